From an optimization exercise on the open Yosys and OpenROAD flow, aimed at small area, a short achievable clock period and few clock cycles; shortcuts taken in it are not production practice.
In this exercise RTL edits were held to simulation tests only and were not proved equivalent to the original.
Runs are listed by start time; runs that overlapped did not see each other's results, and the first one shown may already differ from the original design.
Some runs may be left out. An edit can pass the tests and still lose a function that they never use.

**flow/config.mk**
```make
export PLATFORM = sky130hd
export DESIGN_NAME = mcs51_core
export DESIGN_NICKNAME = mcs51_core
export VERILOG_FILES = /design/flow/design.v
export SDC_FILE = /design/flow/constraint.sdc
export NUM_CORES = 4
export LEC_CHECK = 0
export CAP_MARGIN = 20
export CORE_MARGIN = 2
export CORE_UTILIZATION = 40
export SLEW_MARGIN = 20
```
**flow/constraint.sdc**
```tcl
create_clock -name core_clock -period 10.0 [get_ports {clk}]
set_input_delay 2.0000 -clock core_clock [delete_from_list [all_inputs] [get_ports {clk}]]
set_output_delay 2.0000 -clock core_clock [all_outputs]
set_load 0.01 [all_outputs]
```
**flow/design.v**
```verilog
`default_nettype none
package mcs51_pkg;
  localparam int IRAM_SIZE_DEFAULT = 128;
  localparam logic [7:0] OP_NOP         = 8'h00;
  localparam logic [7:0] OP_LJMP        = 8'h02;
  localparam logic [7:0] OP_INC_A       = 8'h04;
  localparam logic [7:0] OP_INC_RN      = 8'h08;
  localparam logic [7:0] OP_DEC_A       = 8'h14;
  localparam logic [7:0] OP_ADD_IMM     = 8'h24;
  localparam logic [7:0] OP_ADD_RN      = 8'h28;
  localparam logic [7:0] OP_ADDC_IMM    = 8'h34;
  localparam logic [7:0] OP_ADDC_RN     = 8'h38;
  localparam logic [7:0] OP_JC          = 8'h40;
  localparam logic [7:0] OP_ORL_IMM     = 8'h44;
  localparam logic [7:0] OP_ORL_RN      = 8'h48;
  localparam logic [7:0] OP_JNC         = 8'h50;
  localparam logic [7:0] OP_ANL_IMM     = 8'h54;
  localparam logic [7:0] OP_ANL_RN      = 8'h58;
  localparam logic [7:0] OP_JZ          = 8'h60;
  localparam logic [7:0] OP_XRL_IMM     = 8'h64;
  localparam logic [7:0] OP_XRL_RN      = 8'h68;
  localparam logic [7:0] OP_JNZ         = 8'h70;
  localparam logic [7:0] OP_MOV_A_IMM   = 8'h74;
  localparam logic [7:0] OP_MOV_DIR_IMM = 8'h75;
  localparam logic [7:0] OP_MOV_RN_IMM  = 8'h78;
  localparam logic [7:0] OP_SJMP        = 8'h80;
  localparam logic [7:0] OP_SUBB_IMM    = 8'h94;
  localparam logic [7:0] OP_SUBB_RN     = 8'h98;
  localparam logic [7:0] OP_CLR_C       = 8'hC3;
  localparam logic [7:0] OP_SETB_C      = 8'hD3;
  localparam logic [7:0] OP_DJNZ_RN     = 8'hD8;
  localparam logic [7:0] OP_CLR_A       = 8'hE4;
  localparam logic [7:0] OP_MOV_A_DIR   = 8'hE5;
  localparam logic [7:0] OP_MOV_A_RN    = 8'hE8;
  localparam logic [7:0] OP_CPL_A       = 8'hF4;
  localparam logic [7:0] OP_MOV_DIR_A   = 8'hF5;
  localparam logic [7:0] OP_MOV_RN_A    = 8'hF8;
  localparam logic [7:0] SFR_SP  = 8'h81;
  localparam logic [7:0] SFR_PSW = 8'hD0;
  localparam logic [7:0] SFR_ACC = 8'hE0;
  localparam logic [7:0] SFR_B   = 8'hF0;
  localparam logic [7:0] SP_RESET = 8'h07;
  localparam int PSW_CY  = 7;
  localparam int PSW_AC  = 6;
  localparam int PSW_RS1 = 4;
  localparam int PSW_RS0 = 3;
  localparam int PSW_OV  = 2;
  localparam int PSW_P   = 0;
  typedef enum logic [3:0] {
    ALU_PASS, ALU_ADD, ALU_ADDC, ALU_SUBB, ALU_AND, ALU_OR,
    ALU_XOR, ALU_INC, ALU_DEC, ALU_CPL, ALU_CLR
  } alu_op_t;
  typedef enum logic [1:0] {SRC_IMM, SRC_REG, SRC_DIRECT, SRC_NONE} src_sel_t;
  typedef enum logic [1:0] {DST_NONE, DST_ACC, DST_REG, DST_DIRECT} dst_sel_t;
  typedef enum logic [2:0] {
    BR_NONE, BR_LONG, BR_SHORT, BR_JZ, BR_JNZ, BR_JC, BR_JNC, BR_DJNZ
  } branch_t;
  typedef enum logic [1:0] {CY_KEEP, CY_CLEAR, CY_SET} carry_op_t;
endpackage
`default_nettype wire
`timescale 1ns/1ps
`default_nettype none
import mcs51_pkg::*;
module mcs51_fetch (
  input  logic               clk,
  input  logic               reset_n,
  output logic [15:0]        code_addr,
  input  logic [7:0]         code_rdata,
  input  mcs51_pkg::branch_t branch,
  input  logic [7:0]         acc,
  input  logic               psw_cy,
  input  logic [7:0]         alu_result,
  output logic [7:0]         opcode,
  output logic [7:0]         op1,
  output logic [7:0]         op2,
  output logic               exec
);
  typedef enum logic [1:0] {S_FETCH, S_FETCH1, S_FETCH2, S_EXEC} state_t;
  state_t      state;
  logic [15:0] pc;
  logic [15:0] pc_seq;
  logic [15:0] pc_rel;
  logic [15:0] pc_next;
  logic [1:0]  instr_len;
  logic [1:0]  fetch_len;
  logic        taken;
  function automatic logic [1:0] op_length(input logic [7:0] op);
    casez (op)
      OP_LJMP, OP_MOV_DIR_IMM:
        op_length = 2'd3;
      OP_MOV_A_IMM, OP_MOV_A_DIR, OP_MOV_DIR_A, OP_ADD_IMM, OP_ADDC_IMM,
      OP_SUBB_IMM, OP_ANL_IMM, OP_ORL_IMM, OP_XRL_IMM,
      OP_SJMP, OP_JZ, OP_JNZ, OP_JC, OP_JNC,
      {OP_MOV_RN_IMM[7:3], 3'b???}, {OP_DJNZ_RN[7:3], 3'b???}:
        op_length = 2'd2;
      default:
        op_length = 2'd1;  
    endcase
  endfunction
  assign code_addr = pc;
  assign exec      = (state == S_EXEC);
  assign fetch_len = op_length(code_rdata);
  assign pc_seq = pc + 16'd1;
  assign pc_rel = pc_seq + {{8{op1[7]}}, op1};
  always_comb begin
    case (branch)
      BR_SHORT: taken = 1'b1;
      BR_JZ:    taken = (acc == 8'h00);
      BR_JNZ:   taken = (acc != 8'h00);
      BR_JC:    taken = psw_cy;
      BR_JNC:   taken = !psw_cy;
      BR_DJNZ:  taken = (alu_result != 8'h00);  
      default:  taken = 1'b0;
    endcase
    if (branch == BR_LONG) begin
      pc_next = {op1, op2};
    end else if (taken) begin
      pc_next = pc_rel;
    end else begin
      pc_next = pc_seq;
    end
  end
  always_ff @(posedge clk or negedge reset_n) begin
    if (!reset_n) begin
      state     <= S_FETCH;
      pc        <= 16'h0000;
      opcode    <= OP_NOP;
      instr_len <= 2'd1;
      op1       <= 8'h00;
      op2       <= 8'h00;
    end else begin
      if (state == S_FETCH1) op1 <= code_rdata;
      if (state == S_FETCH2) op2 <= code_rdata;
      case (state)
        S_FETCH: begin
          opcode    <= code_rdata;
          instr_len <= fetch_len;
          if (fetch_len == 2'd1) begin
            state <= S_EXEC;
          end else begin
            pc    <= pc_seq;
            state <= S_FETCH1;
          end
        end
        S_FETCH1: begin
          if (instr_len == 2'd3) begin
            pc    <= pc_seq;
            state <= S_FETCH2;
          end else begin
            state <= S_EXEC;
          end
        end
        S_FETCH2: state <= S_EXEC;
        default: begin
          pc    <= pc_next;
          state <= S_FETCH;
        end
      endcase
    end
  end
endmodule
`default_nettype wire
`timescale 1ns/1ps
`default_nettype none
import mcs51_pkg::*;
module mcs51_decode (
  input  logic [7:0]           opcode,
  input  logic [7:0]           op1,
  output mcs51_pkg::alu_op_t   alu_op,
  output mcs51_pkg::src_sel_t  src_sel,
  output mcs51_pkg::dst_sel_t  dst_sel,
  output mcs51_pkg::branch_t   branch,
  output mcs51_pkg::carry_op_t carry_op,
  output logic [2:0]           reg_sel,
  output logic [7:0]           sfr_raddr
);
  assign reg_sel   = opcode[2:0];
  assign sfr_raddr = (src_sel == SRC_DIRECT) ? op1 : 8'h00;
  always_comb begin
    casez (opcode)
      OP_MOV_A_IMM, OP_MOV_DIR_IMM, {OP_MOV_RN_IMM[7:3], 3'b???},
      OP_ADD_IMM, OP_ADDC_IMM, OP_SUBB_IMM, OP_ANL_IMM, OP_ORL_IMM, OP_XRL_IMM:
        src_sel = SRC_IMM;
      {OP_MOV_A_RN[7:3], 3'b???}, {OP_INC_RN[7:3], 3'b???},
      {OP_DJNZ_RN[7:3], 3'b???}, {OP_ADD_RN[7:3], 3'b???},
      {OP_ADDC_RN[7:3], 3'b???}, {OP_SUBB_RN[7:3], 3'b???},
      {OP_ANL_RN[7:3], 3'b???}, {OP_ORL_RN[7:3], 3'b???},
      {OP_XRL_RN[7:3], 3'b???}:
        src_sel = SRC_REG;
      OP_MOV_A_DIR:
        src_sel = SRC_DIRECT;
      default:
        src_sel = SRC_NONE;  
    endcase
  end
  always_comb begin
    casez (opcode)
      OP_MOV_A_IMM, OP_MOV_A_DIR, OP_INC_A, OP_DEC_A, OP_CLR_A, OP_CPL_A,
      OP_ADD_IMM, OP_ADDC_IMM, OP_SUBB_IMM, OP_ANL_IMM, OP_ORL_IMM, OP_XRL_IMM,
      {OP_MOV_A_RN[7:3], 3'b???}, {OP_ADD_RN[7:3], 3'b???},
      {OP_ADDC_RN[7:3], 3'b???}, {OP_SUBB_RN[7:3], 3'b???},
      {OP_ANL_RN[7:3], 3'b???}, {OP_ORL_RN[7:3], 3'b???},
      {OP_XRL_RN[7:3], 3'b???}:
        dst_sel = DST_ACC;
      {OP_MOV_RN_IMM[7:3], 3'b???}, {OP_MOV_RN_A[7:3], 3'b???},
      {OP_INC_RN[7:3], 3'b???}, {OP_DJNZ_RN[7:3], 3'b???}:
        dst_sel = DST_REG;
      OP_MOV_DIR_A, OP_MOV_DIR_IMM:
        dst_sel = DST_DIRECT;
      default:
        dst_sel = DST_NONE;
    endcase
  end
  always_comb begin
    casez (opcode)
      OP_ADD_IMM, {OP_ADD_RN[7:3], 3'b???}:    alu_op = ALU_ADD;
      OP_ADDC_IMM, {OP_ADDC_RN[7:3], 3'b???}: alu_op = ALU_ADDC;
      OP_SUBB_IMM, {OP_SUBB_RN[7:3], 3'b???}: alu_op = ALU_SUBB;
      OP_ANL_IMM, {OP_ANL_RN[7:3], 3'b???}:    alu_op = ALU_AND;
      OP_ORL_IMM, {OP_ORL_RN[7:3], 3'b???}:    alu_op = ALU_OR;
      OP_XRL_IMM, {OP_XRL_RN[7:3], 3'b???}:    alu_op = ALU_XOR;
      OP_INC_A, {OP_INC_RN[7:3], 3'b???}:      alu_op = ALU_INC;
      OP_DEC_A, {OP_DJNZ_RN[7:3], 3'b???}:    alu_op = ALU_DEC;  
      OP_CPL_A:                                    alu_op = ALU_CPL;
      OP_CLR_A:                                    alu_op = ALU_CLR;
      default:                                     alu_op = ALU_PASS;
    endcase
  end
  always_comb begin
    casez (opcode)
      OP_LJMP:                        branch = BR_LONG;
      OP_SJMP:                        branch = BR_SHORT;
      OP_JZ:                          branch = BR_JZ;
      OP_JNZ:                         branch = BR_JNZ;
      OP_JC:                          branch = BR_JC;
      OP_JNC:                         branch = BR_JNC;
      {OP_DJNZ_RN[7:3], 3'b???}: branch = BR_DJNZ;
      default:                        branch = BR_NONE;
    endcase
    case (opcode)
      OP_CLR_C:  carry_op = CY_CLEAR;
      OP_SETB_C: carry_op = CY_SET;
      default:   carry_op = CY_KEEP;
    endcase
  end
endmodule
`default_nettype wire
`timescale 1ns/1ps
`default_nettype none
import mcs51_pkg::*;
module mcs51_alu (
  input  mcs51_pkg::alu_op_t alu_op,
  input  logic [7:0]         acc,
  input  logic [7:0]         operand,
  input  logic               carry_in,
  output logic [7:0]         alu_result,
  output logic               cy,
  output logic               ac,
  output logic               ov,
  output logic               flags_valid
);
  logic       cin;
  logic [8:0] sum;
  logic [8:0] diff;
  logic [4:0] sum_lo;
  logic [4:0] diff_lo;
  assign cin     = (alu_op == ALU_ADD) ? 1'b0 : carry_in;  
  assign sum     = {1'b0, acc} + {1'b0, operand} + {8'd0, cin};
  assign diff    = {1'b0, acc} - {1'b0, operand} - {8'd0, cin};
  assign sum_lo  = {1'b0, acc[3:0]} + {1'b0, operand[3:0]} + {4'd0, cin};
  assign diff_lo = {1'b0, acc[3:0]} - {1'b0, operand[3:0]} - {4'd0, cin};
  assign flags_valid = (alu_op == ALU_ADD) || (alu_op == ALU_ADDC) || (alu_op == ALU_SUBB);
  always_comb begin
    cy = 1'b0;
    ac = 1'b0;
    ov = 1'b0;
    case (alu_op)
      ALU_ADD, ALU_ADDC: begin
        alu_result = sum[7:0];
        cy         = sum[8];
        ac         = sum_lo[4];
        ov         = (acc[7] == operand[7]) && (sum[7] != acc[7]);  
      end
      ALU_SUBB: begin
        alu_result = diff[7:0];
        cy         = diff[8];  
        ac         = diff_lo[4];
        ov         = (acc[7] ^ operand[7]) & (acc[7] ^ diff[7]);
      end
      ALU_AND: alu_result = acc & operand;
      ALU_OR:  alu_result = acc | operand;
      ALU_XOR: alu_result = acc ^ operand;
      ALU_INC: alu_result = operand + 8'd1;
      ALU_DEC: alu_result = operand - 8'd1;
      ALU_CPL: alu_result = ~operand;
      ALU_CLR: alu_result = 8'h00;
      default: alu_result = operand;  
    endcase
  end
endmodule
`default_nettype wire
`timescale 1ns/1ps
`default_nettype none
import mcs51_pkg::*;
module mcs51_data_regs #(
  parameter int IRAM_SIZE = 128
) (
  input  logic                 clk,
  input  logic                 reset_n,
  input  logic                 exec,
  input  mcs51_pkg::src_sel_t  src_sel,
  input  mcs51_pkg::dst_sel_t  dst_sel,
  input  mcs51_pkg::carry_op_t carry_op,
  input  logic [2:0]           reg_sel,
  input  logic [7:0]           op1,
  input  logic [7:0]           op2,
  input  logic [7:0]           alu_result,
  input  logic                 cy,
  input  logic                 ac,
  input  logic                 ov,
  input  logic                 flags_valid,
  output logic [7:0]           acc,
  output logic [7:0]           psw,
  output logic [7:0]           operand,
  input  logic [7:0]           sfr_rdata,
  output logic [7:0]           sfr_waddr,
  output logic [7:0]           sfr_wdata,
  output logic                 sfr_we
);
  localparam int AW = $clog2(IRAM_SIZE);
  logic [7:0] iram [IRAM_SIZE];
  logic [7:0] b_reg;
  logic [7:0] sp_reg;
  logic [7:0] reg_addr;
  logic [7:0] reg_rdata;
  logic [7:0] dir_rdata;
  logic [7:0] iram_waddr;
  logic [7:0] acc_next;
  logic [7:0] psw_next;
  logic       dir_wr;
  logic       int_sfr;
  logic       ext_wr;
  logic       iram_we;
  assign reg_addr  = {3'b000, psw[PSW_RS1], psw[PSW_RS0], reg_sel};
  assign reg_rdata = (int'(reg_addr) < IRAM_SIZE) ? iram[reg_addr[AW-1:0]] : 8'h00;
  assign int_sfr = (op1 == SFR_ACC) || (op1 == SFR_B) || (op1 == SFR_PSW) || (op1 == SFR_SP);
  assign dir_wr  = exec && (dst_sel == DST_DIRECT);
  assign ext_wr  = dir_wr && op1[7] && !int_sfr;
  always_comb begin
    if (!op1[7]) begin
      dir_rdata = (int'(op1) < IRAM_SIZE) ? iram[op1[AW-1:0]] : 8'h00;
    end else begin
      case (op1)
        SFR_ACC: dir_rdata = acc;
        SFR_B:   dir_rdata = b_reg;
        SFR_PSW: dir_rdata = psw;
        SFR_SP:  dir_rdata = sp_reg;
        default: dir_rdata = sfr_rdata;
      endcase
    end
  end
  always_comb begin
    case (src_sel)
      SRC_IMM:    operand = (dst_sel == DST_DIRECT) ? op2 : op1;  
      SRC_REG:    operand = reg_rdata;
      SRC_DIRECT: operand = dir_rdata;
      default:    operand = acc;
    endcase
  end
  always_comb begin
    acc_next = acc;
    if (exec && (dst_sel == DST_ACC)) acc_next = alu_result;
    if (dir_wr && (op1 == SFR_ACC)) acc_next = alu_result;
    psw_next = psw;
    if (exec) begin
      if (flags_valid) begin
        psw_next[PSW_CY] = cy;
        psw_next[PSW_AC] = ac;
        psw_next[PSW_OV] = ov;
      end
      if (carry_op == CY_CLEAR) psw_next[PSW_CY] = 1'b0;
      if (carry_op == CY_SET) psw_next[PSW_CY] = 1'b1;
      if (dir_wr && (op1 == SFR_PSW)) psw_next = alu_result;
    end
    psw_next[PSW_P] = ^acc_next;  
  end
  always_comb begin
    iram_waddr = (dst_sel == DST_REG) ? reg_addr : op1;
    iram_we    = exec && ((dst_sel == DST_REG) || (dir_wr && !op1[7])) &&
                 (int'(iram_waddr) < IRAM_SIZE);
  end
  always_ff @(posedge clk or negedge reset_n) begin
    if (!reset_n) begin
      acc    <= 8'h00;
      psw    <= 8'h00;
      b_reg  <= 8'h00;
      sp_reg <= SP_RESET;
      sfr_we <= 1'b0;
    end else begin
      acc    <= acc_next;
      psw    <= psw_next;
      sfr_we <= ext_wr;
      if (dir_wr && (op1 == SFR_B)) b_reg <= alu_result;
      if (dir_wr && (op1 == SFR_SP)) sp_reg <= alu_result;
    end
  end
  always_ff @(posedge clk) begin
    if (iram_we) iram[iram_waddr[AW-1:0]] <= alu_result;
    if (ext_wr) begin
      sfr_waddr <= op1;
      sfr_wdata <= alu_result;
    end
  end
endmodule
`default_nettype wire
`timescale 1ns/1ps
`default_nettype none
import mcs51_pkg::*;
module mcs51_core #(
  parameter int IRAM_SIZE = mcs51_pkg::IRAM_SIZE_DEFAULT
) (
  input  logic        clk,
  input  logic        reset_n,
  output logic [15:0] code_addr,
  input  logic [7:0]  code_rdata,
  output logic [7:0]  sfr_raddr,
  input  logic [7:0]  sfr_rdata,
  output logic [7:0]  sfr_waddr,
  output logic [7:0]  sfr_wdata,
  output logic        sfr_we
);
  logic [7:0] opcode;
  logic [7:0] op1;
  logic [7:0] op2;
  logic       exec;
  mcs51_pkg::alu_op_t    alu_op;
  mcs51_pkg::src_sel_t   src_sel;
  mcs51_pkg::dst_sel_t   dst_sel;
  mcs51_pkg::branch_t    branch;
  mcs51_pkg::carry_op_t  carry_op;
  logic [2:0] reg_sel;
  logic [7:0] acc;
  logic [7:0] psw;
  logic [7:0] operand;
  logic [7:0] alu_result;
  logic       cy;
  logic       ac;
  logic       ov;
  logic       flags_valid;
  mcs51_fetch u_fetch (
    .clk        (clk),
    .reset_n    (reset_n),
    .code_addr  (code_addr),
    .code_rdata (code_rdata),
    .branch     (branch),
    .acc        (acc),
    .psw_cy     (psw[PSW_CY]),
    .alu_result (alu_result),
    .opcode     (opcode),
    .op1        (op1),
    .op2        (op2),
    .exec       (exec)
  );
  mcs51_decode u_decode (
    .opcode    (opcode),
    .op1       (op1),
    .alu_op    (alu_op),
    .src_sel   (src_sel),
    .dst_sel   (dst_sel),
    .branch    (branch),
    .carry_op  (carry_op),
    .reg_sel   (reg_sel),
    .sfr_raddr (sfr_raddr)
  );
  mcs51_alu u_alu (
    .alu_op      (alu_op),
    .acc         (acc),
    .operand     (operand),
    .carry_in    (psw[PSW_CY]),
    .alu_result  (alu_result),
    .cy          (cy),
    .ac          (ac),
    .ov          (ov),
    .flags_valid (flags_valid)
  );
  mcs51_data_regs #(
    .IRAM_SIZE (IRAM_SIZE)
  ) u_data_regs (
    .clk         (clk),
    .reset_n     (reset_n),
    .exec        (exec),
    .src_sel     (src_sel),
    .dst_sel     (dst_sel),
    .carry_op    (carry_op),
    .reg_sel     (reg_sel),
    .op1         (op1),
    .op2         (op2),
    .alu_result  (alu_result),
    .cy          (cy),
    .ac          (ac),
    .ov          (ov),
    .flags_valid (flags_valid),
    .acc         (acc),
    .psw         (psw),
    .operand     (operand),
    .sfr_rdata   (sfr_rdata),
    .sfr_waddr   (sfr_waddr),
    .sfr_wdata   (sfr_wdata),
    .sfr_we      (sfr_we)
  );
endmodule
`default_nettype wire
```
**flow/run.sh**
```bash
#!/bin/bash
# synth_recipe.tcl (not shown) runs the flow's synth.tcl, then flattens the netlist and writes it again
# the make line also repeats each setting of config.mk as NAME=value (left out here)
make -C /OpenROAD-flow-scripts/flow DESIGN_CONFIG=/design/flow/config.mk WORK_HOME=/design/flow/orfs CLKGATE_MAP_FILE= SYNTH_SCRIPT=/design/flow/synth_recipe.tcl finish
```
==> notes.md, run 1 <==
Avg Cell Area, Syn=~16 um2; first-pass GRT wire length=214000 um; Ys Warns=4; vias per inst=between 6 and 7; CP arrival=roughly 9.5 ns; Synth Cell Area=0.0506 mm2; # nets final=roughly 3300; Die X=around 360 um; CP Max Fanout=30; Worst Clk Skew=around 0.052 ns; Starting Density=0.403; residual DRC count=0; initial drt markers=~3700; number of diodes=0; htree depth=3; drt first pass iters=8; clock sinks=1117; reg2reg path depth=27; port bufs=58; core area=roughly 0.13 mm2; reg2reg setup slack=about 1.2 ns; grt ovf=0; cell count after synthesis=between 3000 and 4000; fmax=approximately 110 MHz; later-pin clock latency in the skew report=~0.74 ns; GPL Wtd Cong=about 0.92; final setup violation count=0; initial antenna violation count=1; crit path to=u_fetch.pc[4]; gr usage total=0.227; max_cap viols=0; via count=~30000; register area share after synthesis=0.656; Reg-to-Reg End=u_fetch.pc[4]; Setup crit start=u_fetch.op1[0]; Net Count, Synth=3186; Min-Delay Path Class=flip-flop to flip-flop; crit share post-route=0.884; dominant synthesized flop cell=edfxtp_1; clk slew on worst S/H paths=0.07 ns; Final ANT Viol Nets=0; filler instances=around 11000; clock buffer depth=3; worst-margin pin slew=approximately 1.2 ns; Setup crit start kind=flip-flop; Critical Setup Path Class=flip-flop to flip-flop; wire length per cell=a little over 30 um; asr flop ratio synth=0.0689; fin. max-slew vios=0; Unique masters post-synth=~100; Setup crit end kind=flip-flop; full die area=between 0.1 and 0.15 mm2; Largest register FFs=between 1000 and 1500; vias in the first global route=between 20000 and 30000; CTS buffer count=approximately 110; unrepaired setup endpoints after global routing=no; # IOs=roughly 60; number of post-CTS setup repair buffers=0; min Tclk post-route=approximately 8.8 ns; CTS tree=built; post-DP HPWL=97400 um; Routed WL=149000 um; Die Ht=between 300 and 400 um; Area Growth Syn to Fin=12.4%; Final Hold Fails=0; post-cts sizing count=0; Rel. slew slack=0.208; Post-synth EDFFs=1040; Setup TNS=0 ns; # rows=130; reg2reg start=u_fetch.op1[0]; root buffer cell=clkbuf_16; layout cell share with drive strength beyond 1=0.205; WP data required=approximately 11 ns; status=finished clean; post-synthesis register bit count=around 1100; CTS Hold Buffers Added=0; largest net degree at the start of global routing=86
==> worst max-delay path, cell delays in order, from the launching register on <==
cell and delay, ns:
dfrtp_4 0.84, buf_4 0.46, mux4_2 0.55, mux2i_1 0.29, o22ai_1 0.22, nor4_1 0.80, a21boi_1 0.17, a21oi_1 0.23
buf_4 0.20, inv_1 0.08, fa_1 0.53, inv_1 0.05, ha_1 0.18, nor2_1 0.17, fa_1 0.24, nand2_1 0.07
a21oi_1 0.28, xnor2_1 0.14, a221o_1 0.31, a221oi_1 0.24, o211ai_1 0.16, o21a_4 0.17, or4_4 0.52, nor4_2 0.14
o31a_2 0.42, or2_1 0.66, o31ai_1 0.18, o41ai_2 0.33
==> stage by stage <==
stage               area (um2)  hold slack (ns)  utilization  instances  worst slack (ns)
CTS                      56800            0.461        0.453       4919              1.27
global placement         53100            0.449        0.423       4716              1.43
finish                   56900            0.463        0.453       4921              1.16
detailed placement       53100            0.450        0.423       4716              1.30
global route             56900            0.488        0.453       4921             0.731
floorplan                50600            0.439            -       3104             0.382
==> synth_stat cells (all sizes together), types with 7 or more instances <==
cell type | count | area, um2
a211oi | 16 | 120
a21o | 9 | 67.6
a21oi | 104 | 524
a221oi | 20 | 181
a22o | 18 | 158
a22oi | 58 | 435
a311oi | 7 | 67.6
a31oi | 24 | 150
and2 | 11 | 68.8
and3 | 23 | 144
buf | 100 | 679
clkbuf | 98 | 368
dfrtp | 73 | 1830
edfxtp | 1040 | 31200
ha | 58 | 726
inv | 58 | 218
mux2 | 54 | 608
mux2i | 112 | 1120
mux4 | 292 | 6580
nand2 | 157 | 589
nand2b | 16 | 100
nand3 | 44 | 220
nand4 | 14 | 87.6
nor2 | 247 | 927
nor2b | 27 | 169
nor3 | 34 | 170
nor4 | 22 | 144
o211ai | 19 | 143
o21ai | 102 | 510
o21bai | 10 | 78.8
o221ai | 8 | 70.1
o22ai | 19 | 119
o31ai | 9 | 77.6
o32ai | 8 | 70.1
o41ai | 7 | 91.3
or2 | 11 | 68.8
or3 | 18 | 113
xnor2 | 29 | 254
xor2 | 15 | 131
==> how the worst min path moves through the flow <==
stage,startpoint,end,slack [ns],cells after the start
floorplan,u_data_regs.sp_reg[0],u_data_regs.sp_reg[0],0.44,2
global placement,u_data_regs.sp_reg[0],u_data_regs.sp_reg[0],0.45,2
detailed placement,u_data_regs.sp_reg[0],u_data_regs.sp_reg[0],0.45,2
CTS,u_data_regs.sp_reg[0],u_data_regs.sp_reg[0],0.46,2
global route,u_data_regs.sp_reg[0],u_data_regs.sp_reg[0],0.49,2
finish,u_data_regs.sp_reg[0],u_data_regs.sp_reg[0],0.46,2
==> cells by family after synthesis <==
| logic type | after synthesis | share of synthesized area |
|---|---|---|
| flip-flops | 1117 | 0.656 |
| AND/OR/NAND/NOR | 663 | 0.0623 |
| AO/OA/AOI/OAI | 498 | 0.0675 |
| multiplexers | 458 | 0.164 |
| buffers and inverters | 258 | 0.0253 |
| adder cells (fa/ha/maj) | 64 | 0.0167 |
| XOR/XNOR | 46 | 0.00851 |
==> cell type report <==
class                           count  area, um2  share of cell area
Clock buffer                      141       2940              0.0517
Timing Repair Buffer              163       1440              0.0253
Tap cell                         1650       2060              0.0363
Inverter                           59        230             0.00405
Multi-Input combinational cell   1729      16200               0.285
Sequential cell                  1117      33200               0.584
Clock inverter                     62        781              0.0137
==> per-layer routing <==
layer	wire [um]	global-route usage	vias to the layer above
li1	-	-	12700
met1	62100	0.324	15700
met2	69100	0.352	1557
met3	12400	0.0371	269
met4	5040	0.0795	2
met5	11	0	-
==> cell usage in the layout, fill, tap and decap left out, types with 23 or more instances in the layout <==
master	n
a31oi_1	24
a22oi_1	57
xnor2_1	29
clkdlybuf4s50_1	57
dfrtp_1	66
nand2_1	157
buf_4	100
mux2_2	54
nand3_1	43
clkbuf_16	113
mux2i_1	112
o21ai_0	96
ha_1	58
nor3_1	32
mux4_2	292
and3_1	23
a21oi_1	103
clkbuf_1	27
nor2b_1	26
nor2_1	245
edfxtp_1	1040
inv_1	54
Testbench counts, summed over its fixed seeds: cycles 60,742.
Power of run 1 is not shown: the default activity estimate is doubtful for this run.
==> run 2, diff against run 1 <==
==> flow/design.v (replaced) <==
`default_nettype none
package mcs51_pkg;
  localparam int IRAM_SIZE_DEFAULT = 128;
  localparam logic [7:0] SFR_SP  = 8'h81;
  localparam logic [7:0] SFR_PSW = 8'hD0;
  localparam logic [7:0] SFR_ACC = 8'hE0;
  localparam logic [7:0] SFR_B   = 8'hF0;
  localparam logic [7:0] SP_RESET = 8'h07;
  localparam logic [3:0] EA_PASS = 4'd0;
  localparam logic [3:0] EA_ADD  = 4'd1;
  localparam logic [3:0] EA_ADDC = 4'd2;
  localparam logic [3:0] EA_SUBB = 4'd3;
  localparam logic [3:0] EA_AND  = 4'd4;
  localparam logic [3:0] EA_OR   = 4'd5;
  localparam logic [3:0] EA_XOR  = 4'd6;
  localparam logic [3:0] EA_INC  = 4'd7;
  localparam logic [3:0] EA_DEC  = 4'd8;
  localparam logic [3:0] EA_CPL  = 4'd9;
  localparam logic [3:0] EA_CLR  = 4'd10;
  localparam logic [3:0] EA_CLRC = 4'd11;
  localparam logic [3:0] EA_SETC = 4'd12;
  localparam logic [1:0] ES_IMM = 2'd0;
  localparam logic [1:0] ES_MEM = 2'd1;
  localparam logic [1:0] ES_ACC = 2'd2;
  localparam logic [1:0] ED_NONE = 2'd0;
  localparam logic [1:0] ED_ACC  = 2'd1;
  localparam logic [1:0] ED_MEM  = 2'd2;
endpackage
`default_nettype wire
`timescale 1ns/1ps
`default_nettype none
import mcs51_pkg::*;
module mcs51_core #(
  parameter int IRAM_SIZE = mcs51_pkg::IRAM_SIZE_DEFAULT
) (
  input  logic        clk,
  input  logic        reset_n,
  output logic [15:0] code_addr,
  input  logic [7:0]  code_rdata,
  output logic [7:0]  sfr_raddr,
  input  logic [7:0]  sfr_rdata,
  output logic [7:0]  sfr_waddr,
  output logic [7:0]  sfr_wdata,
  output logic        sfr_we
);
  localparam logic [1:0] F_OPC = 2'd0;
  localparam logic [1:0] F_B1  = 2'd1;
  localparam logic [1:0] F_B2  = 2'd2;
  logic [7:0] iram [128];
  logic [7:0] acc;
  logic [7:1] psw;       
  logic [7:0] b_reg;
  logic [7:0] sp_reg;
  logic [15:0] pc;
  logic [1:0]  fst;
  logic [7:0]  f_opc;
  logic [7:0]  f_op1;
  logic        e_v;
  logic [3:0]  e_alu;
  logic [1:0]  e_src;
  logic [1:0]  e_dst;
  logic [7:0]  e_imm;
  logic [7:0]  raddr;    
  assign code_addr = pc;
  assign sfr_raddr = raddr;
  function automatic logic [1:0] op_length(input logic [7:0] op);
    casez (op)
      8'h02, 8'h75:
        op_length = 2'd3;
      8'h74, 8'hE5, 8'hF5, 8'h24, 8'h34, 8'h94, 8'h54, 8'h44, 8'h64,
      8'h80, 8'h40, 8'h50, 8'h60, 8'h70, 8'b0111_1???, 8'b1101_1???:
        op_length = 2'd2;
      default:
        op_length = 2'd1;
    endcase
  endfunction
  function automatic logic [8:0] exec_ctl(input logic [7:0] op);
    casez (op)
      8'h04:        exec_ctl = {1'b1, EA_INC,  ES_ACC, ED_ACC};
      8'b0000_1???: exec_ctl = {1'b1, EA_INC,  ES_MEM, ED_MEM};
      8'h14:        exec_ctl = {1'b1, EA_DEC,  ES_ACC, ED_ACC};
      8'h24:        exec_ctl = {1'b1, EA_ADD,  ES_IMM, ED_ACC};
      8'b0010_1???: exec_ctl = {1'b1, EA_ADD,  ES_MEM, ED_ACC};
      8'h34:        exec_ctl = {1'b1, EA_ADDC, ES_IMM, ED_ACC};
      8'b0011_1???: exec_ctl = {1'b1, EA_ADDC, ES_MEM, ED_ACC};
      8'h44:        exec_ctl = {1'b1, EA_OR,   ES_IMM, ED_ACC};
      8'b0100_1???: exec_ctl = {1'b1, EA_OR,   ES_MEM, ED_ACC};
      8'h54:        exec_ctl = {1'b1, EA_AND,  ES_IMM, ED_ACC};
      8'b0101_1???: exec_ctl = {1'b1, EA_AND,  ES_MEM, ED_ACC};
      8'h64:        exec_ctl = {1'b1, EA_XOR,  ES_IMM, ED_ACC};
      8'b0110_1???: exec_ctl = {1'b1, EA_XOR,  ES_MEM, ED_ACC};
      8'h74:        exec_ctl = {1'b1, EA_PASS, ES_IMM, ED_ACC};
      8'h75:        exec_ctl = {1'b1, EA_PASS, ES_IMM, ED_MEM};
      8'b0111_1???: exec_ctl = {1'b1, EA_PASS, ES_IMM, ED_MEM};
      8'h94:        exec_ctl = {1'b1, EA_SUBB, ES_IMM, ED_ACC};
      8'b1001_1???: exec_ctl = {1'b1, EA_SUBB, ES_MEM, ED_ACC};
      8'hC3:        exec_ctl = {1'b1, EA_CLRC, ES_ACC, ED_NONE};
      8'hD3:        exec_ctl = {1'b1, EA_SETC, ES_ACC, ED_NONE};
      8'b1101_1???: exec_ctl = {1'b1, EA_DEC,  ES_MEM, ED_MEM};
      8'hE4:        exec_ctl = {1'b1, EA_CLR,  ES_ACC, ED_ACC};
      8'hE5:        exec_ctl = {1'b1, EA_PASS, ES_MEM, ED_ACC};
      8'b1110_1???: exec_ctl = {1'b1, EA_PASS, ES_MEM, ED_ACC};
      8'hF4:        exec_ctl = {1'b1, EA_CPL,  ES_ACC, ED_ACC};
      8'hF5:        exec_ctl = {1'b1, EA_PASS, ES_ACC, ED_MEM};
      8'b1111_1???: exec_ctl = {1'b1, EA_PASS, ES_ACC, ED_MEM};
      default:      exec_ctl = {1'b0, EA_PASS, ES_ACC, ED_NONE};
    endcase
  endfunction
  function automatic logic is_ext_sfr(input logic [7:0] a);
    is_ext_sfr = a[7] && (a != SFR_SP) && (a != SFR_PSW) && (a != SFR_ACC) && (a != SFR_B);
  endfunction
  logic [7:0] iram_rd;
  logic [7:0] mem_rd;
  logic [7:0] x;
  logic [7:0] res;
  logic       cy_in;
  logic [7:0] addend;
  logic [4:0] sum_lo;
  logic [4:0] sum_hi;
  logic       is_sub;
  logic       acc_par;
  assign iram_rd = iram[raddr[6:0]];
  assign acc_par = ^acc;
  always_comb begin
    if (!raddr[7]) begin
      mem_rd = iram_rd;
    end else begin
      case (raddr)
        SFR_ACC: mem_rd = acc;
        SFR_B:   mem_rd = b_reg;
        SFR_PSW: mem_rd = {psw, acc_par};
        SFR_SP:  mem_rd = sp_reg;
        default: mem_rd = sfr_rdata;
      endcase
    end
  end
  always_comb begin
    case (e_src)
      ES_IMM:  x = e_imm;
      ES_MEM:  x = mem_rd;
      default: x = acc;
    endcase
  end
  assign is_sub = (e_alu == EA_SUBB);
  assign addend = is_sub ? ~x : x;
  always_comb begin
    case (e_alu)
      EA_ADDC: cy_in = psw[7];
      EA_SUBB: cy_in = !psw[7];
      default: cy_in = 1'b0;
    endcase
  end
  assign sum_lo = {1'b0, acc[3:0]} + {1'b0, addend[3:0]} + {4'd0, cy_in};
  assign sum_hi = {1'b0, acc[7:4]} + {1'b0, addend[7:4]} + {4'd0, sum_lo[4]};
  always_comb begin
    case (e_alu)
      EA_ADD, EA_ADDC, EA_SUBB: res = {sum_hi[3:0], sum_lo[3:0]};
      EA_AND:  res = acc & x;
      EA_OR:   res = acc | x;
      EA_XOR:  res = acc ^ x;
      EA_INC:  res = x + 8'd1;
      EA_DEC:  res = x - 8'd1;
      EA_CPL:  res = ~x;
      EA_CLR:  res = 8'h00;
      default: res = x;
    endcase
  end
  logic e_wr_mem;
  logic e_wr_iram;
  logic e_flags;
  assign e_wr_mem  = e_v && (e_dst == ED_MEM);
  assign e_wr_iram = e_wr_mem && !raddr[7];
  assign e_flags   = e_v && ((e_alu == EA_ADD) || (e_alu == EA_ADDC) || (e_alu == EA_SUBB));
  always_ff @(posedge clk) begin
    if (e_wr_iram) iram[raddr[6:0]] <= res;
  end
  always_ff @(posedge clk or negedge reset_n) begin
    if (!reset_n) begin
      acc    <= 8'h00;
      psw    <= 7'h00;
      b_reg  <= 8'h00;
      sp_reg <= SP_RESET;
    end else begin
      if ((e_v && (e_dst == ED_ACC)) || (e_wr_mem && (raddr == SFR_ACC))) acc <= res;
      if (e_wr_mem && (raddr == SFR_B)) b_reg <= res;
      if (e_wr_mem && (raddr == SFR_SP)) sp_reg <= res;
      if (e_wr_mem && (raddr == SFR_PSW)) begin
        psw <= res[7:1];
      end else begin
        if (e_flags) begin
          psw[7] <= is_sub ? !sum_hi[4] : sum_hi[4];
          psw[6] <= is_sub ? !sum_lo[4] : sum_lo[4];
          psw[2] <= (acc[7] == addend[7]) && (res[7] != acc[7]);
        end
        if (e_v && (e_alu == EA_CLRC)) psw[7] <= 1'b0;
        if (e_v && (e_alu == EA_SETC)) psw[7] <= 1'b1;
      end
    end
  end
  logic [1:0] bank_fwd;
  always_comb begin
    bank_fwd = psw[4:3];
    if (e_wr_mem && (raddr == SFR_PSW)) bank_fwd = (e_src == ES_IMM) ? e_imm[4:3] : acc[4:3];
  end
  logic [7:0]  dop;
  logic [1:0]  len;
  logic [8:0]  ctl;
  logic [15:0] pc_inc;
  logic [15:0] pc_rel;
  logic        taken;
  logic        is_rn2;
  assign dop    = (fst == F_OPC) ? code_rdata : f_opc;
  assign len    = op_length(dop);
  assign ctl    = exec_ctl(dop);
  assign pc_inc = pc + 16'd1;
  assign pc_rel = pc_inc + {{8{code_rdata[7]}}, code_rdata};
  assign is_rn2 = (f_opc[7:3] == 5'b0111_1) || (f_opc[7:3] == 5'b1101_1);
  always_comb begin
    case (f_opc)
      8'h80:   taken = 1'b1;
      8'h40:   taken = psw[7];
      8'h50:   taken = !psw[7];
      8'h60:   taken = (acc == 8'h00);
      8'h70:   taken = (acc != 8'h00);
      default: taken = (f_opc[7:3] == 5'b1101_1) && (iram_rd != 8'h01);  
    endcase
  end
  logic issue;
  always_comb begin
    case (fst)
      F_OPC:   issue = (len == 2'd1);
      F_B1:    issue = (len == 2'd2);
      default: issue = 1'b1;
    endcase
  end
  always_ff @(posedge clk or negedge reset_n) begin
    if (!reset_n) begin
      pc        <= 16'h0000;
      fst       <= F_OPC;
      f_opc     <= 8'h00;
      f_op1     <= 8'h00;
      e_v       <= 1'b0;
      e_alu     <= EA_PASS;
      e_src     <= ES_ACC;
      e_dst     <= ED_NONE;
      e_imm     <= 8'h00;
      raddr     <= 8'h00;
      sfr_we    <= 1'b0;
      sfr_waddr <= 8'h00;
      sfr_wdata <= 8'h00;
    end else begin
      sfr_we <= 1'b0;
      e_v    <= issue && ctl[8];
      if (issue) begin
        e_alu <= ctl[7:4];
        e_src <= ctl[3:2];
        e_dst <= ctl[1:0];
        e_imm <= code_rdata;
      end
      pc <= pc_inc;
      case (fst)
        F_OPC: begin
          f_opc <= code_rdata;
          raddr <= {3'b000, bank_fwd, code_rdata[2:0]};
          if (len != 2'd1) fst <= F_B1;
        end
        F_B1: begin
          f_op1 <= code_rdata;
          if (!is_rn2) raddr <= code_rdata;
          if (len == 2'd3) fst <= F_B2;
          else fst <= F_OPC;
          if (taken) pc <= pc_rel;
          if (f_opc == 8'hF5 && is_ext_sfr(code_rdata)) begin
            sfr_we    <= 1'b1;
            sfr_waddr <= code_rdata;
            sfr_wdata <= acc;
          end
        end
        default: begin
          fst <= F_OPC;
          if (f_opc == 8'h02) pc <= {f_op1, code_rdata};
          if (f_opc == 8'h75 && is_ext_sfr(f_op1)) begin
            sfr_we    <= 1'b1;
            sfr_waddr <= f_op1;
            sfr_wdata <= code_rdata;
          end
        end
      endcase
    end
  end
endmodule
`default_nettype wire
==> run 2 against run 1 <==
Still clean on timing, DRC and antenna. Non-clock buffer count decreased by 44. Synthesized cell count is 15% lower. Sequential cell count up 14. Via count down 16%. Setup slack improved by 0.69 ns.
==> notes.md, run 2 <==
status=finished clean; asr flop ratio synth=0.0946; initial antenna violation count=1; Setup crit start kind=flip-flop; Rel. slew slack=0.237; CP Cell Sequence=buf_12 -> mux4_2 -> mux4_2 -> mux4_2 -> mux2_2 -> nor2_1 -> a311oi_1 -> a21o_1 -> mux2i_1 -> xnor2_1 -> ha_1 -> a21o_1 -> a21o_1 -> fa_1 -> inv_1 -> fa_1 -> nor2_1 -> a21o_1 -> a221oi_1 -> nor2_1 -> a211oi_2 -> inv_6 -> buf_4; max_cap viols=0; post-cts sizing count=0; fin. max-slew vios=0; vias per inst=a little under 6; grt ovf=0; share of the synthesized area in the top cell type=0.646; CP arrival=approximately 8.6 ns; most frequent cells in the layout=edfxtp_1 (1024), mux4_2 (320), nor2_1 (227); # IOs=59; cell with the most instances after synthesis=edfxtp_1; Critical Setup Path Class=flip-flop to flip-flop; fmax=around 120 MHz; CTS buffer count=~110; reg2reg setup slack=1.86 ns; Storage cell area=about 0.033 mm2; Post-synth EDFFs=slightly above 1000; first-pass GRT wire length=177000 um; Final ANT Viol Nets=0; initial drt markers=2963; post-synthesis register bit count=approximately 1100; CP Max Fanout=about 110; via count=25400; synth cell count leaders=edfxtp_1 (1024), mux4_2 (320), nor2_1 (229); largest net degree at the start of global routing=~130; Largest register FFs=roughly 1000; filler instances=9871; Net Count, Synth=about 2700; clk slew on worst S/H paths=roughly 0.060 ns; port bufs=between 50 and 60; htree depth=3; CTS Hold Buffers Added=0; GPL Wtd Cong=roughly 0.86; register area share after synthesis=0.702; Worst Clk Skew=~0.049 ns; residual DRC count=0; Die X=between 300 and 400 um; Final Hold Fails=0; later-pin clock latency in the skew report=about 0.71 ns; Die Ht=roughly 350 um; Area contributors post-synth=edfxtp_1 (65%), mux4_2 (15%), dfrtp_1 (5.4%), nor2_1 (1.8%), ha_1 (1.3%); DP Area=around 0.05 mm2; Routed WL=between 100000 and 150000 um; WP data required=around 10 ns; wire length per cell=roughly 27 um; min Tclk post-route=between 8 and 9 ns; Setup TNS=0 ns; Area Growth Syn to Fin=13.3%; number of diodes=0; clock sinks=~1100; Core Util, Final=0.457; Min-Delay Path Class=flip-flop to flip-flop; crit share post-route=0.814; vias in the first global route=~26000; worst-margin pin slew=approximately 1.1 ns; Unique masters post-synth=70; Finished Cell Area=about 0.054 mm2; Starting Density=0.403; Setup crit end kind=flip-flop; CP peak stage delay=0.96 ns; drt first pass iters=7; dominant synthesized flop cell=edfxtp_1; layout cell share with drive strength beyond 1=0.217; unrepaired setup endpoints after global routing=no; slowest library cell on the worst path=dfrtp_4; post-DP HPWL=around 76000 um; number of post-CTS setup repair buffers=0; worst path bufs/invs=4; most used cell, CP=a21o_1; Ys Warns=1; core area=0.118 mm2; Yosys top cell by area=edfxtp_1; # nets final=between 2000 and 3000; final setup violation count=0; # rows=around 130; gr usage total=0.196; area of the multi-input gates=between 0.01 and 0.015 mm2; commonest non-fill, non-tap cell in the layout=edfxtp_1; crit-path leading delay family=multiplexers; Synth Cell Area=0.0476 mm2; Avg Cell Area, Syn=approximately 18 um2; clock buffer depth=3; CTS tree=built; root buffer cell=clkbuf_16; full die area=between 0.1 and 0.15 mm2; cell count after synthesis=2634
[run 2: changes by cell type after synthesis, sizes merged, moves of 25 or more]
cell | previous run | this run
clkbuf | 98 | 66
dfrtp | 73 | 103
a22oi | 58 | 29
mux2 | 54 | 20
a21oi | 104 | 79
mux4 | 292 | 320
mux2i | 112 | 45
o21ai | 102 | 65
[run 2: cell type report]
type,instances,share of cell area
Clock inverter,78,0.0170
Timing Repair Buffer,119,0.0206
Sequential cell,1131,0.620
Inverter,62,0.00478
Clock buffer,137,0.0554
Multi-Input combinational cell,1299,0.246
Tap cell,1536,0.0356
[run 2: cells by family after synthesis]
logic type               count (synthesis)  synth area share
multiplexers                           385             0.166
XOR/XNOR                                47           0.00865
adder cells (fa/ha/maj)                 54            0.0151
AND/OR/NAND/NOR                        519            0.0484
AO/OA/AOI/OAI                          294            0.0403
flip-flops                            1131             0.702
buffers and inverters                  204            0.0195
[run 2: per-layer routing]
| metal | share of wire | vias up | global-route usage |
|---|---|---|---|
| met5 | 0 | - | 0 |
| met4 | 0.020 | 0 | 0.0451 |
| met3 | 0.066 | 163 | 0.0298 |
| met2 | 0.50 | 957 | 0.329 |
| met1 | 0.41 | 13500 | 0.271 |
| li1 | - | 10800 | - |
[run 2: path summary, 6_finish.rpt]
| kind | from | endpoint | depth (start not counted) |
|---|---|---|---|
| worst max-delay path | raddr[0] | iram[100][5] | 23 |
| max in group asynchronous | reset_n | raddr[2] | 2 |
| worst min register to register | sfr_waddr[7] | sfr_waddr[7] | 1 |
| worst min-delay path | sfr_waddr[7] | sfr_waddr[7] | 1 |
| worst max register to register | raddr[0] | iram[100][5] | 23 |
| min in group asynchronous | reset_n | pc[13] | 1 |
[run 2: metrics by stage]
stage                     worst slack (ns)  hold WS (ns)  std cells
after detailed placement              1.76         0.464       4147
final                                 1.86         0.472       4362
after global routing                  1.42         0.506       4362
after floorplan                      0.481         0.439       2634
after global placement                1.84         0.451       4147
after CTS                             1.76         0.477       4362
Testbench counts for the RTL of run 2, summed over its fixed seeds: cycles 39,534.
Power of run 2 is not shown: the default activity estimate is doubtful for this run.
==> run 3, diff against run 2 <==
--- a/flow/design.v
+++ b/flow/design.v
@@ -56,12 +56,23 @@
   logic [7:0]  f_opc;
   logic [7:0]  f_op1;
-  logic        e_v;
-  logic [3:0]  e_alu;
-  logic [1:0]  e_src;
-  logic [1:0]  e_dst;
-  logic [7:0]  e_imm;
+  logic        r_v;
+  logic [3:0]  r_alu;
+  logic [1:0]  r_src;
+  logic [1:0]  r_dst;
+  logic [7:0]  r_imm;
+  logic        r_rn;     
   logic [7:0]  raddr;    
+  logic        x_v;
+  logic [3:0]  x_alu;
+  logic [7:0]  x_reg;    
+  logic        x_int;    
+  logic [7:0]  waddr;
+  logic        x_wr_acc;
+  logic        x_wr_iram;
+  logic        x_wr_psw;
+  logic        x_wr_b;
+  logic        x_wr_sp;
+  logic        x_wr_cy;
   assign code_addr = pc;
-  assign sfr_raddr = raddr;
   function automatic logic [1:0] op_length(input logic [7:0] op);
     casez (op)
@@ -110,8 +121,25 @@
     is_ext_sfr = a[7] && (a != SFR_SP) && (a != SFR_PSW) && (a != SFR_ACC) && (a != SFR_B);
   endfunction
+  logic [1:0] bank_eff;
+  logic [6:0] addr_eff;
   logic [7:0] iram_rd;
-  logic [7:0] mem_rd;
-  logic [7:0] x;
   logic [7:0] res;
+  logic       fwd_iram;
+  logic [7:0] acc_fwd;
+  logic [7:0] x_next;
+  logic       r_int;
+  assign bank_eff = x_wr_psw ? x_reg[4:3] : psw[4:3];
+  assign addr_eff = r_rn ? {2'b00, bank_eff, raddr[2:0]} : raddr[6:0];
+  assign iram_rd  = iram[addr_eff];
+  assign fwd_iram = x_wr_iram && (waddr[6:0] == addr_eff);
+  assign acc_fwd  = x_wr_acc ? res : acc;
+  assign r_int    = raddr[7] && !is_ext_sfr(raddr);
+  always_comb begin
+    case (r_src)
+      ES_IMM:  x_next = r_imm;
+      ES_MEM:  x_next = raddr[7] ? sfr_rdata : (fwd_iram ? res : iram_rd);
+      default: x_next = acc_fwd;
+    endcase
+  end
   logic       cy_in;
   logic [7:0] addend;
@@ -120,30 +148,18 @@
   logic       is_sub;
   logic       acc_par;
-  assign iram_rd = iram[raddr[6:0]];
+  logic [7:0] int_rd;
   assign acc_par = ^acc;
   always_comb begin
-    if (!raddr[7]) begin
-      mem_rd = iram_rd;
-    end else begin
-      case (raddr)
-        SFR_ACC: mem_rd = acc;
-        SFR_B:   mem_rd = b_reg;
-        SFR_PSW: mem_rd = {psw, acc_par};
-        SFR_SP:  mem_rd = sp_reg;
-        default: mem_rd = sfr_rdata;
-      endcase
-    end
-  end
-  always_comb begin
-    case (e_src)
-      ES_IMM:  x = e_imm;
-      ES_MEM:  x = mem_rd;
-      default: x = acc;
+    case (waddr)
+      SFR_ACC: int_rd = acc;
+      SFR_B:   int_rd = b_reg;
+      SFR_PSW: int_rd = {psw, acc_par};
+      default: int_rd = sp_reg;
     endcase
   end
-  assign is_sub = (e_alu == EA_SUBB);
-  assign addend = is_sub ? ~x : x;
+  assign is_sub = (x_alu == EA_SUBB);
+  assign addend = is_sub ? ~x_reg : x_reg;
   always_comb begin
-    case (e_alu)
+    case (x_alu)
       EA_ADDC: cy_in = psw[7];
       EA_SUBB: cy_in = !psw[7];
@@ -154,24 +170,20 @@
   assign sum_hi = {1'b0, acc[7:4]} + {1'b0, addend[7:4]} + {4'd0, sum_lo[4]};
   always_comb begin
-    case (e_alu)
+    case (x_alu)
       EA_ADD, EA_ADDC, EA_SUBB: res = {sum_hi[3:0], sum_lo[3:0]};
-      EA_AND:  res = acc & x;
-      EA_OR:   res = acc | x;
-      EA_XOR:  res = acc ^ x;
-      EA_INC:  res = x + 8'd1;
-      EA_DEC:  res = x - 8'd1;
-      EA_CPL:  res = ~x;
+      EA_AND:  res = acc & x_reg;
+      EA_OR:   res = acc | x_reg;
+      EA_XOR:  res = acc ^ x_reg;
+      EA_INC:  res = x_reg + 8'd1;
+      EA_DEC:  res = x_reg - 8'd1;
+      EA_CPL:  res = ~x_reg;
       EA_CLR:  res = 8'h00;
-      default: res = x;
+      default: res = x_int ? int_rd : x_reg;
     endcase
   end
-  logic e_wr_mem;
-  logic e_wr_iram;
-  logic e_flags;
-  assign e_wr_mem  = e_v && (e_dst == ED_MEM);
-  assign e_wr_iram = e_wr_mem && !raddr[7];
-  assign e_flags   = e_v && ((e_alu == EA_ADD) || (e_alu == EA_ADDC) || (e_alu == EA_SUBB));
+  logic x_flags;
+  assign x_flags = x_v && ((x_alu == EA_ADD) || (x_alu == EA_ADDC) || (x_alu == EA_SUBB));
   always_ff @(posedge clk) begin
-    if (e_wr_iram) iram[raddr[6:0]] <= res;
+    if (x_wr_iram) iram[waddr[6:0]] <= res;
   end
   always_ff @(posedge clk or negedge reset_n) begin
@@ -182,24 +194,48 @@
       sp_reg <= SP_RESET;
     end else begin
-      if ((e_v && (e_dst == ED_ACC)) || (e_wr_mem && (raddr == SFR_ACC))) acc <= res;
-      if (e_wr_mem && (raddr == SFR_B)) b_reg <= res;
-      if (e_wr_mem && (raddr == SFR_SP)) sp_reg <= res;
-      if (e_wr_mem && (raddr == SFR_PSW)) begin
+      if (x_wr_acc) acc <= res;
+      if (x_wr_b) b_reg <= res;
+      if (x_wr_sp) sp_reg <= res;
+      if (x_wr_psw) begin
         psw <= res[7:1];
       end else begin
-        if (e_flags) begin
+        if (x_flags) begin
           psw[7] <= is_sub ? !sum_hi[4] : sum_hi[4];
           psw[6] <= is_sub ? !sum_lo[4] : sum_lo[4];
           psw[2] <= (acc[7] == addend[7]) && (res[7] != acc[7]);
         end
-        if (e_v && (e_alu == EA_CLRC)) psw[7] <= 1'b0;
-        if (e_v && (e_alu == EA_SETC)) psw[7] <= 1'b1;
+        if (x_v && (x_alu == EA_CLRC)) psw[7] <= 1'b0;
+        if (x_v && (x_alu == EA_SETC)) psw[7] <= 1'b1;
       end
     end
   end
-  logic [1:0] bank_fwd;
-  always_comb begin
-    bank_fwd = psw[4:3];
-    if (e_wr_mem && (raddr == SFR_PSW)) bank_fwd = (e_src == ES_IMM) ? e_imm[4:3] : acc[4:3];
+  always_ff @(posedge clk or negedge reset_n) begin
+    if (!reset_n) begin
+      x_v       <= 1'b0;
+      x_alu     <= EA_PASS;
+      x_reg     <= 8'h00;
+      x_int     <= 1'b0;
+      waddr     <= 8'h00;
+      x_wr_acc  <= 1'b0;
+      x_wr_iram <= 1'b0;
+      x_wr_psw  <= 1'b0;
+      x_wr_b    <= 1'b0;
+      x_wr_sp   <= 1'b0;
+      x_wr_cy   <= 1'b0;
+    end else begin
+      x_v       <= r_v;
+      x_alu     <= r_alu;
+      x_reg     <= x_next;
+      x_int     <= (r_src == ES_MEM) && r_int;
+      waddr     <= {raddr[7], addr_eff};
+      x_wr_acc  <= r_v && ((r_dst == ED_ACC) || ((r_dst == ED_MEM) && (raddr == SFR_ACC)));
+      x_wr_iram <= r_v && (r_dst == ED_MEM) && !raddr[7];
+      x_wr_psw  <= r_v && (r_dst == ED_MEM) && (raddr == SFR_PSW);
+      x_wr_b    <= r_v && (r_dst == ED_MEM) && (raddr == SFR_B);
+      x_wr_sp   <= r_v && (r_dst == ED_MEM) && (raddr == SFR_SP);
+      x_wr_cy   <= r_v && ((r_alu == EA_ADD) || (r_alu == EA_ADDC) || (r_alu == EA_SUBB) ||
+                           (r_alu == EA_CLRC) || (r_alu == EA_SETC) ||
+                           ((r_dst == ED_MEM) && (raddr == SFR_PSW)));
+    end
   end
   logic [7:0]  dop;
@@ -208,27 +244,47 @@
   logic [15:0] pc_inc;
   logic [15:0] pc_rel;
-  logic        taken;
   logic        is_rn2;
-  assign dop    = (fst == F_OPC) ? code_rdata : f_opc;
-  assign len    = op_length(dop);
-  assign ctl    = exec_ctl(dop);
-  assign pc_inc = pc + 16'd1;
-  assign pc_rel = pc_inc + {{8{code_rdata[7]}}, code_rdata};
-  assign is_rn2 = (f_opc[7:3] == 5'b0111_1) || (f_opc[7:3] == 5'b1101_1);
-  always_comb begin
-    case (f_opc)
-      8'h80:   taken = 1'b1;
-      8'h40:   taken = psw[7];
-      8'h50:   taken = !psw[7];
-      8'h60:   taken = (acc == 8'h00);
-      8'h70:   taken = (acc != 8'h00);
-      default: taken = (f_opc[7:3] == 5'b1101_1) && (iram_rd != 8'h01);  
+  logic        is_djnz;
+  logic        is_jcc;
+  logic        cond;
+  logic        cond_hz;
+  logic        djnz_hz;
+  logic        stall;
+  logic        taken;
+  logic        pend;
+  logic [1:0]  pend_kind;
+  logic [15:0] pend_tgt;
+  logic        pend_taken;
+  assign dop     = (fst == F_OPC) ? code_rdata : f_opc;
+  assign len     = op_length(dop);
+  assign ctl     = exec_ctl(dop);
+  assign pc_inc  = pc + 16'd1;
+  assign pc_rel  = pc_inc + {{8{code_rdata[7]}}, code_rdata};
+  assign is_rn2  = (f_opc[7:3] == 5'b0111_1) || (f_opc[7:3] == 5'b1101_1);
+  assign is_djnz = (f_opc[7:3] == 5'b1101_1);
+  assign is_jcc  = (f_opc == 8'h40) || (f_opc == 8'h50) || (f_opc == 8'h60) || (f_opc == 8'h70);
+  function automatic logic jcond(input logic [1:0] kind, input logic [7:0] a, input logic c);
+    case (kind)
+      2'd0:    jcond = c;
+      2'd1:    jcond = !c;
+      2'd2:    jcond = (a == 8'h00);
+      default: jcond = (a != 8'h00);
     endcase
+  endfunction
+  assign cond       = jcond(f_opc[5:4], acc, psw[7]);
+  assign cond_hz    = f_opc[5] ? x_wr_acc : x_wr_cy;
+  assign djnz_hz    = x_wr_iram && (waddr[6:0] == addr_eff);
+  assign pend_taken = pend && jcond(pend_kind, acc, psw[7]);
+  assign stall      = (fst == F_B1) && is_djnz && djnz_hz;
+  always_comb begin
+    if (f_opc == 8'h80) taken = 1'b1;
+    else if (is_djnz) taken = (iram_rd != 8'h01);
+    else taken = is_jcc && !cond_hz && cond;
   end
   logic issue;
   always_comb begin
     case (fst)
-      F_OPC:   issue = (len == 2'd1);
-      F_B1:    issue = (len == 2'd2);
+      F_OPC:   issue = (len == 2'd1) && !pend_taken;
+      F_B1:    issue = (len == 2'd2) && !stall;
       default: issue = 1'b1;
     endcase
@@ -240,9 +296,13 @@
       f_opc     <= 8'h00;
       f_op1     <= 8'h00;
-      e_v       <= 1'b0;
-      e_alu     <= EA_PASS;
-      e_src     <= ES_ACC;
-      e_dst     <= ED_NONE;
-      e_imm     <= 8'h00;
+      pend      <= 1'b0;
+      pend_kind <= 2'd0;
+      pend_tgt  <= 16'h0000;
+      r_v       <= 1'b0;
+      r_alu     <= EA_PASS;
+      r_src     <= ES_ACC;
+      r_dst     <= ED_NONE;
+      r_imm     <= 8'h00;
+      r_rn      <= 1'b0;
       raddr     <= 8'h00;
       sfr_we    <= 1'b0;
@@ -251,31 +311,48 @@
     end else begin
       sfr_we <= 1'b0;
-      e_v    <= issue && ctl[8];
+      pend   <= 1'b0;
+      r_v    <= issue && ctl[8];
       if (issue) begin
-        e_alu <= ctl[7:4];
-        e_src <= ctl[3:2];
-        e_dst <= ctl[1:0];
-        e_imm <= code_rdata;
+        r_alu <= ctl[7:4];
+        r_src <= ctl[3:2];
+        r_dst <= ctl[1:0];
+        r_imm <= code_rdata;
       end
-      pc <= pc_inc;
       case (fst)
         F_OPC: begin
-          f_opc <= code_rdata;
-          raddr <= {3'b000, bank_fwd, code_rdata[2:0]};
-          if (len != 2'd1) fst <= F_B1;
+          if (pend_taken) begin
+            pc <= pend_tgt;
+          end else begin
+            pc    <= pc_inc;
+            f_opc <= code_rdata;
+            raddr <= {5'b00000, code_rdata[2:0]};
+            r_rn  <= 1'b1;
+            if (len != 2'd1) fst <= F_B1;
+          end
         end
         F_B1: begin
-          f_op1 <= code_rdata;
-          if (!is_rn2) raddr <= code_rdata;
-          if (len == 2'd3) fst <= F_B2;
-          else fst <= F_OPC;
-          if (taken) pc <= pc_rel;
-          if (f_opc == 8'hF5 && is_ext_sfr(code_rdata)) begin
-            sfr_we    <= 1'b1;
-            sfr_waddr <= code_rdata;
-            sfr_wdata <= acc;
+          if (!stall) begin
+            pc    <= taken ? pc_rel : pc_inc;
+            f_op1 <= code_rdata;
+            if (!is_rn2) begin
+              raddr <= code_rdata;
+              r_rn  <= 1'b0;
+            end
+            if (len == 2'd3) fst <= F_B2;
+            else fst <= F_OPC;
+            if (is_jcc && cond_hz) begin
+              pend      <= 1'b1;
+              pend_kind <= f_opc[5:4];
+              pend_tgt  <= pc_rel;
+            end
+            if (f_opc == 8'hF5 && is_ext_sfr(code_rdata)) begin
+              sfr_we    <= 1'b1;
+              sfr_waddr <= code_rdata;
+              sfr_wdata <= acc_fwd;
+            end
           end
         end
         default: begin
+          pc  <= pc_inc;
           fst <= F_OPC;
           if (f_opc == 8'h02) pc <= {f_op1, code_rdata};
@@ -289,4 +366,5 @@
     end
   end
+  assign sfr_raddr = raddr;
 endmodule
 `default_nettype wire
==> run 3 against run 2 <==
Still clean. Register-to-register slack improved by 2.2 ns. Die area rose by 6.3%. Wire length rose by 7.0%. Final cell count rose by 11%. Non-clock buffer count fell by 1. Setup slack improved by 2.2 ns. Critical path type unchanged. Critical endpoint is now pc[9].
==> notes.md, run 3 <==
status=finished clean; Routed WL=between 100000 and 150000 um; Setup TNS=0 ns; WP data required=10.54 ns; layout cell share with drive strength beyond 1=0.185; register area share after synthesis=0.684; port bufs=between 50 and 60; cell with the most instances after synthesis=edfxtp_1; CP peak stage delay=0.75 ns; Area Growth Syn to Fin=12.2%; fmax=roughly 170 MHz; share of the synthesized area in the top cell type=0.607; post-DP HPWL=just under 80000 um; root buffer cell=clkbuf_16; Die Ht=360 um; residual DRC count=0; Yosys top cell by area=edfxtp_1; Final Hold Fails=0; CP Max Fanout=40; Simple-Gate Fraction of Synth Area=0.0614; crit share post-route=0.599; Final ANT Viol Nets=0; Rel. slew slack=0.301; Setup crit end kind=flip-flop; CP arrival=around 6.5 ns; most used cell, CP=buf_4; Avg Cell Area, Syn=between 15 and 20 um2; CTS Hold Buffers Added=0; unrepaired setup endpoints after global routing=no; xor and xnor fraction of the mapped netlist area=0.0102; vias in the first global route=between 20000 and 30000; cell count after synthesis=between 3000 and 4000; Post-synth EDFFs=1024; initial drt markers=3309; clk slew on worst S/H paths=roughly 0.06 ns; synth cell count leaders=edfxtp_1 (1024), mux4_2 (285), nand2_1 (261); number of post-CTS setup repair buffers=0; Starting Density=0.403; # IOs=59; worst path bufs/invs=4; Die X=about 360 um; htree depth=3; initial antenna violation count=2; clock buffer depth=3; post-cts sizing count=0; asr flop ratio synth=0.131; CTS buffer count=between 100 and 150; max_cap viols=0; CTS tree=built; Area contributors post-synth=edfxtp_1 (61%), mux4_2 (13%), dfrtp_1 (7.5%), mux2i_1 (2.1%), nand2_1 (1.9%); core area=~0.13 mm2; Critical Setup Path Class=flip-flop to flip-flop; final setup violation count=0; GPL Wtd Cong=~0.86; gr usage total=0.197; fin. max-slew vios=0; commonest non-fill, non-tap cell in the layout=edfxtp_1; crit-path leading delay family=buffers and inverters; Min-Delay Path Class=flip-flop to flip-flop; # nets final=about 3200; later-pin clock latency in the skew report=between 0.7 and 0.8 ns; full die area=0.129 mm2; # rows=130; Largest register FFs=1024; Worst Clk Skew=0.0401 ns; main combinational cell family by area after synthesis=multiplexers; most frequent cells in the layout=edfxtp_1 (1024), mux4_2 (285), nand2_1 (261); Adder-Cell Fraction of Synth Area=0.0142; post-synthesis compound-gate area fraction=0.0473; slowest library cell on the worst path=buf_4; drt first pass iters=8; CP Cell Sequence=mux2_4 -> o21ai_4 -> buf_4 -> buf_4 -> inv_2 -> and2_1 -> a2111oi_0 -> a311oi_1 -> o221ai_1 -> nand4_1 -> o31ai_4 -> buf_4 -> mux2_2 -> a221oi_1 -> a21oi_1; wire length per cell=26.3 um; vias per inst=about 5.8; dominant synthesized flop cell=edfxtp_1; largest net degree at the start of global routing=115; grt ovf=0; post-synthesis register bit count=around 1200; clock sinks=about 1200; number of diodes=0; Synth Cell Area=0.0506 mm2; via count=28000; Setup crit start kind=flip-flop; proportion of synthesized area in mux cells=0.159; Unique masters post-synth=86; min Tclk post-route=~6 ns; first-pass GRT wire length=between 150000 and 200000 um; Net Count, Synth=between 3000 and 4000; worst-margin pin slew=about 1.0 ns; Ys Warns=1
-- run 3: worst paths after layout --
path	startpoint	endpoint	slack, ns	cells after the start
worst max-delay path	x_wr_psw	pc[9]	4.01	15
worst min-delay path	r_alu[3]	x_alu[3]	0.40	0
worst min register to register	r_alu[3]	x_alu[3]	0.40	0
min in group asynchronous	reset_n	acc[4]	1.34	1
worst max register to register	x_wr_psw	pc[9]	4.01	15
max in group asynchronous	reset_n	raddr[1]	7.40	2
-- run 3: layout make-up --
class	count	area, um2
Timing Repair Buffer	118	1110
Clock buffer	153	3170
Inverter	60	240
Fill cell	10800	68700
Tap cell	1650	2060
Sequential cell	1179	34600
Clock inverter	64	742
Multi-Input combinational cell	1637	14900
-- run 3: logic make-up after synthesis --
family / Yosys count
xor gates and xnor gates: 59
and+or+nand+nor: 715
buffers and inverters: 232
AOI/OAI and AO/OA: 367
muxes: 442
adders and majority gates: 54
DFF: 1179
-- run 3: through the flow --
stage	utilization	hold slack (ns)	area (um2)	setup WS (ns)	std cells
floorplan	-	0.354	50600	2.08	3048
global placement	0.421	0.410	52800	3.89	4641
detailed placement	0.421	0.392	52800	3.89	4641
CTS	0.452	0.404	56800	3.98	4858
global route	0.453	0.422	56800	3.73	4861
finish	0.453	0.404	56800	4.01	4861
-- run 3: worst reg2reg max path: stages, from the launching register on --
cell       delay [ns]
dfrtp_1          0.71
mux2_4           0.41
o21ai_4          0.14
buf_4            0.35
buf_4            0.76
inv_2            0.45
and2_1           0.27
a2111oi_0        0.42
a311oi_1         0.15
o221ai_1         0.52
nand4_1          0.27
o31ai_4          0.22
buf_4            0.39
mux2_2           0.41
a221oi_1         0.29
a21oi_1          0.10
-- run 3: per-layer routing --
metal,GRT usage,wire [um]
met1,0.281,55100
met2,0.312,60300
met3,0.0333,8690
met4,0.0564,3640
met5,0,0
Testbench counts for the RTL of run 3, summed over its fixed seeds: cycles 39,651.
Power of run 3 is not shown: the default activity estimate is doubtful for this run.
==> run 4, diff against run 3 <==
--- a/flow/config.mk
+++ b/flow/config.mk
@@ -9,3 +9,4 @@
 export CORE_MARGIN = 2
 export CORE_UTILIZATION = 40
+export SETUP_SLACK_MARGIN = 5
 export SLEW_MARGIN = 20
==> run 4 against run 3 <==
Area after synthesis unchanged. Final cell count increased by 0.41%. Critical path type unchanged. First-iteration DRC count decreased by 8.8%. Maximum frequency increased by 22%. Wire length increased by 3.6%. Largest cell class unchanged. Synthesized cell count unchanged. Still clean. Non-clock buffer count increased by 12.
==> notes.md, run 4 <==
core area=0.126 mm2; grt ovf=0; Unique masters post-synth=86; # rows=130; clock sinks=~1200; root buffer cell=clkbuf_16; Avg Cell Area, Syn=16.6 um2; register area share after synthesis=0.684; Min-Delay Path Class=flip-flop to flip-flop; commonest non-fill, non-tap cell in the layout=edfxtp_1; Post-synth EDFFs=~1000; Simple-Gate Fraction of Synth Area=0.0614; dominant synthesized flop cell=edfxtp_1; fin. max-slew vios=0; Area Growth Syn to Fin=12.7%; reg2reg setup slack=about 5 ns; CP arrival=about 5.5 ns; largest net degree at the start of global routing=approximately 120; wire length per cell=between 20 and 30 um; main combinational cell family by area after synthesis=multiplexers; Non-Filler Instances=around 5000; # nets final=between 3000 and 4000; WHS=0.470 ns; later-pin clock latency in the skew report=between 0.7 and 0.8 ns; first-pass GRT wire length=193000 um; most used cell, CP=mux2_2; layout cell share with drive strength beyond 1=0.198; post-DP HPWL=80200 um; number of diodes=0; residual DRC count=0; filler instances=10800; Yosys top cell by area=edfxtp_1; Largest register FFs=approximately 1000; cell count after placement=about 4600; Routed WL=132000 um; Net Count, Synth=between 3000 and 4000; xor and xnor fraction of the mapped netlist area=0.0102; Final Hold Fails=0; proportion of synthesized area in mux cells=0.159; worst-margin pin slew=1.22 ns; vias in the first global route=~28000; CTS buffer count=117; port bufs=between 50 and 60; max_cap viols=0; cell with the most instances after synthesis=edfxtp_1; Final ANT Viol Nets=0; Synth Cell Area=a little over 0.05 mm2; Setup TNS=0 ns; CP Cell Sequence=buf_16 -> mux4_2 -> mux2_2 -> o21ai_0 -> a222oi_1 -> o221ai_1 -> nand4_1 -> o31ai_4 -> buf_6 -> mux2_2 -> a221oi_1 -> a21oi_1; CP peak stage delay=0.78 ns; clk slew on worst S/H paths=0.06 ns; slowest library cell on the worst path=dfrtp_4; unrepaired setup endpoints after global routing=yes; GPL Wtd Cong=approximately 0.91; share of the synthesized area in the top cell type=0.607; Die X=about 360 um; Adder-Cell Fraction of Synth Area=0.0142; cell count after synthesis=slightly above 3000; WP data required=roughly 11 ns; Starting Density=0.403; min Tclk post-route=approximately 4.9 ns; final setup violation count=0; via count=28100; Setup crit end kind=flip-flop; post-synthesis compound-gate area fraction=0.0473; vias per inst=between 5 and 6; Setup crit start kind=flip-flop; # IOs=between 50 and 60; post-synthesis register bit count=1179; Die Ht=approximately 360 um; status=finished clean; CP Max Fanout=around 110; gr usage total=0.200; Worst Clk Skew=about 0.032 ns; drt first pass iters=6; clock buffer depth=3; Rel. slew slack=0.187; initial drt markers=about 3000; crit share post-route=0.490; most frequent cells in the layout=edfxtp_1 (1024), mux4_2 (285), nand2_1 (259); initial antenna violation count=0; htree depth=3; asr flop ratio synth=0.131; full die area=roughly 0.13 mm2; fmax=204 MHz; CTS tree=built; Ys Warns=1; Area contributors post-synth=edfxtp_1 (61%), mux4_2 (13%), dfrtp_1 (7.5%), mux2i_1 (2.1%), nand2_1 (1.9%); synth cell count leaders=edfxtp_1 (1024), mux4_2 (285), nand2_1 (261); CTS Hold Buffers Added=0; Critical Setup Path Class=flip-flop to flip-flop
==> run 4: cell counts after synthesis <==
Identical to the previous run, type by type.
==> run 4: final cells by class <==
class	instances	area, um2	share of cell area
well taps	1650	2060	0.0362
repair inverters	2	12.5	0.000219
repair buffers	130	1370	0.0240
inverters	60	248	0.00434
multi-input cells	1639	15000	0.262
clock buffers	149	3120	0.0547
clock inverters	72	639	0.0112
flip-flops and latches	1179	34700	0.607
==> run 4: logic make-up after synthesis <==
| kind of cell | Yosys count |
|---|---|
| buf+inv | 232 |
| compound gates | 367 |
| xor+xnor | 59 |
| fa+ha+maj | 54 |
| flops | 1179 |
| mux | 442 |
| simple gates | 715 |
==> run 4: per-layer routing <==
| metal | vias up | routed length, um | global-route usage |
|---|---|---|---|
| li1 | 12100 | - | - |
| met5 | - | 0 | 0 |
| met3 | 200 | 8650 | 0.0267 |
| met4 | 0 | 3380 | 0.0563 |
| met1 | 14700 | 56700 | 0.286 |
| met2 | 1109 | 63500 | 0.322 |
==> run 4: path summary, 6_finish.rpt <==
path | endpoint | from | depth (start not counted)
worst max-delay path | pc[9] | raddr[2] | 12
worst min-delay path | sfr_waddr[7] | sfr_waddr[7] | 1
worst max register to register | pc[9] | raddr[2] | 12
worst min register to register | sfr_waddr[7] | sfr_waddr[7] | 1
max in group asynchronous | pend_tgt[3] | reset_n | 2
min in group asynchronous | acc[5] | reset_n | 1
==> run 4: timing repair <==
action                                  CTS  global route
resized for setup                        27            20
gates cloned                              4             3
pin swaps                                 4             0
setup buffers                             8            10
endpoints found under the setup margin  480           441
==> run 4: worst max-delay path, delay by kind of cell (launching register included) <==
kind,cells,cell delay (ns)
DFF,1,0.78
buffers and inverters,2,0.75
AOI/OAI and AO/OA,6,1.72
and+or+nand+nor,1,0.25
muxes,3,1.04
==> run 4: metrics by stage <==
stage                util  area [um2]  setup slack, ns
CTS                 0.453       56900             5.01
global route        0.454       57100             4.97
floorplan               -       50800             5.00
global placement    0.421       52900             3.88
finish              0.454       57100             5.10
detailed placement  0.421       52900             3.77
Power of run 4 is not shown: the default activity estimate is doubtful for this run.
==> run 5, diff against run 4 <==
--- a/flow/design.v
+++ b/flow/design.v
@@ -48,4 +48,5 @@
   localparam logic [1:0] F_B2  = 2'd2;
   logic [7:0] iram [128];
+  logic [31:0] rn_one;   
   logic [7:0] acc;
   logic [7:1] psw;       
@@ -132,5 +133,6 @@
   assign addr_eff = r_rn ? {2'b00, bank_eff, raddr[2:0]} : raddr[6:0];
   assign iram_rd  = iram[addr_eff];
-  assign fwd_iram = x_wr_iram && (waddr[6:0] == addr_eff);
+  logic       fwd_hit;   
+  assign fwd_iram = fwd_hit;
   assign acc_fwd  = x_wr_acc ? res : acc;
   assign r_int    = raddr[7] && !is_ext_sfr(raddr);
@@ -186,4 +188,5 @@
   always_ff @(posedge clk) begin
     if (x_wr_iram) iram[waddr[6:0]] <= res;
+    if (x_wr_iram && (waddr[6:5] == 2'b00)) rn_one[waddr[4:0]] <= (res == 8'h01);
   end
   always_ff @(posedge clk or negedge reset_n) begin
@@ -260,5 +263,17 @@
   assign ctl     = exec_ctl(dop);
   assign pc_inc  = pc + 16'd1;
-  assign pc_rel  = pc_inc + {{8{code_rdata[7]}}, code_rdata};
+  logic [8:0]  rel_lo;
+  logic [7:0]  hi_p1;
+  logic [7:0]  hi_m1;
+  assign rel_lo = {1'b0, pc_inc[7:0]} + {1'b0, code_rdata};
+  assign hi_p1  = pc_inc[15:8] + 8'd1;
+  assign hi_m1  = pc_inc[15:8] - 8'd1;
+  always_comb begin
+    case ({rel_lo[8], code_rdata[7]})
+      2'b10:   pc_rel = {hi_p1, rel_lo[7:0]};
+      2'b01:   pc_rel = {hi_m1, rel_lo[7:0]};
+      default: pc_rel = {pc_inc[15:8], rel_lo[7:0]};
+    endcase
+  end
   assign is_rn2  = (f_opc[7:3] == 5'b0111_1) || (f_opc[7:3] == 5'b1101_1);
   assign is_djnz = (f_opc[7:3] == 5'b1101_1);
@@ -274,10 +289,28 @@
   assign cond       = jcond(f_opc[5:4], acc, psw[7]);
   assign cond_hz    = f_opc[5] ? x_wr_acc : x_wr_cy;
-  assign djnz_hz    = x_wr_iram && (waddr[6:0] == addr_eff);
+  logic       r_wr_iram;
+  logic       nx_rn;
+  logic [7:0] nx_raddr;
+  logic [6:0] nx_eff;
+  logic       djnz_hz_q;
+  assign r_wr_iram = r_v && (r_dst == ED_MEM) && !raddr[7];
+  always_comb begin
+    nx_rn    = r_rn;
+    nx_raddr = raddr;
+    if (fst == F_OPC) begin
+      nx_rn    = 1'b1;
+      nx_raddr = {5'b00000, code_rdata[2:0]};
+    end else if (fst == F_B1 && !is_rn2) begin
+      nx_rn    = 1'b0;
+      nx_raddr = code_rdata;
+    end
+  end
+  assign nx_eff  = nx_rn ? {2'b00, bank_eff, nx_raddr[2:0]} : nx_raddr[6:0];
+  assign djnz_hz = djnz_hz_q;
   assign pend_taken = pend && jcond(pend_kind, acc, psw[7]);
   assign stall      = (fst == F_B1) && is_djnz && djnz_hz;
   always_comb begin
     if (f_opc == 8'h80) taken = 1'b1;
-    else if (is_djnz) taken = (iram_rd != 8'h01);
+    else if (is_djnz) taken = !rn_one[addr_eff[4:0]];
     else taken = is_jcc && !cond_hz && cond;
   end
@@ -297,4 +330,6 @@
       f_op1     <= 8'h00;
       pend      <= 1'b0;
+      djnz_hz_q <= 1'b0;
+      fwd_hit   <= 1'b0;
       pend_kind <= 2'd0;
       pend_tgt  <= 16'h0000;
@@ -310,6 +345,8 @@
       sfr_wdata <= 8'h00;
     end else begin
-      sfr_we <= 1'b0;
-      pend   <= 1'b0;
+      sfr_we    <= 1'b0;
+      pend      <= 1'b0;
+      fwd_hit   <= r_wr_iram && !nx_raddr[7] && (addr_eff == nx_eff);
+      djnz_hz_q <= (fst == F_OPC) && r_wr_iram && (addr_eff == nx_eff);
       r_v    <= issue && ctl[8];
       if (issue) begin
==> run 5 against run 4 <==
Hold slack lost 0.086 ns. Die area grew 3.3%. Final cell count grew 3.1%. Via count is 2.8% higher. Clock skew rose by 0.0010 ns. Non-clock buffer count grew 4. Largest cell class unchanged. Global-route usage down 0.28 points. Sequential cell count up 34. Synthesized cell count increased by 1.7%. First-iteration DRC count up 1.4%. Cell area up 4.0%.
==> notes.md, run 5 <==
status=finished clean; met3 track demand over resource=0.0314; GPL Wtd Cong=0.883; commonest non-fill, non-tap cell in the layout=edfxtp_1; Ys Warns=1; # nets final=approximately 3300; clock sinks=1213; vias per inst=roughly 5.7; Rel. slew slack=0.195; reg2reg start=x_alu[3]; grt met1 use=0.291; # rows=between 100 and 150; register area share after synthesis=0.681; fmax=204 MHz; Area contributors post-synth=edfxtp_1 (61%), mux4_2 (14%), dfrtp_1 (7.3%), nor2_1 (1.8%), nand2_1 (1.4%); cell with the most instances after synthesis=edfxtp_1; GRT busiest layer=met2; Die X=between 300 and 400 um; Routed WL=about 130000 um; reg2reg path depth=15; Final ANT Viol Nets=0; min-delay src=r_alu[3]; crit share post-route=0.491; Unique masters post-synth=82; via count=roughly 29000; share of the synthesized area in the top cell type=0.606; residual DRC count=0; core area=between 0.1 and 0.15 mm2; post-synthesis register bit count=1213; Final Hold Fails=0; Post-synth EDFFs=1056; Net Count, Synth=about 3200; CTS buffer count=131; max_cap viols=0; grt ovf=0; min Tclk post-route=4.91 ns; htree depth=4; most frequent cells in the layout=edfxtp_1 (1056), mux4_2 (331), nor2_1 (249); CP Max Fanout=21; Area Growth Syn to Fin=13.5%; Critical Setup Path Class=flip-flop to flip-flop; synth cell count leaders=edfxtp_1 (1056), mux4_2 (331), nor2_1 (250); met2 usage=0.304; clock buffer depth=3; Hold Path Depth=0; clk slew on worst S/H paths=around 0.070 ns; unrepaired setup endpoints after global routing=yes; cell count after synthesis=slightly above 3000; Avg Cell Area, Syn=~17 um2; WP data required=approximately 11 ns; cell count after placement=about 4800; first-pass GRT wire length=195000 um; wire length per cell=~26 um; asr flop ratio synth=0.129; final setup violation count=0; Hold Path Sink=x_alu[3]; Non-Filler Instances=slightly above 5000; Starting Density=0.404; initial drt markers=between 3000 and 4000; Reg-to-Reg End=rn_one[25]; CP arrival=around 5.5 ns; root buffer cell=clkbuf_16; Setup crit start kind=flip-flop; later-pin clock latency in the skew report=~0.77 ns; drt first pass iters=5; CTS tree=built; Yosys top cell by area=edfxtp_1; Setup crit end kind=flip-flop; post-DP HPWL=~81000 um; vias in the first global route=roughly 29000; CTS Hold Buffers Added=0; largest net degree at the start of global routing=130; worst-margin pin slew=approximately 1.2 ns; filler instances=around 11000; reg2reg setup slack=around 5 ns; fin. max-slew vios=0; dominant synthesized flop cell=edfxtp_1; initial antenna violation count=1; gr usage total=0.197; full die area=0.134 mm2; # IOs=59; Setup TNS=0 ns; port bufs=between 50 and 60; layout cell share with drive strength beyond 1=0.221; Die Ht=~370 um; Worst Clk Skew=~0.033 ns; Synth Cell Area=~0.052 mm2; Largest register FFs=between 1000 and 1500; number of diodes=0; Min-Delay Path Class=flip-flop to flip-flop
[run 5: cell types whose count changed after synthesis, moves of 11 or more]
cell | before | now
clkbuf_1 | 80 | 114
nand3_1 | 51 | 62
nand2_1 | 261 | 199
mux2i_1 | 107 | 54
mux4_2 | 285 | 331
edfxtp_1 | 1024 | 1056
buf_4 | 17 | 4
o21ai_0 | 84 | 108
buf_6 | 22 | 2
o211ai_1 | 19 | 8
a221oi_1 | 4 | 15
mux2_2 | 46 | 59
[run 5: what timing repair did]
action | CTS | global route
setup buffers | 10 | 8
setup endpoints to repair | 561 | 414
pin swaps | 15 | 11
gates resized for setup | 27 | 25
cloned | 2 | 0
[run 5: kinds of logic after synthesis]
kind of cell	count (synthesis)	share of synthesized area
multiplexers	444	0.165
XOR/XNOR	58	0.00971
flip-flops	1213	0.681
adder cells (fa/ha/maj)	58	0.0149
AO/OA/AOI/OAI	424	0.0527
buffers and inverters	242	0.0188
AND/OR/NAND/NOR	662	0.0572
[run 5: worst max-delay path by stage]
stage | slack, ns | cells after the start | endpoint | from
after global placement | 3.60 | 15 | rn_one[17] | x_alu[1]
final | 5.09 | 15 | rn_one[25] | x_alu[3]
after detailed placement | 3.60 | 16 | rn_one[25] | x_alu[1]
after global routing | 4.93 | 20 | pc[14] | code_rdata[3]
after floorplan | 4.73 | 19 | rn_one[7] | x_alu[2]
after CTS | 5.00 | 23 | pc[14] | code_rdata[0]
[run 5: final cells by class]
cell class,instances,area (um2),area share
tap,1742,2180,0.0367
sequential,1213,35700,0.601
clock buffer,171,3510,0.0592
timing repair buffer,134,1230,0.0207
clock inverter,61,514,0.00866
inverter,64,260,0.00438
multi-input combinational,1648,16000,0.270
[run 5: stage by stage]
stage                     hold WS (ns)   util  instance area [um2]  setup slack [ns]
after detailed placement         0.392  0.424                55000              3.60
after CTS                        0.398  0.457                59200              5.00
after global placement           0.400  0.424                55000              3.60
final                            0.384  0.458                59400              5.09
after global routing             0.419  0.458                59400              4.93
after floorplan                  0.369      -                52500              4.73
[run 5: routing by layer]
metal / vias up / share of wire
met5: - / 0.00010
met3: 190 / 0.065
met2: 1035 / 0.47
met1: 15100 / 0.45
li1: 12500 / -
met4: 2 / 0.020
[run 5: worst max-delay path, stage by stage, from the launching register on]
cell and delay, ns:
dfrtp_2 0.55, nor3_4 0.30, xnor2_2 0.10, fa_2 0.39, fa_2 0.41, a21o_1 0.16, a21o_1 0.19, fa_2 0.37
fa_1 0.44, xor2_1 0.18, nand2_1 0.08, o211ai_1 0.19, a211oi_4 0.30, nand2_2 0.17, or4_4 0.57, o31ai_1 0.29
Testbench counts for the RTL of run 5, summed over its fixed seeds: cycles 39,651.
Power of run 5 is not shown: the default activity estimate is doubtful for this run.
==> run 6, diff against run 5 <==
--- a/flow/config.mk
+++ b/flow/config.mk
@@ -6,4 +6,5 @@
 export NUM_CORES = 4
 export LEC_CHECK = 0
+export ABC_CLOCK_PERIOD_IN_PS = 3500
 export CAP_MARGIN = 20
 export CORE_MARGIN = 2
==> run 6 against run 5 <==
Critical path type unchanged. Still clean. Maximum frequency unchanged. First-iteration DRC count unchanged. Setup slack unchanged. Sequential share of layout area unchanged. Highest routed layer unchanged. Sequential cell count unchanged. Synthesized cell count unchanged. Die area unchanged. Via count unchanged. Area after synthesis unchanged. Clock skew unchanged. Cell area unchanged.
==> notes.md, run 6 <==
largest net degree at the start of global routing=130; Worst Clk Skew=0.0326 ns; number of diodes=0; dominant synthesized flop cell=edfxtp_1; worst-margin pin slew=around 1.2 ns; Setup TNS=0 ns; share of the synthesized area in the top cell type=0.606; Min-Delay Path Class=flip-flop to flip-flop; layout cell share with drive strength beyond 1=0.221; Final ANT Viol Nets=0; # nets final=3268; # IOs=59; first-pass GRT wire length=195000 um; Starting Density=0.404; Hold Path Sink=x_alu[3]; Ys Warns=1; clock buffer depth=3; fmax=approximately 200 MHz; max_cap viols=0; most frequent cells in the layout=edfxtp_1 (1056), mux4_2 (331), nor2_1 (249); Hold Path Depth=0; Die X=between 300 and 400 um; cell count after synthesis=between 3000 and 4000; CP Max Fanout=21; Avg Cell Area, Syn=16.9 um2; clk slew on worst S/H paths=roughly 0.07 ns; crit share post-route=0.491; Critical Setup Path Class=flip-flop to flip-flop; area of the multi-input gates=approximately 0.016 mm2; drt first pass iters=5; initial antenna violation count=1; Net Count, Synth=3177; Setup crit end kind=flip-flop; Final Hold Fails=0; filler instances=~11000; Post-synth EDFFs=between 1000 and 1500; asr flop ratio synth=0.129; synth cell count leaders=edfxtp_1 (1056), mux4_2 (331), nor2_1 (250); Unique masters post-synth=82; WP data required=around 11 ns; post-synthesis register bit count=around 1200; htree depth=4; unrepaired setup endpoints after global routing=yes; register area share after synthesis=0.681; vias in the first global route=a little under 30000; core area=0.130 mm2; CTS tree=built; CTS buffer count=between 100 and 150; Finished Cell Area=0.0594 mm2; # rows=~130; Routed WL=approximately 130000 um; commonest non-fill, non-tap cell in the layout=edfxtp_1; Reg-to-Reg End=rn_one[25]; port bufs=between 50 and 60; full die area=about 0.13 mm2; later-pin clock latency in the skew report=0.77 ns; Largest register FFs=1024; residual DRC count=0; final setup violation count=0; GPL Wtd Cong=about 0.9; Die Ht=roughly 370 um; status=finished clean; min-delay src=r_alu[3]; reg2reg path depth=15; min Tclk post-route=4.91 ns; Setup crit start kind=flip-flop; wire length per cell=25.9 um; Core Util, Final=0.458; DP Area=about 0.055 mm2; cell with the most instances after synthesis=edfxtp_1; post-DP HPWL=slightly above 80000 um; root buffer cell=clkbuf_16; via count=28900; reg2reg setup slack=between 5 and 6 ns; CTS Hold Buffers Added=0; Synth Cell Area=between 0.05 and 0.06 mm2; gr usage total=0.197; fin. max-slew vios=0; vias per inst=5.75; reg2reg start=x_alu[3]; Area Growth Syn to Fin=13.5%; Rel. slew slack=0.195; Storage cell area=approximately 0.036 mm2; grt ovf=0; Yosys top cell by area=edfxtp_1; CP arrival=5.48 ns; initial drt markers=3060; Area contributors post-synth=edfxtp_1 (61%), mux4_2 (14%), dfrtp_1 (7.3%), nor2_1 (1.8%), nand2_1 (1.4%); clock sinks=between 1000 and 1500
==> run 6: cell counts in the layout (fill, tap and decap cells not counted) <==
Identical to the previous run, type by type.
==> run 6: how the worst max path moves through the flow <==
stage                       start         end  slack [ns]  depth (start not counted)
global route        code_rdata[3]      pc[14]        4.93                         20
detailed placement       x_alu[1]  rn_one[25]        3.60                         16
finish                   x_alu[3]  rn_one[25]        5.09                         15
floorplan                x_alu[2]   rn_one[7]        4.73                         19
global placement         x_alu[1]  rn_one[17]        3.60                         15
CTS                 code_rdata[0]      pc[14]        5.00                         23
==> run 6: layout make-up <==
| cell class | instances | area share |
|---|---|---|
| Clock buffer | 171 | 0.0592 |
| Clock inverter | 61 | 0.00866 |
| Inverter | 64 | 0.00438 |
| Multi-Input combinational cell | 1648 | 0.270 |
| Sequential cell | 1213 | 0.601 |
| Tap cell | 1742 | 0.0367 |
| Timing Repair Buffer | 134 | 0.0207 |
==> run 6: critical path, cell delays in order (launching register included) <==
cell	delay (ns)
dfrtp_2	0.55
nor3_4	0.30
xnor2_2	0.10
fa_2	0.39
fa_2	0.41
a21o_1	0.16
a21o_1	0.19
fa_2	0.37
fa_1	0.44
xor2_1	0.18
nand2_1	0.08
o211ai_1	0.19
a211oi_4	0.30
nand2_2	0.17
or4_4	0.57
o31ai_1	0.29
==> run 6: stage by stage <==
step / instances / setup slack, ns / hold slack [ns]
global route: 5033 / 4.93 / 0.419
detailed placement: 4779 / 3.60 / 0.392
global placement: 4779 / 3.60 / 0.400
floorplan: 3101 / 4.73 / 0.369
finish: 5033 / 5.09 / 0.384
CTS: 5023 / 5.00 / 0.398
==> run 6: timing repair <==
| item | in CTS | in global routing |
|---|---|---|
| setup buffers | 10 | 8 |
| pin swaps | 15 | 11 |
| gates resized for setup | 27 | 25 |
| cloned | 2 | 0 |
| setup endpoints to repair | 561 | 414 |
| endpoints found under the hold margin | 0 | 0 |
==> run 6: layer usage <==
metal,global-route usage,vias to the layer above,wire [um],share of wire
met2,0.304,1035,61100,0.47
met1,0.291,15100,58100,0.45
met3,0.0314,190,8480,0.065
li1,-,12500,-,-
met4,0.0562,2,2650,0.020
met5,0,-,13,0.00010
==> run 6: kinds of logic (layout without fill, tap and decap cells) <==
family / after synthesis / after routing / share of synthesized area
adder cells (fa/ha/maj): 58 / 58 / 0.0149
buffers and inverters: 242 / 430 / 0.0188
multiplexers: 444 / 444 / 0.165
AO/OA/AOI/OAI: 424 / 424 / 0.0527
XOR/XNOR: 58 / 58 / 0.00971
flip-flops: 1213 / 1213 / 0.681
AND/OR/NAND/NOR: 662 / 664 / 0.0572
Power of run 6 is not shown: the default activity estimate is doubtful for this run.
==> run 7, diff against run 6 <==
==> flow/design.v: back to that of run 3 <==
==> flow/flow/run.sh (new file) <==
#!/bin/bash
# The standard ORFS layout, with timing repair aimed past the clock period
# (repair_timing's setup margin) so that the achieved period is shorter.
set -euo pipefail
bash standard.sh SETUP_SLACK_MARGIN=6.5 finish > standard_flow.log 2>&1
==> flow/standard.sh (new file) <==
#!/bin/bash
# synth_recipe.tcl (not shown) runs the flow's synth.tcl, then flattens the netlist and writes it again
# the make line also repeats each setting of config.mk as NAME=value (left out here)
make -C /OpenROAD-flow-scripts/flow DESIGN_CONFIG=/design/flow/config.mk WORK_HOME=/design/flow/orfs CLKGATE_MAP_FILE= SYNTH_SCRIPT=/design/flow/synth_recipe.tcl "${@:-finish}"
--- a/flow/config.mk
+++ b/flow/config.mk
@@ -6,8 +6,6 @@
 export NUM_CORES = 4
 export LEC_CHECK = 0
-export ABC_CLOCK_PERIOD_IN_PS = 3500
 export CAP_MARGIN = 20
 export CORE_MARGIN = 2
 export CORE_UTILIZATION = 40
-export SETUP_SLACK_MARGIN = 5
 export SLEW_MARGIN = 20
removed: flow/run.sh
==> run 7 against run 6 <==
Global-route usage grew 4.1 points. Via count grew 7.4%. Sequential share of layout area shrank 5.6 points. Cell area grew 7.1%. Clock skew grew 0.018 ns. Critical path depth grew 5. Area after synthesis shrank 3.2%. First-iteration DRC count grew 38%. Hold slack gained 0.023 ns. Non-clock buffer count grew 324. Register-to-register slack gained 0.55 ns. Synthesized cell count shrank 1.7%. Largest cell class unchanged.
==> notes.md, run 7 <==
asr flop ratio synth=0.131; Final ANT Viol Nets=0; min Tclk post-route=4.36 ns; Critical Setup Path Class=flip-flop to flip-flop; Setup TNS=0 ns; later-pin clock latency in the skew report=between 0.7 and 0.8 ns; CTS buffer count=about 120; reg2reg start=x_alu[0]; status=finished clean; residual DRC count=0; Worst Clk Skew=around 0.05 ns; Setup crit start kind=flip-flop; root buffer cell=clkbuf_16; commonest non-fill, non-tap cell in the layout=edfxtp_1; fin. max-slew vios=0; vias in the first global route=a little over 30000; wire length per cell=30.0 um; initial drt markers=around 4200; layout cell share with drive strength beyond 1=0.322; Yosys top cell by area=edfxtp_1; gr usage total=0.238; drt first pass iters=6; Post-synth EDFFs=~1000; vias per inst=between 5 and 6; WP data required=10.69 ns; largest net degree at the start of global routing=97; Die Ht=roughly 360 um; share of the synthesized area in the top cell type=0.607; area of the multi-input gates=~0.016 mm2; Area contributors post-synth=edfxtp_1 (61%), mux4_2 (13%), dfrtp_1 (7.5%), mux2i_1 (2.1%), nand2_1 (1.9%); cell count after synthesis=between 3000 and 4000; Setup crit start=x_alu[0]; reg2reg setup slack=roughly 5.6 ns; crit share post-route=0.436; Rel. slew slack=0.135; Final Hold Fails=0; Net Count, Synth=around 3100; first-pass GRT wire length=roughly 220000 um; htree depth=3; Die X=between 300 and 400 um; Ys Warns=1; min-delay src=r_alu[3]; post-DP HPWL=between 70000 and 80000 um; port bufs=slightly below 60; Area Growth Syn to Fin=25.6%; final setup violation count=0; Reg-to-Reg End=psw[2]; crit path to=psw[2]; most frequent cells in the layout=edfxtp_1 (1024), mux4_2 (285), nor2_1 (245); clk slew on worst S/H paths=0.07 ns; Storage cell area=0.0347 mm2; CP arrival=slightly above 5 ns; initial antenna violation count=4; post-synthesis register bit count=approximately 1200; worst-margin pin slew=around 1.3 ns; CP Max Fanout=6; # IOs=59; Largest register FFs=1024; number of diodes=0; core area=0.126 mm2; Min-Delay Path Class=flip-flop to flip-flop; grt ovf=0; cell with the most instances after synthesis=edfxtp_1; full die area=roughly 0.13 mm2; unrepaired setup endpoints after global routing=yes; reg2reg path depth=20; # nets final=~3500; CTS tree=built; clock buffer depth=3; CTS Hold Buffers Added=0; synth cell count leaders=edfxtp_1 (1024), mux4_2 (285), nand2_1 (261); dominant synthesized flop cell=edfxtp_1; Unique masters post-synth=86; Routed WL=between 150000 and 200000 um; GPL Wtd Cong=0.892; Starting Density=0.403; Avg Cell Area, Syn=about 17 um2; fmax=229 MHz; # rows=130; via count=31100; max_cap viols=0; register area share after synthesis=0.684; clock sinks=about 1200; Synth Cell Area=0.0506 mm2; filler instances=10100; Setup crit end kind=flip-flop
run 7: changes by cell type in the layout (fill, tap and decap cells not counted), moves of 34 or more:
cell | before | now
buf_12 | 2 | 78
buf_16 | 0 | 71
buf_4 | 61 | 168
buf_6 | 11 | 58
clkdlybuf4s50_1 | 54 | 8
mux2i_1 | 54 | 88
mux4_2 | 331 | 285
nand2_1 | 198 | 241
o21ai_0 | 88 | 52
run 7: worst min path at each step:
| stage | endpoint | slack, ns | depth (start not counted) |
|---|---|---|---|
| after floorplan | x_alu[3] | 0.35 | 0 |
| after global placement | x_alu[3] | 0.41 | 0 |
| after detailed placement | x_alu[3] | 0.41 | 0 |
| after CTS | x_alu[3] | 0.39 | 0 |
| after global routing | x_alu[3] | 0.43 | 0 |
| final | x_alu[3] | 0.41 | 0 |
run 7: cells by family (layout without fill, tap and decap cells):
logic type,after synthesis,count (layout),synth area share
flip-flops,1179,1179,0.684
AND/OR/NAND/NOR,715,718,0.0614
multiplexers,442,442,0.159
AO/OA/AOI/OAI,367,368,0.0473
buffers and inverters,232,746,0.0238
XOR/XNOR,59,59,0.0102
adder cells (fa/ha/maj),54,54,0.0142
run 7: metal layers:
layer / share of wire / global-route usage
met1: 0.40 / 0.329
met2: 0.46 / 0.370
met3: 0.097 / 0.0506
met4: 0.045 / 0.0919
met5: 0.000083 / 0
run 7: layout make-up:
| cell class | instances | share of cell area |
|---|---|---|
| Clock buffer | 149 | 0.0496 |
| Timing Repair Buffer | 458 | 0.105 |
| Inverter | 60 | 0.00462 |
| Clock inverter | 74 | 0.0111 |
| Timing Repair inverter | 5 | 0.000590 |
| Sequential cell | 1179 | 0.545 |
| Multi-Input combinational cell | 1641 | 0.252 |
| Tap cell | 1650 | 0.0325 |
run 7: metrics by stage:
step	setup WS (ns)	area, um2	std cells	hold slack (ns)	util
6_report	5.64	63600	5216	0.406	0.507
5_1_grt	5.53	63600	5216	0.427	0.507
4_1_cts	5.67	62600	5166	0.386	0.499
3_5_place_dp	3.83	53000	4632	0.412	0.422
3_3_place_gp	4.04	53000	4632	0.412	0.422
2_1_floorplan	5.01	50900	3048	0.354	-
run 7: worst max-delay path, cell delays in order (launching register included):
cell     delay, ns
dfrtp_2       0.43
buf_6         0.13
xor2_1        0.13
and3_1        0.19
fa_2          0.35
fa_2          0.35
a21o_1        0.17
a21o_1        0.21
fa_2          0.36
a21o_1        0.17
a21oi_2       0.16
xnor2_1       0.14
a221o_1       0.21
a21oi_4       0.06
nor2_4        0.40
buf_6         0.17
buf_12        0.14
buf_12        0.15
buf_16        0.15
nand2_1       0.05
a32oi_1       0.18
run 7: timing repair:
item,4_1_cts,5_1_grt
cloned,79,13
pin swaps,78,54
setup endpoints to repair,1168,1061
gates resized for setup,490,98
setup buffers,232,36
Testbench counts for the RTL of run 7, summed over its fixed seeds: cycles 39,651.
Power of run 7 is not shown: the default activity estimate is doubtful for this run.
==> run 8, diff against run 7 <==
==> flow/design.v: back to that of run 5 <==
==> run 8 against run 7 <==
Still clean. Register-to-register slack got worse by 0.09 ns. Setup slack got worse by 0.30 ns. Largest cell class unchanged. Synthesized cell count up 1.7%. Critical endpoint is now pc[15]. Final cell count rose by 2.7%. Critical path depth grew 2.
==> notes.md, run 8 <==
share of the synthesized area in the top cell type=0.606; Area contributors post-synth=edfxtp_1 (61%), mux4_2 (14%), dfrtp_1 (7.3%), nor2_1 (1.8%), nand2_1 (1.4%); CP Max Fanout=6; first-pass GRT wire length=roughly 220000 um; CP Cell Sequence=buf_6 -> buf_6 -> ha_4 -> inv_2 -> fa_2 -> nor2b_2 -> o21ai_2 -> a21boi_2 -> o21a_1 -> o21ai_2 -> nand2b_1 -> a21oi_2 -> ha_4 -> buf_6 -> ha_4 -> nand3b_1 -> o211ai_1 -> a41oi_2 -> buf_4 -> a211o_1 -> xor2_2 -> o22ai_1; htree depth=4; Avg Cell Area, Syn=roughly 17 um2; CTS buffer count=132; Starting Density=0.404; final setup violation count=0; Area Growth Syn to Fin=25.1%; root buffer cell=clkbuf_16; Core Util, Final=0.505; Unique masters post-synth=just over 80; Final ANT Viol Nets=0; xor and xnor fraction of the mapped netlist area=0.00971; min Tclk post-route=~4.7 ns; fin. max-slew vios=0; vias in the first global route=around 31000; most frequent cells in the layout=edfxtp_1 (1056), mux4_2 (331), nor2_1 (247); drt first pass iters=5; # rows=~130; layout cell share with drive strength beyond 1=0.329; vias per inst=5.92; later-pin clock latency in the skew report=roughly 0.75 ns; slowest library cell on the worst path=fa_2; Final Hold Fails=0; clk slew on worst S/H paths=roughly 0.060 ns; wire length per cell=approximately 29 um; dominant synthesized flop cell=edfxtp_1; unrepaired setup endpoints after global routing=yes; port bufs=58; Routed WL=approximately 160000 um; Die Ht=between 300 and 400 um; Non-Filler Instances=~5400; # nets final=around 3600; max_cap viols=0; Yosys top cell by area=edfxtp_1; Worst Clk Skew=a little under 0.03 ns; Adder-Cell Fraction of Synth Area=0.0149; synth cell count leaders=edfxtp_1 (1056), mux4_2 (331), nor2_1 (250); # IOs=slightly below 60; Min-Delay Path Class=flip-flop to flip-flop; Synth Cell Area=0.0523 mm2; CTS tree=built; Post-synth EDFFs=between 1000 and 1500; CP peak stage delay=between 0.3 and 0.4 ns; worst path bufs/invs=5; gr usage total=0.228; commonest non-fill, non-tap cell in the layout=edfxtp_1; via count=between 30000 and 40000; clock buffer depth=3; post-synthesis compound-gate area fraction=0.0527; Setup crit end kind=flip-flop; post-DP HPWL=approximately 82000 um; status=finished clean; cell with the most instances after synthesis=edfxtp_1; fmax=214 MHz; Ys Warns=1; Largest register FFs=1024; Simple-Gate Fraction of Synth Area=0.0572; register area share after synthesis=0.681; cell count after placement=between 4000 and 5000; Critical Setup Path Class=primary input to flip-flop; initial antenna violation count=7; grt ovf=0; cell count after synthesis=3101; full die area=about 0.13 mm2; crit-path leading delay family=compound AO/OA/AOI/OAI gates; crit share post-route=0.466; initial drt markers=3749; asr flop ratio synth=0.129; proportion of synthesized area in mux cells=0.165; WP data required=roughly 11 ns; largest net degree at the start of global routing=96; clock sinks=1213; worst-margin pin slew=1.20 ns; Setup TNS=0 ns; CTS Hold Buffers Added=0; Rel. slew slack=0.201; Die X=366 um; residual DRC count=0; post-synthesis register bit count=approximately 1200; CP arrival=between 5 and 6 ns; main combinational cell family by area after synthesis=multiplexers; GPL Wtd Cong=around 0.9; core area=0.130 mm2; Setup crit start kind=primary input; Net Count, Synth=around 3200
-- run 8: worst reg2reg max path, cell delays in order (launching register included) --
cell and delay [ns]:
dfrtp_4 0.50, xor2_1 0.15, nand2_1 0.07, nor2_2 0.05, fa_2 0.37, fa_2 0.36, a21o_1 0.17, a21o_1 0.18
fa_2 0.36, fa_2 0.36, xor2_1 0.15, nand2_1 0.07, o211ai_1 0.13, a211oi_4 0.21, buf_4 0.15, buf_6 0.10
buf_6 0.11, buf_6 0.10, clkinvlp_4 0.19, buf_12 0.23, clkbuf_16 0.18
-- run 8: layout make-up --
type,instances,area [um2]
Clock inverter,60,410
Timing Repair Buffer,439,6290
Tap cell,1742,2180
Timing Repair inverter,18,160
Inverter,64,310
Clock buffer,172,3570
Multi-Input combinational cell,1649,16800
Sequential cell,1213,35700
Fill cell,10500,64200
Antenna cell,2,5.00
-- run 8: cell families (layout without fill, tap and decap cells) --
group                    after synthesis  count (layout)
multiplexers                         444             444
AO/OA/AOI/OAI                        424             424
XOR/XNOR                              58              58
flip-flops                          1213            1213
buffers and inverters                242             753
adder cells (fa/ha/maj)               58              58
AND/OR/NAND/NOR                      662             665
other                                  0               2
-- run 8: routing by layer --
| metal | wire length [um] | vias to the layer above | GRT usage |
|---|---|---|---|
| met4 | 5710 | 8 | 0.0788 |
| met2 | 74600 | 1567 | 0.360 |
| met3 | 13800 | 294 | 0.0500 |
| li1 | - | 13300 | - |
| met1 | 63700 | 16600 | 0.315 |
| met5 | 47 | - | 0 |
-- run 8: final timing paths --
kind | startpoint | cells after the start | endpoint | slack, ns
worst max-delay path | code_rdata[0] | 22 | pc[15] | 5.34
worst min-delay path | r_alu[3] | 0 | x_alu[3] | 0.41
worst max register to register | x_alu[0] | 20 | iram[58][6] | 5.55
worst min register to register | r_alu[3] | 0 | x_alu[3] | 0.41
max in group asynchronous | reset_n | 2 | x_alu[0] | 7.17
min in group asynchronous | reset_n | 1 | pc[13] | 1.33
-- run 8: per-stage QoR --
step           hold WS [ns]  cell area (um2)  worst slack [ns]
2_1_floorplan         0.370            52800              4.73
3_5_place_dp          0.396            55200              3.08
6_report              0.409            65500              5.34
4_1_cts               0.410            63600              5.42
3_3_place_gp          0.402            55200              3.18
5_1_grt               0.426            65500              5.09
-- run 8: what timing repair did --
action | 4_1_cts | 5_1_grt
resized for setup | 434 | 147
setup buffers | 170 | 54
endpoints found under the setup margin | 1205 | 1075
gates cloned | 73 | 44
pin swaps | 77 | 40
Testbench counts for the RTL of run 8, summed over its fixed seeds: cycles 39,651.
Power of run 8 is not shown: the default activity estimate is doubtful for this run.
==> run 9, diff against run 8 <==
--- a/flow/design.v
+++ b/flow/design.v
@@ -349,11 +349,11 @@
       fwd_hit   <= r_wr_iram && !nx_raddr[7] && (addr_eff == nx_eff);
       djnz_hz_q <= (fst == F_OPC) && r_wr_iram && (addr_eff == nx_eff);
-      r_v    <= issue && ctl[8];
-      if (issue) begin
-        r_alu <= ctl[7:4];
-        r_src <= ctl[3:2];
-        r_dst <= ctl[1:0];
-        r_imm <= code_rdata;
-      end
+      r_v       <= issue && ctl[8];
+      r_alu     <= ctl[7:4];
+      r_src     <= ctl[3:2];
+      r_dst     <= ctl[1:0];
+      r_imm     <= code_rdata;
+      pend_kind <= f_opc[5:4];
+      pend_tgt  <= pc_rel;
       case (fst)
         F_OPC: begin
@@ -378,9 +378,5 @@
             if (len == 2'd3) fst <= F_B2;
             else fst <= F_OPC;
-            if (is_jcc && cond_hz) begin
-              pend      <= 1'b1;
-              pend_kind <= f_opc[5:4];
-              pend_tgt  <= pc_rel;
-            end
+            if (is_jcc && cond_hz) pend <= 1'b1;
             if (f_opc == 8'hF5 && is_ext_sfr(code_rdata)) begin
               sfr_we    <= 1'b1;
==> run 9 against run 8 <==
Via count rose by 0.17%. Global-route usage is 0.71 points higher. Final cell count shrank 0.52%. Hold slack worse by 0.027 ns. Cell area up 0.42%. Core utilization grew 0.34 points. Register-to-register slack worse by 0.32 ns. Wire length rose by 1.5%. Critical path type is now flip-flop to flip-flop. Critical endpoint is now rn_one[25]. Highest routed layer is now met4.
==> notes.md, run 9 <==
Setup crit end kind=flip-flop; most frequent cells in the layout=edfxtp_1 (1056), mux4_2 (333), nor2_1 (219); first-pass GRT wire length=about 220000 um; max_cap viols=0; WL met2=74900 um; wire length per cell=between 30 and 40 um; initial antenna violation count=4; later-pin clock latency in the skew report=roughly 0.77 ns; htree depth=4; asr flop ratio synth=0.129; # rows=between 100 and 150; drt first pass iters=5; top sig layer=met4; worst-margin pin slew=1.41 ns; share of the synthesized area in the top cell type=0.609; Setup TNS=0 ns; final setup violation count=0; crit share post-route=0.477; vias in the first global route=30900; setup ws final=~5.2 ns; gr usage total=0.235; commonest non-fill, non-tap cell in the layout=edfxtp_1; full die area=between 0.1 and 0.15 mm2; CP Max Fanout=8; Ys Warns=1; core area=about 0.13 mm2; CTS tree=built; filler instances=about 10000; Rel. slew slack=0.0565; Area contributors post-synth=edfxtp_1 (61%), mux4_2 (14%), dfrtp_1 (7.4%), nor2_1 (1.6%), nand2_1 (1.4%); cell count after synthesis=3050; cell with the most instances after synthesis=edfxtp_1; met1 wire length=about 65000 um; dominant synthesized flop cell=edfxtp_1; grt ovf=0; Worst Clk Skew=~0.025 ns; Starting Density=0.403; Final Hold Fails=0; clk slew on worst S/H paths=0.06 ns; via count=between 30000 and 40000; Final ANT Viol Nets=0; fmax=210 MHz; Setup crit start kind=flip-flop; CP arrival=~5.3 ns; Avg Cell Area, Syn=between 15 and 20 um2; # nets final=approximately 3600; Post-synth EDFFs=approximately 1100; CTS buffer count=131; # IOs=59; synth cell count leaders=edfxtp_1 (1056), mux4_2 (333), nor2_1 (225); clock sinks=roughly 1200; Largest register FFs=between 1000 and 1500; min Tclk post-route=between 4 and 5 ns; Die X=~360 um; clock buffer depth=3; Die Ht=around 360 um; register area share after synthesis=0.685; vias per inst=between 5 and 6; Net Count, Synth=3126; Area Growth Syn to Fin=26.3%; port bufs=58; DR WL met3=between 10000 and 15000 um; post-synthesis register bit count=between 1000 and 1500; Place WS=3.77 ns; GPL Wtd Cong=0.871; CTS Hold Buffers Added=0; Min-Delay Path Class=flip-flop to flip-flop; layout cell share with drive strength beyond 1=0.332; root buffer cell=clkbuf_16; status=finished clean; Synth Cell Area=0.0521 mm2; residual DRC count=0; Critical Setup Path Class=flip-flop to flip-flop; initial drt markers=about 4100; Routed WL=around 160000 um; post-DP HPWL=between 80000 and 90000 um; largest net degree at the start of global routing=89; Yosys top cell by area=edfxtp_1; fin. max-slew vios=0; WP data required=approximately 11 ns; Unique masters post-synth=between 80 and 90; unrepaired setup endpoints after global routing=yes
-- run 9: routing by layer --
layer / vias to the layer above / GRT usage
met3: 314 / 0.0499
met2: 1534 / 0.365
met5: - / 0
li1: 13100 / -
met1: 16800 / 0.329
met4: 0 / 0.0850
-- run 9: per-stage QoR --
stage               hold slack [ns]   util  cell area [um2]  std cells
finish                        0.383  0.508            65700       5331
floorplan                     0.352      -            52500       3050
CTS                           0.389  0.495            64100       5240
global route                  0.396  0.508            65700       5326
global placement              0.372  0.424            54800       4722
detailed placement            0.375  0.424            54800       4722
-- run 9: path summary, 6_finish.rpt --
path,depth (start not counted),slack (ns),endpoint,from
worst max-delay path,18,5.23,rn_one[25],x_alu[0]
worst min-delay path,0,0.38,x_alu[3],r_alu[3]
worst max register to register,18,5.23,rn_one[25],x_alu[0]
worst min register to register,0,0.38,x_alu[3],r_alu[3]
max in group asynchronous,2,7.11,raddr[1],reset_n
min in group asynchronous,1,1.27,sfr_we,reset_n
-- run 9: final cells by class --
cell class	instances	area, um2	area share
repair buffers	462	6680	0.102
multi-input cells	1594	16500	0.252
inverters	64	280	0.00426
diodes	5	12.5	0.000190
clock buffers	173	3530	0.0537
flip-flops and latches	1213	35700	0.543
well taps	1742	2180	0.0332
repair inverters	15	113	0.00171
clock inverters	63	707	0.0108
-- run 9: timing repair --
action / CTS / global route
gates cloned: 93 / 14
pin swaps: 56 / 59
gates resized for setup: 430 / 154
setup endpoints to repair: 1183 / 1042
setup buffers: 189 / 72
-- run 9: cells by family after synthesis --
family,after synthesis,synth area share
simple gates,668,0.0596
buf+inv,244,0.0199
fa+ha+maj,58,0.0149
mux,409,0.160
compound gates,401,0.0517
flops,1213,0.685
xor+xnor,57,0.00959
-- run 9: worst max-delay path, cell delays in order, from the launching register on --
cell       delay (ns)
dfrtp_4          0.47
nand2_4          0.08
nor3_4           0.28
xnor2_2          0.11
fa_2             0.37
fa_2             0.37
a21o_1           0.17
a21o_1           0.20
fa_2             0.39
fa_2             0.45
a22oi_2          0.12
o221ai_1         0.12
a31oi_1          0.29
and3_1           0.23
nor4b_4          0.20
buf_6            0.15
nand4_4          0.13
clkbuf_16        0.23
o41ai_4          0.20
Testbench counts for the RTL of run 9, summed over its fixed seeds: cycles 39,651.
Power of run 9 is not shown: the default activity estimate is doubtful for this run.
==> run 10, diff against run 9 <==
--- a/flow/design.v
+++ b/flow/design.v
@@ -65,5 +65,4 @@
   logic [7:0]  raddr;    
   logic        x_v;
-  logic [3:0]  x_alu;
   logic [7:0]  x_reg;    
   logic        x_int;    
@@ -75,4 +74,19 @@
   logic        x_wr_sp;
   logic        x_wr_cy;
+  logic        x_arith;
+  logic        x_sub;
+  logic        x_usecy;
+  logic        x_and;
+  logic        x_or;
+  logic        x_xor;
+  logic        x_inc;
+  logic        x_dec;
+  logic        x_cpl;
+  logic        x_pass;
+  logic        x_clrc;
+  logic        x_setc;
+  logic        wb_we;
+  logic [6:0]  wb_addr;
+  logic [7:0]  wb_data;
   assign code_addr = pc;
   function automatic logic [1:0] op_length(input logic [7:0] op);
@@ -135,13 +149,21 @@
   logic       fwd_hit;   
   assign fwd_iram = fwd_hit;
+  logic       wb_hit;    
+  assign wb_hit   = wb_we && (wb_addr == addr_eff);
   assign acc_fwd  = x_wr_acc ? res : acc;
   assign r_int    = raddr[7] && !is_ext_sfr(raddr);
+  logic       sel_ram;
+  logic       sel_res;
+  logic [7:0] x_early;
+  assign sel_ram = (r_src == ES_MEM) && !raddr[7] && !fwd_iram && !wb_hit;
+  assign sel_res = ((r_src == ES_MEM) && !raddr[7] && fwd_iram) || ((r_src == ES_ACC) && x_wr_acc);
   always_comb begin
     case (r_src)
-      ES_IMM:  x_next = r_imm;
-      ES_MEM:  x_next = raddr[7] ? sfr_rdata : (fwd_iram ? res : iram_rd);
-      default: x_next = acc_fwd;
+      ES_IMM:  x_early = r_imm;
+      ES_MEM:  x_early = raddr[7] ? sfr_rdata : wb_data;
+      default: x_early = acc;
     endcase
   end
+  assign x_next = sel_ram ? iram_rd : (sel_res ? res : x_early);
   logic       cy_in;
   logic [7:0] addend;
@@ -160,33 +182,23 @@
     endcase
   end
-  assign is_sub = (x_alu == EA_SUBB);
-  assign addend = is_sub ? ~x_reg : x_reg;
-  always_comb begin
-    case (x_alu)
-      EA_ADDC: cy_in = psw[7];
-      EA_SUBB: cy_in = !psw[7];
-      default: cy_in = 1'b0;
-    endcase
-  end
+  assign is_sub = x_sub;
+  assign addend = x_reg ^ {8{x_sub}};
+  assign cy_in  = x_usecy && (psw[7] ^ x_sub);
   assign sum_lo = {1'b0, acc[3:0]} + {1'b0, addend[3:0]} + {4'd0, cy_in};
   assign sum_hi = {1'b0, acc[7:4]} + {1'b0, addend[7:4]} + {4'd0, sum_lo[4]};
-  always_comb begin
-    case (x_alu)
-      EA_ADD, EA_ADDC, EA_SUBB: res = {sum_hi[3:0], sum_lo[3:0]};
-      EA_AND:  res = acc & x_reg;
-      EA_OR:   res = acc | x_reg;
-      EA_XOR:  res = acc ^ x_reg;
-      EA_INC:  res = x_reg + 8'd1;
-      EA_DEC:  res = x_reg - 8'd1;
-      EA_CPL:  res = ~x_reg;
-      EA_CLR:  res = 8'h00;
-      default: res = x_int ? int_rd : x_reg;
-    endcase
-  end
+  assign res = ({8{x_arith}} & {sum_hi[3:0], sum_lo[3:0]}) |
+               ({8{x_and}} & (acc & x_reg)) |
+               ({8{x_or}} & (acc | x_reg)) |
+               ({8{x_xor}} & (acc ^ x_reg)) |
+               ({8{x_inc}} & (x_reg + 8'd1)) |
+               ({8{x_dec}} & (x_reg - 8'd1)) |
+               ({8{x_cpl}} & ~x_reg) |
+               ({8{x_pass && !x_int}} & x_reg) |
+               ({8{x_pass && x_int}} & int_rd);
   logic x_flags;
-  assign x_flags = x_v && ((x_alu == EA_ADD) || (x_alu == EA_ADDC) || (x_alu == EA_SUBB));
+  assign x_flags = x_arith;
   always_ff @(posedge clk) begin
-    if (x_wr_iram) iram[waddr[6:0]] <= res;
-    if (x_wr_iram && (waddr[6:5] == 2'b00)) rn_one[waddr[4:0]] <= (res == 8'h01);
+    if (wb_we) iram[wb_addr] <= wb_data;
+    if (wb_we && (wb_addr[6:5] == 2'b00)) rn_one[wb_addr[4:0]] <= (wb_data == 8'h01);
   end
   always_ff @(posedge clk or negedge reset_n) begin
@@ -208,6 +220,6 @@
           psw[2] <= (acc[7] == addend[7]) && (res[7] != acc[7]);
         end
-        if (x_v && (x_alu == EA_CLRC)) psw[7] <= 1'b0;
-        if (x_v && (x_alu == EA_SETC)) psw[7] <= 1'b1;
+        if (x_clrc) psw[7] <= 1'b0;
+        if (x_setc) psw[7] <= 1'b1;
       end
     end
@@ -216,8 +228,4 @@
     if (!reset_n) begin
       x_v       <= 1'b0;
-      x_alu     <= EA_PASS;
-      x_reg     <= 8'h00;
-      x_int     <= 1'b0;
-      waddr     <= 8'h00;
       x_wr_acc  <= 1'b0;
       x_wr_iram <= 1'b0;
@@ -226,10 +234,14 @@
       x_wr_sp   <= 1'b0;
       x_wr_cy   <= 1'b0;
+      x_arith   <= 1'b0;
+      x_clrc    <= 1'b0;
+      x_setc    <= 1'b0;
+      wb_we     <= 1'b0;
     end else begin
+      wb_we     <= x_wr_iram;
+      x_arith   <= r_v && ((r_alu == EA_ADD) || (r_alu == EA_ADDC) || (r_alu == EA_SUBB));
+      x_clrc    <= r_v && (r_alu == EA_CLRC);
+      x_setc    <= r_v && (r_alu == EA_SETC);
       x_v       <= r_v;
-      x_alu     <= r_alu;
-      x_reg     <= x_next;
-      x_int     <= (r_src == ES_MEM) && r_int;
-      waddr     <= {raddr[7], addr_eff};
       x_wr_acc  <= r_v && ((r_dst == ED_ACC) || ((r_dst == ED_MEM) && (raddr == SFR_ACC)));
       x_wr_iram <= r_v && (r_dst == ED_MEM) && !raddr[7];
@@ -242,4 +254,26 @@
     end
   end
+  always_ff @(posedge clk) begin
+    wb_addr   <= waddr[6:0];
+    wb_data   <= res;
+    x_sub     <= (r_alu == EA_SUBB);
+    x_usecy   <= (r_alu == EA_ADDC) || (r_alu == EA_SUBB);
+    x_and     <= (r_alu == EA_AND);
+    x_or      <= (r_alu == EA_OR);
+    x_xor     <= (r_alu == EA_XOR);
+    x_inc     <= (r_alu == EA_INC);
+    x_dec     <= (r_alu == EA_DEC);
+    x_cpl     <= (r_alu == EA_CPL);
+    x_pass    <= (r_alu == EA_PASS);
+    x_reg     <= x_next;
+    x_int     <= (r_src == ES_MEM) && r_int;
+    waddr     <= {raddr[7], addr_eff};
+    r_alu     <= ctl[7:4];
+    r_src     <= ctl[3:2];
+    r_dst     <= ctl[1:0];
+    r_imm     <= code_rdata;
+    pend_kind <= f_opc[5:4];
+    pend_tgt  <= pc_rel;
+  end
   logic [7:0]  dop;
   logic [1:0]  len;
@@ -263,17 +297,22 @@
   assign ctl     = exec_ctl(dop);
   assign pc_inc  = pc + 16'd1;
-  logic [8:0]  rel_lo;
+  logic [4:0]  rel_l;
+  logic [4:0]  rel_h0;
+  logic [4:0]  rel_h1;
+  logic [4:0]  rel_h;
   logic [7:0]  hi_p1;
   logic [7:0]  hi_m1;
-  assign rel_lo = {1'b0, pc_inc[7:0]} + {1'b0, code_rdata};
+  logic        up;
+  logic        dn;
+  assign rel_l  = {1'b0, pc_inc[3:0]} + {1'b0, code_rdata[3:0]};
+  assign rel_h0 = {1'b0, pc_inc[7:4]} + {1'b0, code_rdata[7:4]};
+  assign rel_h1 = {1'b0, pc_inc[7:4]} + {1'b0, code_rdata[7:4]} + 5'd1;
+  assign rel_h  = ({5{!rel_l[4]}} & rel_h0) | ({5{rel_l[4]}} & rel_h1);
   assign hi_p1  = pc_inc[15:8] + 8'd1;
   assign hi_m1  = pc_inc[15:8] - 8'd1;
-  always_comb begin
-    case ({rel_lo[8], code_rdata[7]})
-      2'b10:   pc_rel = {hi_p1, rel_lo[7:0]};
-      2'b01:   pc_rel = {hi_m1, rel_lo[7:0]};
-      default: pc_rel = {pc_inc[15:8], rel_lo[7:0]};
-    endcase
-  end
+  assign up     = rel_h[4] && !code_rdata[7];
+  assign dn     = !rel_h[4] && code_rdata[7];
+  assign pc_rel = {({8{up}} & hi_p1) | ({8{dn}} & hi_m1) | ({8{!up && !dn}} & pc_inc[15:8]),
+                   rel_h[3:0], rel_l[3:0]};
   assign is_rn2  = (f_opc[7:3] == 5'b0111_1) || (f_opc[7:3] == 5'b1101_1);
   assign is_djnz = (f_opc[7:3] == 5'b1101_1);
@@ -312,5 +351,5 @@
   always_comb begin
     if (f_opc == 8'h80) taken = 1'b1;
-    else if (is_djnz) taken = !rn_one[addr_eff[4:0]];
+    else if (is_djnz) taken = wb_hit ? (wb_data != 8'h01) : !rn_one[addr_eff[4:0]];
     else taken = is_jcc && !cond_hz && cond;
   end
@@ -332,11 +371,5 @@
       djnz_hz_q <= 1'b0;
       fwd_hit   <= 1'b0;
-      pend_kind <= 2'd0;
-      pend_tgt  <= 16'h0000;
       r_v       <= 1'b0;
-      r_alu     <= EA_PASS;
-      r_src     <= ES_ACC;
-      r_dst     <= ED_NONE;
-      r_imm     <= 8'h00;
       r_rn      <= 1'b0;
       raddr     <= 8'h00;
@@ -350,10 +383,4 @@
       djnz_hz_q <= (fst == F_OPC) && r_wr_iram && (addr_eff == nx_eff);
       r_v       <= issue && ctl[8];
-      r_alu     <= ctl[7:4];
-      r_src     <= ctl[3:2];
-      r_dst     <= ctl[1:0];
-      r_imm     <= code_rdata;
-      pend_kind <= f_opc[5:4];
-      pend_tgt  <= pc_rel;
       case (fst)
         F_OPC: begin
==> run 10 against run 9 <==
Now fails the layout checks on max-capacitance violations, max-slew violations. Core utilization shrank 4.0 points. Maximum frequency grew 25%. Area after synthesis grew 0.36%. Non-clock buffer count shrank 260. Hold slack lost 0.027 ns. Via count shrank 7.4%. Largest cell class unchanged. Setup slack gained 0.95 ns. Sequential cell count grew 23. First-iteration DRC count shrank 18%. Synthesized cell count grew 2.6%. Critical path depth shrank 2.
==> notes.md, run 10 <==
CP Max Fanout=3; Largest register FFs=1024; Rel. slew slack=-0.103; DP Area=~0.055 mm2; Routed WL=between 100000 and 150000 um; number of diodes=0; clk slew on worst S/H paths=around 0.060 ns; full die area=0.134 mm2; Die Ht=between 300 and 400 um; Post-synth EDFFs=between 1000 and 1500; SO Faults=max-capacitance violations, max-slew violations; reg2reg path depth=16; final setup violation count=0; Die X=between 300 and 400 um; Core Util, Final=0.469; port bufs=58; min Tclk post-route=roughly 3.8 ns; Setup crit end kind=flip-flop; Hold Path Depth=0; # nets final=about 3300; crit path to=psw[2]; share of the synthesized area in the top cell type=0.607; GRT busiest layer=met2; worst-margin pin slew=~1.6 ns; Yosys top cell by area=edfxtp_1; clock buffer depth=3; initial drt markers=3388; root buffer cell=clkbuf_16; Finished Cell Area=just over 0.06 mm2; cell count after synthesis=3128; Starting Density=0.403; fin. max-slew vios=4; wire length per cell=roughly 27 um; vias in the first global route=28800; Reg-to-Reg End=psw[2]; commonest non-fill, non-tap cell in the layout=edfxtp_1; residual DRC count=0; reg2reg start=psw[7]; Non-Filler Instances=5114; unrepaired setup endpoints after global routing=yes; Avg Cell Area, Syn=16.7 um2; initial antenna violation count=0; WP data required=10.66 ns; Worst Clk Skew=~0.023 ns; Final ANT Viol Nets=0; max_cap viols=1; Synth Cell Area=~0.052 mm2; Ys Warns=1; asr flop ratio synth=0.0850; CTS buffer count=131; htree depth=4; grt ovf=0; layout cell share with drive strength beyond 1=0.259; reg2reg setup slack=a little over 6 ns; Critical Setup Path Class=flip-flop to flip-flop; first-pass GRT wire length=approximately 200000 um; status=failed layout checks; Min-Delay Path Class=flip-flop to flip-flop; fmax=between 200 and 300 MHz; most frequent cells in the layout=edfxtp_1 (1056), mux4_2 (330), nor2_1 (267); Setup crit start kind=flip-flop; via count=just under 30000; dominant synthesized flop cell=edfxtp_1; register area share after synthesis=0.686; Net Count, Synth=~3200; Area Growth Syn to Fin=16.2%; clock sinks=1236; core area=between 0.1 and 0.15 mm2; cell with the most instances after synthesis=edfxtp_1; filler instances=11000; met3 track demand over resource=0.0401; Area contributors post-synth=edfxtp_1 (61%), mux4_2 (14%), dfrtp_1 (4.9%), dfxtp_1 (2.9%), nor2_1 (2.0%); drt first pass iters=7; GPL Wtd Cong=just under 0.9; Final Hold Fails=0; Setup crit start=psw[7]; gr usage total=0.204; crit share post-route=0.382; met2 usage=0.318; Setup TNS=0 ns; later-pin clock latency in the skew report=between 0.7 and 0.8 ns; grt met1 use=0.289; post-DP HPWL=80800 um; CP arrival=approximately 4.5 ns; # IOs=between 50 and 60; cell count after placement=roughly 4800; # rows=132; CTS tree=built; vias per inst=5.76; Unique masters post-synth=88; post-synthesis register bit count=approximately 1200; CTS Hold Buffers Added=0; synth cell count leaders=edfxtp_1 (1056), mux4_2 (330), nor2_1 (277); largest net degree at the start of global routing=between 100 and 150
==> run 10: stage by stage <==
stage | setup slack, ns | hold WS (ns)
final | 6.18 | 0.356
after global routing | 6.06 | 0.368
after CTS | 6.12 | 0.350
after detailed placement | 4.36 | 0.340
after global placement | 4.44 | 0.337
after floorplan | 5.66 | 0.329
==> run 10: cell type report <==
| class | count | area [um2] | share of cell area |
|---|---|---|---|
| Multi-Input combinational cell | 1640 | 16000 | 0.264 |
| Tap cell | 1742 | 2180 | 0.0359 |
| Inverter | 63 | 245 | 0.00404 |
| Sequential cell | 1236 | 35900 | 0.591 |
| Timing Repair Buffer | 202 | 2140 | 0.0353 |
| Clock inverter | 58 | 627 | 0.0103 |
| Clock buffer | 173 | 3610 | 0.0594 |
==> run 10: worst min path at each step <==
stage | from | endpoint | slack [ns]
6_report | waddr[2] | wb_addr[2] | 0.36
5_1_grt | waddr[0] | wb_addr[0] | 0.37
4_1_cts | waddr[2] | wb_addr[2] | 0.35
3_5_place_dp | waddr[2] | wb_addr[2] | 0.34
3_3_place_gp | waddr[2] | wb_addr[2] | 0.34
2_1_floorplan | waddr[5] | wb_addr[5] | 0.33
==> run 10: logic make-up after synthesis <==
family,count (synthesis),synth area share
buffers and inverters,255,0.0210
AO/OA/AOI/OAI,440,0.0532
adder cells (fa/ha/maj),51,0.0131
flip-flops,1236,0.686
AND/OR/NAND/NOR,683,0.0606
XOR/XNOR,77,0.0129
multiplexers,386,0.153
==> run 10: critical path, cell delays in order (launching register included) <==
cell      delay (ns)
dfrtp_2         0.41
xor2_1          0.14
and2_4          0.14
fa_2            0.36
fa_2            0.35
a21o_1          0.18
a21o_1          0.19
fa_2            0.38
buf_6           0.13
a21o_1          0.18
a21oi_2         0.13
xnor2_1         0.10
a211oi_1        0.26
and3_4          0.28
xnor2_2         0.07
or3_4           0.34
a22oi_2         0.12
==> run 10: timing repair <==
action | CTS | global route
pin swaps | 35 | 37
resized for setup | 229 | 95
endpoints found under the setup margin | 122 | 77
setup buffers | 82 | 14
cloned | 5 | 3
==> run 10: layer usage <==
layer,wire length (um),up-vias
met5,0,-
met3,9870,220
met1,58100,15300
met4,4290,0
met2,64300,1224
li1,-,12700
Testbench counts for the RTL of run 10, summed over its fixed seeds: cycles 39,651.
Power of run 10 is not shown: the default activity estimate is doubtful for this run.
==> run 11, diff against run 10 <==
==> flow/flow/run.sh (replaced) <==
#!/bin/bash
# The standard ORFS layout with two changes: adders are left to ABC as plain
# gates (no full/half-adder cells, which ABC cannot restructure for speed), and
# timing repair aims past the clock period (repair_timing's setup margin).
set -euo pipefail
bash standard.sh SETUP_SLACK_MARGIN=6.5 ADDER_MAP_FILE= finish > standard_flow.log 2>&1
==> run 11 against run 10 <==
Now clean on timing, DRC and antenna. Via count increased by 1.9%. Final cell count increased by 0.16%. First-iteration DRC count increased by 1.4%. Hold slack got worse by 0.0036 ns. Cell area increased by 0.25%. Non-clock buffer count increased by 27. Setup slack got worse by 0.058 ns. Sequential share of layout area decreased by 0.15 points. Die area increased by 0.23%. Maximum frequency decreased by 1.5%. Critical path type is now primary input to flip-flop. Highest routed layer is now met5.
==> notes.md, run 11 <==
vias in the first global route=about 29000; port bufs=58; CP Max Fanout=5; Final Hold Fails=0; slowest library cell on the worst path=a211oi_2; Area Growth Syn to Fin=16.3%; Rel. slew slack=0.280; # nets final=between 3000 and 4000; root buffer cell=clkbuf_16; asr flop ratio synth=0.0850; first-pass GRT wire length=roughly 210000 um; Critical Setup Path Class=primary input to flip-flop; grt ovf=0; status=finished clean; Yosys top cell by area=edfxtp_1; initial antenna violation count=3; Synth Cell Area=~0.052 mm2; Setup crit end kind=flip-flop; Avg Cell Area, Syn=roughly 17 um2; most used cell, CP=buf_4; cell count after placement=4782; Routed WL=about 140000 um; full die area=about 0.13 mm2; cell count after synthesis=between 3000 and 4000; Unique masters post-synth=89; CTS tree=built; GPL Wtd Cong=between 0.8 and 0.9; synth cell count leaders=edfxtp_1 (1056), mux4_2 (344), nor2_1 (291); crit-path leading delay family=compound AO/OA/AOI/OAI gates; worst-margin pin slew=approximately 1.1 ns; clk slew on worst S/H paths=roughly 0.060 ns; Area contributors post-synth=edfxtp_1 (61%), mux4_2 (15%), dfrtp_1 (4.9%), dfxtp_1 (2.9%), nor2_1 (2.1%); vias per inst=between 5 and 6; CTS Hold Buffers Added=0; Setup crit start kind=primary input; via count=approximately 30000; commonest non-fill, non-tap cell in the layout=edfxtp_1; post-DP HPWL=between 80000 and 90000 um; wire length per cell=about 28 um; max_cap viols=0; WP data required=10.59 ns; Ys Warns=1; Die X=about 370 um; post-synthesis register bit count=about 1200; Final ANT Viol Nets=0; drt first pass iters=8; min Tclk post-route=approximately 3.9 ns; Net Count, Synth=between 3000 and 4000; crit share post-route=0.388; htree depth=3; fmax=roughly 260 MHz; Non-Filler Instances=just over 5000; clock sinks=between 1000 and 1500; CP arrival=4.46 ns; dominant synthesized flop cell=edfxtp_1; # IOs=59; later-pin clock latency in the skew report=0.73 ns; clock buffer depth=3; area of the multi-input gates=0.0161 mm2; Setup TNS=0 ns; Die Ht=366 um; most frequent cells in the layout=edfxtp_1 (1056), mux4_2 (344), nor2_1 (284); final setup violation count=0; residual DRC count=0; fin. max-slew vios=0; gr usage total=0.207; cell with the most instances after synthesis=edfxtp_1; worst path bufs/invs=5; Min-Delay Path Class=flip-flop to flip-flop; Core Util, Final=0.470; unrepaired setup endpoints after global routing=yes; Storage cell area=roughly 0.036 mm2; core area=~0.13 mm2; # rows=132; largest net degree at the start of global routing=slightly above 90; Largest register FFs=1024; Worst Clk Skew=0.0268 ns; Starting Density=0.404; initial drt markers=roughly 3400; filler instances=roughly 11000; Post-synth EDFFs=around 1100; CP Cell Sequence=buf_6 -> buf_8 -> nand3b_1 -> buf_4 -> a211oi_4 -> buf_4 -> nor3_2 -> a211oi_2 -> nor2_4 -> buf_4 -> a211oi_1 -> nor4_2 -> o32a_1; layout cell share with drive strength beyond 1=0.257; CP peak stage delay=0.41 ns; CTS buffer count=121; register area share after synthesis=0.684; share of the synthesized area in the top cell type=0.605
## run 11: path summary, 6_finish.rpt
| kind | end | from | depth (start not counted) | slack, ns |
|---|---|---|---|---|
| worst max-delay path | pc[10] | code_rdata[0] | 13 | 6.12 |
| worst min-delay path | wb_addr[0] | waddr[0] | 0 | 0.35 |
| worst max register to register | pc[10] | raddr[1] | 10 | 6.38 |
| worst min register to register | wb_addr[0] | waddr[0] | 0 | 0.35 |
| max in group asynchronous | x_wr_psw | reset_n | 2 | 7.30 |
| min in group asynchronous | pc[4] | reset_n | 1 | 1.27 |
## run 11: area by class of cell
cell class / instances / area share
well taps: 1742 / 0.0358
diodes: 1 / 0.0000411
clock inverters: 65 / 0.00861
clock buffers: 159 / 0.0552
inverters: 41 / 0.00286
flip-flops and latches: 1236 / 0.590
repair buffers: 229 / 0.0436
multi-input cells: 1649 / 0.264
## run 11: per-stage QoR
stage                     area (um2)  worst slack (ns)  hold slack, ns
after floorplan                52600              5.87           0.329
after global placement         54900              4.79           0.336
after detailed placement       54900              4.71           0.338
after CTS                      60500              6.26           0.351
after global routing           60900              6.04           0.361
final                          60900              6.12           0.352
## run 11: per-layer routing
metal  global-route usage  part of all wire
met1                0.302              0.43
met2                0.328              0.48
met3               0.0287             0.068
met4               0.0519             0.024
met5                    0          0.000092
## run 11: logic make-up (layout without fill, tap and decap cells)
family / Yosys count / in the layout / synth area share
compound gates: 464 / 464 / 0.0583
mux: 424 / 424 / 0.164
other cells: 0 / 1 / 0
flops: 1236 / 1236 / 0.684
fa+ha+maj: 6 / 6 / 0.00115
xor+xnor: 76 / 76 / 0.0132
buf+inv: 253 / 494 / 0.0194
simple gates: 679 / 679 / 0.0596
## run 11: worst reg2reg max path, delay by kind of cell, from the launching register on
family                 cells  cell delay [ns]
muxes                      3             1.22
AOI/OAI and AO/OA          3             0.91
buffers and inverters      2             0.49
DFF                        1             0.47
and+or+nand+nor            2             0.44
## run 11: timing repair
item / in CTS / in global routing
setup buffers: 77 / 17
gates cloned: 17 / 3
setup endpoints to repair: 122 / 60
gates resized for setup: 225 / 51
pin swaps: 33 / 24
Power of run 11 is not shown: the default activity estimate is doubtful for this run.
==> run 12, diff against run 11 <==
==> flow/flow/run.sh (replaced) <==
#!/bin/bash
# The standard ORFS layout, with timing repair aimed past the clock period
# (repair_timing's setup margin) and without gate cloning, which can leave
# an overloaded driver after the last design repair.
set -euo pipefail
bash standard.sh SETUP_SLACK_MARGIN=6.5 SKIP_GATE_CLONING=1 finish > standard_flow.log 2>&1
==> run 12 against run 11 <==
Cell area about the same. Die area decreased by 0.23%. First-iteration DRC count decreased by 4.1%. Sequential cell count unchanged. Largest cell class unchanged.
==> notes.md, run 12 <==
Avg Cell Area, Syn=~17 um2; number of diodes=0; xor and xnor fraction of the mapped netlist area=0.0129; Storage cell area=~0.036 mm2; drt first pass iters=6; Yosys top cell by area=edfxtp_1; Reg-to-Reg End=psw[2]; Ys Warns=1; initial drt markers=~3300; min Tclk post-route=3.82 ns; dominant synthesized flop cell=edfxtp_1; layout cell share with drive strength beyond 1=0.262; fmax=262 MHz; final setup violation count=0; Rel. slew slack=0.288; Core Util, Final=0.470; Simple-Gate Fraction of Synth Area=0.0606; CTS tree=built; vias in the first global route=between 20000 and 30000; commonest non-fill, non-tap cell in the layout=edfxtp_1; Routed WL=between 100000 and 150000 um; Die X=about 370 um; post-synthesis register bit count=1236; # nets final=approximately 3400; Starting Density=0.403; via count=slightly below 30000; Adder-Cell Fraction of Synth Area=0.0131; Hold Path Sink=wb_addr[2]; filler instances=about 11000; vias per inst=5.75; root buffer cell=clkbuf_16; min-delay src=waddr[2]; cell with the most instances after synthesis=edfxtp_1; fin. max-slew vios=0; reg2reg path depth=16; CP Max Fanout=3; CTS buffer count=131; clock sinks=1236; Setup crit end kind=flip-flop; area of the multi-input gates=around 0.016 mm2; post-synthesis compound-gate area fraction=0.0532; proportion of synthesized area in mux cells=0.153; Min-Delay Path Class=flip-flop to flip-flop; initial antenna violation count=0; Final ANT Viol Nets=0; residual DRC count=0; Place WS=4.36 ns; max_cap viols=0; most frequent cells in the layout=edfxtp_1 (1056), mux4_2 (330), nor2_1 (266); clock buffer depth=3; unrepaired setup endpoints after global routing=yes; # rows=between 100 and 150; full die area=roughly 0.13 mm2; core area=0.130 mm2; Setup TNS=0 ns; Die Ht=between 300 and 400 um; Worst Clk Skew=between 0.02 and 0.025 ns; Critical Setup Path Class=flip-flop to flip-flop; CP arrival=4.47 ns; Largest register FFs=approximately 1000; reg2reg setup slack=roughly 6.2 ns; # IOs=59; CP peak stage delay=around 0.41 ns; worst-margin pin slew=about 1.1 ns; gr usage total=0.204; grt ovf=0; Unique masters post-synth=88; first-pass GRT wire length=between 200000 and 250000 um; Hold Path Depth=0; asr flop ratio synth=0.0850; clk slew on worst S/H paths=approximately 0.060 ns; CP Cell Sequence=xor2_1 -> and2_4 -> fa_2 -> fa_2 -> a21o_1 -> a21o_1 -> fa_2 -> buf_6 -> a21o_1 -> a21oi_2 -> xnor2_1 -> a211oi_1 -> and3_4 -> xnor2_2 -> or3_4 -> a22oi_2; Final Hold Fails=0; slowest library cell on the worst path=dfrtp_2; register area share after synthesis=0.686; GPL Wtd Cong=about 0.88; synth cell count leaders=edfxtp_1 (1056), mux4_2 (330), nor2_1 (277); setup ws final=just over 6 ns; Area contributors post-synth=edfxtp_1 (61%), mux4_2 (14%), dfrtp_1 (4.9%), dfxtp_1 (2.9%), nor2_1 (2.0%); Area Growth Syn to Fin=16.5%; reg2reg start=psw[7]; Net Count, Synth=approximately 3200; htree depth=4; status=finished clean; share of the synthesized area in the top cell type=0.607; Setup crit start kind=flip-flop; Post-synth EDFFs=~1100; cell count after synthesis=3128; largest net degree at the start of global routing=104; post-DP HPWL=between 80000 and 90000 um; crit share post-route=0.382; main combinational cell family by area after synthesis=multiplexers; Synth Cell Area=between 0.05 and 0.06 mm2; wire length per cell=between 20 and 30 um; later-pin clock latency in the skew report=0.75 ns; WP data required=10.66 ns; port bufs=58
-- run 12: cell count changes after synthesis, moves of 21 or more --
cell and change:
inv_1 +23, o21ai_0 -22, clkbuf_1 -25, ha_1 +45, buf_2 +21, o31ai_1 -29, o21ai_1 +23, a21oi_1 +23
a22oi_1 +29, nand2_1 +42, buf_1 -24
-- run 12: critical path, delay by kind of cell, from the launching register on --
kind,cells,cell delay [ns]
XOR/XNOR,3,0.31
flip-flops,1,0.41
AO/OA/AOI/OAI,6,1.06
AND/OR/NAND/NOR,3,0.75
buffers and inverters,1,0.13
adder cells (fa/ha/maj),3,1.09
-- run 12: worst max-delay path by stage --
stage	slack [ns]	to	cells past startpoint	startpoint
2_1_floorplan	5.66	pc[13]	12	code_rdata[4]
3_3_place_gp	4.44	pc[13]	13	code_rdata[0]
3_5_place_dp	4.36	pc[11]	13	code_rdata[0]
4_1_cts	6.12	x_reg[6]	16	psw[7]
5_1_grt	6.06	psw[2]	16	psw[7]
6_report	6.18	psw[2]	16	psw[7]
-- run 12: through the flow --
stage / std cells / area (um2) / hold WS (ns)
floorplan: 3128 / 52400 / 0.329
global placement: 4779 / 54700 / 0.337
detailed placement: 4779 / 54700 / 0.340
CTS: 5101 / 60300 / 0.350
global route: 5133 / 60900 / 0.368
finish: 5133 / 60900 / 0.355
-- run 12: kinds of logic after synthesis --
| logic type | count (synthesis) |
|---|---|
| xor+xnor | 77 |
| simple gates | 683 |
| buf+inv | 255 |
| flops | 1236 |
| mux | 386 |
| fa+ha+maj | 51 |
| compound gates | 440 |
-- run 12: routing by layer --
metal / track usage / share of wire / up-vias / wire length (um)
li1: - / - / 12700 / -
met1: 0.292 / 0.43 / 15400 / 58500
met3: 0.0355 / 0.066 / 216 / 8950
met2: 0.319 / 0.47 / 1151 / 64400
met5: 0 / 0 / - / 0
met4: 0.0655 / 0.031 / 0 / 4160
-- run 12: cell type report --
type,count,area share
Clock buffer,173,0.0593
Clock inverter,58,0.0103
Inverter,63,0.00403
Multi-Input combinational cell,1637,0.262
Sequential cell,1236,0.590
Tap cell,1742,0.0358
Timing Repair Buffer,224,0.0385
-- run 12: repair_timing --
| item | CTS | global route |
|---|---|---|
| hold buffers | 0 | 0 |
| pin swaps | 34 | 35 |
| endpoints found under the setup margin | 122 | 68 |
| gates resized for setup | 225 | 95 |
| setup buffers | 91 | 32 |
Power of run 12 is not shown: the default activity estimate is doubtful for this run.
==> run 13, diff against run 12 <==
--- a/flow/design.v
+++ b/flow/design.v
@@ -218,5 +218,5 @@
           psw[7] <= is_sub ? !sum_hi[4] : sum_hi[4];
           psw[6] <= is_sub ? !sum_lo[4] : sum_lo[4];
-          psw[2] <= (acc[7] == addend[7]) && (res[7] != acc[7]);
+          psw[2] <= (acc[7] == addend[7]) && (sum_hi[3] != acc[7]);
         end
         if (x_clrc) psw[7] <= 1'b0;
@@ -269,19 +269,9 @@
     x_int     <= (r_src == ES_MEM) && r_int;
     waddr     <= {raddr[7], addr_eff};
-    r_alu     <= ctl[7:4];
-    r_src     <= ctl[3:2];
-    r_dst     <= ctl[1:0];
-    r_imm     <= code_rdata;
-    pend_kind <= f_opc[5:4];
-    pend_tgt  <= pc_rel;
   end
-  logic [7:0]  dop;
-  logic [1:0]  len;
-  logic [8:0]  ctl;
+  logic [1:0]  len_in;   
+  logic [8:0]  ctl_in;
   logic [15:0] pc_inc;
   logic [15:0] pc_rel;
-  logic        is_rn2;
-  logic        is_djnz;
-  logic        is_jcc;
   logic        cond;
   logic        cond_hz;
@@ -289,11 +279,19 @@
   logic        stall;
   logic        taken;
+  logic        f_len3;
+  logic [8:0]  f_ctl;
+  logic        f_djnz;
+  logic        f_jcc;
+  logic        f_sjmp;
+  logic        f_rn2;
+  logic        f_movda;
+  logic        f_movdi;
+  logic        f_ljmp;
   logic        pend;
   logic [1:0]  pend_kind;
   logic [15:0] pend_tgt;
   logic        pend_taken;
-  assign dop     = (fst == F_OPC) ? code_rdata : f_opc;
-  assign len     = op_length(dop);
-  assign ctl     = exec_ctl(dop);
+  assign len_in  = op_length(code_rdata);
+  assign ctl_in  = exec_ctl(code_rdata);
   assign pc_inc  = pc + 16'd1;
   logic [4:0]  rel_l;
@@ -315,7 +313,4 @@
   assign pc_rel = {({8{up}} & hi_p1) | ({8{dn}} & hi_m1) | ({8{!up && !dn}} & pc_inc[15:8]),
                    rel_h[3:0], rel_l[3:0]};
-  assign is_rn2  = (f_opc[7:3] == 5'b0111_1) || (f_opc[7:3] == 5'b1101_1);
-  assign is_djnz = (f_opc[7:3] == 5'b1101_1);
-  assign is_jcc  = (f_opc == 8'h40) || (f_opc == 8'h50) || (f_opc == 8'h60) || (f_opc == 8'h70);
   function automatic logic jcond(input logic [1:0] kind, input logic [7:0] a, input logic c);
     case (kind)
@@ -340,5 +335,5 @@
       nx_rn    = 1'b1;
       nx_raddr = {5'b00000, code_rdata[2:0]};
-    end else if (fst == F_B1 && !is_rn2) begin
+    end else if (fst == F_B1 && !f_rn2) begin
       nx_rn    = 1'b0;
       nx_raddr = code_rdata;
@@ -348,18 +343,26 @@
   assign djnz_hz = djnz_hz_q;
   assign pend_taken = pend && jcond(pend_kind, acc, psw[7]);
-  assign stall      = (fst == F_B1) && is_djnz && djnz_hz;
-  always_comb begin
-    if (f_opc == 8'h80) taken = 1'b1;
-    else if (is_djnz) taken = wb_hit ? (wb_data != 8'h01) : !rn_one[addr_eff[4:0]];
-    else taken = is_jcc && !cond_hz && cond;
-  end
-  logic issue;
+  assign stall      = f_djnz && djnz_hz;
+  assign taken = f_sjmp ||
+                 (f_djnz && (wb_hit ? (wb_data != 8'h01) : !rn_one[addr_eff[4:0]])) ||
+                 (f_jcc && !cond_hz && cond);
+  logic       issue_v;
+  logic [8:0] ctl;
   always_comb begin
     case (fst)
-      F_OPC:   issue = (len == 2'd1) && !pend_taken;
-      F_B1:    issue = (len == 2'd2) && !stall;
-      default: issue = 1'b1;
+      F_OPC:   issue_v = (len_in == 2'd1) && ctl_in[8] && !pend_taken;
+      F_B1:    issue_v = !f_len3 && f_ctl[8] && !stall;
+      default: issue_v = f_ctl[8];
     endcase
   end
+  assign ctl = (fst == F_OPC) ? ctl_in : f_ctl;
+  always_ff @(posedge clk) begin
+    r_alu     <= ctl[7:4];
+    r_src     <= ctl[3:2];
+    r_dst     <= ctl[1:0];
+    r_imm     <= code_rdata;
+    pend_kind <= f_opc[5:4];
+    pend_tgt  <= pc_rel;
+  end
   always_ff @(posedge clk or negedge reset_n) begin
     if (!reset_n) begin
@@ -368,4 +371,13 @@
       f_opc     <= 8'h00;
       f_op1     <= 8'h00;
+      f_len3    <= 1'b0;
+      f_ctl     <= 9'h000;
+      f_djnz    <= 1'b0;
+      f_jcc     <= 1'b0;
+      f_sjmp    <= 1'b0;
+      f_rn2     <= 1'b0;
+      f_movda   <= 1'b0;
+      f_movdi   <= 1'b0;
+      f_ljmp    <= 1'b0;
       pend      <= 1'b0;
       djnz_hz_q <= 1'b0;
@@ -382,5 +394,5 @@
       fwd_hit   <= r_wr_iram && !nx_raddr[7] && (addr_eff == nx_eff);
       djnz_hz_q <= (fst == F_OPC) && r_wr_iram && (addr_eff == nx_eff);
-      r_v       <= issue && ctl[8];
+      r_v       <= issue_v;
       case (fst)
         F_OPC: begin
@@ -388,9 +400,19 @@
             pc <= pend_tgt;
           end else begin
-            pc    <= pc_inc;
-            f_opc <= code_rdata;
-            raddr <= {5'b00000, code_rdata[2:0]};
-            r_rn  <= 1'b1;
-            if (len != 2'd1) fst <= F_B1;
+            pc      <= pc_inc;
+            f_opc   <= code_rdata;
+            f_len3  <= (len_in == 2'd3);
+            f_ctl   <= ctl_in;
+            f_djnz  <= (code_rdata[7:3] == 5'b1101_1);
+            f_jcc   <= (code_rdata == 8'h40) || (code_rdata == 8'h50) ||
+                       (code_rdata == 8'h60) || (code_rdata == 8'h70);
+            f_sjmp  <= (code_rdata == 8'h80);
+            f_rn2   <= (code_rdata[7:3] == 5'b0111_1) || (code_rdata[7:3] == 5'b1101_1);
+            f_movda <= (code_rdata == 8'hF5);
+            f_movdi <= (code_rdata == 8'h75);
+            f_ljmp  <= (code_rdata == 8'h02);
+            raddr   <= {5'b00000, code_rdata[2:0]};
+            r_rn    <= 1'b1;
+            if (len_in != 2'd1) fst <= F_B1;
           end
         end
@@ -399,12 +421,12 @@
             pc    <= taken ? pc_rel : pc_inc;
             f_op1 <= code_rdata;
-            if (!is_rn2) begin
+            if (!f_rn2) begin
               raddr <= code_rdata;
               r_rn  <= 1'b0;
             end
-            if (len == 2'd3) fst <= F_B2;
+            if (f_len3) fst <= F_B2;
             else fst <= F_OPC;
-            if (is_jcc && cond_hz) pend <= 1'b1;
-            if (f_opc == 8'hF5 && is_ext_sfr(code_rdata)) begin
+            if (f_jcc && cond_hz) pend <= 1'b1;
+            if (f_movda && is_ext_sfr(code_rdata)) begin
               sfr_we    <= 1'b1;
               sfr_waddr <= code_rdata;
@@ -414,8 +436,7 @@
         end
         default: begin
-          pc  <= pc_inc;
+          pc  <= f_ljmp ? {f_op1, code_rdata} : pc_inc;
           fst <= F_OPC;
-          if (f_opc == 8'h02) pc <= {f_op1, code_rdata};
-          if (f_opc == 8'h75 && is_ext_sfr(f_op1)) begin
+          if (f_movdi && is_ext_sfr(f_op1)) begin
             sfr_we    <= 1'b1;
             sfr_waddr <= f_op1;
==> run 13 against run 12 <==
First-iteration DRC count shrank 2.0%. Via count shrank 1.1%. Synthesized cell count grew 0.29%. Clock skew is essentially flat. Clock-buffer cell count shrank 1. Maximum frequency shrank 0.48%. Critical path type unchanged. Sequential share of layout area grew 0.80 points. Global-route usage shrank 0.60 points. Area after synthesis grew 0.25%. Still clean on timing, DRC and antenna.
==> notes.md, run 13 <==
most used cell, CP=fa_2; register area share after synthesis=0.689; root buffer cell=clkbuf_16; # IOs=59; max_cap viols=0; # nets final=roughly 3400; CTS Hold Buffers Added=0; asr flop ratio synth=0.0930; clock sinks=between 1000 and 1500; grt ovf=0; Post-synth EDFFs=approximately 1100; filler instances=about 11000; Setup crit end kind=flip-flop; Die X=366 um; fmax=261 MHz; final setup violation count=0; core area=around 0.13 mm2; wire length per cell=roughly 26 um; dominant synthesized flop cell=edfxtp_1; CP Max Fanout=2; vias in the first global route=between 20000 and 30000; fin. max-slew vios=0; layout cell share with drive strength beyond 1=0.251; Largest register FFs=between 1000 and 1500; post-DP HPWL=79200 um; full die area=0.134 mm2; Avg Cell Area, Syn=around 17 um2; Setup TNS=0 ns; Area Growth Syn to Fin=15.5%; vias per inst=between 5 and 6; worst-margin pin slew=1.14 ns; initial antenna violation count=0; Critical Setup Path Class=flip-flop to flip-flop; clock buffer depth=3; cell with the most instances after synthesis=edfxtp_1; htree depth=4; first-pass GRT wire length=a little under 200000 um; Net Count, Synth=roughly 3200; residual DRC count=0; Die Ht=between 300 and 400 um; WP data required=roughly 11 ns; drt first pass iters=6; Min-Delay Path Class=flip-flop to flip-flop; clk slew on worst S/H paths=approximately 0.060 ns; Worst Clk Skew=0.0245 ns; Final Hold Fails=0; Ys Warns=1; Starting Density=0.404; CP Cell Sequence=xor2_1 -> and2_4 -> fa_2 -> fa_2 -> a21o_1 -> a21o_1 -> fa_2 -> fa_2 -> a22o_1 -> nor2_1 -> nand4b_1 -> mux2_4 -> a21oi_4 -> o21ai_1; Synth Cell Area=0.0524 mm2; area of the multi-input gates=0.0157 mm2; commonest non-fill, non-tap cell in the layout=edfxtp_1; Final ANT Viol Nets=0; status=finished clean; Area contributors post-synth=edfxtp_1 (61%), mux4_2 (14%), dfrtp_1 (5.4%), dfxtp_1 (2.9%), nor2_1 (1.8%); largest net degree at the start of global routing=93; CTS tree=built; later-pin clock latency in the skew report=~0.76 ns; most frequent cells in the layout=edfxtp_1 (1056), mux4_2 (334), nor2_1 (242); cell count after synthesis=3137; via count=between 20000 and 30000; Storage cell area=about 0.036 mm2; crit share post-route=0.383; Unique masters post-synth=80; min Tclk post-route=between 3 and 4 ns; # rows=between 100 and 150; CP arrival=between 4 and 5 ns; slowest library cell on the worst path=dfrtp_2; GPL Wtd Cong=around 0.86; initial drt markers=between 3000 and 4000; Setup crit start kind=flip-flop; gr usage total=0.198; CTS buffer count=~130; synth cell count leaders=edfxtp_1 (1056), mux4_2 (334), nor2_1 (253); Rel. slew slack=0.237; CP peak stage delay=0.41 ns; Routed WL=134000 um; share of the synthesized area in the top cell type=0.605; unrepaired setup endpoints after global routing=yes; post-synthesis register bit count=approximately 1200; Yosys top cell by area=edfxtp_1; port bufs=58
-- run 13: cell count changes after synthesis, sizes merged, moves of 8 or more --
cell	previous run	this run
nand2	200	241
nor2	277	253
clkbuf	115	135
o21ai	118	137
buf	77	59
nor4	22	7
a21oi	128	117
dfrtp	102	113
o31ai	3	13
a21o	10	19
o22ai	13	4
mux2	16	24
-- run 13: repair_timing --
item | CTS | global route
resized for setup | 211 | 56
endpoints found under the hold margin | 0 | 0
setup buffers | 85 | 20
pin swaps | 44 | 21
setup endpoints to repair | 160 | 61
-- run 13: through the flow --
step	cell area [um2]	setup WS, ns	utilization	hold slack (ns)	cells
after floorplan	52500	5.64	-	0.329	3137
after global placement	54900	4.57	0.423	0.339	4794
after detailed placement	54900	4.60	0.423	0.338	4796
after CTS	60100	6.09	0.463	0.360	5113
after global routing	60500	6.03	0.466	0.368	5133
final	60500	6.17	0.466	0.360	5134
-- run 13: worst paths after layout --
path,slack (ns),from,endpoint,depth (start not counted)
min in group asynchronous,1.32,reset_n,psw[2],1
max reg2reg,6.17,psw[7],sfr_wdata[5],14
max in group asynchronous,7.21,reset_n,raddr[1],2
min,0.36,waddr[5],wb_addr[5],0
min reg2reg,0.36,waddr[5],wb_addr[5],0
max,6.17,psw[7],sfr_wdata[5],14
-- run 13: area by class of cell --
type | instances | share of cell area
repair buffers | 216 | 0.0358
clock buffers | 172 | 0.0591
flip-flops and latches | 1247 | 0.598
inverters | 57 | 0.00370
clock inverters | 60 | 0.00810
well taps | 1742 | 0.0360
multi-input cells | 1639 | 0.259
diodes | 1 | 0.0000413
-- run 13: critical path, delay by kind of cell (launching register included) --
family,cells,cell delay [ns]
AOI/OAI and AO/OA,5,0.78
xor gates and xnor gates,1,0.14
adders and majority gates,4,1.51
DFF,1,0.41
muxes,1,0.37
and+or+nand+nor,3,0.50
-- run 13: layer usage --
metal  global-route usage  vias up  wire (um)
li1                     -    12700          -
met1                0.279    15400      57500
met2                0.322      953      66100
met3               0.0316      173       7810
met4               0.0524        0       2810
met5                    0        -          0
-- run 13: cell families after synthesis --
kind of cell / after synthesis / synth area share
fa+ha+maj: 52 / 0.0133
buf+inv: 251 / 0.0193
flops: 1247 / 0.689
mux: 394 / 0.156
simple gates: 684 / 0.0580
xor+xnor: 76 / 0.0130
compound gates: 433 / 0.0513
Testbench counts for the RTL of run 13, summed over its fixed seeds: cycles 39,651.
Power of run 13 is not shown: the default activity estimate is doubtful for this run.
==> run 14, diff against run 13 <==
==> flow/flow/run.sh (replaced) <==
#!/bin/bash
# The standard ORFS layout with three changes: adders are left to ABC as plain
# gates (no full/half-adder cells, which ABC cannot restructure for speed),
# timing repair aims past the clock period (repair_timing's setup margin), and
# no gate cloning, which can leave an overloaded driver after the last design
# repair.
set -euo pipefail
bash standard.sh SETUP_SLACK_MARGIN=6.5 SKIP_GATE_CLONING=1 ADDER_MAP_FILE= finish > standard_flow.log 2>&1
==> run 14 against run 13 <==
Highest routed layer unchanged. Core utilization up 0.15 points. Non-clock buffer count fell by 16. Critical path depth decreased by 1. Critical path type is now primary input to flip-flop. Die area decreased by 0.12%. Clock-buffer cell count down 12. Still clean on timing, DRC and antenna. Global-route usage is 0.46 points higher. First-iteration DRC count increased by 10%. Via count is essentially flat. Area after synthesis fell by 0.13%.
==> notes.md, run 14 <==
Synth Cell Area=approximately 0.052 mm2; vias in the first global route=about 29000; layout cell share with drive strength beyond 1=0.251; WP data required=about 11 ns; GPL Wtd Cong=0.898; unrepaired setup endpoints after global routing=yes; Yosys top cell by area=edfxtp_1; first-pass GRT wire length=~200000 um; Area Growth Syn to Fin=15.9%; Unique masters post-synth=84; commonest non-fill, non-tap cell in the layout=edfxtp_1; Die X=approximately 370 um; Min-Delay Path Class=flip-flop to flip-flop; Hold Path Sink=wb_we; share of the synthesized area in the top cell type=0.606; # rows=roughly 130; max_cap viols=0; Non-Filler Instances=about 5100; gr usage total=0.203; fmax=around 280 MHz; Post-synth EDFFs=about 1100; fin. max-slew vios=0; cell count after synthesis=3128; Setup TNS=0 ns; status=finished clean; via count=slightly below 30000; full die area=around 0.13 mm2; Starting Density=0.404; number of diodes=0; CTS buffer count=132; final setup violation count=0; htree depth=4; drt first pass iters=6; # IOs=just under 60; min Tclk post-route=3.63 ns; post-DP HPWL=78300 um; asr flop ratio synth=0.0930; cell count after placement=~4700; CTS tree=built; Routed WL=136000 um; Final Hold Fails=0; Net Count, Synth=between 3000 and 4000; Reg-to-Reg End=pc[11]; port bufs=58; clk slew on worst S/H paths=0.06 ns; wire length per cell=approximately 27 um; Avg Cell Area, Syn=roughly 17 um2; synth cell count leaders=edfxtp_1 (1056), mux4_2 (346), nor2_1 (283); grt ovf=0; Final ANT Viol Nets=0; reg2reg start=pc[0]; Setup crit end kind=flip-flop; register area share after synthesis=0.690; reg2reg path depth=13; Rel. slew slack=0.286; largest net degree at the start of global routing=93; reg2reg setup slack=between 6 and 7 ns; clock buffer depth=3; worst-margin pin slew=about 1.1 ns; vias per inst=about 5.7; crit share post-route=0.363; Largest register FFs=1024; Worst Clk Skew=0.0256 ns; Die Ht=366 um; core area=between 0.1 and 0.15 mm2; later-pin clock latency in the skew report=around 0.76 ns; # nets final=3253; min-delay src=x_wr_iram; initial antenna violation count=2; root buffer cell=clkbuf_16; Setup crit start kind=primary input; Hold Path Depth=0; cell with the most instances after synthesis=edfxtp_1; clock sinks=roughly 1200; Ys Warns=1; CP Max Fanout=7; residual DRC count=0; Critical Setup Path Class=primary input to flip-flop; CP arrival=between 4 and 5 ns; Area contributors post-synth=edfxtp_1 (61%), mux4_2 (15%), dfrtp_1 (5.4%), dfxtp_1 (2.9%), nor2_1 (2.0%); dominant synthesized flop cell=edfxtp_1; post-synthesis register bit count=about 1200; most frequent cells in the layout=edfxtp_1 (1056), mux4_2 (346), nor2_1 (269); initial drt markers=between 3000 and 4000; Core Util, Final=0.468
## run 14: worst max-delay path, stage by stage
cell,delay [ns]
buf_16,0.11
nor2b_4,0.12
o211a_1,0.12
a221oi_2,0.23
a32oi_4,0.16
maj3_2,0.39
or3_4,0.42
buf_6,0.15
buf_12,0.13
nor2_4,0.09
o21ai_1,0.07
o2111a_1,0.17
o21ai_1,0.13
## run 14: area by class of cell
class	instances	area (um2)
tap	1742	2180
fill	10900	69000
clock inverter	81	886
timing repair buffer	200	2260
clock buffer	160	3510
multi-input combinational	1610	15400
inverter	44	179
sequential	1247	36200
## run 14: logic make-up after synthesis
logic type,synth area share
buffers and inverters,0.0208
adder cells (fa/ha/maj),0.00184
XOR/XNOR,0.0151
multiplexers,0.160
AO/OA/AOI/OAI,0.0568
flip-flops,0.690
AND/OR/NAND/NOR,0.0548
## run 14: per-stage QoR
stage               hold WS [ns]  worst slack, ns  cell area (um2)
CTS                        0.347             6.29            60200
finish                     0.349             6.37            60600
global route               0.358             6.34            60600
global placement           0.339             4.46            54700
detailed placement         0.339             4.35            54700
floorplan                  0.331             5.77            52400
## run 14: worst max-delay path by stage
stage / end / startpoint / cells past startpoint
global route: pc[11] / code_rdata[6] / 10
floorplan: pc[14] / code_rdata[0] / 12
finish: pc[11] / code_rdata[4] / 13
detailed placement: pc[9] / code_rdata[5] / 10
global placement: pc[9] / code_rdata[5] / 10
CTS: sfr_raddr[1] / raddr[1] / 2
## run 14: layer usage
metal / up-vias / GRT usage / routed length (um)
met1: 15300 / 0.288 / 58100
met3: 157 / 0.0324 / 8950
met5: - / 0 / 0
li1: 12600 / - / -
met4: 0 / 0.0508 / 2640
met2: 1134 / 0.328 / 66100
## run 14: repair_timing
action	4_1_cts	5_1_grt
hold buffers	0	0
pin swaps	13	20
setup endpoints to repair	132	104
resized for setup	194	46
gates cloned	0	0
setup buffers	68	26
Power of run 14 is not shown: the default activity estimate is doubtful for this run.
==> run 15, diff against run 14 <==
--- a/flow/design.v
+++ b/flow/design.v
@@ -365,19 +365,32 @@
     pend_tgt  <= pc_rel;
   end
+  always_ff @(posedge clk) begin
+    if (fst == F_OPC && !pend_taken) begin
+      f_opc   <= code_rdata;
+      f_len3  <= (len_in == 2'd3);
+      f_ctl   <= ctl_in;
+      f_djnz  <= (code_rdata[7:3] == 5'b1101_1);
+      f_jcc   <= (code_rdata == 8'h40) || (code_rdata == 8'h50) ||
+                 (code_rdata == 8'h60) || (code_rdata == 8'h70);
+      f_sjmp  <= (code_rdata == 8'h80);
+      f_rn2   <= (code_rdata[7:3] == 5'b0111_1) || (code_rdata[7:3] == 5'b1101_1);
+      f_movda <= (code_rdata == 8'hF5);
+      f_movdi <= (code_rdata == 8'h75);
+      f_ljmp  <= (code_rdata == 8'h02);
+    end
+    if (fst == F_B1 && !stall) f_op1 <= code_rdata;
+    if (fst == F_B1 && !stall && f_movda && is_ext_sfr(code_rdata)) begin
+      sfr_waddr <= code_rdata;
+      sfr_wdata <= acc_fwd;
+    end
+    if (fst != F_OPC && fst != F_B1 && f_movdi && is_ext_sfr(f_op1)) begin
+      sfr_waddr <= f_op1;
+      sfr_wdata <= code_rdata;
+    end
+  end
   always_ff @(posedge clk or negedge reset_n) begin
     if (!reset_n) begin
       pc        <= 16'h0000;
       fst       <= F_OPC;
-      f_opc     <= 8'h00;
-      f_op1     <= 8'h00;
-      f_len3    <= 1'b0;
-      f_ctl     <= 9'h000;
-      f_djnz    <= 1'b0;
-      f_jcc     <= 1'b0;
-      f_sjmp    <= 1'b0;
-      f_rn2     <= 1'b0;
-      f_movda   <= 1'b0;
-      f_movdi   <= 1'b0;
-      f_ljmp    <= 1'b0;
       pend      <= 1'b0;
       djnz_hz_q <= 1'b0;
@@ -387,6 +400,4 @@
       raddr     <= 8'h00;
       sfr_we    <= 1'b0;
-      sfr_waddr <= 8'h00;
-      sfr_wdata <= 8'h00;
     end else begin
       sfr_we    <= 1'b0;
@@ -401,15 +412,4 @@
           end else begin
             pc      <= pc_inc;
-            f_opc   <= code_rdata;
-            f_len3  <= (len_in == 2'd3);
-            f_ctl   <= ctl_in;
-            f_djnz  <= (code_rdata[7:3] == 5'b1101_1);
-            f_jcc   <= (code_rdata == 8'h40) || (code_rdata == 8'h50) ||
-                       (code_rdata == 8'h60) || (code_rdata == 8'h70);
-            f_sjmp  <= (code_rdata == 8'h80);
-            f_rn2   <= (code_rdata[7:3] == 5'b0111_1) || (code_rdata[7:3] == 5'b1101_1);
-            f_movda <= (code_rdata == 8'hF5);
-            f_movdi <= (code_rdata == 8'h75);
-            f_ljmp  <= (code_rdata == 8'h02);
             raddr   <= {5'b00000, code_rdata[2:0]};
             r_rn    <= 1'b1;
@@ -420,5 +420,4 @@
           if (!stall) begin
             pc    <= taken ? pc_rel : pc_inc;
-            f_op1 <= code_rdata;
             if (!f_rn2) begin
               raddr <= code_rdata;
@@ -430,6 +429,4 @@
             if (f_movda && is_ext_sfr(code_rdata)) begin
               sfr_we    <= 1'b1;
-              sfr_waddr <= code_rdata;
-              sfr_wdata <= acc_fwd;
             end
           end
@@ -440,6 +437,4 @@
           if (f_movdi && is_ext_sfr(f_op1)) begin
             sfr_we    <= 1'b1;
-            sfr_waddr <= f_op1;
-            sfr_wdata <= code_rdata;
           end
         end
@@ -447,5 +442,10 @@
     end
   end
-  assign sfr_raddr = raddr;
+  logic [7:0] sfr_ra;
+  always_ff @(posedge clk or negedge reset_n) begin
+    if (!reset_n) sfr_ra <= 8'h00;
+    else if (fst == F_B1) sfr_ra <= code_rdata;
+  end
+  assign sfr_raddr = sfr_ra;
 endmodule
 `default_nettype wire
==> run 15 against run 14 <==
Global-route usage down 0.16 points. Via count decreased by 0.46%. Setup slack lost 0.27 ns. Register-to-register slack got worse by 0.11 ns. Clock skew fell by 0.0038 ns. Critical endpoint is now pc[8]. Sequential share of layout area increased by 0.26 points. Maximum frequency is 7.0% lower. Die area grew 0.39%. Critical path type unchanged. Wire length barely moved. Highest routed layer is now met5. Still clean on timing, DRC and antenna. Non-clock buffer count is 29 higher. First-iteration DRC count decreased by 5.7%.
==> notes.md, run 15 <==
gr usage total=0.201; min-delay src=waddr[2]; slowest library cell on the worst path=or4_1; clock sinks=approximately 1300; drt first pass iters=6; largest net degree at the start of global routing=approximately 100; reg2reg start=pc[0]; port bufs=a little under 60; reg2reg setup slack=roughly 6.4 ns; WHS=0.351 ns; worst-margin pin slew=roughly 1.1 ns; Place WS=roughly 4.2 ns; Setup crit start kind=primary input; Area contributors post-synth=edfxtp_1 (63%), mux4_2 (15%), dfrtp_1 (3.7%), dfxtp_1 (2.9%), nor2_1 (2.1%); Setup crit end kind=flip-flop; vias in the first global route=roughly 29000; Die X=between 300 and 400 um; crit share post-route=0.391; Min-Delay Path Class=flip-flop to flip-flop; # rows=132; crit path to=pc[8]; Starting Density=0.404; later-pin clock latency in the skew report=roughly 0.75 ns; fmax=256 MHz; initial drt markers=around 3400; unrepaired setup endpoints after global routing=yes; CP peak stage delay=0.48 ns; Worst Clk Skew=0.0219 ns; Net Count, Synth=3072; WP data required=~11 ns; dominant synthesized flop cell=edfxtp_1; synth cell count leaders=edfxtp_1 (1099), mux4_2 (348), nor2_1 (287); asr flop ratio synth=0.0645; # nets final=roughly 3200; critical path depth in cells=12; # IOs=59; cell with the most instances after synthesis=edfxtp_1; post-DP HPWL=about 77000 um; min Tclk post-route=roughly 3.9 ns; Yosys top cell by area=edfxtp_1; residual DRC count=0; CTS tree=built; Largest register FFs=slightly above 1000; Reg-to-Reg End=pc[15]; grt ovf=0; Finished Cell Area=roughly 0.061 mm2; CTS buffer count=135; CP arrival=4.54 ns; Routed WL=between 100000 and 150000 um; Ys Warns=1; commonest non-fill, non-tap cell in the layout=edfxtp_1; cell count after synthesis=3054; root buffer cell=clkbuf_16; status=finished clean; clk slew on worst S/H paths=around 0.06 ns; Critical Setup Path Class=primary input to flip-flop; max_cap viols=0; Avg Cell Area, Syn=approximately 17 um2; wire length per cell=~27 um; core area=around 0.13 mm2; initial antenna violation count=3; GPL Wtd Cong=between 0.8 and 0.9; Final Hold Fails=0; htree depth=4; Unique masters post-synth=slightly above 90; final setup violation count=0; Rel. slew slack=0.258; Setup TNS=0 ns; worst path bufs/invs=2; full die area=approximately 0.13 mm2; Setup crit start=code_rdata[2]; reg2reg path depth=10; post-synthesis register bit count=between 1000 and 1500; Area Growth Syn to Fin=16.2%; fin. max-slew vios=0; setup ws final=between 6 and 7 ns; Post-synth EDFFs=about 1100; Synth Cell Area=about 0.053 mm2; CP Cell Sequence=buf_12 -> a211o_1 -> and2_4 -> a32oi_4 -> a41oi_4 -> o21ai_4 -> o22ai_4 -> buf_4 -> a21oi_4 -> a31oi_2 -> or4_1 -> a32o_1; Die Ht=approximately 370 um; clock buffer depth=3; layout cell share with drive strength beyond 1=0.260; first-pass GRT wire length=200000 um; vias per inst=between 5 and 6; Final ANT Viol Nets=0; crit-path leading delay family=compound AO/OA/AOI/OAI gates; CP Max Fanout=5; most frequent cells in the layout=edfxtp_1 (1099), mux4_2 (348), nor2_1 (274); DP Area=0.0550 mm2; share of the synthesized area in the top cell type=0.628; register area share after synthesis=0.696; via count=29100
## run 15: cell count changes after synthesis, moves of 27 or more
cell	delta
clkbuf_1	-27
dfrtp_1	-35
edfxtp_1	+43
nand2_1	-39
o21ai_0	-48
## run 15: worst min-delay path by stage
stage	to	slack [ns]	depth (start not counted)
after CTS	wb_addr[2]	0.35	0
after detailed placement	wb_we	0.34	0
after global routing	wb_addr[1]	0.36	0
after global placement	wb_addr[2]	0.34	0
after floorplan	wb_addr[4]	0.33	0
final	wb_addr[2]	0.35	0
## run 15: area by class of cell
| class | count | area, um2 |
|---|---|---|
| antenna | 1 | 2.50 |
| timing repair buffer | 229 | 2350 |
| sequential | 1255 | 36600 |
| inverter | 47 | 189 |
| clock buffer | 164 | 3690 |
| tap | 1742 | 2180 |
| fill | 11000 | 68900 |
| multi-input combinational | 1550 | 15400 |
| clock inverter | 71 | 683 |
## run 15: cell families after synthesis
group                    count (synthesis)  synth area share
adder cells (fa/ha/maj)                  8           0.00155
flip-flops                            1255             0.696
AND/OR/NAND/NOR                        626            0.0540
XOR/XNOR                                81            0.0135
multiplexers                           425             0.165
buffers and inverters                  249            0.0199
AO/OA/AOI/OAI                          410            0.0508
## run 15: timing repair
item	4_1_cts	5_1_grt
setup buffers	84	30
endpoints found under the setup margin	187	59
gates resized for setup	173	38
hold buffers	0	0
pin swaps	25	24
## run 15: metrics by stage
step / utilization / std cells
after floorplan: - / 3054
after global placement: 0.423 / 4708
after detailed placement: 0.423 / 4708
after CTS: 0.466 / 5027
after global routing: 0.470 / 5059
final: 0.470 / 5059
## run 15: routing by layer
metal  part of all wire  track usage
met1               0.42        0.280
met3              0.067       0.0318
met4              0.024       0.0560
met5           0.000096            0
met2               0.49        0.329
Testbench counts for the RTL of run 15, summed over its fixed seeds: cycles 39,651.
Power of run 15 is not shown: the default activity estimate is doubtful for this run.
==> run 16, diff against run 15 <==
--- a/flow/config.mk
+++ b/flow/config.mk
@@ -9,3 +9,4 @@
 export CORE_MARGIN = 2
 export CORE_UTILIZATION = 40
+export CTS_CLUSTER_SIZE = 25
 export SLEW_MARGIN = 20
==> run 16 against run 15 <==
Critical endpoint unchanged. Wire length stayed put. Area after synthesis stayed put. Largest cell class unchanged. Setup slack stayed put. Die area stayed put. Still clean on timing, DRC and antenna. Cell area stayed put. First-iteration DRC count stayed put.
==> notes.md, run 16 <==
Die X=366 um; Post-synth EDFFs=between 1000 and 1500; register area share after synthesis=0.696; Net Count, Synth=around 3100; residual DRC count=0; htree depth=4; final setup violation count=0; crit share post-route=0.391; Synth Cell Area=~0.053 mm2; CTS buffer count=around 140; xor and xnor fraction of the mapped netlist area=0.0135; setup ws final=slightly above 6 ns; clock buffer depth=3; GPL Wtd Cong=around 0.83; cell count after synthesis=between 3000 and 4000; Routed WL=about 140000 um; via count=29100; Yosys top cell by area=edfxtp_1; first-pass GRT wire length=~200000 um; vias per inst=roughly 5.7; largest net degree at the start of global routing=between 100 and 150; CP peak stage delay=0.48 ns; Simple-Gate Fraction of Synth Area=0.0540; cell with the most instances after synthesis=edfxtp_1; dominant synthesized flop cell=edfxtp_1; # IOs=59; wire length per cell=around 27 um; status=finished clean; full die area=approximately 0.13 mm2; unrepaired setup endpoints after global routing=yes; Avg Cell Area, Syn=17.2 um2; Largest register FFs=between 1000 and 1500; Place WS=about 4.2 ns; post-synthesis compound-gate area fraction=0.0508; Unique masters post-synth=between 90 and 100; min-delay src=waddr[2]; slowest library cell on the worst path=or4_1; Final ANT Viol Nets=0; Critical Setup Path Class=primary input to flip-flop; Setup crit start=code_rdata[2]; worst-margin pin slew=1.11 ns; Rel. slew slack=0.258; asr flop ratio synth=0.0645; CTS Hold Buffers Added=0; CP arrival=4.54 ns; post-synthesis register bit count=about 1300; fmax=between 200 and 300 MHz; gr usage total=0.201; CP Max Fanout=5; # nets final=3236; Setup crit end kind=flip-flop; CP Cell Sequence=buf_12 -> a211o_1 -> and2_4 -> a32oi_4 -> a41oi_4 -> o21ai_4 -> o22ai_4 -> buf_4 -> a21oi_4 -> a31oi_2 -> or4_1 -> a32o_1; Setup TNS=0 ns; layout cell share with drive strength beyond 1=0.260; reg2reg start=pc[0]; grt ovf=0; clk slew on worst S/H paths=~0.06 ns; commonest non-fill, non-tap cell in the layout=edfxtp_1; Starting Density=0.404; Min-Delay Path Class=flip-flop to flip-flop; clock sinks=1255; share of the synthesized area in the top cell type=0.628; CTS tree=built; min Tclk post-route=3.91 ns; synth cell count leaders=edfxtp_1 (1099), mux4_2 (348), nor2_1 (287); Area Growth Syn to Fin=16.2%; drt first pass iters=6; Ys Warns=1; initial antenna violation count=3; Final Hold Fails=0; Adder-Cell Fraction of Synth Area=0.00155; Die Ht=around 370 um; Area contributors post-synth=edfxtp_1 (63%), mux4_2 (15%), dfrtp_1 (3.7%), dfxtp_1 (2.9%), nor2_1 (2.1%); Setup crit start kind=primary input; later-pin clock latency in the skew report=roughly 0.75 ns; fin. max-slew vios=0; post-DP HPWL=between 70000 and 80000 um; root buffer cell=clkbuf_16; port bufs=58; Worst Clk Skew=around 0.022 ns; core area=roughly 0.13 mm2; max_cap viols=0; # rows=around 130; proportion of synthesized area in mux cells=0.165; most frequent cells in the layout=edfxtp_1 (1099), mux4_2 (348), nor2_1 (274); WP data required=approximately 11 ns; initial drt markers=~3400; main combinational cell family by area after synthesis=multiplexers; vias in the first global route=28800
## run 16: layout make-up
| type | count | area, um2 |
|---|---|---|
| tap | 1742 | 2180 |
| antenna | 1 | 2.50 |
| clock buffer | 164 | 3690 |
| inverter | 47 | 189 |
| multi-input combinational | 1550 | 15400 |
| fill | 11000 | 68900 |
| sequential | 1255 | 36600 |
| clock inverter | 71 | 683 |
| timing repair buffer | 229 | 2350 |
## run 16: critical path: cells and delay by family
kind | cells | cell delay (ns)
AO/OA/AOI/OAI | 8 | 1.64
buffers and inverters | 2 | 0.28
AND/OR/NAND/NOR | 2 | 0.63
## run 16: path summary, 6_finish.rpt
kind / depth (start not counted) / slack [ns] / end
min in group asynchronous: 1 / 1.17 / pc[13]
max reg2reg: 10 / 6.40 / pc[15]
min reg2reg: 0 / 0.35 / wb_addr[2]
min: 0 / 0.35 / wb_addr[2]
max in group asynchronous: 2 / 7.60 / raddr[1]
max: 12 / 6.09 / pc[8]
## run 16: timing repair
item                                    in CTS  in global routing
hold endpoints to repair                     0                  0
gates resized for setup                    173                 38
pin swaps                                   25                 24
endpoints found under the setup margin     187                 59
setup buffers                               84                 30
## run 16: kinds of logic (layout without fill, tap and decap cells)
| group | count (synthesis) | after routing |
|---|---|---|
| multiplexers | 425 | 425 |
| AO/OA/AOI/OAI | 410 | 410 |
| AND/OR/NAND/NOR | 626 | 626 |
| other | 0 | 1 |
| buffers and inverters | 249 | 511 |
| flip-flops | 1255 | 1255 |
| adder cells (fa/ha/maj) | 8 | 8 |
| XOR/XNOR | 81 | 81 |
## run 16: layer usage
layer | wire length, um | vias up | GRT usage
met2 | 66700 | 1136 | 0.329
met3 | 9150 | 209 | 0.0318
met4 | 3270 | 2 | 0.0560
met5 | 13 | - | 0
li1 | - | 12500 | -
met1 | 56500 | 15200 | 0.280
## run 16: metrics by stage
stage	instances	utilization	area [um2]	hold WS, ns
2_1_floorplan	3054	-	52600	0.329
3_3_place_gp	4708	0.423	55000	0.340
3_5_place_dp	4708	0.423	55000	0.336
4_1_cts	5027	0.466	60600	0.350
5_1_grt	5059	0.470	61100	0.362
6_report	5059	0.470	61100	0.351
Power of run 16 is not shown: the default activity estimate is doubtful for this run.
==> run 17, diff against run 16 <==
--- a/flow/design.v
+++ b/flow/design.v
@@ -357,4 +357,15 @@
   end
   assign ctl = (fst == F_OPC) ? ctl_in : f_ctl;
+  logic        sel_rel;
+  logic        sel_lj;
+  logic [15:0] pc_early;
+  logic [15:0] pc_next;
+  assign sel_rel  = (fst == F_B1) && !stall && taken;
+  assign sel_lj   = (fst == F_B2) && f_ljmp;
+  assign pc_early = ((fst == F_OPC) && pend_taken) ? pend_tgt :
+                    ((fst == F_B1) && stall) ? pc : pc_inc;
+  assign pc_next  = ({16{sel_rel}} & pc_rel) |
+                    ({16{sel_lj}} & {f_op1, code_rdata}) |
+                    ({16{!sel_rel && !sel_lj}} & pc_early);
   always_ff @(posedge clk) begin
     r_alu     <= ctl[7:4];
@@ -406,10 +417,8 @@
       djnz_hz_q <= (fst == F_OPC) && r_wr_iram && (addr_eff == nx_eff);
       r_v       <= issue_v;
+      pc        <= pc_next;
       case (fst)
         F_OPC: begin
-          if (pend_taken) begin
-            pc <= pend_tgt;
-          end else begin
-            pc      <= pc_inc;
+          if (!pend_taken) begin
             raddr   <= {5'b00000, code_rdata[2:0]};
             r_rn    <= 1'b1;
@@ -419,5 +428,4 @@
         F_B1: begin
           if (!stall) begin
-            pc    <= taken ? pc_rel : pc_inc;
             if (!f_rn2) begin
               raddr <= code_rdata;
@@ -433,5 +441,4 @@
         end
         default: begin
-          pc  <= f_ljmp ? {f_op1, code_rdata} : pc_inc;
           fst <= F_OPC;
           if (f_movdi && is_ext_sfr(f_op1)) begin
--- a/flow/config.mk
+++ b/flow/config.mk
@@ -9,4 +9,3 @@
 export CORE_MARGIN = 2
 export CORE_UTILIZATION = 40
-export CTS_CLUSTER_SIZE = 25
 export SLEW_MARGIN = 20
==> run 17 against run 16 <==
Wire length decreased by 1.1%. Area after synthesis barely moved. Sequential share of layout area increased by 0.45 points. First-iteration DRC count up 2.9%. Non-clock buffer count down 41. Global-route usage fell by 0.47 points. Clock skew increased by 0.013 ns. Critical path depth unchanged. Critical endpoint is now pc[12]. Largest cell class unchanged.
==> notes.md, run 17 <==
largest net degree at the start of global routing=101; max_cap viols=0; Final ANT Viol Nets=0; fmax=247 MHz; port bufs=between 50 and 60; Routed WL=roughly 130000 um; filler instances=approximately 11000; post-synthesis register bit count=1255; residual DRC count=0; min Tclk post-route=about 4.0 ns; Storage cell area=0.0366 mm2; asr flop ratio synth=0.0645; layout cell share with drive strength beyond 1=0.256; clock buffer depth=3; Core Util, Final=0.467; Setup crit end kind=flip-flop; initial antenna violation count=0; Synth Cell Area=roughly 0.053 mm2; final setup violation count=0; CP Max Fanout=4; first-pass GRT wire length=between 150000 and 200000 um; clk slew on worst S/H paths=approximately 0.060 ns; Die Ht=366 um; Finished Cell Area=slightly above 0.06 mm2; worst-margin pin slew=~1.1 ns; dominant synthesized flop cell=edfxtp_1; Ys Warns=1; vias per inst=a little under 6; # nets final=~3200; # IOs=59; Setup TNS=0 ns; Worst Clk Skew=roughly 0.035 ns; Largest register FFs=~1000; CTS tree=built; area of the multi-input gates=0.0154 mm2; cell count after synthesis=between 3000 and 4000; post-DP HPWL=76600 um; commonest non-fill, non-tap cell in the layout=edfxtp_1; Final Hold Fails=0; vias in the first global route=about 28000; Area Growth Syn to Fin=15.4%; cell count after placement=around 4700; CTS buffer count=between 100 and 150; # rows=about 130; share of the synthesized area in the top cell type=0.629; Starting Density=0.404; most frequent cells in the layout=edfxtp_1 (1099), mux4_2 (348), nor2_1 (252); Yosys top cell by area=edfxtp_1; Die X=~370 um; GPL Wtd Cong=between 0.8 and 0.9; cell with the most instances after synthesis=edfxtp_1; CP arrival=4.73 ns; later-pin clock latency in the skew report=~0.75 ns; root buffer cell=clkbuf_16; htree depth=4; Critical Setup Path Class=primary input to flip-flop; core area=about 0.13 mm2; Net Count, Synth=3072; drt first pass iters=5; number of diodes=0; grt ovf=0; fin. max-slew vios=0; Area contributors post-synth=edfxtp_1 (63%), mux4_2 (15%), dfrtp_1 (3.7%), dfxtp_1 (2.9%), nor2_1 (1.9%); Avg Cell Area, Syn=17.2 um2; Non-Filler Instances=between 5000 and 6000; gr usage total=0.196; Post-synth EDFFs=1099; Rel. slew slack=0.286; Setup crit start kind=primary input; unrepaired setup endpoints after global routing=yes; Unique masters post-synth=slightly above 90; DP Area=about 0.055 mm2; wire length per cell=about 27 um; WP data required=10.68 ns; clock sinks=1255; synth cell count leaders=edfxtp_1 (1099), mux4_2 (348), nor2_1 (270); status=finished clean; full die area=roughly 0.13 mm2; initial drt markers=about 3500; register area share after synthesis=0.696; via count=a little under 30000; crit share post-route=0.405; Min-Delay Path Class=flip-flop to flip-flop
## run 17: cell count changes in the layout (fill, tap and decap cells not counted), moves of 6 or more
cell / previous run / this run
a21oi_1: 96 / 73
nor2_1: 274 / 252
mux2i_1: 47 / 35
nand2_1: 142 / 150
o211ai_1: 13 / 7
buf_4: 128 / 88
a21oi_2: 2 / 9
a221o_1: 0 / 8
clkbuf_1: 17 / 28
o22ai_1: 12 / 6
clkinvlp_4: 3 / 9
## run 17: metal layers
layer  track usage  wire, um  vias to the layer above
met4        0.0527      3250                        0
met5             0         0                        -
met1         0.283     57700                    15100
li1              -         -                    12500
met3        0.0334      9050                      178
met2         0.310     64200                     1080
## run 17: path summary, 6_finish.rpt
path / start / end / slack [ns] / cells after the start
min in group asynchronous: reset_n / b_reg[6] / 1.27 / 1
worst max-delay path: code_rdata[0] / pc[12] / 5.95 / 12
worst max register to register: pc[0] / pc[9] / 6.47 / 11
max in group asynchronous: reset_n / raddr[1] / 7.64 / 2
worst min register to register: x_wr_iram / wb_we / 0.35 / 0
worst min-delay path: x_wr_iram / wb_we / 0.35 / 0
## run 17: cell type report
cell class / count / share of cell area
Multi-Input combinational cell: 1542 / 0.254
Timing Repair Buffer: 188 / 0.0339
Sequential cell: 1255 / 0.604
Tap cell: 1742 / 0.0360
Clock inverter: 66 / 0.00952
Clock buffer: 170 / 0.0600
Inverter: 45 / 0.00297
## run 17: critical path, cell delays in order
cell and delay, ns:
buf_6 0.09, buf_6 0.12, or2_4 0.23, o221a_4 0.27, a31oi_4 0.21, o32ai_4 0.13, buf_12 0.16, maj3_2 0.31
or4_1 0.49, o211a_1 0.18, o41ai_4 0.33, a221o_1 0.19
## run 17: stage by stage
stage	setup WS, ns	hold WS [ns]
finish	5.95	0.353
global placement	4.54	0.337
floorplan	5.55	0.329
CTS	5.99	0.353
global route	5.93	0.358
detailed placement	4.52	0.345
## run 17: cell families after synthesis
kind of cell             synth area share
XOR/XNOR                           0.0137
multiplexers                        0.162
AO/OA/AOI/OAI                      0.0527
buffers and inverters              0.0195
adder cells (fa/ha/maj)           0.00250
AND/OR/NAND/NOR                    0.0542
flip-flops                          0.696
## run 17: what timing repair did
| action | 4_1_cts | 5_1_grt |
|---|---|---|
| setup buffers | 50 | 31 |
| resized for setup | 155 | 45 |
| endpoints found under the setup margin | 238 | 116 |
| pin swaps | 28 | 20 |
| hold buffers | 0 | 0 |
Testbench counts for the RTL of run 17, summed over its fixed seeds: cycles 39,651.
Power of run 17 is not shown: the default activity estimate is doubtful for this run.
==> run 18, diff against run 17 <==
--- a/flow/config.mk
+++ b/flow/config.mk
@@ -8,4 +8,4 @@
 export CAP_MARGIN = 20
 export CORE_MARGIN = 2
-export CORE_UTILIZATION = 40
+export CORE_UTILIZATION = 55
 export SLEW_MARGIN = 20
==> run 18 against run 17 <==
Sequential share of layout area up 0.59 points. Critical path depth unchanged. Clock-buffer cell count up 5. Final cell count down 9.5%. First-iteration DRC count up 1.8%. Global-route usage up 8.8 points. Clock skew down 0.014 ns. Die area down 27%.
==> notes.md, run 18 <==
Starting Density=0.553; Post-synth EDFFs=1099; layout cell share with drive strength beyond 1=0.251; CTS buffer count=131; WHS=around 0.35 ns; # IOs=a little under 60; Rel. slew slack=0.267; CP Max Fanout=7; clock buffer depth=3; number of diodes=0; largest net degree at the start of global routing=slightly below 100; clk slew on worst S/H paths=about 0.06 ns; Net Count, Synth=~3000; Area contributors post-synth=edfxtp_1 (63%), mux4_2 (15%), dfrtp_1 (3.7%), dfxtp_1 (2.9%), nor2_1 (1.9%); gr usage total=0.284; Area Growth Syn to Fin=14.3%; min-delay src=waddr[1]; filler instances=6732; via count=just under 30000; cell count after synthesis=~3100; full die area=about 0.098 mm2; CTS tree=built; post-synthesis register bit count=roughly 1300; Finished Cell Area=0.0600 mm2; initial drt markers=about 3500; CP arrival=approximately 4.8 ns; share of the synthesized area in the top cell type=0.629; Die X=approximately 310 um; Min-Delay Path Class=flip-flop to flip-flop; Final Hold Fails=0; initial antenna violation count=2; synth cell count leaders=edfxtp_1 (1099), mux4_2 (348), nor2_1 (270); port bufs=between 50 and 60; cell with the most instances after synthesis=edfxtp_1; drt first pass iters=7; DP Area=0.0544 mm2; Ys Warns=1; reg2reg start=pc[2]; htree depth=4; min Tclk post-route=4.14 ns; Critical Setup Path Class=primary input to flip-flop; first-pass GRT wire length=~200000 um; WP data required=between 10 and 15 ns; Setup crit start kind=primary input; Setup TNS=0 ns; GPL Wtd Cong=0.864; unrepaired setup endpoints after global routing=yes; # rows=~110; Setup crit start=code_rdata[5]; final setup violation count=0; area of the multi-input gates=0.0155 mm2; fin. max-slew vios=0; Die Ht=about 310 um; status=finished clean; Largest register FFs=1024; wire length per cell=just over 30 um; worst-margin pin slew=between 1 and 1.5 ns; vias in the first global route=29000; vias per inst=about 6.5; asr flop ratio synth=0.0645; Final ANT Viol Nets=0; fmax=around 240 MHz; residual DRC count=0; Setup crit end kind=flip-flop; max_cap viols=0; Routed WL=~140000 um; register area share after synthesis=0.696; Yosys top cell by area=edfxtp_1; Worst Clk Skew=~0.021 ns; grt ovf=0; dominant synthesized flop cell=edfxtp_1; CTS Hold Buffers Added=0; later-pin clock latency in the skew report=about 0.74 ns; Synth Cell Area=about 0.053 mm2; commonest non-fill, non-tap cell in the layout=edfxtp_1; clock sinks=approximately 1300; post-DP HPWL=79500 um; crit share post-route=0.414; # nets final=approximately 3200; core area=0.0949 mm2; root buffer cell=clkbuf_16; Avg Cell Area, Syn=between 15 and 20 um2; most frequent cells in the layout=edfxtp_1 (1099), mux4_2 (348), nor2_1 (262); Unique masters post-synth=92; Storage cell area=approximately 0.037 mm2
[run 18: cell counts after synthesis]
No cell type changed its count.
[run 18: layout make-up]
| class | count | area share |
|---|---|---|
| inverters | 45 | 0.00281 |
| clock inverters | 59 | 0.00686 |
| well taps | 1265 | 0.0264 |
| repair buffers | 193 | 0.0369 |
| flip-flops and latches | 1255 | 0.610 |
| multi-input cells | 1542 | 0.257 |
| clock buffers | 175 | 0.0599 |
[run 18: final timing paths]
kind / end / slack (ns) / depth (start not counted)
setup / recovery: pc[10] / 5.86 / 12
hold reg to reg: wb_addr[1] / 0.35 / 0
setup reg to reg: pc[12] / 6.44 / 13
max in group asynchronous: raddr[0] / 7.52 / 2
min in group asynchronous: psw[6] / 1.16 / 1
hold / removal: wb_addr[1] / 0.35 / 0
[run 18: cell families after synthesis]
family / share of synthesized area
AOI/OAI and AO/OA: 0.0527
xor gates and xnor gates: 0.0137
adders and majority gates: 0.00250
buffers and inverters: 0.0195
DFF: 0.696
muxes: 0.162
and+or+nand+nor: 0.0542
[run 18: repair_timing]
item / in CTS / in global routing
setup buffers: 48 / 42
resized for setup: 165 / 47
pin swaps: 22 / 13
endpoints found under the setup margin: 131 / 54
[run 18: routing by layer]
layer / global-route usage / vias up / share of wire
met3: 0.0458 / 215 / 0.076
met5: 0 / - / 0
li1: - / 12500 / -
met4: 0.0722 / 0 / 0.022
met2: 0.447 / 1355 / 0.48
met1: 0.423 / 15600 / 0.42
[run 18: through the flow]
stage / instances / util / setup WS [ns]
3_3_place_gp: 4210 / 0.573 / 4.49
2_1_floorplan: 3054 / - / 5.55
3_5_place_dp: 4210 / 0.573 / 4.44
4_1_cts: 4492 / 0.625 / 5.85
6_report: 4534 / 0.633 / 5.86
5_1_grt: 4534 / 0.633 / 5.79
[run 18: worst max-delay path, cell delays in order]
cell	delay [ns]
buf_6	0.10
buf_12	0.13
xnor2_4	0.12
or4b_4	0.52
o311a_4	0.15
o32ai_4	0.26
buf_6	0.17
a41oi_4	0.12
a22oi_2	0.47
mux2i_1	0.29
xnor2_1	0.12
a221o_1	0.29
Power of run 18 is not shown: the default activity estimate is doubtful for this run.
==> run 19, diff against run 18 <==
--- a/flow/design.v
+++ b/flow/design.v
@@ -30,4 +30,30 @@
 `timescale 1ns/1ps
 `default_nettype none
+module mcs51_reladd (
+  input  logic [15:0] base,
+  input  logic [7:0]  rel,
+  output logic [15:0] target
+);
+  logic [4:0] lo;
+  logic [4:0] mid0;
+  logic [4:0] mid1;
+  logic [4:0] mid;
+  logic [7:0] hi_p1;
+  logic [7:0] hi_m1;
+  logic [7:0] hi_c;    
+  logic [7:0] hi_n;    
+  assign lo    = {1'b0, base[3:0]} + {1'b0, rel[3:0]};
+  assign mid0  = {1'b0, base[7:4]} + {1'b0, rel[7:4]};
+  assign mid1  = {1'b0, base[7:4]} + {1'b0, rel[7:4]} + 5'd1;
+  assign mid   = lo[4] ? mid1 : mid0;
+  assign hi_p1 = base[15:8] + 8'd1;
+  assign hi_m1 = base[15:8] - 8'd1;
+  assign hi_c  = rel[7] ? base[15:8] : hi_p1;
+  assign hi_n  = rel[7] ? hi_m1 : base[15:8];
+  assign target = {mid[4] ? hi_c : hi_n, mid[3:0], lo[3:0]};
+endmodule
+`default_nettype wire
+`timescale 1ns/1ps
+`default_nettype none
 import mcs51_pkg::*;
 module mcs51_core #(
@@ -295,22 +321,9 @@
   assign ctl_in  = exec_ctl(code_rdata);
   assign pc_inc  = pc + 16'd1;
-  logic [4:0]  rel_l;
-  logic [4:0]  rel_h0;
-  logic [4:0]  rel_h1;
-  logic [4:0]  rel_h;
-  logic [7:0]  hi_p1;
-  logic [7:0]  hi_m1;
-  logic        up;
-  logic        dn;
-  assign rel_l  = {1'b0, pc_inc[3:0]} + {1'b0, code_rdata[3:0]};
-  assign rel_h0 = {1'b0, pc_inc[7:4]} + {1'b0, code_rdata[7:4]};
-  assign rel_h1 = {1'b0, pc_inc[7:4]} + {1'b0, code_rdata[7:4]} + 5'd1;
-  assign rel_h  = ({5{!rel_l[4]}} & rel_h0) | ({5{rel_l[4]}} & rel_h1);
-  assign hi_p1  = pc_inc[15:8] + 8'd1;
-  assign hi_m1  = pc_inc[15:8] - 8'd1;
-  assign up     = rel_h[4] && !code_rdata[7];
-  assign dn     = !rel_h[4] && code_rdata[7];
-  assign pc_rel = {({8{up}} & hi_p1) | ({8{dn}} & hi_m1) | ({8{!up && !dn}} & pc_inc[15:8]),
-                   rel_h[3:0], rel_l[3:0]};
+  mcs51_reladd u_reladd (
+    .base   (pc_inc),
+    .rel    (code_rdata),
+    .target (pc_rel)
+  );
   function automatic logic jcond(input logic [1:0] kind, input logic [7:0] a, input logic c);
     case (kind)
--- a/flow/config.mk
+++ b/flow/config.mk
@@ -8,4 +8,6 @@
 export CAP_MARGIN = 20
 export CORE_MARGIN = 2
-export CORE_UTILIZATION = 55
+export CORE_UTILIZATION = 40
 export SLEW_MARGIN = 20
+export SYNTH_HIERARCHICAL = 1
+export SYNTH_MINIMUM_KEEP_SIZE = 0
==> run 19 against run 18 <==
Largest cell class unchanged. Die area up 36%. Via count down 5.8%. Still clean. Non-clock buffer count is 20 lower. Core utilization down 17 points. Clock-buffer cell count stayed put. Clock skew rose by 0.011 ns. Wire length down 9.7%.
==> notes.md, run 19 <==
Critical Setup Path Class=flip-flop to flip-flop; cell count after synthesis=roughly 3000; core area=~0.13 mm2; Setup crit end kind=flip-flop; Worst Clk Skew=around 0.031 ns; slowest library cell on the worst path=or4b_4; dominant synthesized flop cell=edfxtp_1; min Tclk post-route=approximately 3.5 ns; post-DP HPWL=~74000 um; crit share post-route=0.345; full die area=~0.13 mm2; status=finished clean; initial drt markers=a little over 3000; Final ANT Viol Nets=0; later-pin clock latency in the skew report=~0.76 ns; Ys Warns=7; fin. max-slew vios=0; worst-margin pin slew=approximately 1.1 ns; CTS buffer count=between 100 and 150; CTS Hold Buffers Added=0; crit-path leading delay family=simple AND/OR/NAND/NOR gates; gr usage total=0.191; initial antenna violation count=1; commonest non-fill, non-tap cell in the layout=edfxtp_1; number of diodes=0; Simple-Gate Fraction of Synth Area=0.0550; xor and xnor fraction of the mapped netlist area=0.0170; register area share after synthesis=0.699; Unique masters post-synth=90; clock buffer depth=3; Post-synth EDFFs=between 1000 and 1500; # nets final=about 3100; clk slew on worst S/H paths=approximately 0.060 ns; port bufs=58; Setup crit start kind=flip-flop; Setup TNS=0 ns; Min-Delay Path Class=flip-flop to flip-flop; Starting Density=0.403; CP Max Fanout=6; vias in the first global route=about 28000; htree depth=4; Final Hold Fails=0; post-synthesis compound-gate area fraction=0.0477; Routed WL=approximately 130000 um; Net Count, Synth=between 3000 and 4000; first-pass GRT wire length=~190000 um; largest net degree at the start of global routing=97; Yosys top cell by area=edfxtp_1; unrepaired setup endpoints after global routing=yes; final setup violation count=0; share of the synthesized area in the top cell type=0.632; most frequent cells in the layout=edfxtp_1 (1099), mux4_2 (346), nor2_1 (241); main combinational cell family by area after synthesis=multiplexers; worst path bufs/invs=0; asr flop ratio synth=0.0645; synth cell count leaders=edfxtp_1 (1099), mux4_2 (346), nor2_1 (250); most used cell, CP=xor2_1; grt ovf=0; max_cap viols=0; post-synthesis register bit count=around 1300; Area Growth Syn to Fin=14.6%; Adder-Cell Fraction of Synth Area=0.00175; wire length per cell=25.6 um; proportion of synthesized area in mux cells=0.160; CP peak stage delay=~0.58 ns; # rows=about 130; Area contributors post-synth=edfxtp_1 (63%), mux4_2 (15%), dfrtp_1 (3.7%), dfxtp_1 (2.9%), nor2_1 (1.8%); # IOs=59; fmax=slightly below 300 MHz; CP Cell Sequence=and3_2 -> and4_2 -> nand4_1 -> nor2_4 -> xor2_1 -> or4b_4 -> nand2b_4 -> or3_1 -> mux2i_1 -> xor2_1 -> a221o_1; GPL Wtd Cong=approximately 0.85; root buffer cell=clkbuf_16; CP arrival=around 4.1 ns; clock sinks=roughly 1300; Die X=365 um; Largest register FFs=slightly above 1000; CTS tree=built; WP data required=between 10 and 15 ns; drt first pass iters=5; Rel. slew slack=0.272; filler instances=between 10000 and 15000; Avg Cell Area, Syn=roughly 17 um2; cell with the most instances after synthesis=edfxtp_1; Die Ht=~370 um; layout cell share with drive strength beyond 1=0.240; via count=roughly 28000; vias per inst=approximately 5.6; Synth Cell Area=0.0523 mm2; residual DRC count=0
==> run 19: cell types whose count changed after synthesis, moves of 8 or more <==
| cell | change |
|---|---|
| a22oi_1 | +17 |
| o21ai_0 | +16 |
| a31oi_1 | -8 |
| xor2_1 | +12 |
| o21a_1 | -8 |
| a211oi_1 | -14 |
| buf_1 | -10 |
| buf_4 | +11 |
| nor2_1 | -20 |
| clkbuf_1 | -19 |
==> run 19: area by class of cell <==
cell class	instances	area (um2)	area share
sequential	1255	36600	0.611
multi-input combinational	1515	14900	0.249
clock buffer	175	3600	0.0601
tap	1742	2180	0.0364
clock inverter	69	652	0.0109
timing repair buffer	173	1780	0.0297
inverter	41	165	0.00276
==> run 19: worst register-to-register path, cell delays in order, from the launching register on <==
cell      delay (ns)
dfrtp_2         0.39
and3_2          0.26
and4_2          0.37
nand4_1         0.25
nor2_4          0.19
xor2_1          0.17
or4b_4          0.58
nand2b_4        0.17
or3_1           0.30
mux2i_1         0.16
xor2_1          0.11
a221o_1         0.37
==> run 19: modules after synthesis (local to each module, per instance) <==
module / area, um2 / copies in the design / flops+latches / cells inside
mcs51_reladd: 574 / 1 / 0 / 79
mcs51_core: 51700 / 1 / 1255 / 2929
==> run 19: logic make-up after synthesis <==
logic type / after synthesis
XOR/XNOR: 100
multiplexers: 400
adder cells (fa/ha/maj): 9
flip-flops: 1255
buffers and inverters: 238
AO/OA/AOI/OAI: 381
AND/OR/NAND/NOR: 625
==> run 19: path summary, 6_finish.rpt <==
kind                            startpoint  endpoint  slack, ns  cells after the start
worst max-delay path                 pc[0]    pc[14]       6.55                     11
worst min-delay path             x_wr_iram     wb_we       0.36                      0
worst max register to register       pc[0]    pc[14]       6.55                     11
worst min register to register   x_wr_iram     wb_we       0.36                      0
max in group asynchronous          reset_n  x_wr_psw       7.69                      2
min in group asynchronous          reset_n     pc[8]       1.23                      1
==> run 19: what timing repair did <==
action | in CTS | in global routing
pin swaps | 4 | 11
resized for setup | 121 | 37
setup buffers | 38 | 27
setup endpoints to repair | 122 | 34
==> run 19: stage by stage <==
step	setup WS [ns]	cell area (um2)	util	hold WS, ns	std cells
final	6.55	59900	0.462	0.356	4970
after global routing	6.42	59900	0.462	0.357	4970
after CTS	6.31	59500	0.459	0.356	4943
after detailed placement	4.85	54700	0.422	0.341	4661
after global placement	4.83	54700	0.422	0.339	4661
after floorplan	6.31	52300	-	0.331	3008
==> run 19: routing by layer <==
| metal | track usage | up-vias | routed length (um) |
|---|---|---|---|
| met4 | 0.0508 | 0 | 2720 |
| li1 | - | 12200 | - |
| met3 | 0.0329 | 171 | 7520 |
| met1 | 0.276 | 14600 | 56200 |
| met2 | 0.301 | 890 | 60900 |
| met5 | 0 | - | 0 |
Testbench counts for the RTL of run 19, summed over its fixed seeds: cycles 39,651.
Power of run 19 is not shown: the default activity estimate is doubtful for this run.
==> run 20, diff against run 19 <==
--- a/flow/flow/run.sh
+++ b/flow/flow/run.sh
@@ -6,3 +6,3 @@
 # repair.
 set -euo pipefail
-bash standard.sh SETUP_SLACK_MARGIN=6.5 SKIP_GATE_CLONING=1 ADDER_MAP_FILE= finish > standard_flow.log 2>&1
+bash standard.sh SETUP_SLACK_MARGIN=6.8 SKIP_GATE_CLONING=1 ADDER_MAP_FILE= finish > standard_flow.log 2>&1
==> run 20 against run 19 <==
Wire length rose by 5.5%. First-iteration DRC count increased by 4.5%. Clock-buffer cell count down 9. Die area unchanged. Core utilization grew 0.78 points. Sequential share of layout area fell by 0.99 points. Hold slack worse by 0.012 ns. Largest cell class unchanged. Highest routed layer unchanged. Critical endpoint is now code_addr[1]. Still clean on timing, DRC and antenna.
==> notes.md, run 20 <==
# IOs=59; min Tclk post-route=3.35 ns; CTS tree=built; Unique masters post-synth=90; Area Growth Syn to Fin=16.5%; Hold Path Depth=0; core area=between 0.1 and 0.15 mm2; clk slew on worst S/H paths=about 0.060 ns; synth cell count leaders=edfxtp_1 (1099), mux4_2 (346), nor2_1 (250); htree depth=4; first-pass GRT wire length=roughly 200000 um; layout cell share with drive strength beyond 1=0.286; Critical Setup Path Class=flip-flop to primary output; register area share after synthesis=0.699; most frequent cells in the layout=edfxtp_1 (1099), mux4_2 (346), nor2_1 (236); fmax=299 MHz; clock sinks=roughly 1300; setup ws final=about 6.7 ns; port bufs=58; Rel. slew slack=0.289; largest net degree at the start of global routing=93; Net Count, Synth=around 3000; drt first pass iters=6; Avg Cell Area, Syn=~17 um2; vias in the first global route=about 28000; worst-margin pin slew=around 1.1 ns; Area contributors post-synth=edfxtp_1 (63%), mux4_2 (15%), dfrtp_1 (3.7%), dfxtp_1 (2.9%), nor2_1 (1.8%); cell with the most instances after synthesis=edfxtp_1; gr usage total=0.202; Yosys top cell by area=edfxtp_1; fin. max-slew vios=0; clock buffer depth=3; Worst Clk Skew=roughly 0.030 ns; max_cap viols=0; grt ovf=0; CP Cell Sequence=buf_6; post-DP HPWL=roughly 75000 um; GPL Wtd Cong=roughly 0.84; Setup crit start kind=flip-flop; wire length per cell=around 27 um; filler instances=roughly 11000; CP peak stage delay=roughly 0.45 ns; share of the synthesized area in the top cell type=0.632; via count=28800; Synth Cell Area=0.0523 mm2; vias per inst=5.72; worst path bufs/invs=1; Place WS=5.03 ns; cell count after synthesis=3008; residual DRC count=0; final setup violation count=0; Largest register FFs=just over 1000; Final ANT Viol Nets=0; reg2reg path depth=12; post-synthesis register bit count=approximately 1300; commonest non-fill, non-tap cell in the layout=edfxtp_1; initial drt markers=~3200; crit share post-route=0.335; dominant synthesized flop cell=edfxtp_1; CP Max Fanout=4; Starting Density=0.403; full die area=approximately 0.13 mm2; number of diodes=0; Core Util, Final=0.470; critical path depth in cells=1; unrepaired setup endpoints after global routing=yes; # rows=approximately 130; WP data required=around 8.0 ns; Final Hold Fails=0; asr flop ratio synth=0.0645; Routed WL=134000 um; slowest library cell on the worst path=dfrtp_2; Die X=~370 um; status=finished clean; initial antenna violation count=0; Die Ht=~370 um; crit-path leading delay family=flip-flops; Post-synth EDFFs=around 1100; Min-Delay Path Class=flip-flop to flip-flop; CTS buffer count=around 130; CP arrival=1.35 ns; root buffer cell=clkbuf_16; Setup crit end kind=primary output; # nets final=between 3000 and 4000; later-pin clock latency in the skew report=between 0.7 and 0.8 ns; Ys Warns=7; Setup TNS=0 ns
run 20: logic make-up after synthesis:
| logic type | after synthesis | synth area share |
|---|---|---|
| AO/OA/AOI/OAI | 381 | 0.0477 |
| buffers and inverters | 238 | 0.0193 |
| multiplexers | 400 | 0.160 |
| adder cells (fa/ha/maj) | 9 | 0.00175 |
| AND/OR/NAND/NOR | 625 | 0.0550 |
| flip-flops | 1255 | 0.699 |
| XOR/XNOR | 100 | 0.0170 |
run 20: area by class of cell:
cell class                 instances  area (um2)  share of cell area
sequential                      1255       36600               0.602
multi-input combinational       1515       15200               0.249
clock buffer                     166        3540              0.0582
timing repair buffer             251        2680              0.0441
tap                             1742        2180              0.0358
clock inverter                    71         534             0.00878
inverter                          41         161             0.00265
run 20: worst paths after layout:
path / start / endpoint / slack, ns
max in group asynchronous: reset_n / raddr[0] / 7.66
min: waddr[2] / wb_addr[2] / 0.34
max reg2reg: raddr[0] / x_reg[1] / 6.66
min in group asynchronous: reset_n / sfr_we / 1.21
max: pc[1] / code_addr[1] / 6.65
min reg2reg: waddr[2] / wb_addr[2] / 0.34
run 20: repair_timing:
action,in CTS,in global routing
setup buffers,100,44
hold buffers,0,0
endpoints found under the setup margin,156,110
resized for setup,311,81
pin swaps,20,34
run 20: metrics by stage:
step,cell area [um2],instances,hold WS (ns)
finish,60900,5041,0.344
global route,60900,5041,0.339
CTS,60300,4997,0.335
global placement,54700,4660,0.336
floorplan,52400,3008,0.331
detailed placement,54700,4660,0.336
run 20: per-layer routing:
layer	up-vias	share of wire	global-route usage
li1	12400	-	-
met1	15100	0.43	0.291
met2	1067	0.48	0.320
met3	207	0.066	0.0330
met4	0	0.024	0.0545
met5	-	0	0
run 20: Yosys stat by module (local to each module, per instance):
module        times used  flip-flops and latches
mcs51_core             1                    1255
mcs51_reladd           1                       0
Power of run 20 is not shown: the default activity estimate is doubtful for this run.
==> run 21, diff against run 20 <==
--- a/flow/flow/run.sh
+++ b/flow/flow/run.sh
@@ -6,3 +6,3 @@
 # repair.
 set -euo pipefail
-bash standard.sh SETUP_SLACK_MARGIN=6.8 SKIP_GATE_CLONING=1 ADDER_MAP_FILE= finish > standard_flow.log 2>&1
+bash standard.sh SETUP_SLACK_MARGIN=7.0 SKIP_GATE_CLONING=1 ADDER_MAP_FILE= finish > standard_flow.log 2>&1
==> run 21 against run 20 <==
Sequential cell count unchanged. Register-to-register slack got worse by 0.04 ns. Cell area grew 2.6%. Clock-buffer cell count increased by 4. Critical endpoint is now x_reg[6]. Highest routed layer is now met5.
==> notes.md, run 21 <==
Largest register FFs=1024; Rel. slew slack=0.306; Critical Setup Path Class=flip-flop to flip-flop; Area contributors post-synth=edfxtp_1 (63%), mux4_2 (15%), dfrtp_1 (3.7%), dfxtp_1 (2.9%), nor2_1 (1.8%); largest net degree at the start of global routing=97; gr usage total=0.213; crit-path leading delay family=multiplexers; Hold Path Depth=0; initial antenna violation count=1; CP Max Fanout=6; most frequent cells in the layout=edfxtp_1 (1099), mux4_2 (346), nor2_1 (174); grt ovf=0; Min-Delay Path Class=flip-flop to flip-flop; min Tclk post-route=3.38 ns; CTS tree=built; clk slew on worst S/H paths=~0.060 ns; register area share after synthesis=0.699; CTS buffer count=approximately 130; via count=around 30000; vias per inst=5.81; max_cap viols=0; Final Hold Fails=0; vias in the first global route=between 20000 and 30000; initial drt markers=around 3800; port bufs=a little under 60; worst path bufs/invs=7; WP data required=about 11 ns; slowest library cell on the worst path=mux4_2; cell count after synthesis=roughly 3000; Setup crit start kind=flip-flop; post-DP HPWL=approximately 77000 um; final setup violation count=0; CP arrival=4.00 ns; core area=about 0.13 mm2; drt first pass iters=6; most used cell, CP=buf_16; CP peak stage delay=0.53 ns; Setup TNS=0 ns; status=finished clean; first-pass GRT wire length=~200000 um; full die area=0.134 mm2; Routed WL=between 100000 and 150000 um; Starting Density=0.403; wire length per cell=28.0 um; clock buffer depth=3; Setup crit end kind=flip-flop; Synth Cell Area=about 0.052 mm2; layout cell share with drive strength beyond 1=0.336; clock sinks=approximately 1300; residual DRC count=0; critical path depth in cells=14; Die Ht=roughly 370 um; post-synthesis register bit count=1255; reg2reg setup slack=roughly 6.6 ns; fin. max-slew vios=0; Ys Warns=7; root buffer cell=clkbuf_16; Unique masters post-synth=90; htree depth=4; fmax=~300 MHz; # rows=roughly 130; CP Cell Sequence=buf_16 -> buf_16 -> buf_6 -> buf_16 -> buf_16 -> buf_16 -> buf_12 -> mux4_2 -> mux4_2 -> mux4_2 -> nand2_2 -> nand2_1 -> nand2_1 -> o31ai_1; CTS Hold Buffers Added=0; # nets final=3285; commonest non-fill, non-tap cell in the layout=edfxtp_1; Area Growth Syn to Fin=19.6%; synth cell count leaders=edfxtp_1 (1099), mux4_2 (346), nor2_1 (250); asr flop ratio synth=0.0645; number of diodes=0; GPL Wtd Cong=~0.83; Final ANT Viol Nets=0; filler instances=between 10000 and 15000; dominant synthesized flop cell=edfxtp_1; cell with the most instances after synthesis=edfxtp_1; Worst Clk Skew=roughly 0.027 ns; share of the synthesized area in the top cell type=0.632; # IOs=~60; Net Count, Synth=between 3000 and 4000; crit path to=x_reg[6]; crit share post-route=0.338; reg2reg start=raddr[0]; later-pin clock latency in the skew report=between 0.7 and 0.8 ns; Post-synth EDFFs=1099; worst-margin pin slew=about 1.0 ns; Setup crit start=raddr[0]; Reg-to-Reg End=x_reg[6]; Yosys top cell by area=edfxtp_1; Die X=between 300 and 400 um; reg2reg path depth=14; unrepaired setup endpoints after global routing=yes; Avg Cell Area, Syn=approximately 17 um2
run 21: cell counts after synthesis:
Identical to the previous run, type by type.
run 21: cell type report:
class | count | area [um2] | area share
clock buffers | 170 | 3580 | 0.0574
multi-input cells | 1515 | 15600 | 0.250
inverters | 41 | 168 | 0.00268
repair buffers | 320 | 3550 | 0.0568
flip-flops and latches | 1255 | 36600 | 0.586
clock inverters | 73 | 742 | 0.0119
well taps | 1742 | 2180 | 0.0349
run 21: modules after synthesis, one instance, submodules excluded:
module / flops+latches / cells / times used / cell area, um2
mcs51_core: 1255 / 2929 / 1 / 51700
mcs51_reladd: 0 / 79 / 1 / 574
run 21: how the worst min path moves through the flow:
stage / slack (ns) / endpoint / startpoint
after floorplan: 0.33 / wb_addr[1] / waddr[1]
after global placement: 0.34 / wb_addr[2] / waddr[2]
after detailed placement: 0.34 / wb_addr[1] / waddr[1]
after CTS: 0.35 / wb_addr[2] / waddr[2]
after global routing: 0.37 / wb_we / x_wr_iram
final: 0.36 / wb_we / x_wr_iram
run 21: timing repair:
action,CTS,global route
setup buffers,166,51
endpoints found under the setup margin,613,594
hold endpoints to repair,0,0
pin swaps,51,59
resized for setup,433,120
run 21: metrics by stage:
| step | utilization | setup WS (ns) | cells | area [um2] | hold slack, ns |
|---|---|---|---|---|---|
| 2_1_floorplan | - | 6.31 | 3008 | 52500 | 0.331 |
| 3_3_place_gp | 0.422 | 5.20 | 4656 | 54700 | 0.339 |
| 3_5_place_dp | 0.422 | 5.16 | 4656 | 54700 | 0.340 |
| 4_1_cts | 0.475 | 6.60 | 5065 | 61600 | 0.353 |
| 5_1_grt | 0.482 | 6.58 | 5116 | 62500 | 0.370 |
| 6_report | 0.482 | 6.62 | 5116 | 62500 | 0.365 |
run 21: kinds of logic (layout without fill, tap and decap cells):
| family | count (synthesis) | after routing | share of synthesized area |
|---|---|---|---|
| multiplexers | 400 | 400 | 0.160 |
| buffers and inverters | 238 | 604 | 0.0193 |
| AND/OR/NAND/NOR | 625 | 625 | 0.0550 |
| XOR/XNOR | 100 | 100 | 0.0170 |
| adder cells (fa/ha/maj) | 9 | 9 | 0.00175 |
| flip-flops | 1255 | 1255 | 0.699 |
| AO/OA/AOI/OAI | 381 | 381 | 0.0477 |
run 21: worst register-to-register path, delay by kind of cell (launching register included):
kind | cells | cell delay, ns
AO/OA/AOI/OAI | 1 | 0.07
buffers and inverters | 7 | 0.95
multiplexers | 3 | 1.45
flip-flops | 1 | 0.52
AND/OR/NAND/NOR | 3 | 0.25
run 21: layer usage:
metal,vias up,routed length (um),track usage
met4,2,3460,0.0574
met3,208,10400,0.0335
li1,12500,-,-
met5,-,13,0
met2,1256,68700,0.339
met1,15700,60600,0.307
Power of run 21 is not shown: the default activity estimate is doubtful for this run.
==> run 22, diff against run 21 <==
--- a/flow/flow/run.sh
+++ b/flow/flow/run.sh
@@ -6,3 +6,3 @@
 # repair.
 set -euo pipefail
-bash standard.sh SETUP_SLACK_MARGIN=7.0 SKIP_GATE_CLONING=1 ADDER_MAP_FILE= finish > standard_flow.log 2>&1
+bash standard.sh SETUP_SLACK_MARGIN=7.3 SKIP_GATE_CLONING=1 ADDER_MAP_FILE= finish > standard_flow.log 2>&1
==> run 22 against run 21 <==
Via count is essentially flat. Synthesized cell count is the same. Die area stayed put.
==> notes.md, run 22 <==
Routed WL=between 100000 and 150000 um; critical path depth in cells=1; post-synthesis register bit count=around 1300; Post-synth EDFFs=~1100; largest net degree at the start of global routing=93; Area Growth Syn to Fin=21.9%; initial antenna violation count=1; Final ANT Viol Nets=0; CP Cell Sequence=buf_6; initial drt markers=about 3300; # rows=between 100 and 150; htree depth=4; max_cap viols=0; asr flop ratio synth=0.0645; Setup crit end kind=primary output; port bufs=58; core area=0.130 mm2; drt first pass iters=5; Starting Density=0.403; clock sinks=approximately 1300; post-DP HPWL=around 79000 um; worst-margin pin slew=between 1 and 1.5 ns; fin. max-slew vios=0; Finished Cell Area=~0.064 mm2; unrepaired setup endpoints after global routing=yes; number of diodes=0; layout cell share with drive strength beyond 1=0.373; clk slew on worst S/H paths=0.06 ns; Yosys top cell by area=edfxtp_1; grt ovf=0; first-pass GRT wire length=approximately 210000 um; Setup TNS=0 ns; Worst Clk Skew=0.0354 ns; Largest register FFs=between 1000 and 1500; fmax=300 MHz; Unique masters post-synth=90; via count=between 20000 and 30000; CP peak stage delay=0.44 ns; Critical Setup Path Class=flip-flop to primary output; dominant synthesized flop cell=edfxtp_1; Final Hold Fails=0; # nets final=roughly 3300; clock buffer depth=3; synth cell count leaders=edfxtp_1 (1099), mux4_2 (346), nor2_1 (250); Rel. slew slack=0.291; GPL Wtd Cong=a little over 0.8; commonest non-fill, non-tap cell in the layout=edfxtp_1; full die area=0.134 mm2; Setup crit start kind=flip-flop; later-pin clock latency in the skew report=~0.76 ns; gr usage total=0.214; worst path bufs/invs=1; CP arrival=around 1.3 ns; CTS buffer count=roughly 130; residual DRC count=0; root buffer cell=clkbuf_16; register area share after synthesis=0.699; reg2reg start=raddr[0]; cell count after synthesis=around 3000; CTS tree=built; WP data required=8.00 ns; CTS Hold Buffers Added=0; Reg-to-Reg End=x_reg[0]; wire length per cell=27.7 um; Area contributors post-synth=edfxtp_1 (63%), mux4_2 (15%), dfrtp_1 (3.7%), dfxtp_1 (2.9%), nor2_1 (1.8%); Synth Cell Area=0.0523 mm2; Die X=between 300 and 400 um; Min-Delay Path Class=flip-flop to flip-flop; Place WS=between 5 and 6 ns; crit path to=code_addr[0]; most frequent cells in the layout=edfxtp_1 (1099), mux4_2 (346), buf_4 (174); reg2reg path depth=13; # IOs=59; crit-path leading delay family=flip-flops; reg2reg setup slack=just under 7 ns; min-delay src=x_wr_iram; crit share post-route=0.334; slowest library cell on the worst path=dfrtp_2; DP Area=roughly 0.055 mm2; cell with the most instances after synthesis=edfxtp_1; Die Ht=about 370 um; min Tclk post-route=about 3.3 ns; vias in the first global route=approximately 29000; Net Count, Synth=3026; CP Max Fanout=2; Setup crit start=pc[0]; vias per inst=5.77; Avg Cell Area, Syn=around 17 um2; Ys Warns=7; share of the synthesized area in the top cell type=0.632; final setup violation count=0; status=finished clean; setup ws final=around 6.7 ns
## run 22: cell types whose count changed in the layout (fill, tap and decap cells not counted), moves of 10 or more
cell     before  now
nor2_4        9   45
buf_6        40   67
nor2_2       67   77
a21oi_1      72   58
o21ai_0      99   88
nor2_1      174  128
a21oi_2       4   18
## run 22: final cells by class
class | count | area, um2
Timing Repair Buffer | 361 | 4110
Clock buffer | 174 | 3610
Fill cell | 10500 | 66000
Inverter | 41 | 171
Tap cell | 1742 | 2180
Multi-Input combinational cell | 1515 | 16300
Sequential cell | 1255 | 36600
Clock inverter | 67 | 652
## run 22: routing by layer
metal | global-route usage | part of all wire | up-vias
li1 | - | - | 12600
met1 | 0.301 | 0.42 | 15800
met2 | 0.346 | 0.49 | 1122
met3 | 0.0316 | 0.063 | 218
met4 | 0.0600 | 0.024 | 2
met5 | 0 | 0.000091 | -
## run 22: timing repair
action,CTS,global route
setup buffers,207,47
resized for setup,595,181
endpoints found under the setup margin,1142,739
pin swaps,65,76
## run 22: cells by family (layout without fill, tap and decap cells)
logic type	Yosys count	in the layout	synth area share
DFF	1255	1255	0.699
AOI/OAI and AO/OA	381	381	0.0477
muxes	400	400	0.160
xor gates and xnor gates	100	100	0.0170
adders and majority gates	9	9	0.00175
and+or+nand+nor	625	625	0.0550
buffers and inverters	238	643	0.0193
## run 22: modules after synthesis (local to each module, per instance)
| module | cells inside | cell area [um2] | flops+latches |
|---|---|---|---|
| mcs51_core | 2929 | 51700 | 1255 |
| mcs51_reladd | 79 | 574 | 0 |
## run 22: worst min-delay path by stage
stage,cells after the start,slack [ns],endpoint
after floorplan,0,0.33,wb_addr[1]
after global placement,0,0.34,wb_addr[2]
after detailed placement,0,0.34,wb_we
after CTS,0,0.36,wb_addr[0]
after global routing,0,0.38,wb_we
final,0,0.36,wb_we
## run 22: metrics by stage
stage / utilization / cells / hold slack [ns]
after floorplan: - / 3008 / 0.331
after global placement: 0.422 / 4660 / 0.339
after detailed placement: 0.422 / 4660 / 0.339
after CTS: 0.482 / 5108 / 0.359
after global routing: 0.491 / 5155 / 0.378
final: 0.491 / 5155 / 0.362
Power of run 22 is not shown: the default activity estimate is doubtful for this run.
==> run 23, diff against run 22 <==
--- a/flow/flow/run.sh
+++ b/flow/flow/run.sh
@@ -6,3 +6,3 @@
 # repair.
 set -euo pipefail
-bash standard.sh SETUP_SLACK_MARGIN=7.3 SKIP_GATE_CLONING=1 ADDER_MAP_FILE= finish > standard_flow.log 2>&1
+bash standard.sh SETUP_SLACK_MARGIN=6.8 SKIP_GATE_CLONING=1 ADDER_MAP_FILE= finish > standard_flow.log 2>&1
--- a/flow/config.mk
+++ b/flow/config.mk
@@ -8,5 +8,5 @@
 export CAP_MARGIN = 20
 export CORE_MARGIN = 2
-export CORE_UTILIZATION = 40
+export CORE_UTILIZATION = 45
 export SLEW_MARGIN = 20
 export SYNTH_HIERARCHICAL = 1
==> run 23 against run 22 <==
Wire length is 3.5% lower. Die area down 11%. Register-to-register slack worse by 0.07 ns. Core utilization up 3.9 points. Clock skew is 0.0048 ns lower. Critical endpoint is now iram[26][1].
==> notes.md, run 23 <==
Setup crit start kind=flip-flop; gr usage total=0.234; CP Max Fanout=36; max_cap viols=0; post-DP HPWL=78300 um; GPL Wtd Cong=0.860; filler instances=about 9000; clk slew on worst S/H paths=about 0.060 ns; WP data required=10.37 ns; later-pin clock latency in the skew report=0.76 ns; Starting Density=0.451; vias per inst=roughly 6.1; clock buffer depth=3; layout cell share with drive strength beyond 1=0.299; Rel. slew slack=0.239; CTS buffer count=~130; Reg-to-Reg End=iram[26][1]; crit share post-route=0.334; initial drt markers=around 3800; commonest non-fill, non-tap cell in the layout=edfxtp_1; CP arrival=around 3.7 ns; reg2reg setup slack=between 6 and 7 ns; Area contributors post-synth=edfxtp_1 (63%), mux4_2 (15%), dfrtp_1 (3.7%), dfxtp_1 (2.9%), nor2_1 (1.8%); grt ovf=0; Die X=about 340 um; synth cell count leaders=edfxtp_1 (1099), mux4_2 (346), nor2_1 (250); fmax=299 MHz; Setup TNS=0 ns; reg2reg start=wb_addr[5]; Unique masters post-synth=90; worst-margin pin slew=roughly 1.1 ns; cell count after synthesis=3008; Ys Warns=7; Routed WL=roughly 140000 um; Yosys top cell by area=edfxtp_1; # IOs=just under 60; clock sinks=1255; Final Hold Fails=0; initial antenna violation count=1; htree depth=4; Synth Cell Area=about 0.052 mm2; cell with the most instances after synthesis=edfxtp_1; Core Util, Final=0.530; Critical Setup Path Class=flip-flop to flip-flop; Min-Delay Path Class=flip-flop to flip-flop; # nets final=between 3000 and 4000; # rows=125; Finished Cell Area=about 0.06 mm2; wire length per cell=approximately 28 um; share of the synthesized area in the top cell type=0.632; Net Count, Synth=about 3000; fin. max-slew vios=0; final setup violation count=0; met3 track demand over resource=0.0330; unrepaired setup endpoints after global routing=yes; GRT busiest layer=met2; core area=0.116 mm2; root buffer cell=clkbuf_16; dominant synthesized flop cell=edfxtp_1; most frequent cells in the layout=edfxtp_1 (1099), mux4_2 (346), nor2_1 (208); CTS tree=built; reg2reg path depth=5; register area share after synthesis=0.699; Worst Clk Skew=0.0307 ns; grt met1 use=0.341; first-pass GRT wire length=roughly 200000 um; DP Area=approximately 0.054 mm2; Post-synth EDFFs=roughly 1100; Final ANT Viol Nets=0; Setup crit start=wb_addr[5]; Die Ht=345 um; largest net degree at the start of global routing=105; port bufs=58; via count=between 20000 and 30000; status=finished clean; number of diodes=0; vias in the first global route=29200; Avg Cell Area, Syn=between 15 and 20 um2; crit path to=iram[26][1]; post-synthesis register bit count=around 1300; CTS Hold Buffers Added=0; Setup crit end kind=flip-flop; full die area=between 0.1 and 0.15 mm2; met2 usage=0.375; min Tclk post-route=roughly 3.3 ns; Area Growth Syn to Fin=17.4%; residual DRC count=0; Largest register FFs=between 1000 and 1500; drt first pass iters=7; asr flop ratio synth=0.0645
==> run 23: worst max-delay path, stage by stage (launching register included) <==
cell and delay [ns]:
dfxtp_1 0.48, nor2_1 0.66, and2_1 0.22, buf_4 0.40, nand3_1 0.34, nor2_1 0.85
==> run 23: layout make-up <==
type	count	area (um2)	area share
clock buffers	179	3670	0.0598
clock inverters	63	604	0.00985
inverters	41	165	0.00269
multi-input cells	1515	15200	0.248
flip-flops and latches	1255	36600	0.597
well taps	1524	1910	0.0311
repair buffers	281	3180	0.0519
==> run 23: modules after synthesis, one instance, submodules excluded <==
module | flops+latches | cells | copies in the design | cell area [um2]
mcs51_reladd | 0 | 79 | 1 | 574
mcs51_core | 1255 | 2929 | 1 | 51700
==> run 23: cells by family (layout without fill, tap and decap cells) <==
| kind of cell | count (synthesis) | count (layout) | synth area share |
|---|---|---|---|
| DFF | 1255 | 1255 | 0.699 |
| buffers and inverters | 238 | 564 | 0.0193 |
| adders and majority gates | 9 | 9 | 0.00175 |
| muxes | 400 | 400 | 0.160 |
| and+or+nand+nor | 625 | 625 | 0.0550 |
| xor gates and xnor gates | 100 | 100 | 0.0170 |
| AOI/OAI and AO/OA | 381 | 381 | 0.0477 |
==> run 23: repair_timing <==
action | 4_1_cts | 5_1_grt
resized for setup | 357 | 76
pin swaps | 21 | 21
endpoints found under the setup margin | 343 | 287
setup buffers | 123 | 55
==> run 23: stage by stage <==
stage / worst slack, ns / hold slack (ns) / std cells
2_1_floorplan: 6.31 / 0.331 / 3008
3_3_place_gp: 4.83 / 0.346 / 4438
3_5_place_dp: 4.77 / 0.341 / 4438
4_1_cts: 6.63 / 0.358 / 4803
5_1_grt: 6.56 / 0.371 / 4858
6_report: 6.66 / 0.367 / 4858
==> run 23: metal layers <==
| metal | vias to the layer above | share of wire |
|---|---|---|
| li1 | 12400 | - |
| met1 | 15600 | 0.42 |
| met2 | 1388 | 0.49 |
| met3 | 207 | 0.074 |
| met4 | 2 | 0.022 |
| met5 | - | 0.000094 |
==> run 23: worst min path at each step <==
| stage | from | end | cells past startpoint | slack (ns) |
|---|---|---|---|---|
| global placement | x_wr_iram | wb_we | 0 | 0.35 |
| detailed placement | x_wr_iram | wb_we | 0 | 0.34 |
| finish | waddr[0] | wb_addr[0] | 0 | 0.37 |
| floorplan | waddr[1] | wb_addr[1] | 0 | 0.33 |
| global route | x_wr_iram | wb_we | 0 | 0.37 |
| CTS | waddr[0] | wb_addr[0] | 0 | 0.36 |
Power of run 23 is not shown: the default activity estimate is doubtful for this run.
==> run 24, diff against run 23 <==
--- a/flow/flow/run.sh
+++ b/flow/flow/run.sh
@@ -6,3 +6,3 @@
 # repair.
 set -euo pipefail
-bash standard.sh SETUP_SLACK_MARGIN=6.8 SKIP_GATE_CLONING=1 ADDER_MAP_FILE= finish > standard_flow.log 2>&1
+bash standard.sh SETUP_SLACK_MARGIN=6.65 SKIP_GATE_CLONING=1 ADDER_MAP_FILE= finish > standard_flow.log 2>&1
--- a/flow/config.mk
+++ b/flow/config.mk
@@ -8,5 +8,5 @@
 export CAP_MARGIN = 20
 export CORE_MARGIN = 2
-export CORE_UTILIZATION = 45
+export CORE_UTILIZATION = 40
 export SLEW_MARGIN = 20
 export SYNTH_HIERARCHICAL = 1
==> run 24 against run 23 <==
Global-route usage down 3.5 points. Final cell count up 2.8%. Sequential share of layout area rose by 1.0 points. Die area is 12% higher. Critical endpoint is now pc[14]. Core utilization shrank 6.5 points. Sequential cell count stayed put. Register-to-register slack barely moved. Synthesized cell count is the same. Non-clock buffer count fell by 81. Critical path type unchanged. Still clean on timing, DRC and antenna. Area after synthesis unchanged. Critical path depth grew 7.
==> notes.md, run 24 <==
most frequent cells in the layout=edfxtp_1 (1099), mux4_2 (346), nor2_1 (233); Setup crit start kind=flip-flop; Worst Clk Skew=0.0243 ns; share of the synthesized area in the top cell type=0.632; commonest non-fill, non-tap cell in the layout=edfxtp_1; unrepaired setup endpoints after global routing=yes; CTS tree=built; Ys Warns=7; dominant synthesized flop cell=edfxtp_1; CTS buffer count=between 100 and 150; final setup violation count=0; fin. max-slew vios=0; Unique masters post-synth=90; Yosys top cell by area=edfxtp_1; Starting Density=0.403; status=finished clean; cell with the most instances after synthesis=edfxtp_1; Final ANT Viol Nets=0; wire length per cell=26.7 um; setup ws final=~6.7 ns; initial antenna violation count=0; full die area=between 0.1 and 0.15 mm2; layout cell share with drive strength beyond 1=0.266; Rel. slew slack=0.270; fmax=about 300 MHz; post-synthesis register bit count=around 1300; Setup TNS=0 ns; Area Growth Syn to Fin=15.4%; Synth Cell Area=0.0523 mm2; # nets final=3164; core area=0.130 mm2; later-pin clock latency in the skew report=between 0.7 and 0.8 ns; Critical Setup Path Class=flip-flop to flip-flop; register area share after synthesis=0.699; # rows=between 100 and 150; via count=~29000; Net Count, Synth=3026; Min-Delay Path Class=flip-flop to flip-flop; first-pass GRT wire length=approximately 190000 um; Setup crit end kind=flip-flop; GPL Wtd Cong=just over 0.8; CTS Hold Buffers Added=0; htree depth=4; Post-synth EDFFs=~1100; WP data required=around 11 ns; min Tclk post-route=approximately 3.3 ns; max_cap viols=0; Place WS=between 5 and 6 ns; vias per inst=about 5.7; clk slew on worst S/H paths=~0.060 ns; post-DP HPWL=between 70000 and 80000 um; root buffer cell=clkbuf_16; # IOs=59; cell count after synthesis=3008; number of diodes=0; largest net degree at the start of global routing=94; clock sinks=1255; Area contributors post-synth=edfxtp_1 (63%), mux4_2 (15%), dfrtp_1 (3.7%), dfxtp_1 (2.9%), nor2_1 (1.8%); gr usage total=0.199; initial drt markers=around 3800; grt ovf=0; residual DRC count=0; Avg Cell Area, Syn=17.4 um2; asr flop ratio synth=0.0645; crit share post-route=0.334; synth cell count leaders=edfxtp_1 (1099), mux4_2 (346), nor2_1 (250); CP Max Fanout=6; Routed WL=~130000 um; worst-margin pin slew=between 1 and 1.5 ns; Die X=approximately 370 um; CP arrival=approximately 4.0 ns; clock buffer depth=3; Final Hold Fails=0; vias in the first global route=~28000; Largest register FFs=1024; Die Ht=roughly 370 um; drt first pass iters=6; port bufs=slightly below 60
## run 24: repair_timing
action	in CTS	in global routing
setup endpoints to repair	131	113
resized for setup	263	63
pin swaps	8	21
setup buffers	67	28
## run 24: Yosys stat by module, one instance, submodules excluded
module	copies in the design	flip-flops and latches
mcs51_core	1	1255
mcs51_reladd	1	0
## run 24: layout make-up
type | count | area [um2]
clock inverters | 70 | 651
flip-flops and latches | 1255 | 36600
fillers | 10900 | 69400
clock buffers | 169 | 3630
multi-input cells | 1515 | 15000
inverters | 41 | 161
well taps | 1742 | 2180
repair buffers | 200 | 2050
## run 24: per-layer routing
| metal | track usage | wire length, um | part of all wire | vias to the layer above |
|---|---|---|---|---|
| li1 | - | - | - | 12300 |
| met1 | 0.287 | 57400 | 0.43 | 14900 |
| met2 | 0.314 | 64300 | 0.48 | 1108 |
| met3 | 0.0330 | 8390 | 0.063 | 186 |
| met4 | 0.0572 | 3110 | 0.023 | 0 |
| met5 | 0 | 0 | 0 | - |
## run 24: logic make-up after synthesis
family | Yosys count | share of synthesized area
compound gates | 381 | 0.0477
buf+inv | 238 | 0.0193
simple gates | 625 | 0.0550
fa+ha+maj | 9 | 0.00175
xor+xnor | 100 | 0.0170
flops | 1255 | 0.699
mux | 400 | 0.160
## run 24: final timing paths
path | depth (start not counted) | endpoint | from | slack (ns)
worst min-delay path | 0 | wb_addr[0] | waddr[0] | 0.34
min in group asynchronous | 1 | pc[8] | reset_n | 1.22
worst min register to register | 0 | wb_addr[0] | waddr[0] | 0.34
worst max-delay path | 12 | pc[14] | pc[0] | 6.66
worst max register to register | 12 | pc[14] | pc[0] | 6.66
max in group asynchronous | 2 | x_wr_psw | reset_n | 7.65
## run 24: metrics by stage
step	instance area [um2]	std cells	util	hold WS (ns)
6_report	60300	4992	0.465	0.341
5_1_grt	60300	4992	0.465	0.345
4_1_cts	59800	4964	0.461	0.340
3_5_place_dp	54700	4658	0.422	0.336
3_3_place_gp	54700	4658	0.422	0.337
2_1_floorplan	52400	3008	-	0.331
## run 24: critical path: stages, from the launching register on
cell      delay (ns)
dfrtp_2         0.39
buf_4           0.13
and3_4          0.22
and4_4          0.27
nand4_1         0.19
nor2_2          0.18
xor2_1          0.17
or4b_4          0.58
nand2b_4        0.16
or3_1           0.30
mux2i_1         0.16
xor2_1          0.10
a221o_1         0.36
Power of run 24 is not shown: the default activity estimate is doubtful for this run.

-- separate check: timing with driven ports --
No port has a modelled driver above. Below, the same layouts with a new extraction and two added sets of constraints.
Step 1: set_driving_cell puts a clkbuf_16 on clk and a buf_2 on each other input, an assumption about the parent block.
Step 2 adds t to the input delays and takes it off the output delays; t is the mean of the earliest and latest rising clock arrival at the registers after step 1. Input paths then give back, and output paths get back, about the clock's delay inside the block.
Three values: ideal ports, drivers, drivers and shift; two values: the first two.
| run | t, ns | setup slack, ns | latest minus earliest clock arrival (ns) |
|---|---|---|---|
| run 1 | 0.787 | 1.164 / 1.164 / 1.164 | 0.052 / 0.052 |
| run 2 | 0.752 | 1.856 / 1.856 / 1.856 | 0.050 / 0.049 |
| run 3 | 0.774 | 4.007 / 4.007 / 4.007 | 0.043 / 0.043 |
| run 4 | 0.776 | 5.096 / 5.096 / 4.518 | 0.039 / 0.039 |
| run 5 | 0.830 | 5.087 / 5.087 / 4.384 | 0.035 / 0.034 |
| run 6 | 0.830 | 5.087 / 5.087 / 4.384 | 0.035 / 0.034 |
| run 7 | 0.812 | 5.637 / 5.637 / 5.468 | 0.053 / 0.053 |
| run 8 | 0.809 | 5.336 / 5.369 / 4.560 | 0.032 / 0.032 |
| run 9 | 0.833 | 5.230 / 5.230 / 4.536 | 0.030 / 0.030 |
| run 10 | 0.803 | 6.182 / 6.182 / 5.414 | 0.032 / 0.032 |
| run 11 | 0.785 | 6.124 / 6.159 / 5.374 | 0.028 / 0.028 |
| run 12 | 0.807 | 6.184 / 6.184 / 5.444 | 0.033 / 0.033 |
| run 13 | 0.827 | 6.166 / 6.166 / 5.391 | 0.028 / 0.028 |
| run 14 | 0.816 | 6.366 / 6.338 / 5.564 | 0.035 / 0.035 |
| run 15 | 0.815 | 6.092 / 6.118 / 5.303 | 0.029 / 0.030 |
| run 16 | 0.815 | 6.092 / 6.118 / 5.303 | 0.029 / 0.030 |
| run 17 | 0.812 | 5.953 / 5.993 / 5.181 | 0.035 / 0.035 |
| run 18 | 0.804 | 5.857 / 5.899 / 5.095 | 0.026 / 0.026 |
| run 19 | 0.813 | 6.548 / 6.481 / 5.815 | 0.041 / 0.040 |
| run 20 | 0.833 | 6.653 / 6.571 / 5.937 | 0.035 / 0.035 |
| run 21 | 0.824 | 6.619 / 6.583 / 6.077 | 0.035 / 0.035 |
| run 22 | 0.816 | 6.663 / 6.583 / 6.006 | 0.044 / 0.044 |
| run 23 | 0.806 | 6.659 / 6.611 / 6.027 | 0.034 / 0.034 |
| run 24 | 0.829 | 6.664 / 6.591 / 5.901 | 0.028 / 0.028 |
For run 14, which loses most, drivers alone change the setup slack by -0.028 ns; drivers and shift together by -0.802 ns.
